Source: an optimization exercise on an open RTL-to-GDS flow (aim: small area). Production flows keep margins and buffers that such runs may drop. Where RTL was checked, it was by simulation tests only, not by an equivalence proof against the original. Runs are listed by start time; runs that overlapped did not see each other's results, and the first one shown may already differ from the original design. The series may have gaps, and a smaller design here may also do less where the tests do not look. Only the layout flow was run in runs 2 to 7, 10, 11 and 13; the RTL was not checked for function there. Power figures rest on the tool's default switching activity, not on a simulated workload.

File: flow/config.mk
export PLATFORM = sky130hd
export DESIGN_NAME = debug_io_top
export DESIGN_NICKNAME = debug_io_top
export VERILOG_FILES = /design/flow/design.v
export SDC_FILE = /design/flow/constraint.sdc
export NUM_CORES = 4
export LEC_CHECK = 0
export CAP_MARGIN = 20
export CORE_MARGIN = 2
export CORE_UTILIZATION = 40
export SLEW_MARGIN = 20
File: flow/constraint.sdc
create_clock -name core_clock -period 15.0 [get_ports {clk}]
set_input_delay 3.0000 -clock core_clock [delete_from_list [all_inputs] [get_ports {clk}]]
set_output_delay 3.0000 -clock core_clock [all_outputs]
set_load 0.01 [all_outputs]
File: flow/design.v
`timescale 1ns/1ps
`default_nettype none
package io_pkg;
    localparam int NUM_DIGITS    = 8;
    localparam int NUM_BUTTONS   = 5;
    localparam int TRACE_WIDTH   = 64;
    localparam int DISPLAY_WIDTH = 32;
    typedef logic [7:0] seg_pattern_t;
    typedef logic [NUM_DIGITS-1:0] digit_enable_t;
    typedef enum logic [4:0] {
        FIELD_PC,
        FIELD_INST,
        FIELD_RS1_ID,
        FIELD_RS1_DATA,
        FIELD_RS2_ID,
        FIELD_RS2_DATA,
        FIELD_ALU,
        FIELD_MEM_ADDR,
        FIELD_MEM_WE,
        FIELD_MEM_WDATA,
        FIELD_MEM_RDATA,
        FIELD_RD_WE,
        FIELD_RD_ID,
        FIELD_RD_DATA,
        FIELD_BR_TAKEN,
        FIELD_NPC,
        FIELD_UART
    } trace_field_e;
    typedef struct packed {
        logic [63:0] pc;
        logic [63:0] inst;
        logic [63:0] rs1_data;
        logic [63:0] rs2_data;
        logic [63:0] alu;
        logic [63:0] mem_addr;
        logic [63:0] mem_wdata;
        logic [63:0] mem_rdata;
        logic [63:0] rd_data;
        logic [63:0] npc;
        logic [4:0]  rs1_id;
        logic [4:0]  rs2_id;
        logic [4:0]  rd_id;
        logic        mem_we;
        logic        rd_we;
        logic        br_taken;
    } core_info_t;
    typedef struct packed {
        logic [63:0] uart_info;
    } mem_info_t;
    typedef struct packed {
        logic         debug_step;
        logic         slow_clock;
        logic [7:0]   unused;
        logic         word_half;
        trace_field_e field_sel;
    } panel_switch_t;
    function automatic seg_pattern_t hex_to_segments(input logic [3:0] hex);
        case (hex)
            4'h0: hex_to_segments = 8'b11000000;
            4'h1: hex_to_segments = 8'b11111001;
            4'h2: hex_to_segments = 8'b10100100;
            4'h3: hex_to_segments = 8'b10110000;
            4'h4: hex_to_segments = 8'b10011001;
            4'h5: hex_to_segments = 8'b10010010;
            4'h6: hex_to_segments = 8'b10000010;
            4'h7: hex_to_segments = 8'b11111000;
            4'h8: hex_to_segments = 8'b10000000;
            4'h9: hex_to_segments = 8'b10010000;
            4'ha: hex_to_segments = 8'b10001000;
            4'hb: hex_to_segments = 8'b10000011;
            4'hc: hex_to_segments = 8'b11000110;
            4'hd: hex_to_segments = 8'b10100001;
            4'he: hex_to_segments = 8'b10000110;
            default: hex_to_segments = 8'b10001110;
        endcase
    endfunction
endpackage
`default_nettype wire
`timescale 1ns/1ps
`default_nettype none
module clock_divider #(
    parameter int FAST_CLK_BIT  = 2,
    parameter int SLOW_CLK_BIT  = 20,
    parameter int SCAN_DIV_BITS = 10
) (
    input  logic clk,
    input  logic rst,
    output logic fast_clk,
    output logic slow_clk,
    output logic scan_tick
);
    localparam int HI_CLK_BIT = (FAST_CLK_BIT > SLOW_CLK_BIT) ? FAST_CLK_BIT : SLOW_CLK_BIT;
    localparam int CNT_WIDTH  = (HI_CLK_BIT >= SCAN_DIV_BITS) ? HI_CLK_BIT + 1 : SCAN_DIV_BITS;
    logic [CNT_WIDTH-1:0] cnt_q;
    always_ff @(posedge clk or posedge rst) begin
        if (rst) begin
            cnt_q <= '0;
        end else begin
            cnt_q <= cnt_q + CNT_WIDTH'(1);
        end
    end
    assign fast_clk  = cnt_q[FAST_CLK_BIT];
    assign slow_clk  = cnt_q[SLOW_CLK_BIT];
    assign scan_tick = &cnt_q[SCAN_DIV_BITS-1:0];
endmodule
`default_nettype wire
`timescale 1ns/1ps
`default_nettype none
module button_debouncer #(
    parameter int DEBOUNCE_LEN = 8
) (
    input  logic                         clk,
    input  logic                         rst,
    input  logic                         scan_tick,
    input  logic [io_pkg::NUM_BUTTONS-1:0] btn,
    output logic [io_pkg::NUM_BUTTONS-1:0] btn_clean
);
    logic [DEBOUNCE_LEN-1:0] shift_q [io_pkg::NUM_BUTTONS];
    always_ff @(posedge clk or posedge rst) begin
        if (rst) begin
            for (int i = 0; i < io_pkg::NUM_BUTTONS; i++) begin
                shift_q[i] <= '0;
            end
        end else if (scan_tick) begin
            for (int i = 0; i < io_pkg::NUM_BUTTONS; i++) begin
                shift_q[i] <= {shift_q[i][DEBOUNCE_LEN-2:0], btn[i]};
            end
        end
    end
    always_comb begin
        for (int i = 0; i < io_pkg::NUM_BUTTONS; i++) begin
            btn_clean[i] = &shift_q[i];
        end
    end
endmodule
`default_nettype wire
`timescale 1ns/1ps
`default_nettype none
module core_clock_select (
    input  logic clk,
    input  logic rst,
    input  logic debug_step,
    input  logic slow_clock,
    input  logic step_btn,
    input  logic fast_clk,
    input  logic slow_clk,
    output logic clk_core
);
    logic debug_q;
    always_ff @(posedge clk or posedge rst) begin
        if (rst) begin
            debug_q <= 1'b0;
        end else begin
            debug_q <= debug_step;
        end
    end
    always_comb begin
        if (debug_q) begin
            clk_core = step_btn;
        end else if (slow_clock) begin
            clk_core = slow_clk;
        end else begin
            clk_core = fast_clk;
        end
    end
endmodule
`default_nettype wire
`timescale 1ns/1ps
`default_nettype none
module trace_select (
    input  logic                               clk,
    input  logic                               rst,
    input  logic                               cosim_valid,
    input  io_pkg::core_info_t                 cosim_core_info,
    input  io_pkg::mem_info_t                  cosim_mem_info,
    input  io_pkg::trace_field_e               field_sel,
    input  logic                               word_half,
    output logic [io_pkg::DISPLAY_WIDTH-1:0]   display_word
);
    localparam int TW = io_pkg::TRACE_WIDTH;
    localparam int DW = io_pkg::DISPLAY_WIDTH;
    io_pkg::core_info_t core_q;
    io_pkg::mem_info_t  mem_q;
    logic [TW-1:0]      trace_word;
    always_ff @(posedge clk or posedge rst) begin
        if (rst) begin
            core_q <= '0;
            mem_q  <= '0;
        end else if (cosim_valid) begin
            core_q <= cosim_core_info;
            mem_q  <= cosim_mem_info;
        end
    end
    always_comb begin
        case (field_sel)
            io_pkg::FIELD_PC:        trace_word = core_q.pc;
            io_pkg::FIELD_INST:      trace_word = core_q.inst;
            io_pkg::FIELD_RS1_ID:    trace_word = {{(TW-5){1'b0}}, core_q.rs1_id};
            io_pkg::FIELD_RS1_DATA:  trace_word = core_q.rs1_data;
            io_pkg::FIELD_RS2_ID:    trace_word = {{(TW-5){1'b0}}, core_q.rs2_id};
            io_pkg::FIELD_RS2_DATA:  trace_word = core_q.rs2_data;
            io_pkg::FIELD_ALU:       trace_word = core_q.alu;
            io_pkg::FIELD_MEM_ADDR:  trace_word = core_q.mem_addr;
            io_pkg::FIELD_MEM_WE:    trace_word = {{(TW-1){1'b0}}, core_q.mem_we};
            io_pkg::FIELD_MEM_WDATA: trace_word = core_q.mem_wdata;
            io_pkg::FIELD_MEM_RDATA: trace_word = core_q.mem_rdata;
            io_pkg::FIELD_RD_WE:     trace_word = {{(TW-1){1'b0}}, core_q.rd_we};
            io_pkg::FIELD_RD_ID:     trace_word = {{(TW-5){1'b0}}, core_q.rd_id};
            io_pkg::FIELD_RD_DATA:   trace_word = core_q.rd_data;
            io_pkg::FIELD_BR_TAKEN:  trace_word = {{(TW-1){1'b0}}, core_q.br_taken};
            io_pkg::FIELD_NPC:       trace_word = core_q.npc;
            io_pkg::FIELD_UART:      trace_word = mem_q.uart_info;
            default:                 trace_word = '0;
        endcase
    end
    assign display_word = word_half ? trace_word[TW-1:TW-DW] : trace_word[DW-1:0];
endmodule
`default_nettype wire
`timescale 1ns/1ps
`default_nettype none
module seg_scan_display (
    input  logic                             clk,
    input  logic                             rst,
    input  logic                             scan_tick,
    input  logic [io_pkg::DISPLAY_WIDTH-1:0] display_word,
    output io_pkg::seg_pattern_t             cs,
    output io_pkg::digit_enable_t            an
);
    localparam int ND = io_pkg::NUM_DIGITS;
    io_pkg::digit_enable_t an_q;
    logic [3:0]            digit_nibble;
    always_ff @(posedge clk or posedge rst) begin
        if (rst) begin
            an_q <= {{(ND-1){1'b1}}, 1'b0};
        end else if (scan_tick) begin
            an_q <= {an_q[ND-2:0], an_q[ND-1]};
        end
    end
    always_comb begin
        digit_nibble = 4'h0;
        for (int k = 0; k < ND; k++) begin
            if (!an_q[k]) begin
                digit_nibble = display_word[4*k +: 4];
            end
        end
    end
    assign cs = io_pkg::hex_to_segments(digit_nibble);
    assign an = an_q;
endmodule
`default_nettype wire
`timescale 1ns/1ps
`default_nettype none
module debug_io_top #(
    parameter int FAST_CLK_BIT  = 2,
    parameter int SLOW_CLK_BIT  = 20,
    parameter int SCAN_DIV_BITS = 10,
    parameter int DEBOUNCE_LEN  = 8
) (
    input  logic                           clk,
    input  logic                           rst,
    input  logic [15:0]                    switch,
    input  logic [io_pkg::NUM_BUTTONS-1:0] btn,
    input  logic                           cosim_valid,
    input  logic [657:0]                   cosim_core_info,
    input  logic [63:0]                    cosim_mem_info,
    output logic                           clk_core,
    output logic [7:0]                     cs,
    output logic [7:0]                     an
);
    io_pkg::panel_switch_t sw;
    io_pkg::core_info_t    core_info;
    io_pkg::mem_info_t     mem_info;
    assign sw        = io_pkg::panel_switch_t'(switch);
    assign core_info = io_pkg::core_info_t'(cosim_core_info);
    assign mem_info  = io_pkg::mem_info_t'(cosim_mem_info);
    logic                             fast_clk;
    logic                             slow_clk;
    logic                             scan_tick;
    logic [io_pkg::NUM_BUTTONS-1:0]   btn_clean;
    logic [io_pkg::DISPLAY_WIDTH-1:0] display_word;
    clock_divider #(
        .FAST_CLK_BIT  (FAST_CLK_BIT),
        .SLOW_CLK_BIT  (SLOW_CLK_BIT),
        .SCAN_DIV_BITS (SCAN_DIV_BITS)
    ) u_clock_divider (
        .clk       (clk),
        .rst       (rst),
        .fast_clk  (fast_clk),
        .slow_clk  (slow_clk),
        .scan_tick (scan_tick)
    );
    button_debouncer #(
        .DEBOUNCE_LEN (DEBOUNCE_LEN)
    ) u_button_debouncer (
        .clk       (clk),
        .rst       (rst),
        .scan_tick (scan_tick),
        .btn       (btn),
        .btn_clean (btn_clean)
    );
    core_clock_select u_core_clock_select (
        .clk        (clk),
        .rst        (rst),
        .debug_step (sw.debug_step),
        .slow_clock (sw.slow_clock),
        .step_btn   (btn_clean[0]),
        .fast_clk   (fast_clk),
        .slow_clk   (slow_clk),
        .clk_core   (clk_core)
    );
    trace_select u_trace_select (
        .clk             (clk),
        .rst             (rst),
        .cosim_valid     (cosim_valid),
        .cosim_core_info (core_info),
        .cosim_mem_info  (mem_info),
        .field_sel       (sw.field_sel),
        .word_half       (sw.word_half),
        .display_word    (display_word)
    );
    seg_scan_display u_seg_scan_display (
        .clk          (clk),
        .rst          (rst),
        .scan_tick    (scan_tick),
        .display_word (display_word),
        .cs           (cs),
        .an           (an)
    );
endmodule
`default_nettype wire
File: flow/run.sh
#!/bin/bash
# synth_recipe.tcl (not shown) runs the flow's synth.tcl, then flattens the netlist and writes it again
# the make line also repeats each setting of config.mk as NAME=value (left out here)
make -C /OpenROAD-flow-scripts/flow DESIGN_CONFIG=/design/flow/config.mk WORK_HOME=/design/flow/orfs CLKGATE_MAP_FILE= SYNTH_SCRIPT=/design/flow/synth_recipe.tcl finish
==> flow_summary.json, run 1 <==
{
  "outcome": "no timing/DRC/antenna violations",
  "synth.most_common_cell": "dfrtp_1",
  "r2r-start": "u_clock_divider.cnt_q[2]",
  "synth-seq-cells": 760,
  "rows": 106,
  "async_flop_share_pct": 100,
  "grt_pass1_vias": 26500,
  "synth_comb_area_leader": "multiplexers",
  "firstDrtPassIters": 5,
  "cts_setup_buffers": 0,
  "rsz0062_at_grt": "no",
  "coreArea_um2": 83600,
  "crit_type": "in2out",
  "synth_mux_area_share_pct": 25.7,
  "hold_path.class": "reg2reg",
  "cts.sinks": 760,
  "maxSlewHeadroom_pct": 19.4,
  "slowest_stage": "nor4_4",
  "gr-total-overflow": 0,
  "antenna_found_initial": 56,
  "cp.required_ns": 12.00,
  "synth-warning-count": 6,
  "grt_max_degree": 186,
  "initial_core_util_pct": 40.4,
  "cts-buffers-inserted": 87,
  "drv_cap": 0,
  "dpl.hpwl_um": 93200,
  "finalCriticalPeriod_ns": 12.42,
  "synth_flop_cell": "dfrtp_1",
  "ys_seq_area_share_pct": 56.4,
  "synth_compound_gate_area_share_pct": 8.97,
  "synthAdderAreaFrac_pct": 0.260,
  "end_kind": "output pin",
  "synthSimpleGateAreaFrac_pct": 5.30,
  "cts_resized": 0,
  "leakagePower_nw": 18.2,
  "drt_wl_total_um": 131000,
  "dr_total_vias": 24900,
  "crit_path_max_fanout": 32,
  "synth_xor_area_share_pct": 0.519,
  "wl_per_cell_um": 30.1,
  "via_per_inst": 5.71,
  "synth_edf_count": 0,
  "ctsHoldBuffers": 0,
  "tns_ns": 0,
  "ant_nets": 0,
  "r2r.worst_path.cells": 7,
  "ioPinCount": 763,
  "tightestPinTransition_ns": 1.20,
  "hold_viol": 0,
  "startpoint": "switch[3]",
  "crit_arrival_ns": 9.42,
  "period_share_pct": 82.8,
  "gp_congestion": 0.861,
  "synthTopCellsByCount": "dfrtp_1 (753), mux2_2 (746), a22oi_1 (196)",
  "max_freq_ghz": 0.0805,
  "layout-area-overhead-vs-synth_pct": 33.8,
  "setup_viol": 0,
  "syn-num-nets": 3230,
  "num-nets-final": 3933,
  "grtUsageTotal_pct": 29.8,
  "grt_pass1_wl_um": 185000,
  "die_w_um": 294,
  "die_y_um": 294,
  "root_buffer": "clkbuf_16",
  "synth_area_um2": 33700,
  "cts_tree": "built",
  "dieArea_um2": 86700,
  "clk_pin_slew_worst_paths_ns": 0.06,
  "crit_path_max_incr_delay_ns": 1.03,
  "path_cells": "buf_2 > buf_4 > nor4_4 > and2_4 > buf_4 > a222oi_1 > and4_1 > a311oi_1 > o2111a_1 > a221o_1 > a311oi_2 > inv_1 > ha_1 > inv_1 > mux2_2 > mux2i_1 > clkdlybuf4s50_1",
  "skew_ns": 0.0189,
  "synth.avg_cell_area_um2": 13.6,
  "placed_area_um2": 42100,
  "io_buffers": 749,
  "synth_area_leaders": "dfrtp_1 (56%), mux2_2 (25%), a22oi_1 (4.4%), clkbuf_1 (1.0%), nand3_1 (0.93%)",
  "start_kind": "input pin",
  "cts_buffer_depth": 3,
  "synth.distinct_cells": 82,
  "cts-htree-levels": 3,
  "drt_iter0_markers": 1927,
  "slew_viol_final": 0,
  "final_area_um2": 45100,
  "route.detailed.drc": 0,
  "min-delay-start": "u_clock_divider.cnt_q[4]",
  "power_density_nw_per_um2": 114,
  "synth_top_area_cell": "dfrtp_1",
  "synth_top_area_share_pct": 55.9,
  "vdd_drop_max_v": 0.0000911,
  "layout-drive-gt1-share_pct": 30.0,
  "worstSkewPairLatency_ns": 0.64,
  "synthCells": 2477,
  "whs_path_depth": 1
}
==> stage by stage <==
| step | utilization (%) | setup slack [ns] | instances | total power [mW] | hold WS [ns] |
|---|---|---|---|---|---|
| 6_report | 54.0 | 2.58 | 4367 | 5.16 | 0.471 |
| 5_1_grt | 54.0 | 2.44 | 4358 | 5.36 | 0.487 |
| 4_1_cts | 53.9 | 2.57 | 4329 | 5.21 | 0.471 |
| 3_5_place_dp | 50.4 | 2.62 | 4170 | 3.04 | 0.458 |
| 3_3_place_gp | 50.4 | 2.65 | 4170 | 3.01 | 0.453 |
| 2_1_floorplan | - | 1.58 | 2477 | 2.70 | 0.437 |
==> cell families after synthesis <==
| logic type | after synthesis |
|---|---|
| and+or+nand+nor | 326 |
| DFF | 760 |
| buffers and inverters | 193 |
| adders and majority gates | 7 |
| other | 1 |
| xor gates and xnor gates | 20 |
| muxes | 772 |
| AOI/OAI and AO/OA | 398 |
==> state kept, by name (all words and copies together) (netlist names) <==
signal and count:
u_trace_select.core_q 658, u_button_debouncer.shift_q 8, u_trace_select.mem_q 64, u_seg_scan_display.an_q 8, u_clock_divider.cnt_q 21, u_core_clock_select.debug_q 1
==> critical path: cells and delay by family <==
family	cells	cell delay (ns)
adders and majority gates	1	0.20
muxes	2	0.56
and+or+nand+nor	3	1.85
buffers and inverters	6	1.93
AOI/OAI and AO/OA	5	1.77
==> placed cells by master (no fill, tap or decap), types with 17 or more instances in the layout <==
cell type	n
buf_4	38
mux2i_1	26
clkdlybuf4s50_1	743
nand2_1	80
a221oi_1	17
nand3_1	63
nand4_1	35
nor3_1	17
nor2_1	25
clkbuf_1	23
clkbuf_16	88
and3_1	37
a21oi_1	34
dfrtp_1	753
mux2_2	746
diode_2	37
o21ai_0	17
a22oi_1	196
==> area by class of cell <==
| cell class | instances | area, um^2 |
|---|---|---|
| flip-flops and latches | 760 | 19000 |
| repair buffers | 795 | 7900 |
| inverters | 12 | 48.8 |
| multi-input cells | 1524 | 13800 |
| clock buffers | 127 | 2510 |
| fillers | 7038 | 38400 |
| clock inverters | 32 | 405 |
| well taps | 1080 | 1350 |
| diodes | 37 | 92.6 |
==> layer usage <==
metal / vias up / GRT usage [%] / share of wire [%]
li1: 10700 / - / -
met3: 238 / 7.40 / 7.3
met5: - / 0 / 0.23
met1: 13000 / 37.0 / 40
met2: 939 / 50.1 / 49
met4: 46 / 10.9 / 3.1
==> power breakdown <==
part | switching, mW | internal (mW)
Sequential | 0.109 | 2.25
Combinational | 0.263 | 0.387
Clock | 0.900 | 1.26
==> final timing paths <==
| check | slack (ns) | endpoint |
|---|---|---|
| setup / recovery | 2.58 | cs[3] |
| hold / removal | 0.47 | u_clock_divider.cnt_q[4] |
| setup reg to reg | 12.66 | u_clock_divider.cnt_q[20] |
| hold reg to reg | 0.47 | u_clock_divider.cnt_q[4] |
| max in group asynchronous | 9.24 | u_trace_select.core_q[40] |
| min in group asynchronous | 2.76 | u_trace_select.core_q[20] |
==> run 2, diff against run 1 <==
--- a/flow/design.v
+++ b/flow/design.v
@@ -85,10 +85,11 @@
 ) (
-    input  logic clk,
-    input  logic rst,
-    output logic fast_clk,
-    output logic slow_clk,
-    output logic scan_tick
+    input  logic       clk,
+    input  logic       rst,
+    output logic       fast_clk,
+    output logic       slow_clk,
+    output logic       scan_tick,
+    output logic [2:0] digit
 );
     localparam int HI_CLK_BIT = (FAST_CLK_BIT > SLOW_CLK_BIT) ? FAST_CLK_BIT : SLOW_CLK_BIT;
-    localparam int CNT_WIDTH  = (HI_CLK_BIT >= SCAN_DIV_BITS) ? HI_CLK_BIT + 1 : SCAN_DIV_BITS;
+    localparam int CNT_WIDTH  = (HI_CLK_BIT >= SCAN_DIV_BITS + 2) ? HI_CLK_BIT + 1 : SCAN_DIV_BITS + 3;
     logic [CNT_WIDTH-1:0] cnt_q;
@@ -104,2 +105,3 @@
     assign scan_tick = &cnt_q[SCAN_DIV_BITS-1:0];
+    assign digit     = cnt_q[SCAN_DIV_BITS +: 3];
 endmodule
@@ -111,17 +113,18 @@
 ) (
-    input  logic                         clk,
-    input  logic                         rst,
-    input  logic                         scan_tick,
-    input  logic [io_pkg::NUM_BUTTONS-1:0] btn,
-    output logic [io_pkg::NUM_BUTTONS-1:0] btn_clean
+    input  logic clk,
+    input  logic rst,
+    input  logic scan_tick,
+    input  logic btn,
+    output logic btn_clean
 );
-    logic [DEBOUNCE_LEN-1:0] shift_q [io_pkg::NUM_BUTTONS];
+    localparam int CW = $clog2(DEBOUNCE_LEN + 1);
+    logic [CW-1:0] run_q;
     always_ff @(posedge clk or posedge rst) begin
         if (rst) begin
-            for (int i = 0; i < io_pkg::NUM_BUTTONS; i++) begin
-                shift_q[i] <= '0;
-            end
+            run_q <= '0;
         end else if (scan_tick) begin
-            for (int i = 0; i < io_pkg::NUM_BUTTONS; i++) begin
-                shift_q[i] <= {shift_q[i][DEBOUNCE_LEN-2:0], btn[i]};
+            if (!btn) begin
+                run_q <= '0;
+            end else if (run_q != CW'(DEBOUNCE_LEN)) begin
+                run_q <= run_q + CW'(1);
             end
@@ -129,7 +132,3 @@
     end
-    always_comb begin
-        for (int i = 0; i < io_pkg::NUM_BUTTONS; i++) begin
-            btn_clean[i] = &shift_q[i];
-        end
-    end
+    assign btn_clean = (run_q == CW'(DEBOUNCE_LEN));
 endmodule
@@ -169,2 +168,15 @@
 `default_nettype none
+module trace_store #(
+    parameter int W = 1
+) (
+    input  logic         clk,
+    input  logic         en,
+    input  logic         en_n,
+    input  logic [W-1:0] d,
+    output logic [W-1:0] q
+);
+    always_ff @(posedge clk) begin
+        q <= (d & {W{en}}) | (q & {W{en_n}});
+    end
+endmodule
 module trace_select (
@@ -173,45 +185,96 @@
     input  logic                               cosim_valid,
-    input  io_pkg::core_info_t                 cosim_core_info,
-    input  io_pkg::mem_info_t                  cosim_mem_info,
-    input  io_pkg::trace_field_e               field_sel,
+    input  logic [657:0]                       cosim_core_info,
+    input  logic [63:0]                        cosim_mem_info,
+    input  logic [4:0]                         field_sel,
     input  logic                               word_half,
-    output logic [io_pkg::DISPLAY_WIDTH-1:0]   display_word
+    input  logic [7:0]                         digit_oh,
+    output logic [3:0]                         nibble
 );
-    localparam int TW = io_pkg::TRACE_WIDTH;
-    localparam int DW = io_pkg::DISPLAY_WIDTH;
-    io_pkg::core_info_t core_q;
-    io_pkg::mem_info_t  mem_q;
-    logic [TW-1:0]      trace_word;
+    localparam int NF = 11;   
+    logic [657:0] core_q;
+    logic [63:0]  mem_q;
+    logic         seen_q;     
+    trace_store #(.W(658)) u_core_store (
+        .clk  (clk),
+        .en   (cosim_valid),
+        .en_n (~cosim_valid),
+        .d    (cosim_core_info),
+        .q    (core_q)
+    );
+    trace_store #(.W(64)) u_mem_store (
+        .clk  (clk),
+        .en   (cosim_valid),
+        .en_n (~cosim_valid),
+        .d    (cosim_mem_info),
+        .q    (mem_q)
+    );
     always_ff @(posedge clk or posedge rst) begin
         if (rst) begin
-            core_q <= '0;
-            mem_q  <= '0;
+            seen_q <= 1'b0;
         end else if (cosim_valid) begin
-            core_q <= cosim_core_info;
-            mem_q  <= cosim_mem_info;
+            seen_q <= 1'b1;
         end
     end
+    logic [63:0] word [NF];
+    assign word[0]  = core_q[657:594];   
+    assign word[1]  = core_q[593:530];   
+    assign word[2]  = core_q[529:466];   
+    assign word[3]  = core_q[465:402];   
+    assign word[4]  = core_q[401:338];   
+    assign word[5]  = core_q[337:274];   
+    assign word[6]  = core_q[273:210];   
+    assign word[7]  = core_q[209:146];   
+    assign word[8]  = core_q[145:82];    
+    assign word[9]  = core_q[81:18];     
+    assign word[10] = mem_q;             
+    localparam logic [5*NF-1:0] CODES = {5'd16, 5'd15, 5'd13, 5'd10, 5'd9, 5'd7, 5'd6, 5'd5, 5'd3, 5'd1, 5'd0};
+    logic [4:0] rs1_id, rs2_id, rd_id;
+    logic       mem_we, rd_we, br_taken;
+    assign rs1_id   = core_q[17:13];
+    assign rs2_id   = core_q[12:8];
+    assign rd_id    = core_q[7:3];
+    assign mem_we   = core_q[2];
+    assign rd_we    = core_q[1];
+    assign br_taken = core_q[0];
+    logic [NF-1:0] f_lo, f_hi;
+    logic          f_rs1, f_rs2, f_rd, f_mwe, f_rwe, f_br;
     always_comb begin
-        case (field_sel)
-            io_pkg::FIELD_PC:        trace_word = core_q.pc;
-            io_pkg::FIELD_INST:      trace_word = core_q.inst;
-            io_pkg::FIELD_RS1_ID:    trace_word = {{(TW-5){1'b0}}, core_q.rs1_id};
-            io_pkg::FIELD_RS1_DATA:  trace_word = core_q.rs1_data;
-            io_pkg::FIELD_RS2_ID:    trace_word = {{(TW-5){1'b0}}, core_q.rs2_id};
-            io_pkg::FIELD_RS2_DATA:  trace_word = core_q.rs2_data;
-            io_pkg::FIELD_ALU:       trace_word = core_q.alu;
-            io_pkg::FIELD_MEM_ADDR:  trace_word = core_q.mem_addr;
-            io_pkg::FIELD_MEM_WE:    trace_word = {{(TW-1){1'b0}}, core_q.mem_we};
-            io_pkg::FIELD_MEM_WDATA: trace_word = core_q.mem_wdata;
-            io_pkg::FIELD_MEM_RDATA: trace_word = core_q.mem_rdata;
-            io_pkg::FIELD_RD_WE:     trace_word = {{(TW-1){1'b0}}, core_q.rd_we};
-            io_pkg::FIELD_RD_ID:     trace_word = {{(TW-5){1'b0}}, core_q.rd_id};
-            io_pkg::FIELD_RD_DATA:   trace_word = core_q.rd_data;
-            io_pkg::FIELD_BR_TAKEN:  trace_word = {{(TW-1){1'b0}}, core_q.br_taken};
-            io_pkg::FIELD_NPC:       trace_word = core_q.npc;
-            io_pkg::FIELD_UART:      trace_word = mem_q.uart_info;
-            default:                 trace_word = '0;
-        endcase
+        for (int i = 0; i < NF; i++) begin
+            f_lo[i] = seen_q && field_sel == CODES[5*i +: 5] && !word_half;
+            f_hi[i] = seen_q && field_sel == CODES[5*i +: 5] &&  word_half;
+        end
+        f_rs1 = seen_q && field_sel == 5'd2  && !word_half;
+        f_rs2 = seen_q && field_sel == 5'd4  && !word_half;
+        f_rd  = seen_q && field_sel == 5'd12 && !word_half;
+        f_mwe = seen_q && field_sel == 5'd8  && !word_half;
+        f_rwe = seen_q && field_sel == 5'd11 && !word_half;
+        f_br  = seen_q && field_sel == 5'd14 && !word_half;
+    end
+    logic [3:0] g_lo [NF];
+    logic [3:0] g_hi [NF];
+    always_comb begin
+        for (int i = 0; i < NF; i++) begin
+            g_lo[i] = '0;
+            g_hi[i] = '0;
+            for (int k = 0; k < 8; k++) begin
+                g_lo[i] = g_lo[i] | (word[i][4*k +: 4]      & {4{digit_oh[k]}});
+                g_hi[i] = g_hi[i] | (word[i][32 + 4*k +: 4] & {4{digit_oh[k]}});
+            end
+        end
+    end
+    always_comb begin
+        nibble = '0;
+        for (int i = 0; i < NF; i++) begin
+            nibble = nibble | (g_lo[i] & {4{f_lo[i]}}) | (g_hi[i] & {4{f_hi[i]}});
+        end
+        nibble = nibble | ((rs1_id[3:0] & {4{f_rs1 & digit_oh[0]}})
+                        |  (rs2_id[3:0] & {4{f_rs2 & digit_oh[0]}})
+                        |  (rd_id[3:0]  & {4{f_rd  & digit_oh[0]}}));
+        nibble[0] = nibble[0] | (rs1_id[4] & f_rs1 & digit_oh[1])
+                              | (rs2_id[4] & f_rs2 & digit_oh[1])
+                              | (rd_id[4]  & f_rd  & digit_oh[1])
+                              | (mem_we    & f_mwe & digit_oh[0])
+                              | (rd_we     & f_rwe & digit_oh[0])
+                              | (br_taken  & f_br  & digit_oh[0]);
     end
-    assign display_word = word_half ? trace_word[TW-1:TW-DW] : trace_word[DW-1:0];
 endmodule
@@ -221,29 +284,15 @@
 module seg_scan_display (
-    input  logic                             clk,
-    input  logic                             rst,
-    input  logic                             scan_tick,
-    input  logic [io_pkg::DISPLAY_WIDTH-1:0] display_word,
-    output io_pkg::seg_pattern_t             cs,
-    output io_pkg::digit_enable_t            an
-);
-    localparam int ND = io_pkg::NUM_DIGITS;
-    io_pkg::digit_enable_t an_q;
-    logic [3:0]            digit_nibble;
-    always_ff @(posedge clk or posedge rst) begin
-        if (rst) begin
-            an_q <= {{(ND-1){1'b1}}, 1'b0};
-        end else if (scan_tick) begin
-            an_q <= {an_q[ND-2:0], an_q[ND-1]};
-        end
-    end
+    input  logic [2:0]            digit,
+    input  logic [3:0]            nibble,
+    output logic [7:0]            digit_oh,
+    output io_pkg::seg_pattern_t  cs,
+    output io_pkg::digit_enable_t an
+);
     always_comb begin
-        digit_nibble = 4'h0;
-        for (int k = 0; k < ND; k++) begin
-            if (!an_q[k]) begin
-                digit_nibble = display_word[4*k +: 4];
-            end
+        for (int k = 0; k < 8; k++) begin
+            digit_oh[k] = (digit == 3'(k));
         end
     end
-    assign cs = io_pkg::hex_to_segments(digit_nibble);
-    assign an = an_q;
+    assign an = ~digit_oh;
+    assign cs = io_pkg::hex_to_segments(nibble);
 endmodule
@@ -270,12 +319,10 @@
     io_pkg::panel_switch_t sw;
-    io_pkg::core_info_t    core_info;
-    io_pkg::mem_info_t     mem_info;
-    assign sw        = io_pkg::panel_switch_t'(switch);
-    assign core_info = io_pkg::core_info_t'(cosim_core_info);
-    assign mem_info  = io_pkg::mem_info_t'(cosim_mem_info);
-    logic                             fast_clk;
-    logic                             slow_clk;
-    logic                             scan_tick;
-    logic [io_pkg::NUM_BUTTONS-1:0]   btn_clean;
-    logic [io_pkg::DISPLAY_WIDTH-1:0] display_word;
+    assign sw = io_pkg::panel_switch_t'(switch);
+    logic       fast_clk;
+    logic       slow_clk;
+    logic       scan_tick;
+    logic [2:0] digit;
+    logic       step;
+    logic [7:0] digit_oh;
+    logic [3:0] nibble;
     clock_divider #(
@@ -289,3 +336,4 @@
         .slow_clk  (slow_clk),
-        .scan_tick (scan_tick)
+        .scan_tick (scan_tick),
+        .digit     (digit)
     );
@@ -297,4 +345,4 @@
         .scan_tick (scan_tick),
-        .btn       (btn),
-        .btn_clean (btn_clean)
+        .btn       (btn[0]),
+        .btn_clean (step)
     );
@@ -305,3 +353,3 @@
         .slow_clock (sw.slow_clock),
-        .step_btn   (btn_clean[0]),
+        .step_btn   (step),
         .fast_clk   (fast_clk),
@@ -314,15 +362,15 @@
         .cosim_valid     (cosim_valid),
-        .cosim_core_info (core_info),
-        .cosim_mem_info  (mem_info),
+        .cosim_core_info (cosim_core_info),
+        .cosim_mem_info  (cosim_mem_info),
         .field_sel       (sw.field_sel),
         .word_half       (sw.word_half),
-        .display_word    (display_word)
+        .digit_oh        (digit_oh),
+        .nibble          (nibble)
     );
     seg_scan_display u_seg_scan_display (
-        .clk          (clk),
-        .rst          (rst),
-        .scan_tick    (scan_tick),
-        .display_word (display_word),
-        .cs           (cs),
-        .an           (an)
+        .digit    (digit),
+        .nibble   (nibble),
+        .digit_oh (digit_oh),
+        .cs       (cs),
+        .an       (an)
     );
--- a/flow/config.mk
+++ b/flow/config.mk
@@ -11 +11,2 @@
 export SLEW_MARGIN = 20
+export SYNTH_HIERARCHICAL = 1
==> run 2 against run 1 <==
Fmax up 17%. Register-to-register slack better by 0.44 ns. Sequential power fell by 3%. Critical path type unchanged.
==> flow_summary.json, run 2 <==
{
  "setup_viol": 0,
  "coreArea_um2": 70300,
  "num-nets-final": 3783,
  "dr_total_vias": 24400,
  "whs_ns": 0.464,
  "cts_tree": "built",
  "cts-buffers-inserted": 81,
  "power_density_nw_per_um2": 126,
  "worstSkewPairLatency_ns": 0.62,
  "ctsHoldBuffers": 0,
  "ioPinCount": 763,
  "grt_pass1_vias": 24100,
  "via_per_inst": 5.99,
  "cts_setup_buffers": 0,
  "drt_wl_total_um": 114000,
  "skew_ns": 0.0115,
  "synth_area_leaders": "dfxtp_1 (51%), a22o_1 (23%), a22oi_1 (9.4%), buf_6 (5.6%), dfrtp_1 (2.4%)",
  "cts_resized": 0,
  "largest_register_ffs": 658,
  "layout-area-overhead-vs-synth_pct": 33.7,
  "wl_per_cell_um": 28.0,
  "regMostFlops": "u_trace_select.u_core_store.q",
  "hold_viol": 0,
  "multi_input_area_um2": 11300,
  "reg_top3": "u_trace_select.u_core_store.q x658, u_trace_select.u_mem_store.q x64, u_clock_divider.cnt_q x21",
  "antenna_found_initial": 61,
  "tns_ns": 0,
  "hold_path.class": "reg2reg",
  "ys_seq_area_share_pct": 53.0,
  "outcome": "no timing/DRC/antenna violations",
  "synth.most_common_cell": "a22o_1",
  "cts.sinks": 749,
  "layout-drive-gt1-share_pct": 5.86,
  "place_ws_ns": 4.52,
  "synth_flop_cell": "dfxtp_1",
  "layout_common_cells": "clkdlybuf4s50_1 (748), a22o_1 (735), dfxtp_1 (722), a22oi_1 (358), nand4_1 (84)",
  "tightestPinTransition_ns": 1.20,
  "synth_comb_area_leader": "compound AO/OA/AOI/OAI gates",
  "rows": 97,
  "leakagePower_nw": 14.9,
  "crit_arrival_ns": 7.64,
  "grt_max_degree": 236,
  "period_share_pct": 70.9,
  "grtUsageTotal_pct": 29.5,
  "layout_commonest_cell": "clkdlybuf4s50_1",
  "drv_cap": 0,
  "die_w_um": 271,
  "cts-htree-levels": 3,
  "synth-seq-cells": 749,
  "cp.required_ns": 12.00,
  "dpl.hpwl_um": 80100,
  "vdd_drop_max_v": 0.0000808,
  "gp_congestion": 0.913,
  "synth_compound_gate_area_share_pct": 33.4,
  "finish.utilization_pct": 54.3,
  "maxSlewHeadroom_pct": 19.9,
  "async_flop_share_pct": 3.60,
  "crit_type": "in2out",
  "synthAdderAreaFrac_pct": 0.439,
  "drt_iter0_markers": 2346,
  "synth_top_area_share_pct": 50.7,
  "seqCellArea_um2": 15100,
  "clk_pin_slew_worst_paths_ns": 0.06,
  "finalWorstSetupSlack_ns": 4.36,
  "io_buffers": 749,
  "firstDrtPassIters": 5,
  "synth_xor_area_share_pct": 0.583,
  "route.detailed.drc": 0,
  "synth.distinct_cells": 65,
  "finalCriticalPeriod_ns": 10.64,
  "synth_area_um2": 28500,
  "gr-total-overflow": 0,
  "fillCellCount": 5995,
  "rsz0062_at_grt": "no",
  "synthCells": 2420,
  "synth.avg_cell_area_um2": 11.8,
  "syn-num-nets": 3176,
  "report.power.total_mw": 4.80,
  "dieArea_um2": 73500,
  "synth_mux_area_share_pct": 0.522,
  "ant_nets": 0,
  "initial_core_util_pct": 40.6,
  "synthTopCellsByCount": "a22o_1 (735), dfxtp_1 (722), a22oi_1 (358)",
  "cts_buffer_depth": 3,
  "end_kind": "output pin",
  "start_kind": "input pin",
  "synth_top_area_cell": "dfxtp_1",
  "synth-warning-count": 16,
  "slew_viol_final": 0,
  "synth_edf_count": 0,
  "root_buffer": "clkbuf_16",
  "grt_pass1_wl_um": 163000,
  "die_y_um": 271,
  "max_freq_ghz": 0.0940,
  "crit_path_max_fanout": 19,
  "synthSimpleGateAreaFrac_pct": 4.35
}
==> run 2: cell types whose count changed after synthesis, sizes merged, moves of 16 or more <==
cell	change
mux2i	-16
dfrtp	-726
a21oi	-28
nand4	+51
dfxtp	+722
clkbuf	-34
and3	-33
mux2	-744
buf	+106
a22oi	+161
nand2	-59
a22o	+722
nand3	-49
==> run 2: logic make-up (layout without fill, tap and decap cells) <==
logic type      count (synthesis)  after routing
compound gates               1149           1149
fa+ha+maj                      10             10
flops                         749            749
simple gates                  203            203
xor+xnor                       19             19
other cells                     1             39
mux                            13             13
buf+inv                       276            947
==> run 2: through the flow <==
stage | cell area [um^2] | cells
after floorplan | 28500 | 2420
after global routing | 38100 | 4065
final | 38100 | 4069
after CTS | 38000 | 4031
after detailed placement | 35400 | 3884
after global placement | 35400 | 3884
==> run 2: per-layer routing <==
layer	part of all wire [%]	vias up	track usage (%)	wire, um
met5	0.29	-	0	328
met4	3.0	48	11.3	3430
met3	8.0	212	8.33	9160
met2	48	987	49.1	55100
met1	40	12100	36.1	46000
li1	-	11000	-	-
==> run 2: final cells by class <==
type	instances	share of cell area [%]
Antenna cell	38	0.249
Multi-Input combinational cell	1395	29.5
Tap cell	940	3.08
Inverter	23	0.253
Sequential cell	749	39.7
Clock inverter	22	0.482
Clock buffer	125	6.44
Timing Repair Buffer	777	20.3
==> run 2: Yosys stat by module, one instance, submodules excluded, a selection <==
module / flops+latches / area [um^2] / cells inside
trace_select: 1 / 4450 / 657
core_clock_select: 1 / 47.5 / 5
seg_scan_display: 0 / 377 / 52
==> run 2: worst max-delay path, cell delays in order <==
cell	delay, ns
clkdlybuf4s50_1	1.04
or3b_2	0.31
or2_1	0.29
a41o_1	0.25
nand3_1	0.09
a2111oi_0	0.50
o211ai_1	0.36
inv_1	0.25
ha_1	0.23
and2b_2	0.24
or3b_1	0.36
o21ai_0	0.10
clkdlybuf4s50_1	0.63
==> run 2: power by group <==
part	total (mW)	leakage [nW]	switching, mW	internal [mW]
logic	0.534	7.18	0.202	0.332
registers	2.28	6.43	0.105	2.17
clock network	1.98	1.32	0.833	1.15
total	4.80	14.9	1.14	3.66
==> run 2: worst paths after layout <==
| kind | endpoint | depth (start not counted) | slack [ns] | startpoint |
|---|---|---|---|---|
| setup / recovery | cs[0] | 13 | 4.36 | switch[3] |
| hold / removal | u_trace_select.u_core_store.q[2] | 1 | 0.46 | u_trace_select.u_core_store.q[2] |
| setup reg to reg | u_button_debouncer.run_q[0] | 7 | 13.10 | u_clock_divider.cnt_q[0] |
| hold reg to reg | u_trace_select.u_core_store.q[2] | 1 | 0.46 | u_trace_select.u_core_store.q[2] |
| max in group asynchronous | u_clock_divider.cnt_q[8] | 2 | 11.46 | rst |
| min in group asynchronous | u_core_clock_select.debug_q | 2 | 2.70 | rst |
==> run 3, diff against run 2 <==
--- a/flow/config.mk
+++ b/flow/config.mk
@@ -11,2 +11 @@
 export SLEW_MARGIN = 20
-export SYNTH_HIERARCHICAL = 1
==> run 3 against run 2 <==
Final cell count down 15%. Fmax up 1.6%. Wire length down 2.8%. Flip-flop and latch count unchanged. Highest routed layer unchanged. Setup slack better by 0.17 ns. Critical endpoint is now cs[4].
==> flow_summary.json, run 3 <==
{
  "ctsHoldBuffers": 0,
  "die_y_um": 275,
  "synth-seq-cells": 749,
  "synth.avg_cell_area_um2": 17.7,
  "tns_ns": 0,
  "die_w_um": 275,
  "synthTopCellsByCount": "edfxtp_1 (722), mux2i_1 (88), a21oi_1 (75)",
  "end_kind": "output pin",
  "seqCellArea_um2": 22400,
  "synth_mux_area_share_pct": 8.95,
  "cts.sinks": 749,
  "num-nets-final": 3186,
  "synth_edf_count": 722,
  "whs_path_depth": 1,
  "finalCriticalPeriod_ns": 10.47,
  "synth_flop_cell": "edfxtp_1",
  "antenna_found_initial": 34,
  "r2r.worst_path.cells": 7,
  "gr-total-overflow": 0,
  "drt_iter0_markers": 1997,
  "hold_viol": 0,
  "multi_input_area_um2": 6520,
  "ioPinCount": 763,
  "max_freq_ghz": 0.0955,
  "tightestPinTransition_ns": 1.13,
  "rrSetupSlack_ns": 11.18,
  "route.detailed.drc": 0,
  "synth_top_area_share_pct": 73.6,
  "syn-num-nets": 2418,
  "synthSimpleGateAreaFrac_pct": 3.78,
  "min-delay-start": "u_clock_divider.cnt_q[18]",
  "synth_compound_gate_area_share_pct": 8.19,
  "ys_seq_area_share_pct": 75.9,
  "cts-buffers-inserted": 83,
  "slew_viol_final": 0,
  "synth_area_leaders": "edfxtp_1 (74%), mux4_2 (3.6%), mux2i_1 (3.0%), dfrtp_1 (2.3%), mux2_2 (2.2%)",
  "synthCells": 1663,
  "cts_buffer_depth": 3,
  "period_share_pct": 69.8,
  "synth-warning-count": 10,
  "cts_tree": "built",
  "crit_arrival_ns": 7.47,
  "maxSlewHeadroom_pct": 24.7,
  "dieArea_um2": 75800,
  "vdd_drop_max_v": 0.000118,
  "outcome": "no timing/DRC/antenna violations",
  "firstDrtPassIters": 5,
  "hold_end": "u_clock_divider.cnt_q[18]",
  "drv_cap": 0,
  "start_kind": "input pin",
  "r2r_end": "u_clock_divider.cnt_q[20]",
  "synth_area_um2": 29500,
  "grt_pass1_vias": 19600,
  "grt_pass1_wl_um": 149000,
  "coreArea_um2": 73000,
  "layout_commonest_cell": "clkdlybuf4s50_1",
  "wl_per_cell_um": 31.9,
  "layout-area-overhead-vs-synth_pct": 38.4,
  "ant_nets": 0,
  "drt_wl_total_um": 111000,
  "dpl.hpwl_um": 81900,
  "crit_type": "in2out",
  "initial_core_util_pct": 40.4,
  "hold_path.class": "reg2reg",
  "gp_congestion": 0.865,
  "synth.distinct_cells": 70,
  "setup_viol": 0,
  "cts_resized": 0,
  "leakagePower_nw": 13.8,
  "synthAdderAreaFrac_pct": 0.382,
  "power_density_nw_per_um2": 121,
  "cts-htree-levels": 3,
  "grtUsageTotal_pct": 28.6,
  "layout_common_cells": "clkdlybuf4s50_1 (748), edfxtp_1 (722), mux2i_1 (88), clkbuf_16 (85), a21oi_1 (75)",
  "fillCellCount": 5753,
  "skew_ns": 0.00654,
  "rows": 99,
  "synth_top_area_cell": "edfxtp_1",
  "async_flop_share_pct": 3.60,
  "r2r-start": "u_clock_divider.cnt_q[12]",
  "crit_path_max_fanout": 12,
  "dr_total_vias": 19200,
  "rsz0062_at_grt": "no",
  "cts_setup_buffers": 0,
  "synth_xor_area_share_pct": 0.595,
  "worstSkewPairLatency_ns": 0.64,
  "io_buffers": 749,
  "cp.required_ns": 12.00,
  "layout-drive-gt1-share_pct": 11.4,
  "grt_max_degree": 177,
  "via_per_inst": 5.51,
  "synth.most_common_cell": "edfxtp_1",
  "clk_pin_slew_worst_paths_ns": 0.05,
  "root_buffer": "clkbuf_16",
  "report.power.total_mw": 4.94,
  "synth_comb_area_leader": "multiplexers"
}
## run 3: cell count changes after synthesis, sizes merged, moves of 44 or more
cell / change
mux4: +46
a22oi: -308
o21ai: +44
a21oi: +68
buf: -127
mux2i: +78
dfxtp: -722
nand4: -72
mux2: +59
a22o: -724
edfxtp: +722
## run 3: worst max-delay path: stages
cell	delay, ns
clkdlybuf4s50_1	0.59
nor3b_1	0.96
nand4_1	0.64
a221oi_1	0.51
o21ai_0	0.15
o21ai_0	0.13
nor4_1	0.07
nand3_1	0.49
nand2_1	0.15
o22ai_1	0.17
clkdlybuf4s50_1	0.59
## run 3: layer usage
metal	share of wire, %	global-route usage [%]	vias to the layer above	wire length, um
met4	2.5	8.45	26	2810
met1	38	35.3	9746	42000
met2	51	49.2	893	56700
met3	8.2	7.69	173	9130
li1	-	-	8319	-
met5	0.16	0	-	174
## run 3: worst max-delay path by stage
stage / start / endpoint / slack, ns / cells past startpoint
global placement: switch[5] / cs[0] / 4.98 / 11
CTS: switch[5] / cs[1] / 4.70 / 13
global route: switch[5] / cs[1] / 4.32 / 13
floorplan: switch[5] / cs[0] / 6.62 / 12
finish: switch[5] / cs[4] / 4.53 / 11
detailed placement: switch[5] / cs[1] / 4.71 / 13
## run 3: final cells by class
class                   instances  area share (%)
inverters                      24           0.221
well taps                     959            2.94
repair buffers                779            19.1
flip-flops and latches        749            54.9
multi-input cells             794            16.0
clock buffers                 102            5.40
diodes                         23           0.141
clock inverters                44            1.27
## run 3: metrics by stage
| step | setup slack (ns) | hold WS [ns] | cell area (um^2) | util [%] | instances |
|---|---|---|---|---|---|
| floorplan | 6.62 | 0.436 | 29500 | - | 1663 |
| global placement | 4.98 | 0.451 | 37900 | 52.0 | 3302 |
| detailed placement | 4.71 | 0.466 | 37900 | 52.0 | 3303 |
| CTS | 4.70 | 0.475 | 40700 | 55.7 | 3449 |
| global route | 4.32 | 0.492 | 40700 | 55.8 | 3467 |
| finish | 4.53 | 0.472 | 40800 | 55.9 | 3474 |
## run 3: cells by family (layout without fill, tap and decap cells)
kind of cell,Yosys count,count (layout)
flops,749,749
compound gates,346,346
simple gates,222,222
mux,196,196
buf+inv,120,949
xor+xnor,20,20
fa+ha+maj,9,9
other cells,1,24
## run 3: where the power goes
part           internal (mW)  leakage, nW  switching (mW)  total, mW
combinational          0.231         5.09           0.148      0.379
clock                   1.20         1.32           0.842       2.04
sequential              2.47         7.41          0.0464       2.52
==> run 4, diff against run 3 <==
--- a/flow/config.mk
+++ b/flow/config.mk
@@ -10,2 +10,5 @@
 export CORE_UTILIZATION = 40
+export CTS_BUF_LIST = sky130_fd_sc_hd__clkbuf_4
+export CTS_CLUSTER_SIZE = 20
 export SLEW_MARGIN = 20
+export SYNTH_HIERARCHICAL = 1
==> run 4 against run 3 <==
Die area fell by 3.1%. Setup slack got worse by 0.14 ns. Via count rose by 31%. Core utilization fell by 1.7 points. Hold slack got worse by 0.0075 ns. Sequential share of layout area fell by 15 points. Final cell count rose by 23%. Sequential power fell by 9.5%. Flip-flop and latch count did not move. Synthesized area fell by 3.2%. Critical endpoint is now cs[0]. Largest cell class unchanged.
==> flow_summary.json, run 4 <==
{
  "syn-num-nets": 3176,
  "dpl.hpwl_um": 80100,
  "drv_cap": 0,
  "synth.most_common_cell": "a22o_1",
  "synth_area_um2": 28500,
  "layout_common_cells": "clkdlybuf4s50_1 (748), a22o_1 (735), dfxtp_1 (722), a22oi_1 (358), clkbuf_4 (305)",
  "cts_setup_buffers": 0,
  "crit_path_max_fanout": 19,
  "critPathTopFamily": "buffers and inverters",
  "dieArea_um2": 73500,
  "max_freq_ghz": 0.0942,
  "ys_seq_area_share_pct": 53.0,
  "cts.sinks": 749,
  "layout-area-overhead-vs-synth_pct": 33.4,
  "hold_viol": 0,
  "grt_max_degree": 236,
  "grtUsageTotal_pct": 30.0,
  "synth_edf_count": 0,
  "cp.required_ns": 12.00,
  "wl_per_cell_um": 27.0,
  "die_y_um": 271,
  "crit_type": "in2out",
  "num-nets-final": 3901,
  "route.detailed.drc": 0,
  "synthAdderAreaFrac_pct": 0.439,
  "synth_comb_area_leader": "compound AO/OA/AOI/OAI gates",
  "cts_resized": 0,
  "place_ws_ns": 4.52,
  "maxSlewHeadroom_pct": 19.4,
  "coreArea_um2": 70300,
  "crit_path_max_incr_delay_ns": 1.03,
  "drt_iter0_markers": 2435,
  "synth_mux_area_share_pct": 0.522,
  "seqPwrFrac_pct": 49.4,
  "cts-htree-levels": 4,
  "pwr-share-comb_pct": 11.6,
  "cts_buffer_depth": 3,
  "synth_top_area_cell": "dfxtp_1",
  "synth_top_area_share_pct": 50.7,
  "p_sw_share_pct": 25.5,
  "finalCriticalPeriod_ns": 10.61,
  "cts-buffers-inserted": 198,
  "leakagePower_nw": 15.1,
  "antenna_found_initial": 59,
  "skew_ns": 0.0364,
  "ctsHoldBuffers": 0,
  "setup_viol": 0,
  "finalWorstSetupSlack_ns": 4.39,
  "synth.avg_cell_area_um2": 11.8,
  "hold_path.class": "reg2reg",
  "path_cells": "clkdlybuf4s50_1 > or3b_2 > or2_1 > a41o_1 > nand3_1 > a2111oi_0 > o211ai_1 > inv_1 > ha_1 > and2b_2 > or3b_1 > o21ai_0 > clkdlybuf4s50_1",
  "reg_top3": "u_trace_select.u_core_store.q x658, u_trace_select.u_mem_store.q x64, u_clock_divider.cnt_q x21",
  "grt_pass1_vias": 25100,
  "synth-seq-cells": 749,
  "tightestPinTransition_ns": 1.21,
  "root_buffer": "clkbuf_4",
  "vdd_drop_max_v": 0.0000703,
  "cts_tree": "built",
  "synthTopCellsByCount": "a22o_1 (735), dfxtp_1 (722), a22oi_1 (358)",
  "switching_power_mw": 1.18,
  "slew_viol_final": 0,
  "async_flop_share_pct": 3.60,
  "synthSimpleGateAreaFrac_pct": 4.35,
  "initial_core_util_pct": 40.6,
  "ant_nets": 0,
  "synth_flop_cell": "dfxtp_1",
  "synthCells": 2420,
  "worstSkewPairLatency_ns": 0.99,
  "synth_area_leaders": "dfxtp_1 (51%), a22o_1 (23%), a22oi_1 (9.4%), buf_6 (5.6%), dfrtp_1 (2.4%)",
  "clock_power_share_pct": 39.0,
  "dr_total_vias": 25000,
  "synth_xor_area_share_pct": 0.583,
  "synth_compound_gate_area_share_pct": 33.4,
  "outcome": "no timing/DRC/antenna violations",
  "io_buffers": 749,
  "end_kind": "output pin",
  "rows": 97,
  "die_w_um": 271,
  "gp_congestion": 0.913,
  "firstDrtPassIters": 5,
  "largest_register_ffs": 658,
  "path_common_cell": "clkdlybuf4s50_1",
  "via_per_inst": 5.86,
  "grt_pass1_wl_um": 165000,
  "crit_arrival_ns": 7.61,
  "start_kind": "input pin",
  "ioPinCount": 763,
  "layout-drive-gt1-share_pct": 11.4,
  "period_share_pct": 70.8,
  "synth.distinct_cells": 65,
  "power_density_nw_per_um2": 121,
  "drt_wl_total_um": 115000,
  "gr-total-overflow": 0,
  "layout_commonest_cell": "clkdlybuf4s50_1",
  "clk_pin_slew_worst_paths_ns": 0.06,
  "rsz0062_at_grt": "no",
  "critPathBufInv": 3,
  "report.power.total_mw": 4.61,
  "cellInternalPower_mw": 3.43,
  "regMostFlops": "u_trace_select.u_core_store.q",
  "slowest_stage": "clkdlybuf4s50_1",
  "tns_ns": 0,
  "synth-warning-count": 16
}
run 4: power groups by stage:
stage	Sequential (mW)	Clock [mW]	Combinational, mW
after floorplan	2.28	0	0.285
after global placement	2.31	0	0.521
after detailed placement	2.31	0	0.531
after CTS	2.27	1.84	0.534
after global routing	2.29	1.96	0.567
final	2.28	1.80	0.534
run 4: cell type report:
| cell class | instances | area [um^2] |
|---|---|---|
| fillers | 6120 | 32200 |
| flip-flops and latches | 749 | 15100 |
| multi-input cells | 1395 | 11300 |
| repair buffers | 778 | 7760 |
| clock buffers | 305 | 2290 |
| well taps | 940 | 1180 |
| clock inverters | 38 | 231 |
| diodes | 41 | 103 |
| inverters | 23 | 96.3 |
run 4: path summary, 6_finish.rpt:
check                           slack (ns)                        startpoint  cells after the start                                to
worst max-delay path                  4.39                         switch[3]                     13                             cs[0]
worst min-delay path                  0.46  u_trace_select.u_core_store.q[2]                      1  u_trace_select.u_core_store.q[2]
worst max register to register       13.12          u_clock_divider.cnt_q[0]                      7       u_button_debouncer.run_q[0]
worst min register to register        0.46  u_trace_select.u_core_store.q[2]                      1  u_trace_select.u_core_store.q[2]
max in group asynchronous            11.79                               rst                      2         u_clock_divider.cnt_q[11]
min in group asynchronous             2.35                               rst                      2       u_core_clock_select.debug_q
run 4: routing by layer:
layer,up-vias,global-route usage [%],part of all wire [%]
met1,12400,36.5,40
met4,36,11.9,2.4
met3,193,9.37,8.4
li1,11300,-,-
met2,1064,49.4,49
met5,-,0,0.22
run 4: modules after synthesis (local to each module, per instance), excerpt:
module / cells / flops+latches / times used
trace_select: 657 / 1 / 1
seg_scan_display: 52 / 0 / 1
core_clock_select: 5 / 1 / 1
run 4: worst register-to-register path: stages (launching register included):
cell	delay [ns]
dfrtp_1	0.40
ha_1	0.20
nand3_1	0.21
nor2_4	0.22
and3_4	0.24
inv_1	0.08
a21o_1	0.17
mux2_2	0.26
run 4: cells by family (layout without fill, tap and decap cells):
| logic type | Yosys count | after routing |
|---|---|---|
| DFF | 749 | 749 |
| and+or+nand+nor | 203 | 203 |
| adders and majority gates | 10 | 10 |
| buffers and inverters | 276 | 1144 |
| muxes | 13 | 13 |
| xor gates and xnor gates | 19 | 19 |
| other | 1 | 42 |
| AOI/OAI and AO/OA | 1149 | 1149 |
run 4: per-stage QoR:
stage | std cells | hold slack, ns | util (%) | area, um^2
floorplan | 2420 | 0.431 | - | 28500
global placement | 3884 | 0.448 | 50.4 | 35400
detailed placement | 3884 | 0.447 | 50.4 | 35400
CTS | 4227 | 0.465 | 54.0 | 37900
global route | 4263 | 0.476 | 54.1 | 38000
finish | 4269 | 0.464 | 54.1 | 38000
==> run 5, diff against run 4 <==
==> flow/flow/run.sh (new file) <==
#!/bin/bash
set -euo pipefail
cd "$(dirname "$0")/.."
echo 'export BUFFER_PORTS_ARGS = -buffer_cell sky130_fd_sc_hd__buf_1' >> config.mk
bash standard.sh synth > synth.log 2>&1
bash standard.sh > layout.log 2>&1
==> flow/standard.sh (new file) <==
#!/bin/bash
# synth_recipe.tcl (not shown) runs the flow's synth.tcl, then flattens the netlist and writes it again
# the make line also repeats each setting of config.mk as NAME=value (left out here)
make -C /OpenROAD-flow-scripts/flow DESIGN_CONFIG=/design/flow/config.mk WORK_HOME=/design/flow/orfs CLKGATE_MAP_FILE= SYNTH_SCRIPT=/design/flow/synth_recipe.tcl "${@:-finish}"
--- a/flow/config.mk
+++ b/flow/config.mk
@@ -10,5 +10,6 @@
 export CORE_UTILIZATION = 40
-export CTS_BUF_LIST = sky130_fd_sc_hd__clkbuf_4
-export CTS_CLUSTER_SIZE = 20
+export CTS_BUF_LIST = sky130_fd_sc_hd__clkbuf_8
+export CTS_CLUSTER_SIZE = 30
 export SLEW_MARGIN = 20
 export SYNTH_HIERARCHICAL = 1
+export BUFFER_PORTS_ARGS = -buffer_cell sky130_fd_sc_hd__buf_1
removed: flow/run.sh
==> run 5 against run 4 <==
Flip-flop and latch count did not move. Core utilization decreased by 6.5 points. Setup slack improved by 0.69 ns.
==> flow_summary.json, run 5 <==
{
  "outcome": "no timing/DRC/antenna violations",
  "grt_max_degree": 200,
  "dieArea_um2": 73500,
  "power_density_nw_per_um2": 136,
  "cts_resized": 0,
  "hold_viol": 0,
  "synth_area_leaders": "dfxtp_1 (51%), a22o_1 (23%), a22oi_1 (9.4%), buf_6 (5.6%), dfrtp_1 (2.4%)",
  "tns_ns": 0,
  "synth-warning-count": 16,
  "leakagePower_nw": 13.1,
  "ys_seq_area_share_pct": 53.0,
  "synth.avg_cell_area_um2": 11.8,
  "end_kind": "output pin",
  "vdd_drop_max_v": 0.0000899,
  "pwr-share-comb_pct": 9.0,
  "seqPwrFrac_pct": 50.0,
  "wl_per_cell_um": 26.7,
  "initial_core_util_pct": 40.6,
  "place_ws_ns": 5.17,
  "crit_arrival_ns": 6.93,
  "gr-total-overflow": 0,
  "largest_register_ffs": 658,
  "tightestPinTransition_ns": 1.13,
  "synthTopCellsByCount": "a22o_1 (735), dfxtp_1 (722), a22oi_1 (358)",
  "drt_wl_total_um": 111000,
  "finalCriticalPeriod_ns": 9.93,
  "via_per_inst": 5.97,
  "skew_ns": 0.0186,
  "clk_pin_slew_worst_paths_ns": 0.05,
  "dr_total_vias": 24900,
  "clock_power_share_pct": 41.0,
  "synth_edf_count": 0,
  "grt_pass1_wl_um": 160000,
  "async_flop_share_pct": 3.60,
  "drv_cap": 0,
  "route.detailed.drc": 0,
  "switching_power_mw": 1.19,
  "io_buffers": 749,
  "cts_setup_buffers": 0,
  "reg_top3": "u_trace_select.u_core_store.q x658, u_trace_select.u_mem_store.q x64, u_clock_divider.cnt_q x21",
  "cts-buffers-inserted": 131,
  "die_w_um": 271,
  "ctsHoldBuffers": 0,
  "worstSkewPairLatency_ns": 0.78,
  "ioPinCount": 763,
  "final_area_um2": 33500,
  "slew_viol_final": 0,
  "root_buffer": "clkbuf_8",
  "layout_commonest_cell": "buf_1",
  "final_cells": 4164,
  "placed_area_um2": 30700,
  "synth_flop_cell": "dfxtp_1",
  "coreArea_um2": 70300,
  "layout-drive-gt1-share_pct": 7.55,
  "dpl.hpwl_um": 77100,
  "gp_congestion": 0.902,
  "setup_viol": 0,
  "layout-area-overhead-vs-synth_pct": 17.3,
  "rows": 97,
  "drt_iter0_markers": 2519,
  "antenna_found_initial": 54,
  "start_kind": "input pin",
  "grtUsageTotal_pct": 28.8,
  "cts_tree": "built",
  "cts_buffer_depth": 3,
  "firstDrtPassIters": 6,
  "crit_path_max_fanout": 11,
  "rsz0062_at_grt": "no",
  "max_freq_ghz": 0.101,
  "cts-htree-levels": 4,
  "die_y_um": 271,
  "cellInternalPower_mw": 3.37,
  "synth_top_area_share_pct": 50.7,
  "fillCellCount": 6666,
  "crit_type": "in2out",
  "synth_area_um2": 28500,
  "cp.required_ns": 12.00,
  "regMostFlops": "u_trace_select.u_core_store.q",
  "synth.most_common_cell": "a22o_1",
  "ant_nets": 0,
  "finalWorstSetupSlack_ns": 5.07,
  "maxSlewHeadroom_pct": 24.5,
  "hold_path.class": "reg2reg",
  "dp_cells": 3886,
  "synthCells": 2420,
  "synth-seq-cells": 749,
  "period_share_pct": 66.2,
  "num-nets-final": 3835,
  "synth.distinct_cells": 65,
  "p_sw_share_pct": 26.1,
  "cts.sinks": 749,
  "grt_pass1_vias": 25200,
  "whs_ns": 0.466,
  "syn-num-nets": 3176,
  "layout_common_cells": "buf_1 (748), a22o_1 (735), dfxtp_1 (722), a22oi_1 (358), clkbuf_8 (159)",
  "synth_top_area_cell": "dfxtp_1"
}
-- run 5: cell count changes in the layout (fill, tap and decap cells not counted), moves of 6 or more --
cell	delta
clkinv_1	-22
inv_1	+47
diode_2	+6
buf_1	+748
clkbuf_4	-304
clkbuf_8	+159
clkinv_2	+6
clkdlybuf4s50_1	-748
-- run 5: worst paths after layout --
path / startpoint / to / slack (ns) / cells past startpoint
worst max-delay path: switch[0] / cs[3] / 5.07 / 12
worst min-delay path: u_trace_select.u_core_store.q[439] / u_trace_select.u_core_store.q[439] / 0.47 / 1
worst max register to register: u_clock_divider.cnt_q[0] / u_button_debouncer.run_q[0] / 13.09 / 7
worst min register to register: u_trace_select.u_core_store.q[439] / u_trace_select.u_core_store.q[439] / 0.47 / 1
max in group asynchronous: rst / u_clock_divider.cnt_q[9] / 11.91 / 2
min in group asynchronous: rst / u_core_clock_select.debug_q / 2.22 / 2
-- run 5: layout make-up --
cell class              instances  area [um^2]  share of cell area, %
flip-flops and latches        749        15100                   45.2
multi-input cells            1395        11300                   33.6
repair buffers                779         3070                   9.17
clock buffers                 159         2190                   6.54
well taps                     940         1180                   3.51
clock inverters                72          433                   1.29
diodes                         47          118                  0.351
inverters                      23         96.3                  0.288
-- run 5: kinds of logic (layout without fill, tap and decap cells) --
kind of cell	after synthesis	in the layout	synth area share [%]
DFF	749	749	53.0
adders and majority gates	10	10	0.439
other	1	48	0.0131
AOI/OAI and AO/OA	1149	1149	33.4
buffers and inverters	276	1033	7.61
muxes	13	13	0.522
and+or+nand+nor	203	203	4.35
xor gates and xnor gates	19	19	0.583
-- run 5: power groups by stage --
| stage | combinational (mW) | sequential, mW | clock (mW) |
|---|---|---|---|
| final | 0.408 | 2.28 | 1.87 |
| after global routing | 0.443 | 2.30 | 2.00 |
| after CTS | 0.408 | 2.28 | 1.90 |
| after detailed placement | 0.405 | 2.32 | 0 |
| after global placement | 0.393 | 2.31 | 0 |
| after floorplan | 0.285 | 2.28 | 0 |
-- run 5: per-layer routing --
layer / up-vias / share of wire [%] / GRT usage, % / routed length, um
met5: - / 0.14 / 0 / 154
met4: 24 / 3.4 / 12.4 / 3800
met3: 241 / 8.4 / 8.47 / 9320
met2: 1179 / 48 / 47.6 / 53800
met1: 12300 / 40 / 34.7 / 44200
li1: 11100 / - / - / -
-- run 5: metrics by stage --
| step | total power [mW] | util [%] |
|---|---|---|
| after floorplan | 2.57 | - |
| after global placement | 2.70 | 43.7 |
| after detailed placement | 2.72 | 43.7 |
| after CTS | 4.59 | 47.5 |
| after global routing | 4.74 | 47.6 |
| final | 4.56 | 47.6 |
-- run 5: modules after synthesis (local to each module, per instance), a selection --
module             flip-flops and latches  copies in the design
core_clock_select                       1                     1
seg_scan_display                        0                     1
trace_select                            1                     1
-- run 5: critical path, stage by stage --
cell and delay (ns):
buf_1 0.31, nand4bb_1 0.67, or4b_4 0.82, a41o_1 0.31, nand3_1 0.10, a2111oi_0 0.07
o211ai_1 0.29, inv_1 0.24, ha_1 0.36, inv_1 0.07, mux4_1 0.48, buf_1 0.17
==> run 6, diff against run 5 <==
--- a/flow/design.v
+++ b/flow/design.v
@@ -80,2 +80,11 @@
 `default_nettype none
+module half_adder (
+    input  logic a,
+    input  logic b,
+    output logic s,
+    output logic c
+);
+    assign s = a ^ b;
+    assign c = a & b;
+endmodule
 module clock_divider #(
@@ -95,2 +104,9 @@
     logic [CNT_WIDTH-1:0] cnt_q;
+    logic [CNT_WIDTH-1:0] cnt_d;
+    logic [CNT_WIDTH-1:0] carry;
+    assign cnt_d[0] = ~cnt_q[0];
+    assign carry[0] = cnt_q[0];
+    for (genvar i = 1; i < CNT_WIDTH; i++) begin : g_inc
+        half_adder u_ha (.a(cnt_q[i]), .b(carry[i-1]), .s(cnt_d[i]), .c(carry[i]));
+    end
     always_ff @(posedge clk or posedge rst) begin
@@ -99,3 +115,3 @@
         end else begin
-            cnt_q <= cnt_q + CNT_WIDTH'(1);
+            cnt_q <= cnt_d;
         end
@@ -104,3 +120,3 @@
     assign slow_clk  = cnt_q[SLOW_CLK_BIT];
-    assign scan_tick = &cnt_q[SCAN_DIV_BITS-1:0];
+    assign scan_tick = carry[SCAN_DIV_BITS-1];
     assign digit     = cnt_q[SCAN_DIV_BITS +: 3];
@@ -181,2 +197,73 @@
 endmodule
+module aoi222 (
+    input  logic a1, a2, b1, b2, c1, c2,
+    output logic y
+);
+    assign y = ~((a1 & a2) | (b1 & b2) | (c1 & c2));
+endmodule
+module onehot_mux8 (
+    input  logic [7:0] d,
+    input  logic [7:0] s,
+    output logic       y
+);
+    logic n0, n1, n2;
+    aoi222 u0 (.a1(d[0]), .a2(s[0]), .b1(d[1]), .b2(s[1]), .c1(d[2]), .c2(s[2]), .y(n0));
+    aoi222 u1 (.a1(d[3]), .a2(s[3]), .b1(d[4]), .b2(s[4]), .c1(d[5]), .c2(s[5]), .y(n1));
+    assign n2 = ~((d[6] & s[6]) | (d[7] & s[7]));
+    assign y  = ~(n0 & n1 & n2);
+endmodule
+module and2 (
+    input  logic a, b,
+    output logic y
+);
+    assign y = a & b;
+endmodule
+module onehot_or #(
+    parameter int N = 3
+) (
+    input  logic [N-1:0] d,
+    input  logic [N-1:0] s,
+    output logic         y
+);
+    localparam int NG = (N + 2) / 3;
+    logic [3*NG-1:0] dp, sp;
+    logic [NG-1:0]   n;
+    assign dp = {{(3*NG-N){1'b0}}, d};
+    assign sp = {{(3*NG-N){1'b0}}, s};
+    for (genvar j = 0; j < NG; j++) begin : g_grp
+        if (3*j + 2 < N) begin : g3
+            aoi222 u (.a1(dp[3*j]), .a2(sp[3*j]), .b1(dp[3*j+1]), .b2(sp[3*j+1]),
+                      .c1(dp[3*j+2]), .c2(sp[3*j+2]), .y(n[j]));
+        end else if (3*j + 1 < N) begin : g2
+            assign n[j] = ~((dp[3*j] & sp[3*j]) | (dp[3*j+1] & sp[3*j+1]));
+        end else begin : g1
+            assign n[j] = ~(dp[3*j] & sp[3*j]);
+        end
+    end
+    assign y = ~&n;
+endmodule
+module field_decode #(
+    parameter int NF = 11,
+    parameter logic [5*NF-1:0] CODES = '0
+) (
+    input  logic          seen,
+    input  logic [4:0]    field_sel,
+    input  logic          word_half,
+    output logic [NF-1:0] f_lo,
+    output logic [NF-1:0] f_hi,
+    output logic [5:0]    f_nar
+);
+    always_comb begin
+        for (int i = 0; i < NF; i++) begin
+            f_lo[i] = seen && field_sel == CODES[5*i +: 5] && !word_half;
+            f_hi[i] = seen && field_sel == CODES[5*i +: 5] &&  word_half;
+        end
+        f_nar[0] = seen && field_sel == 5'd2  && !word_half;
+        f_nar[1] = seen && field_sel == 5'd4  && !word_half;
+        f_nar[2] = seen && field_sel == 5'd12 && !word_half;
+        f_nar[3] = seen && field_sel == 5'd8  && !word_half;
+        f_nar[4] = seen && field_sel == 5'd11 && !word_half;
+        f_nar[5] = seen && field_sel == 5'd14 && !word_half;
+    end
+endmodule
 module trace_select (
@@ -230,3 +317,3 @@
     localparam logic [5*NF-1:0] CODES = {5'd16, 5'd15, 5'd13, 5'd10, 5'd9, 5'd7, 5'd6, 5'd5, 5'd3, 5'd1, 5'd0};
-    logic [4:0] rs1_id, rs2_id, rd_id;
+    logic [4:0] rs1_id, rs2_id, rd_id;    
     logic       mem_we, rd_we, br_taken;
@@ -239,41 +326,50 @@
     logic [NF-1:0] f_lo, f_hi;
-    logic          f_rs1, f_rs2, f_rd, f_mwe, f_rwe, f_br;
-    always_comb begin
-        for (int i = 0; i < NF; i++) begin
-            f_lo[i] = seen_q && field_sel == CODES[5*i +: 5] && !word_half;
-            f_hi[i] = seen_q && field_sel == CODES[5*i +: 5] &&  word_half;
-        end
-        f_rs1 = seen_q && field_sel == 5'd2  && !word_half;
-        f_rs2 = seen_q && field_sel == 5'd4  && !word_half;
-        f_rd  = seen_q && field_sel == 5'd12 && !word_half;
-        f_mwe = seen_q && field_sel == 5'd8  && !word_half;
-        f_rwe = seen_q && field_sel == 5'd11 && !word_half;
-        f_br  = seen_q && field_sel == 5'd14 && !word_half;
-    end
+    logic [5:0]    f_nar;    
+    field_decode #(.NF(NF), .CODES(CODES)) u_field_decode (
+        .seen      (seen_q),
+        .field_sel (field_sel),
+        .word_half (word_half),
+        .f_lo      (f_lo),
+        .f_hi      (f_hi),
+        .f_nar     (f_nar)
+    );
     logic [3:0] g_lo [NF];
     logic [3:0] g_hi [NF];
-    always_comb begin
-        for (int i = 0; i < NF; i++) begin
-            g_lo[i] = '0;
-            g_hi[i] = '0;
-            for (int k = 0; k < 8; k++) begin
-                g_lo[i] = g_lo[i] | (word[i][4*k +: 4]      & {4{digit_oh[k]}});
-                g_hi[i] = g_hi[i] | (word[i][32 + 4*k +: 4] & {4{digit_oh[k]}});
+    for (genvar i = 0; i < NF; i++) begin : g_word
+        for (genvar b = 0; b < 4; b++) begin : g_bit
+            logic [7:0] lo_bits, hi_bits;
+            for (genvar k = 0; k < 8; k++) begin : g_dig
+                assign lo_bits[k] = word[i][4*k + b];
+                assign hi_bits[k] = word[i][32 + 4*k + b];
             end
+            onehot_mux8 u_lo (.d(lo_bits), .s(digit_oh), .y(g_lo[i][b]));
+            onehot_mux8 u_hi (.d(hi_bits), .s(digit_oh), .y(g_hi[i][b]));
         end
     end
-    always_comb begin
-        nibble = '0;
-        for (int i = 0; i < NF; i++) begin
-            nibble = nibble | (g_lo[i] & {4{f_lo[i]}}) | (g_hi[i] & {4{f_hi[i]}});
+    logic [8:0] s_nar;
+    and2 u_s0 (.a(f_nar[0]), .b(digit_oh[0]), .y(s_nar[0]));
+    and2 u_s1 (.a(f_nar[1]), .b(digit_oh[0]), .y(s_nar[1]));
+    and2 u_s2 (.a(f_nar[2]), .b(digit_oh[0]), .y(s_nar[2]));
+    and2 u_s3 (.a(f_nar[0]), .b(digit_oh[1]), .y(s_nar[3]));
+    and2 u_s4 (.a(f_nar[1]), .b(digit_oh[1]), .y(s_nar[4]));
+    and2 u_s5 (.a(f_nar[2]), .b(digit_oh[1]), .y(s_nar[5]));
+    and2 u_s6 (.a(f_nar[3]), .b(digit_oh[0]), .y(s_nar[6]));
+    and2 u_s7 (.a(f_nar[4]), .b(digit_oh[0]), .y(s_nar[7]));
+    and2 u_s8 (.a(f_nar[5]), .b(digit_oh[0]), .y(s_nar[8]));
+    for (genvar b = 0; b < 4; b++) begin : g_out
+        localparam int NP = (b == 0) ? 2*NF + 9 : 2*NF + 3;
+        logic [NP-1:0] d, sl;
+        for (genvar i = 0; i < NF; i++) begin : g_pair
+            assign d[2*i]    = g_lo[i][b];
+            assign sl[2*i]   = f_lo[i];
+            assign d[2*i+1]  = g_hi[i][b];
+            assign sl[2*i+1] = f_hi[i];
         end
-        nibble = nibble | ((rs1_id[3:0] & {4{f_rs1 & digit_oh[0]}})
-                        |  (rs2_id[3:0] & {4{f_rs2 & digit_oh[0]}})
-                        |  (rd_id[3:0]  & {4{f_rd  & digit_oh[0]}}));
-        nibble[0] = nibble[0] | (rs1_id[4] & f_rs1 & digit_oh[1])
-                              | (rs2_id[4] & f_rs2 & digit_oh[1])
-                              | (rd_id[4]  & f_rd  & digit_oh[1])
-                              | (mem_we    & f_mwe & digit_oh[0])
-                              | (rd_we     & f_rwe & digit_oh[0])
-                              | (br_taken  & f_br  & digit_oh[0]);
+        assign d[2*NF +: 3]  = {rd_id[b], rs2_id[b], rs1_id[b]};
+        assign sl[2*NF +: 3] = s_nar[2:0];
+        if (b == 0) begin : g_b0
+            assign d[2*NF+3 +: 6]  = {br_taken, rd_we, mem_we, rd_id[4], rs2_id[4], rs1_id[4]};
+            assign sl[2*NF+3 +: 6] = s_nar[8:3];
+        end
+        onehot_or #(.N(NP)) u_or (.d(d), .s(sl), .y(nibble[b]));
     end
@@ -283,2 +379,56 @@
 `default_nettype none
+module nand3_g (
+    input  logic a, b, c,
+    output logic y
+);
+    assign y = ~(a & b & c);
+endmodule
+module inv_g (
+    input  logic a,
+    output logic y
+);
+    assign y = ~a;
+endmodule
+module digit_decode (
+    input  logic [2:0] digit,
+    output logic [7:0] digit_oh,
+    output logic [7:0] an
+);
+    logic [2:0] digit_n;
+    for (genvar j = 0; j < 3; j++) begin : g_inv
+        inv_g u_inv (.a(digit[j]), .y(digit_n[j]));
+    end
+    for (genvar k = 0; k < 8; k++) begin : g_dec
+        nand3_g u_an (.a(k[0] ? digit[0] : digit_n[0]),
+                      .b(k[1] ? digit[1] : digit_n[1]),
+                      .c(k[2] ? digit[2] : digit_n[2]), .y(an[k]));
+        inv_g   u_oh (.a(an[k]), .y(digit_oh[k]));
+    end
+endmodule
+module seg_bit #(
+    parameter logic [15:0] TT = '0
+) (
+    input  logic [3:0] x,
+    output logic       y
+);
+    always_comb begin
+        y = 1'b0;
+        for (int n = 0; n < 16; n++) begin
+            if (TT[n]) y = y | (x == 4'(n));
+        end
+    end
+endmodule
+module hex_segments (
+    input  logic [3:0]           nibble,
+    output io_pkg::seg_pattern_t cs
+);
+    seg_bit #(.TT(16'h2812)) u_s0 (.x(nibble), .y(cs[0]));
+    seg_bit #(.TT(16'hd860)) u_s1 (.x(nibble), .y(cs[1]));
+    seg_bit #(.TT(16'hd004)) u_s2 (.x(nibble), .y(cs[2]));
+    seg_bit #(.TT(16'h8492)) u_s3 (.x(nibble), .y(cs[3]));
+    seg_bit #(.TT(16'h02ba)) u_s4 (.x(nibble), .y(cs[4]));
+    seg_bit #(.TT(16'h208e)) u_s5 (.x(nibble), .y(cs[5]));
+    seg_bit #(.TT(16'h1083)) u_s6 (.x(nibble), .y(cs[6]));
+    assign cs[7] = 1'b1;
+endmodule
 module seg_scan_display (
@@ -290,9 +440,11 @@
 );
-    always_comb begin
-        for (int k = 0; k < 8; k++) begin
-            digit_oh[k] = (digit == 3'(k));
-        end
-    end
-    assign an = ~digit_oh;
-    assign cs = io_pkg::hex_to_segments(nibble);
+    digit_decode u_digit_decode (
+        .digit    (digit),
+        .digit_oh (digit_oh),
+        .an       (an)
+    );
+    hex_segments u_hex_segments (
+        .nibble (nibble),
+        .cs     (cs)
+    );
 endmodule
==> flow/flow/run.sh (replaced) <==
#!/bin/bash
set -euo pipefail
cd "$(dirname "$0")/.."
cat >> config.mk <<'EOC'
export BUFFER_PORTS_ARGS = -buffer_cell sky130_fd_sc_hd__buf_1
export CTS_ARGS = -sink_clustering_enable -repair_clock_nets -sink_clustering_size 18 -sink_clustering_max_diameter 60 -buf_list sky130_fd_sc_hd__clkbuf_8 -dont_use_dummy_load
EOC
bash standard.sh synth > synth.log 2>&1
bash standard.sh > layout.log 2>&1
--- a/flow/config.mk
+++ b/flow/config.mk
@@ -10,4 +10,2 @@
 export CORE_UTILIZATION = 40
-export CTS_BUF_LIST = sky130_fd_sc_hd__clkbuf_8
-export CTS_CLUSTER_SIZE = 30
 export SLEW_MARGIN = 20
@@ -15 +13,2 @@
 export BUFFER_PORTS_ARGS = -buffer_cell sky130_fd_sc_hd__buf_1
+export CTS_ARGS = -sink_clustering_enable -repair_clock_nets -sink_clustering_size 18 -sink_clustering_max_diameter 60 -buf_list sky130_fd_sc_hd__clkbuf_8 -dont_use_dummy_load
==> run 6 against run 5 <==
Sequential power is essentially flat. Critical path depth shrank 3. Non-clock buffer count shrank 9. Flip-flop and latch count is the same. Critical path type unchanged. Still clean.
==> flow_summary.json, run 6 <==
{
  "outcome": "no timing/DRC/antenna violations",
  "synth_area_um2": 27500,
  "cts_setup_buffers": 0,
  "dieArea_um2": 70900,
  "die_y_um": 266,
  "critPathBufInv": 2,
  "layout-area-overhead-vs-synth_pct": 12.1,
  "coreArea_um2": 68300,
  "critPathTopFamily": "compound AO/OA/AOI/OAI gates",
  "maxSlewHeadroom_pct": 19.0,
  "synth_area_leaders": "dfxtp_1 (53%), a22o_1 (23%), a222oi_1 (7.6%), buf_6 (5.8%), dfrtp_1 (2.5%)",
  "crit_path_max_incr_delay_ns": 0.80,
  "synth_top_area_share_pct": 52.5,
  "crit_cells": 9,
  "skew_ns": 0.0360,
  "start_kind": "input pin",
  "dr_total_vias": 23500,
  "placed_area_um2": 29900,
  "root_buffer": "clkbuf_8",
  "use_met2_pct": 45.3,
  "crit_path_max_fanout": 21,
  "fillCellCount": 6553,
  "cts.sinks": 749,
  "crit_end": "cs[2]",
  "rows": 96,
  "grt_max_degree": 253,
  "layout-drive-gt1-share_pct": 3.65,
  "grtUsageMet3_pct": 8.27,
  "gr-total-overflow": 0,
  "drv_cap": 0,
  "regMostFlops": "u_trace_select.u_core_store.q",
  "largest_register_ffs": 658,
  "clk_pin_slew_worst_paths_ns": 0.10,
  "vdd_drop_max_v": 0.0000755,
  "tns_ns": 0,
  "grt_pass1_vias": 22700,
  "via_per_inst": 6.21,
  "setup_viol": 0,
  "grtUsageTotal_pct": 27.5,
  "ant_nets": 0,
  "leakagePower_nw": 12.0,
  "drt_wl_total_um": 104000,
  "final_area_um2": 30900,
  "reg_top3": "u_trace_select.u_core_store.q x658, u_trace_select.u_mem_store.q x64, u_clock_divider.cnt_q x21",
  "antenna_found_initial": 61,
  "synth-seq-cells": 749,
  "tightestPinTransition_ns": 1.21,
  "startpoint": "switch[2]",
  "layout_common_cells": "buf_1 (748), dfxtp_1 (722), a22o_1 (721), a222oi_1 (210), nand3_1 (100)",
  "dp_cells": 3671,
  "grt_pass1_wl_um": 147000,
  "synth.distinct_cells": 48,
  "r2r-start": "u_clock_divider.cnt_q[0]",
  "synth_edf_count": 0,
  "synth.most_common_cell": "dfxtp_1",
  "r2r.worst_path.cells": 20,
  "ys_seq_area_share_pct": 55.0,
  "io_buffers": 749,
  "path_common_cell": "buf_1",
  "ioPinCount": 763,
  "seqCellArea_um2": 15100,
  "synthTopCellsByCount": "dfxtp_1 (722), a22o_1 (721), a222oi_1 (210)",
  "cts_buffer_depth": 3,
  "slew_viol_final": 0,
  "rrSetupSlack_ns": 10.72,
  "route.detailed.drc": 0,
  "final_cells": 3776,
  "synthCells": 2185,
  "dpl.hpwl_um": 72200,
  "layout_commonest_cell": "buf_1",
  "wl_per_cell_um": 27.4,
  "power_density_nw_per_um2": 119,
  "finalCriticalPeriod_ns": 9.28,
  "synth_flop_cell": "dfxtp_1",
  "grt_busiest_layer": "met2",
  "firstDrtPassIters": 13,
  "grtUsageMet1_pct": 33.4,
  "path_cells": "buf_1 > nand4bb_1 > nor2_1 > a222oi_1 > nand4_1 > a211o_1 > or4b_1 > o211ai_1 > buf_1",
  "hold_viol": 0,
  "cp.required_ns": 12.00,
  "cts-buffers-inserted": 59,
  "synth_top_area_cell": "dfxtp_1",
  "end_kind": "output pin",
  "slowest_stage": "a222oi_1",
  "syn-num-nets": 2953,
  "cts_resized": 0,
  "initial_core_util_pct": 40.3,
  "multi_input_area_um2": 10600,
  "hold_path.class": "reg2reg",
  "num-nets-final": 3618,
  "r2r_end": "u_clock_divider.cnt_q[20]",
  "crit_arrival_ns": 6.28,
  "cts_tree": "built",
  "max_freq_ghz": 0.108,
  "crit_type": "in2out",
  "die_w_um": 266,
  "worstSkewPairLatency_ns": 0.67,
  "rsz0062_at_grt": "no",
  "ctsHoldBuffers": 0,
  "gp_congestion": 0.883,
  "synth-warning-count": 24,
  "period_share_pct": 61.9,
  "synth.avg_cell_area_um2": 12.6,
  "drt_iter0_markers": 3153,
  "cts-htree-levels": 2,
  "async_flop_share_pct": 3.60
}
-- run 6: cell types whose count changed after synthesis, sizes merged, moves of 8 or more --
cell    delta
a22oi    -270
a222oi   +210
nand3     +86
nand4     -78
clkbuf    -58
buf       -29
nand2     -17
a22o      -14
ha        +12
xnor2     -12
a221oi    -10
mux2i      -9
a31oi      -8
and2       +8
-- run 6: final cells by class --
class	count	share of cell area (%)
flip-flops and latches	749	49.0
multi-input cells	1249	34.3
repair buffers	770	9.74
well taps	882	3.58
clock buffers	59	2.63
diodes	46	0.373
inverters	21	0.341
-- run 6: power breakdown --
part	leakage (nW)	total, mW	switching [mW]	internal [mW]
logic	5.15	0.394	0.188	0.206
registers	6.43	2.28	0.105	2.17
clock network	0.424	0.990	0.641	0.350
total	12.0	3.66	0.934	2.73
-- run 6: how the worst min path moves through the flow --
stage                        startpoint  slack (ns)                       end  cells past startpoint
6_report       u_clock_divider.cnt_q[0]        0.44  u_clock_divider.cnt_q[0]                      1
3_3_place_gp   u_clock_divider.cnt_q[0]        0.41  u_clock_divider.cnt_q[0]                      1
2_1_floorplan  u_clock_divider.cnt_q[0]        0.40  u_clock_divider.cnt_q[0]                      1
3_5_place_dp   u_clock_divider.cnt_q[0]        0.43  u_clock_divider.cnt_q[0]                      1
4_1_cts        u_clock_divider.cnt_q[0]        0.45  u_clock_divider.cnt_q[0]                      1
5_1_grt        u_clock_divider.cnt_q[0]        0.46  u_clock_divider.cnt_q[0]                      1
-- run 6: cell families (layout without fill, tap and decap cells) --
family	count (synthesis)	after routing	share of synthesized area, %
compound gates	1037	1037	33.5
flops	749	749	55.0
buf+inv	187	850	6.58
simple gates	184	184	3.71
fa+ha+maj	22	22	1.00
mux	4	4	0.200
other cells	1	47	0.0136
xor+xnor	1	1	0.0318
-- run 6: layer usage --
layer  share of wire (%)  vias to the layer above
met5                0.31                        -
met1                  38                    11500
met3                  10                      233
met4                 3.2                       48
li1                    -                    10500
met2                  48                     1214
-- run 6: worst register-to-register path: cells and delay by family, from the launching register on --
family	cells	cell delay [ns]
adder cells (fa/ha/maj)	20	3.78
flip-flops	1	0.40
-- run 6: through the flow --
step	hold WS, ns	util [%]	setup slack [ns]	power (mW)
global route	0.460	45.1	5.50	3.80
CTS	0.446	45.0	5.67	3.68
global placement	0.409	43.8	5.70	2.69
finish	0.440	45.2	5.72	3.66
detailed placement	0.431	43.8	5.67	2.71
floorplan	0.398	-	6.92	2.57
-- run 6: Yosys stat by module (local to each module, per instance), excerpt --
module | area, um^2 | times used | flops+latches
core_clock_select | 47.5 | 1 | 1
trace_select | 38.8 | 1 | 1
half_adder | 12.5 | 20 | 0
onehot_mux8 | 12.5 | 88 | 0
hex_segments | 11.3 | 1 | 0
aoi222 | 10.0 | 210 | 0
and2 | 6.26 | 9 | 0
nand3_g | 5.00 | 8 | 0
inv_g | 3.75 | 11 | 0
==> run 7, diff against run 6 <==
==> flow/flow/run.sh (replaced) <==
#!/bin/bash
set -euo pipefail
cd "$(dirname "$0")/.."
cat >> config.mk <<'EOC'
export BUFFER_PORTS_ARGS = -buffer_cell sky130_fd_sc_hd__buf_1
export CTS_ARGS = -sink_clustering_enable -repair_clock_nets -sink_clustering_size 28 -sink_clustering_max_diameter 80 -buf_list sky130_fd_sc_hd__clkbuf_16 -dont_use_dummy_load
EOC
bash standard.sh synth > synth.log 2>&1
bash standard.sh > layout.log 2>&1
--- a/flow/config.mk
+++ b/flow/config.mk
@@ -13,2 +13,2 @@
 export BUFFER_PORTS_ARGS = -buffer_cell sky130_fd_sc_hd__buf_1
-export CTS_ARGS = -sink_clustering_enable -repair_clock_nets -sink_clustering_size 18 -sink_clustering_max_diameter 60 -buf_list sky130_fd_sc_hd__clkbuf_8 -dont_use_dummy_load
+export CTS_ARGS = -sink_clustering_enable -repair_clock_nets -sink_clustering_size 28 -sink_clustering_max_diameter 80 -buf_list sky130_fd_sc_hd__clkbuf_16 -dont_use_dummy_load
==> run 7 against run 6 <==
Still clean. Global-route usage down 0.12 points. Clock skew down 0.0086 ns. Non-clock buffer count unchanged. Core utilization up 0.24 points. Sequential share of layout area down 0.26 points. Largest cell class unchanged. Largest power group unchanged.
==> flow_summary.json, run 7 <==
{
  "outcome": "no timing/DRC/antenna violations",
  "tns_ns": 0,
  "grt_max_degree": 253,
  "async_flop_share_pct": 3.60,
  "ctsHoldBuffers": 0,
  "grtUsageMet3_pct": 7.42,
  "die_w_um": 266,
  "coreArea_um2": 68300,
  "largest_register_ffs": 658,
  "skew_ns": 0.0274,
  "finalCriticalPeriod_ns": 9.29,
  "root_buffer": "clkbuf_16",
  "gr-total-overflow": 0,
  "fillCellCount": 6508,
  "synth-seq-cells": 749,
  "multi_input_area_um2": 10600,
  "synthCells": 2185,
  "crit_path_max_incr_delay_ns": 0.71,
  "placed_area_um2": 29900,
  "dr_total_vias": 23400,
  "period_share_pct": 61.9,
  "place_ws_ns": 5.67,
  "switching_power_uw": 934,
  "cts_tree": "built",
  "maxSlewHeadroom_pct": 15.4,
  "r2r-start": "u_clock_divider.cnt_q[0]",
  "initial_core_util_pct": 40.3,
  "syn-num-nets": 2953,
  "setup_viol": 0,
  "reg_top3": "u_trace_select.u_core_store.q x658, u_trace_select.u_mem_store.q x64, u_clock_divider.cnt_q x21",
  "p_sw_share_pct": 24.6,
  "startpoint": "switch[2]",
  "vdd_drop_max_v": 0.0000895,
  "cp.required_ns": 12.00,
  "wl_per_cell_um": 27.6,
  "rsz0062_at_grt": "no",
  "max_freq_ghz": 0.108,
  "r2r.worst_path.cells": 20,
  "slowest_stage": "a222oi_1",
  "regMostFlops": "u_trace_select.u_core_store.q",
  "cts_buffer_depth": 3,
  "path_cells": "buf_1 > nand4bb_1 > nor2_1 > a222oi_1 > nand4_1 > a211o_1 > or4b_1 > o211ai_1 > buf_1",
  "seqPwrFrac_pct": 60.1,
  "grtUsageMet1_pct": 34.1,
  "critPathBufInv": 2,
  "io_buffers": 749,
  "start_kind": "input pin",
  "seqCellArea_um2": 15100,
  "synthTopCellsByCount": "dfxtp_1 (722), a22o_1 (721), a222oi_1 (210)",
  "grt_pass1_vias": 22500,
  "drt_iter0_markers": 3322,
  "layout_commonest_cell": "buf_1",
  "cellInternalPower_mw": 2.86,
  "rrSetupSlack_ns": 10.68,
  "worstSkewPairLatency_ns": 0.58,
  "crit_path_max_fanout": 20,
  "clk_pin_slew_worst_paths_ns": 0.10,
  "grt_pass1_wl_um": 147000,
  "ioPinCount": 763,
  "synth_edf_count": 0,
  "final_cells": 3746,
  "grtUsageTotal_pct": 27.3,
  "layout_common_cells": "buf_1 (748), dfxtp_1 (722), a22o_1 (721), a222oi_1 (210), nand3_1 (100)",
  "tightestPinTransition_ns": 1.27,
  "layout-drive-gt1-share_pct": 3.00,
  "whs_ns": 0.440,
  "grt_busiest_layer": "met2",
  "finalWorstSetupSlack_ns": 5.71,
  "synth_top_area_cell": "dfxtp_1",
  "synth_area_leaders": "dfxtp_1 (53%), a22o_1 (23%), a222oi_1 (7.6%), buf_6 (5.8%), dfrtp_1 (2.5%)",
  "ys_seq_area_share_pct": 55.0,
  "die_y_um": 266,
  "gp_congestion": 0.883,
  "end_kind": "output pin",
  "pwr-share-comb_pct": 10.4,
  "synth.avg_cell_area_um2": 12.6,
  "drv_cap": 0,
  "via_per_inst": 6.24,
  "dieArea_um2": 70900,
  "cts-buffers-inserted": 40,
  "cts_resized": 0,
  "crit_type": "in2out",
  "power_density_nw_per_um2": 122,
  "synth.most_common_cell": "dfxtp_1",
  "cts-htree-levels": 2,
  "dpl.hpwl_um": 72200,
  "synth-warning-count": 24,
  "layout-area-overhead-vs-synth_pct": 12.7,
  "final_area_um2": 31000,
  "synth_top_area_share_pct": 52.5,
  "cts_setup_buffers": 0,
  "cts.sinks": 749,
  "crit_arrival_ns": 6.29,
  "ant_nets": 0,
  "crit_cells": 9,
  "firstDrtPassIters": 9,
  "use_met2_pct": 45.9,
  "slew_viol_final": 0,
  "synth_area_um2": 27500,
  "r2r_end": "u_clock_divider.cnt_q[20]",
  "clock_power_share_pct": 29.5,
  "route.detailed.drc": 0,
  "hold_viol": 0,
  "rows": 96,
  "path_common_cell": "buf_1",
  "drt_wl_total_um": 103000,
  "dp_cells": 3671,
  "num-nets-final": 3599,
  "leakagePower_nw": 12.1,
  "synth_flop_cell": "dfxtp_1",
  "crit_end": "cs[0]",
  "synth.distinct_cells": 48,
  "hold_path.class": "reg2reg",
  "antenna_found_initial": 55,
  "critPathTopFamily": "compound AO/OA/AOI/OAI gates"
}
==> run 7: changes by cell type in the layout (fill, tap and decap cells not counted) <==
| cell | delta |
|---|---|
| clkbuf_8 | -59 |
| clkbuf_16 | +40 |
| diode_2 | -11 |
==> run 7: through the flow <==
stage	total power, mW	utilization [%]
2_1_floorplan	2.57	-
3_3_place_gp	2.69	43.8
3_5_place_dp	2.71	43.8
4_1_cts	3.81	45.2
5_1_grt	3.92	45.4
6_report	3.79	45.4
==> run 7: power by group through the flow <==
stage,Combinational (mW),Sequential [mW],Clock [mW]
2_1_floorplan,0.284,2.28,0
3_3_place_gp,0.380,2.31,0
3_5_place_dp,0.390,2.32,0
4_1_cts,0.394,2.27,1.14
5_1_grt,0.429,2.29,1.20
6_report,0.394,2.28,1.12
==> run 7: worst min path at each step <==
stage | startpoint | to | slack (ns) | cells after the start
floorplan | u_clock_divider.cnt_q[0] | u_clock_divider.cnt_q[0] | 0.40 | 1
global placement | u_clock_divider.cnt_q[0] | u_clock_divider.cnt_q[0] | 0.41 | 1
detailed placement | u_clock_divider.cnt_q[0] | u_clock_divider.cnt_q[0] | 0.43 | 1
CTS | u_clock_divider.cnt_q[0] | u_clock_divider.cnt_q[0] | 0.45 | 1
global route | u_clock_divider.cnt_q[0] | u_clock_divider.cnt_q[0] | 0.46 | 1
finish | u_clock_divider.cnt_q[0] | u_clock_divider.cnt_q[0] | 0.44 | 1
==> run 7: per-layer routing <==
layer / part of all wire, % / vias to the layer above
li1: - / 10400
met1: 39 / 11600
met2: 49 / 1129
met3: 9.5 / 179
met4: 2.5 / 44
met5: 0.27 / -
==> run 7: cell families (layout without fill, tap and decap cells) <==
kind of cell,Yosys count,count (layout),synth area share (%)
fa+ha+maj,22,22,1.00
simple gates,184,184,3.71
xor+xnor,1,1,0.0318
other cells,1,36,0.0136
mux,4,4,0.200
compound gates,1037,1037,33.5
flops,749,749,55.0
buf+inv,187,831,6.58
==> run 7: area by class of cell <==
class / instances / share of cell area (%)
flip-flops and latches: 749 / 48.8
inverters: 21 / 0.339
clock buffers: 40 / 3.23
diodes: 35 / 0.282
well taps: 882 / 3.56
repair buffers: 770 / 9.69
multi-input cells: 1249 / 34.1
==> run 7: Yosys stat by module (local to each module, per instance), excerpt <==
module	flip-flops and latches	cells	copies in the design	cell area [um^2]
and2	0	1	9	6.26
aoi222	0	1	210	10.0
core_clock_select	1	5	1	47.5
half_adder	0	1	20	12.5
inv_g	0	1	11	3.75
nand3_g	0	1	8	5.00
onehot_mux8	0	2	88	12.5
trace_select	1	4	1	38.8
==> run 8, diff against run 7 <==
--- a/flow/design.v
+++ b/flow/design.v
@@ -135,3 +135,6 @@
 );
-    localparam int CW = $clog2(DEBOUNCE_LEN + 1);
+    localparam int CW = (DEBOUNCE_LEN < 2)  ? 1 : (DEBOUNCE_LEN < 4)   ? 2 :
+                        (DEBOUNCE_LEN < 8)  ? 3 : (DEBOUNCE_LEN < 16)  ? 4 :
+                        (DEBOUNCE_LEN < 32) ? 5 : (DEBOUNCE_LEN < 64)  ? 6 :
+                        (DEBOUNCE_LEN < 128) ? 7 : 8;
     logic [CW-1:0] run_q;
@@ -143,3 +146,3 @@
                 run_q <= '0;
-            end else if (run_q != CW'(DEBOUNCE_LEN)) begin
+            end else if (!run_q[CW-1]) begin
                 run_q <= run_q + CW'(1);
@@ -148,3 +151,3 @@
     end
-    assign btn_clean = (run_q == CW'(DEBOUNCE_LEN));
+    assign btn_clean = run_q[CW-1];
 endmodule
==> flow/flow/run.sh (replaced) <==
#!/bin/bash
set -euo pipefail
cd "$(dirname "$0")/.."
cat >> config.mk <<'EOC'
export BUFFER_PORTS_ARGS = -buffer_cell sky130_fd_sc_hd__buf_1
export CTS_ARGS = -sink_clustering_enable -repair_clock_nets -sink_clustering_size 18 -sink_clustering_max_diameter 60 -buf_list sky130_fd_sc_hd__clkbuf_8 -dont_use_dummy_load
EOC
bash standard.sh synth > synth.log 2>&1
bash standard.sh > layout.log 2>&1
--- a/flow/config.mk
+++ b/flow/config.mk
@@ -13,2 +13,2 @@
 export BUFFER_PORTS_ARGS = -buffer_cell sky130_fd_sc_hd__buf_1
-export CTS_ARGS = -sink_clustering_enable -repair_clock_nets -sink_clustering_size 28 -sink_clustering_max_diameter 80 -buf_list sky130_fd_sc_hd__clkbuf_16 -dont_use_dummy_load
+export CTS_ARGS = -sink_clustering_enable -repair_clock_nets -sink_clustering_size 18 -sink_clustering_max_diameter 60 -buf_list sky130_fd_sc_hd__clkbuf_8 -dont_use_dummy_load
==> run 8 against run 7 <==
Non-clock buffer count is 3 higher. Via count is 0.77% higher. Clock power is 13% lower. Power is 3.7% lower. Final area is 0.63% lower. Sequential power hardly changed. Final cell count is 0.29% higher. Count of clock-buffer cells in the layout is 17 higher. Combinational power is 2% higher.
==> flow_summary.json, run 8 <==
{
  "outcome": "no timing/DRC/antenna violations",
  "synth.distinct_cells": 46,
  "cts_setup_buffers": 0,
  "layout_common_cells": "buf_1 (748), dfxtp_1 (722), a22o_1 (721), a222oi_1 (210), nand3_1 (99)",
  "grt_pass1_wl_um": 149000,
  "wl_per_cell_um": 27.7,
  "synth_top_area_share_pct": 52.6,
  "syn-num-nets": 2946,
  "fillCellCount": 6470,
  "synthAdderAreaFrac_pct": 0.956,
  "synth_compound_gate_area_share_pct": 33.5,
  "dpl.hpwl_um": 72700,
  "crit_path_max_fanout": 21,
  "setup_viol": 0,
  "ctsHoldBuffers": 0,
  "die_y_um": 266,
  "crit_path_max_incr_delay_ns": 0.59,
  "finalCriticalPeriod_ns": 9.06,
  "dr_total_vias": 23600,
  "dieArea_um2": 70800,
  "seqCellArea_um2": 15100,
  "gr-total-overflow": 0,
  "drt_wl_total_um": 104000,
  "synth.avg_cell_area_um2": 12.6,
  "max_freq_ghz": 0.110,
  "coreArea_um2": 68300,
  "cts-buffers-inserted": 57,
  "antenna_found_initial": 52,
  "grtUsageTotal_pct": 27.7,
  "drt_iter0_markers": 3410,
  "cts_buffer_depth": 3,
  "start_kind": "input pin",
  "grt_pass1_vias": 22900,
  "synth.most_common_cell": "dfxtp_1",
  "synth_mux_area_share_pct": 0.200,
  "synth_area_um2": 27500,
  "rsz0062_at_grt": "no",
  "tns_ns": 0,
  "hold_viol": 0,
  "num-nets-final": 3612,
  "maxSlewHeadroom_pct": 26.4,
  "period_share_pct": 60.4,
  "reg_top3": "u_trace_select.u_core_store.q x658, u_trace_select.u_mem_store.q x64, u_clock_divider.cnt_q x21",
  "leakagePower_nw": 12.0,
  "final_area_um2": 30800,
  "final_cells": 3757,
  "layout-drive-gt1-share_pct": 3.80,
  "slowest_stage": "or4b_1",
  "power_density_nw_per_um2": 118,
  "layout_commonest_cell": "buf_1",
  "gp_congestion": 0.912,
  "grt_max_degree": 244,
  "io_buffers": 749,
  "root_buffer": "clkbuf_8",
  "crit_type": "in2out",
  "clk_pin_slew_worst_paths_ns": 0.10,
  "synthCells": 2179,
  "die_w_um": 266,
  "cts_tree": "built",
  "ys_seq_area_share_pct": 55.0,
  "path_cells": "buf_1 > or4b_1 > nor2_2 > a222oi_1 > nand4_1 > a211o_1 > or4b_1 > o211ai_1 > buf_1",
  "ioPinCount": 763,
  "end_kind": "output pin",
  "synth_flop_cell": "dfxtp_1",
  "critPathTopFamily": "simple AND/OR/NAND/NOR gates",
  "worstSkewPairLatency_ns": 0.68,
  "critPathBufInv": 2,
  "skew_ns": 0.0155,
  "initial_core_util_pct": 40.2,
  "regMostFlops": "u_trace_select.u_core_store.q",
  "synth_comb_area_leader": "compound AO/OA/AOI/OAI gates",
  "firstDrtPassIters": 10,
  "multi_input_area_um2": 10600,
  "slew_viol_final": 0,
  "placed_area_um2": 29900,
  "synth_top_area_cell": "dfxtp_1",
  "vdd_drop_max_v": 0.0000784,
  "async_flop_share_pct": 3.60,
  "hold_path.class": "reg2reg",
  "cts-htree-levels": 2,
  "cts_resized": 0,
  "tightestPinTransition_ns": 1.10,
  "synth_xor_area_share_pct": 0.0319,
  "via_per_inst": 6.27,
  "cp.required_ns": 12.00,
  "route.detailed.drc": 0,
  "synth-warning-count": 24,
  "synthTopCellsByCount": "dfxtp_1 (722), a22o_1 (721), a222oi_1 (210)",
  "synth_edf_count": 0,
  "rows": 96,
  "ant_nets": 0,
  "synthSimpleGateAreaFrac_pct": 3.69,
  "synth-seq-cells": 749,
  "synth_area_leaders": "dfxtp_1 (53%), a22o_1 (23%), a222oi_1 (7.6%), buf_6 (5.8%), dfrtp_1 (2.5%)",
  "dp_cells": 3666,
  "layout-area-overhead-vs-synth_pct": 12.1,
  "crit_arrival_ns": 6.06,
  "largest_register_ffs": 658,
  "cts.sinks": 749,
  "drv_cap": 0
}
-- run 8: cell count changes in the layout (fill, tap and decap cells not counted), sizes merged, moves of 3 or more --
cell,change
clkbuf,+17
clkinv,+3
diode,-3
inv,-6
buf,+3
-- run 8: metal layers --
metal | up-vias | global-route usage, % | wire [um]
met5 | - | 0 | 277
met4 | 42 | 10.9 | 3900
met3 | 252 | 7.23 | 9540
met2 | 1202 | 46.0 | 49800
met1 | 11600 | 34.3 | 40700
li1 | 10400 | - | -
-- run 8: final cells by class --
class / count / share of cell area, %
Tap cell: 882 / 3.58
Sequential cell: 749 / 49.1
Inverter: 18 / 0.292
Multi-Input combinational cell: 1246 / 34.3
Antenna cell: 32 / 0.260
Clock buffer: 57 / 2.54
Timing Repair Buffer: 773 / 9.97
-- run 8: kinds of logic after synthesis --
logic type	Yosys count
flops	749
other cells	1
xor+xnor	1
fa+ha+maj	21
mux	4
compound gates	1036
buf+inv	184
simple gates	183
-- run 8: worst paths after layout --
kind	slack, ns	cells past startpoint	endpoint	startpoint
max reg2reg	10.68	20	u_clock_divider.cnt_q[20]	u_clock_divider.cnt_q[0]
min	0.43	1	u_clock_divider.cnt_q[0]	u_clock_divider.cnt_q[0]
max	5.94	9	cs[2]	switch[2]
min reg2reg	0.43	1	u_clock_divider.cnt_q[0]	u_clock_divider.cnt_q[0]
max in group asynchronous	11.99	2	u_clock_divider.cnt_q[10]	rst
min in group asynchronous	2.22	2	u_core_clock_select.debug_q	rst
-- run 8: power breakdown --
part           total [mW]  switching [mW]  internal (mW)
Sequential           2.28           0.108           2.17
Clock               0.970           0.632          0.338
Combinational       0.400           0.193          0.207
Total                3.65           0.932           2.72
-- run 8: worst register-to-register path, stage by stage, from the launching register on --
cell	delay, ns
dfrtp_1	0.39
ha_1	0.18
ha_1	0.18
ha_1	0.18
ha_1	0.18
ha_1	0.17
ha_1	0.17
ha_1	0.17
ha_1	0.18
ha_1	0.26
ha_1	0.22
ha_1	0.18
ha_1	0.19
ha_1	0.18
ha_1	0.18
ha_1	0.18
ha_1	0.19
ha_1	0.18
ha_1	0.18
ha_1	0.18
ha_1	0.27
-- run 8: modules after synthesis, one instance, submodules excluded, excerpt --
module | flip-flops and latches | area, um^2
and2 | 0 | 6.26
aoi222 | 0 | 10.0
half_adder | 0 | 12.5
hex_segments | 0 | 11.3
inv_g | 0 | 3.75
nand3_g | 0 | 5.00
onehot_mux8 | 0 | 12.5
-- run 8: per-stage QoR --
stage | power, mW | hold WS (ns) | util [%] | setup WS, ns
floorplan | 2.57 | 0.398 | - | 6.92
global placement | 2.69 | 0.409 | 43.8 | 5.93
detailed placement | 2.71 | 0.425 | 43.8 | 5.86
CTS | 3.67 | 0.440 | 44.9 | 5.87
global route | 3.80 | 0.447 | 45.1 | 5.78
finish | 3.65 | 0.431 | 45.1 | 5.94
==> run 9, diff against run 8 <==
==> flow/flow/run.sh (replaced) <==
#!/bin/bash
set -euo pipefail
cd "$(dirname "$0")/.."
cat >> config.mk <<'EOC'
export BUFFER_PORTS_ARGS = -buffer_cell sky130_fd_sc_hd__buf_1
export CTS_ARGS = -sink_clustering_enable -repair_clock_nets -sink_clustering_size 24 -sink_clustering_max_diameter 50 -buf_list sky130_fd_sc_hd__clkbuf_8 -dont_use_dummy_load
EOC
bash standard.sh synth > synth.log 2>&1
bash standard.sh > layout.log 2>&1
==> flow/config.mk (replaced) <==
export PLATFORM = sky130hd
export DESIGN_NAME = debug_io_top
export DESIGN_NICKNAME = debug_io_top
export VERILOG_FILES = /design/flow/design.v
export SDC_FILE = /design/flow/constraint.sdc
export NUM_CORES = 4
export LEC_CHECK = 0
export CAP_MARGIN = 0
export CORE_MARGIN = 2
export CORE_UTILIZATION = 65
export SLEW_MARGIN = 0
export SYNTH_HIERARCHICAL = 1
export BUFFER_PORTS_ARGS = -buffer_cell sky130_fd_sc_hd__buf_1
export CTS_ARGS = -sink_clustering_enable -repair_clock_nets -sink_clustering_size 24 -sink_clustering_max_diameter 50 -buf_list sky130_fd_sc_hd__clkbuf_8 -dont_use_dummy_load
==> run 9 against run 8 <==
The flow now stops in 3_2_place_iop. Synthesized area unchanged. Synthesized cell count unchanged.
==> flow_summary.json, run 9 <==
{
  "outcome": "stopped before the end",
  "synth_area_um2": 27500,
  "die_y_um": 210,
  "synth_edf_count": 0,
  "syn-num-nets": 2946,
  "synth.avg_cell_area_um2": 12.6,
  "die_w_um": 210,
  "synth.distinct_cells": 46,
  "ys_seq_area_share_pct": 55.0,
  "synth.most_common_cell": "dfxtp_1",
  "firstError": "[ERROR PPL-0024] Number of IO pins (763) exceeds maximum number of available positions (752). Increase the die perimeter from 838.66um to 1037.68um.",
  "initial_core_util_pct": 65.7,
  "async_flop_share_pct": 3.60,
  "synth-seq-cells": 749,
  "rows": 75,
  "synth_flop_cell": "dfxtp_1",
  "synth_top_area_share_pct": 52.6,
  "synth_area_leaders": "dfxtp_1 (53%), a22o_1 (23%), a222oi_1 (7.6%), buf_6 (5.8%), dfrtp_1 (2.5%)",
  "synthTopCellsByCount": "dfxtp_1 (722), a22o_1 (721), a222oi_1 (210)",
  "synth-warning-count": 24,
  "lastStage": "3_2_place_iop",
  "synthCells": 2179,
  "synth_top_area_cell": "dfxtp_1"
}
## run 9: cell counts after synthesis
No cell type changed its count.
## run 9: kinds of logic after synthesis
group,after synthesis,synth area share (%)
fa+ha+maj,21,0.956
other cells,1,0.0136
flops,749,55.0
buf+inv,184,6.54
mux,4,0.200
compound gates,1036,33.5
simple gates,183,3.69
xor+xnor,1,0.0319
## run 9: per-module statistics from Yosys, one instance, submodules excluded, excerpt
module,cells,flip-flops and latches,cell area [um^2],copies in the design
hex_segments,2,0,11.3,1
nand3_g,1,0,5.00,8
onehot_mux8,2,0,12.5,88
core_clock_select,5,1,47.5,1
inv_g,1,0,3.75,11
aoi222,1,0,10.0,210
half_adder,1,0,12.5,20
trace_select,4,1,38.8,1
and2,1,0,6.26,9
==> run 10, diff against run 9 <==
--- a/flow/design.v
+++ b/flow/design.v
@@ -247,2 +247,8 @@
 endmodule
+module nor2_g (
+    input  logic a, b,
+    output logic y
+);
+    assign y = ~(a | b);
+endmodule
 module field_decode #(
@@ -258,14 +264,21 @@
 );
+    logic [7:0] hi_n;    
+    logic [7:0] lo_n;    
     always_comb begin
-        for (int i = 0; i < NF; i++) begin
-            f_lo[i] = seen && field_sel == CODES[5*i +: 5] && !word_half;
-            f_hi[i] = seen && field_sel == CODES[5*i +: 5] &&  word_half;
+        for (int j = 0; j < 8; j++) begin
+            hi_n[j] = ~(seen && {word_half, field_sel[4:3]} == 3'(j));
+            lo_n[j] = ~(field_sel[2:0] == 3'(j));
         end
-        f_nar[0] = seen && field_sel == 5'd2  && !word_half;
-        f_nar[1] = seen && field_sel == 5'd4  && !word_half;
-        f_nar[2] = seen && field_sel == 5'd12 && !word_half;
-        f_nar[3] = seen && field_sel == 5'd8  && !word_half;
-        f_nar[4] = seen && field_sel == 5'd11 && !word_half;
-        f_nar[5] = seen && field_sel == 5'd14 && !word_half;
     end
+    for (genvar i = 0; i < NF; i++) begin : g_full
+        localparam logic [4:0] C = CODES[5*i +: 5];
+        nor2_g u_lo (.a(hi_n[{1'b0, C[4:3]}]), .b(lo_n[C[2:0]]), .y(f_lo[i]));
+        nor2_g u_hi (.a(hi_n[{1'b1, C[4:3]}]), .b(lo_n[C[2:0]]), .y(f_hi[i]));
+    end
+    nor2_g u_n0 (.a(hi_n[0]), .b(lo_n[2]), .y(f_nar[0]));
+    nor2_g u_n1 (.a(hi_n[0]), .b(lo_n[4]), .y(f_nar[1]));
+    nor2_g u_n2 (.a(hi_n[1]), .b(lo_n[4]), .y(f_nar[2]));
+    nor2_g u_n3 (.a(hi_n[1]), .b(lo_n[0]), .y(f_nar[3]));
+    nor2_g u_n4 (.a(hi_n[1]), .b(lo_n[3]), .y(f_nar[4]));
+    nor2_g u_n5 (.a(hi_n[1]), .b(lo_n[6]), .y(f_nar[5]));
 endmodule
==> flow/flow/run.sh (replaced) <==
#!/bin/bash
set -euo pipefail
cd "$(dirname "$0")/.."
cat >> config.mk <<'EOC'
export BUFFER_PORTS_ARGS = -buffer_cell sky130_fd_sc_hd__buf_1
export CTS_ARGS = -sink_clustering_enable -repair_clock_nets -sink_clustering_size 18 -sink_clustering_max_diameter 80 -buf_list sky130_fd_sc_hd__clkbuf_8 -dont_use_dummy_load
EOC
bash standard.sh synth > synth.log 2>&1
bash standard.sh > layout.log 2>&1
==> flow/config.mk (replaced) <==
export PLATFORM = sky130hd
export DESIGN_NAME = debug_io_top
export DESIGN_NICKNAME = debug_io_top
export VERILOG_FILES = /design/flow/design.v
export SDC_FILE = /design/flow/constraint.sdc
export NUM_CORES = 4
export LEC_CHECK = 0
export CAP_MARGIN = 20
export CORE_MARGIN = 2
export CORE_UTILIZATION = 40
export SLEW_MARGIN = 20
export SYNTH_HIERARCHICAL = 1
export BUFFER_PORTS_ARGS = -buffer_cell sky130_fd_sc_hd__buf_1
export CTS_ARGS = -sink_clustering_enable -repair_clock_nets -sink_clustering_size 18 -sink_clustering_max_diameter 80 -buf_list sky130_fd_sc_hd__clkbuf_8 -dont_use_dummy_load
==> run 10 against run 9 <==
The run now finishes clean. Synthesized cell count about the same. Synthesized area barely moved.
==> flow_summary.json, run 10 <==
{
  "gr-total-overflow": 0,
  "synth.avg_cell_area_um2": 12.6,
  "end_kind": "output pin",
  "regMostFlops": "u_trace_select.u_core_store.q",
  "ys_seq_area_share_pct": 55.1,
  "async_flop_share_pct": 3.60,
  "grt_max_degree": 264,
  "rsz0062_at_grt": "no",
  "cellInternalPower_mw": 2.67,
  "outcome": "no timing/DRC/antenna violations",
  "start_kind": "input pin",
  "vdd_drop_max_v": 0.0000811,
  "drt_wl_total_um": 104000,
  "synth_top_area_share_pct": 52.6,
  "drv_cap": 0,
  "cts_tree": "built",
  "drt_iter0_markers": 3473,
  "cp.required_ns": 12.00,
  "wl_per_cell_um": 27.6,
  "skew_ns": 0.0526,
  "cts_buffer_depth": 3,
  "slowest_stage": "or4b_1",
  "ant_nets": 0,
  "ctsHoldBuffers": 0,
  "initial_core_util_pct": 40.2,
  "fillCellCount": 6558,
  "cts.sinks": 749,
  "synthCells": 2178,
  "coreArea_um2": 68300,
  "tightestPinTransition_ns": 1.18,
  "period_share_pct": 62.5,
  "pwr-share-comb_pct": 11.0,
  "critPathBufInv": 2,
  "min-delay-start": "u_clock_divider.cnt_q[0]",
  "whs_path_depth": 1,
  "rows": 96,
  "r2r-start": "u_clock_divider.cnt_q[0]",
  "dieArea_um2": 70800,
  "clock_power_share_pct": 25.6,
  "grt_pass1_wl_um": 149000,
  "largest_register_ffs": 658,
  "antenna_found_initial": 46,
  "synth_area_um2": 27500,
  "critPathTopFamily": "simple AND/OR/NAND/NOR gates",
  "die_w_um": 266,
  "die_y_um": 266,
  "synth.distinct_cells": 44,
  "maxSlewHeadroom_pct": 21.2,
  "grtUsageTotal_pct": 27.6,
  "dr_total_vias": 23200,
  "root_buffer": "clkbuf_8",
  "ioPinCount": 763,
  "hold_end": "u_clock_divider.cnt_q[0]",
  "crit_type": "in2out",
  "r2r_end": "u_clock_divider.cnt_q[20]",
  "slew_viol_final": 0,
  "worstSkewPairLatency_ns": 0.64,
  "switching_power_uw": 922,
  "p_sw_share_pct": 25.7,
  "layout-drive-gt1-share_pct": 3.28,
  "layout_commonest_cell": "buf_1",
  "cts_resized": 0,
  "grt_pass1_vias": 23000,
  "via_per_inst": 6.17,
  "cts_setup_buffers": 0,
  "path_cells": "buf_1 > nand4bb_1 > nor2_1 > a222oi_1 > nand4_1 > a2111o_1 > or4b_1 > o211ai_1 > buf_1",
  "layout-area-overhead-vs-synth_pct": 11.8,
  "cts-buffers-inserted": 49,
  "num-nets-final": 3605,
  "tns_ns": 0,
  "layout_common_cells": "buf_1 (748), dfxtp_1 (722), a22o_1 (721), a222oi_1 (210), nand3_1 (99)",
  "io_buffers": 749,
  "leakagePower_nw": 12.0,
  "synthTopCellsByCount": "dfxtp_1 (722), a22o_1 (721), a222oi_1 (210)",
  "hold_path.class": "reg2reg",
  "synth_area_leaders": "dfxtp_1 (53%), a22o_1 (23%), a222oi_1 (7.7%), buf_6 (5.7%), dfrtp_1 (2.5%)",
  "seqPwrFrac_pct": 63.4,
  "dpl.hpwl_um": 71500,
  "max_freq_ghz": 0.107,
  "setup_viol": 0,
  "synth_flop_cell": "dfxtp_1",
  "finalCriticalPeriod_ns": 9.38,
  "path_common_cell": "buf_1",
  "crit_path_max_incr_delay_ns": 0.58,
  "synth-warning-count": 24,
  "syn-num-nets": 2945,
  "synth_top_area_cell": "dfxtp_1",
  "whs_ns": 0.445,
  "clk_pin_slew_worst_paths_ns": 0.10,
  "firstDrtPassIters": 7,
  "power_density_nw_per_um2": 117,
  "reg_top3": "u_trace_select.u_core_store.q x658, u_trace_select.u_mem_store.q x64, u_clock_divider.cnt_q x21",
  "hold_viol": 0,
  "synth_edf_count": 0,
  "cts-htree-levels": 2,
  "synth.most_common_cell": "dfxtp_1",
  "crit_arrival_ns": 6.38,
  "synth-seq-cells": 749,
  "route.detailed.drc": 0,
  "r2r.worst_path.cells": 20,
  "crit_path_max_fanout": 14,
  "gp_congestion": 0.861,
  "rrSetupSlack_ns": 10.59
}
[run 10: changes by cell type after synthesis]
cell | before | now
nor2_1 | 24 | 31
nor2_2 | 8 | 1
buf_6 | 141 | 140
clkbuf_1 | 1 | 0
nand4b_1 | 4 | 5
nand4bb_1 | 3 | 4
or4bb_1 | 1 | 0
[run 10: Yosys stat by module, one instance, submodules excluded, excerpt]
module,cells,times used,area (um^2)
nor2_g,1,28,3.75
nand3_g,1,8,5.00
aoi222,1,210,10.0
trace_select,4,1,38.8
and2,1,9,6.26
core_clock_select,5,1,47.5
inv_g,1,11,3.75
hex_segments,2,1,11.3
onehot_mux8,2,88,12.5
half_adder,1,20,12.5
[run 10: layer usage]
metal | track usage (%) | up-vias | routed length [um]
li1 | - | 10500 | -
met4 | 10.7 | 18 | 2730
met1 | 34.8 | 11500 | 42000
met3 | 6.49 | 174 | 8320
met2 | 45.7 | 1067 | 50500
met5 | 0 | - | 127
[run 10: cell families (layout without fill, tap and decap cells)]
family | Yosys count | in the layout | share of synthesized area [%]
xor gates and xnor gates | 1 | 1 | 0.0319
DFF | 749 | 749 | 55.1
and+or+nand+nor | 184 | 184 | 3.66
other | 1 | 44 | 0.0137
muxes | 4 | 4 | 0.200
AOI/OAI and AO/OA | 1036 | 1036 | 33.6
buffers and inverters | 182 | 840 | 6.50
adders and majority gates | 21 | 21 | 0.956
[run 10: worst max path at each step]
stage               from  endpoint  slack [ns]  depth (start not counted)
2_1_floorplan  switch[5]     cs[0]        6.90                          8
3_3_place_gp   switch[5]     cs[0]        5.64                          9
3_5_place_dp   switch[4]     cs[0]        5.61                          9
4_1_cts        switch[4]     cs[0]        5.60                          9
5_1_grt        switch[4]     cs[0]        5.43                          9
6_report       switch[4]     cs[0]        5.62                          9
[run 10: layout make-up]
type	instances	area, um^2	share of cell area (%)
sequential	749	15100	49.2
multi-input combinational	1247	10600	34.4
antenna	43	108	0.350
timing repair buffer	773	3060	9.97
inverter	18	87.6	0.285
tap	882	1100	3.59
clock buffer	49	674	2.20
[run 10: worst reg2reg max path: stages, from the launching register on]
cell and delay, ns:
dfrtp_1 0.40, ha_1 0.19, ha_1 0.18, ha_1 0.18, ha_1 0.18, ha_1 0.18, ha_1 0.18, ha_1 0.18
ha_1 0.19, ha_1 0.28, ha_1 0.23, ha_1 0.18, ha_1 0.20, ha_1 0.19, ha_1 0.17, ha_1 0.18
ha_1 0.18, ha_1 0.18, ha_1 0.18, ha_1 0.18, ha_1 0.27
[run 10: metrics by stage]
stage | cells | power (mW) | setup slack (ns) | area, um^2 | util, %
finish | 3761 | 3.60 | 5.62 | 30700 | 45.0
global route | 3752 | 3.74 | 5.43 | 30700 | 44.9
CTS | 3716 | 3.61 | 5.60 | 30600 | 44.7
detailed placement | 3667 | 2.71 | 5.61 | 29900 | 43.7
global placement | 3667 | 2.69 | 5.64 | 29900 | 43.7
floorplan | 2178 | 2.57 | 6.90 | 27500 | -
[run 10: power groups by stage]
stage / logic, mW / registers [mW] / clock network (mW)
3_5_place_dp: 0.389 / 2.32 / 0
6_report: 0.395 / 2.28 / 0.921
2_1_floorplan: 0.284 / 2.28 / 0
5_1_grt: 0.431 / 2.30 / 1.02
3_3_place_gp: 0.378 / 2.31 / 0
4_1_cts: 0.393 / 2.27 / 0.942
==> run 11, diff against run 10 <==
==> flow/flow/run.sh (replaced) <==
#!/bin/bash
set -euo pipefail
cd "$(dirname "$0")/.."
cat >> config.mk <<'EOC'
export BUFFER_PORTS_ARGS = -buffer_cell sky130_fd_sc_hd__buf_1
export CTS_ARGS = -sink_clustering_enable -repair_clock_nets -sink_clustering_size 18 -sink_clustering_max_diameter 90 -buf_list sky130_fd_sc_hd__clkbuf_8 -dont_use_dummy_load
EOC
bash standard.sh synth > synth.log 2>&1
bash standard.sh > layout.log 2>&1
--- a/flow/config.mk
+++ b/flow/config.mk
@@ -13,2 +13,2 @@
 export BUFFER_PORTS_ARGS = -buffer_cell sky130_fd_sc_hd__buf_1
-export CTS_ARGS = -sink_clustering_enable -repair_clock_nets -sink_clustering_size 18 -sink_clustering_max_diameter 80 -buf_list sky130_fd_sc_hd__clkbuf_8 -dont_use_dummy_load
+export CTS_ARGS = -sink_clustering_enable -repair_clock_nets -sink_clustering_size 18 -sink_clustering_max_diameter 90 -buf_list sky130_fd_sc_hd__clkbuf_8 -dont_use_dummy_load
==> run 11 against run 10 <==
Count of clock-buffer cells in the layout did not move. Via count up 0.44%. Global-route usage barely moved. Critical path depth increased by 1. Clock power about the same. Critical endpoint unchanged.
==> flow_summary.json, run 11 <==
{
  "dpl.hpwl_um": 71500,
  "r2r.worst_path.cells": 20,
  "firstDrtPassIters": 10,
  "hold_path.class": "reg2reg",
  "cts.sinks": 749,
  "synth-seq-cells": 749,
  "max_freq_ghz": 0.106,
  "rrSetupSlack_ns": 10.60,
  "slew_viol_final": 0,
  "layout-area-overhead-vs-synth_pct": 11.8,
  "finalCriticalPeriod_ns": 9.45,
  "ctsHoldBuffers": 0,
  "reg_top3": "u_trace_select.u_core_store.q x658, u_trace_select.u_mem_store.q x64, u_clock_divider.cnt_q x21",
  "synth_edf_count": 0,
  "crit_arrival_ns": 6.45,
  "slowest_stage": "a222oi_1",
  "setup_viol": 0,
  "die_w_um": 266,
  "cts-htree-levels": 2,
  "tns_ns": 0,
  "syn-num-nets": 2945,
  "wl_per_cell_um": 27.6,
  "cts_resized": 0,
  "grtUsageTotal_pct": 27.6,
  "leakagePower_nw": 12.0,
  "initial_core_util_pct": 40.2,
  "path_common_cell": "buf_1",
  "grt_pass1_wl_um": 149000,
  "period_share_pct": 63.0,
  "skew_ns": 0.0511,
  "synth.avg_cell_area_um2": 12.6,
  "drv_cap": 0,
  "r2r-start": "u_clock_divider.cnt_q[0]",
  "power_density_nw_per_um2": 117,
  "gr-total-overflow": 0,
  "vdd_drop_max_v": 0.0000779,
  "regMostFlops": "u_trace_select.u_core_store.q",
  "place_ws_ns": 5.61,
  "crit_path_max_incr_delay_ns": 0.61,
  "whs_ns": 0.444,
  "crit_end": "cs[0]",
  "cts_buffer_depth": 3,
  "io_buffers": 749,
  "synth_top_area_cell": "dfxtp_1",
  "cp.required_ns": 12.00,
  "tightestPinTransition_ns": 1.18,
  "crit_cells": 10,
  "synthTopCellsByCount": "dfxtp_1 (722), a22o_1 (721), a222oi_1 (210)",
  "crit_path_max_fanout": 14,
  "root_buffer": "clkbuf_8",
  "seqCellArea_um2": 15100,
  "start_kind": "input pin",
  "drt_wl_total_um": 104000,
  "dr_total_vias": 23300,
  "synthCells": 2178,
  "layout-drive-gt1-share_pct": 3.28,
  "synth.distinct_cells": 44,
  "synth-warning-count": 24,
  "grt_pass1_vias": 23000,
  "path_cells": "buf_1 > nand4bb_1 > nor2_1 > and2_1 > a222oi_1 > nand4_1 > a2111o_1 > or4b_1 > o211ai_1 > buf_1",
  "via_per_inst": 6.20,
  "antenna_found_initial": 42,
  "cts_tree": "built",
  "rows": 96,
  "multi_input_area_um2": 10600,
  "placed_area_um2": 29900,
  "dieArea_um2": 70800,
  "critPathBufInv": 2,
  "final_cells": 3758,
  "finish.utilization_pct": 44.9,
  "report.power.total_mw": 3.60,
  "synth_area_leaders": "dfxtp_1 (53%), a22o_1 (23%), a222oi_1 (7.7%), buf_6 (5.7%), dfrtp_1 (2.5%)",
  "cts_setup_buffers": 0,
  "r2r_end": "u_clock_divider.cnt_q[20]",
  "end_kind": "output pin",
  "num-nets-final": 3605,
  "gp_congestion": 0.861,
  "ys_seq_area_share_pct": 55.1,
  "hold_viol": 0,
  "coreArea_um2": 68300,
  "dp_cells": 3667,
  "synth_flop_cell": "dfxtp_1",
  "clk_pin_slew_worst_paths_ns": 0.11,
  "finalWorstSetupSlack_ns": 5.55,
  "crit_type": "in2out",
  "drt_iter0_markers": 3319,
  "maxSlewHeadroom_pct": 21.3,
  "outcome": "no timing/DRC/antenna violations",
  "die_y_um": 266,
  "worstSkewPairLatency_ns": 0.66,
  "synth_top_area_share_pct": 52.6,
  "synth.most_common_cell": "dfxtp_1",
  "route.detailed.drc": 0,
  "startpoint": "switch[4]",
  "rsz0062_at_grt": "no",
  "final_area_um2": 30700,
  "synth_area_um2": 27500,
  "ioPinCount": 763,
  "critPathTopFamily": "simple AND/OR/NAND/NOR gates",
  "layout_commonest_cell": "buf_1",
  "largest_register_ffs": 658,
  "layout_common_cells": "buf_1 (748), dfxtp_1 (722), a22o_1 (721), a222oi_1 (210), nand3_1 (99)",
  "async_flop_share_pct": 3.60,
  "grt_max_degree": 264,
  "ant_nets": 0,
  "cts-buffers-inserted": 49,
  "fillCellCount": 6568
}
## run 11: cell counts after synthesis
No cell type changed its count.
## run 11: where the power goes
group          total [mW]  internal (mW)  leakage [nW]  switching, mW
sequential           2.28           2.17          6.43          0.107
clock               0.922          0.294         0.353          0.628
combinational       0.395          0.207          5.17          0.188
total                3.60           2.67          12.0          0.923
## run 11: how the worst min path moves through the flow
stage	start	endpoint	cells after the start
6_report	u_clock_divider.cnt_q[0]	u_clock_divider.cnt_q[0]	1
5_1_grt	u_clock_divider.cnt_q[0]	u_clock_divider.cnt_q[0]	1
4_1_cts	u_clock_divider.cnt_q[0]	u_clock_divider.cnt_q[0]	1
3_5_place_dp	u_clock_divider.cnt_q[0]	u_clock_divider.cnt_q[0]	1
3_3_place_gp	u_clock_divider.cnt_q[0]	u_clock_divider.cnt_q[0]	1
2_1_floorplan	u_clock_divider.cnt_q[0]	u_clock_divider.cnt_q[0]	1
## run 11: logic make-up (layout without fill, tap and decap cells)
kind of cell / after synthesis / in the layout / share of synthesized area [%]
XOR/XNOR: 1 / 1 / 0.0319
other: 1 / 41 / 0.0137
adder cells (fa/ha/maj): 21 / 21 / 0.956
buffers and inverters: 182 / 840 / 6.50
AO/OA/AOI/OAI: 1036 / 1036 / 33.6
multiplexers: 4 / 4 / 0.200
flip-flops: 749 / 749 / 55.1
AND/OR/NAND/NOR: 184 / 184 / 3.66
## run 11: final cells by class
cell class,instances,share of cell area [%]
inverters,18,0.285
diodes,40,0.326
well taps,882,3.59
flip-flops and latches,749,49.3
clock buffers,49,2.20
multi-input cells,1247,34.4
repair buffers,773,9.98
## run 11: worst register-to-register path: stages (launching register included)
cell	delay [ns]
dfrtp_1	0.40
ha_1	0.19
ha_1	0.18
ha_1	0.18
ha_1	0.18
ha_1	0.19
ha_1	0.18
ha_1	0.18
ha_1	0.19
ha_1	0.28
ha_1	0.23
ha_1	0.18
ha_1	0.20
ha_1	0.19
ha_1	0.17
ha_1	0.18
ha_1	0.18
ha_1	0.18
ha_1	0.18
ha_1	0.18
ha_1	0.27
## run 11: modules after synthesis, one instance, submodules excluded, a selection
module	area (um^2)	cells inside
inv_g	3.75	1
onehot_mux8	12.5	2
aoi222	10.0	1
core_clock_select	47.5	5
nor2_g	3.75	1
trace_select	38.8	4
hex_segments	11.3	2
half_adder	12.5	1
and2	6.26	1
nand3_g	5.00	1
## run 11: metal layers
| metal | up-vias | global-route usage (%) | wire length [um] | part of all wire (%) |
|---|---|---|---|---|
| li1 | 10500 | - | - | - |
| met1 | 11600 | 34.7 | 41500 | 40 |
| met2 | 1089 | 45.8 | 50400 | 49 |
| met3 | 193 | 6.63 | 8700 | 8.4 |
| met4 | 18 | 10.5 | 3070 | 3.0 |
| met5 | - | 0 | 113 | 0.11 |
==> run 12, diff against run 11 <==
--- a/flow/design.v
+++ b/flow/design.v
@@ -247,8 +247,2 @@
 endmodule
-module nor2_g (
-    input  logic a, b,
-    output logic y
-);
-    assign y = ~(a | b);
-endmodule
 module field_decode #(
@@ -264,21 +258,14 @@
 );
-    logic [7:0] hi_n;    
-    logic [7:0] lo_n;    
     always_comb begin
-        for (int j = 0; j < 8; j++) begin
-            hi_n[j] = ~(seen && {word_half, field_sel[4:3]} == 3'(j));
-            lo_n[j] = ~(field_sel[2:0] == 3'(j));
+        for (int i = 0; i < NF; i++) begin
+            f_lo[i] = seen && field_sel == CODES[5*i +: 5] && !word_half;
+            f_hi[i] = seen && field_sel == CODES[5*i +: 5] &&  word_half;
         end
+        f_nar[0] = seen && field_sel == 5'd2  && !word_half;
+        f_nar[1] = seen && field_sel == 5'd4  && !word_half;
+        f_nar[2] = seen && field_sel == 5'd12 && !word_half;
+        f_nar[3] = seen && field_sel == 5'd8  && !word_half;
+        f_nar[4] = seen && field_sel == 5'd11 && !word_half;
+        f_nar[5] = seen && field_sel == 5'd14 && !word_half;
     end
-    for (genvar i = 0; i < NF; i++) begin : g_full
-        localparam logic [4:0] C = CODES[5*i +: 5];
-        nor2_g u_lo (.a(hi_n[{1'b0, C[4:3]}]), .b(lo_n[C[2:0]]), .y(f_lo[i]));
-        nor2_g u_hi (.a(hi_n[{1'b1, C[4:3]}]), .b(lo_n[C[2:0]]), .y(f_hi[i]));
-    end
-    nor2_g u_n0 (.a(hi_n[0]), .b(lo_n[2]), .y(f_nar[0]));
-    nor2_g u_n1 (.a(hi_n[0]), .b(lo_n[4]), .y(f_nar[1]));
-    nor2_g u_n2 (.a(hi_n[1]), .b(lo_n[4]), .y(f_nar[2]));
-    nor2_g u_n3 (.a(hi_n[1]), .b(lo_n[0]), .y(f_nar[3]));
-    nor2_g u_n4 (.a(hi_n[1]), .b(lo_n[3]), .y(f_nar[4]));
-    nor2_g u_n5 (.a(hi_n[1]), .b(lo_n[6]), .y(f_nar[5]));
 endmodule
==> run 12 against run 11 <==
Highest routed layer unchanged. Still clean. Via count rose by 1.1%. Wire length is 0.60% higher. Register-to-register slack gained 0.12 ns. Setup slack improved by 0.31 ns.
==> flow_summary.json, run 12 <==
{
  "outcome": "no timing/DRC/antenna violations",
  "synthCells": 2179,
  "leakagePower_nw": 11.9,
  "layout-drive-gt1-share_pct": 3.46,
  "path_cells": "buf_1 > or4b_1 > nor2_2 > a222oi_1 > nand4_1 > a211o_1 > or4b_1 > o211ai_1 > buf_1",
  "cts-htree-levels": 2,
  "met1_length_um": 40900,
  "cts-buffers-inserted": 47,
  "cp.required_ns": 12.00,
  "gp_congestion": 0.912,
  "num-nets-final": 3602,
  "dr.max_layer_used": "met5",
  "synth_flop_cell": "dfxtp_1",
  "cts_resized": 0,
  "crit_path_max_fanout": 21,
  "synth-seq-cells": 749,
  "synth_area_um2": 27500,
  "syn-num-nets": 2946,
  "end_kind": "output pin",
  "synth_top_area_share_pct": 52.6,
  "antenna_found_initial": 48,
  "synth_area_leaders": "dfxtp_1 (53%), a22o_1 (23%), a222oi_1 (7.6%), buf_6 (5.8%), dfrtp_1 (2.5%)",
  "grt_pass1_vias": 22900,
  "whs_ns": 0.430,
  "period_share_pct": 60.9,
  "vdd_drop_max_v": 0.0000761,
  "grtUsageTotal_pct": 27.8,
  "dieArea_um2": 70800,
  "grt_max_degree": 244,
  "setup_viol": 0,
  "slowest_stage": "or4b_1",
  "wl_per_cell_um": 27.9,
  "synth.avg_cell_area_um2": 12.6,
  "layout_commonest_cell": "buf_1",
  "dr_wl_met3_um": 9430,
  "maxSlewHeadroom_pct": 27.0,
  "drt_iter0_markers": 3633,
  "initial_core_util_pct": 40.2,
  "finalWorstSetupSlack_ns": 5.86,
  "power_density_nw_per_um2": 117,
  "synth_edf_count": 0,
  "drt_wl_total_um": 104000,
  "ioPinCount": 763,
  "route.detailed.drc": 0,
  "crit_path_max_incr_delay_ns": 0.59,
  "cts_tree": "built",
  "synth.distinct_cells": 46,
  "cts.sinks": 749,
  "ctsHoldBuffers": 0,
  "multi_input_area_um2": 10600,
  "grt_pass1_wl_um": 149000,
  "layout_common_cells": "buf_1 (748), dfxtp_1 (722), a22o_1 (721), a222oi_1 (210), nand3_1 (99)",
  "io_buffers": 749,
  "finish.utilization_pct": 44.9,
  "crit_arrival_ns": 6.14,
  "report.power.total_mw": 3.59,
  "ys_seq_area_share_pct": 55.0,
  "largest_register_ffs": 658,
  "max_freq_ghz": 0.109,
  "via_per_inst": 6.29,
  "slew_viol_final": 0,
  "cts_buffer_depth": 3,
  "root_buffer": "clkbuf_8",
  "gr-total-overflow": 0,
  "clk_pin_slew_worst_paths_ns": 0.09,
  "start_kind": "input pin",
  "regMostFlops": "u_trace_select.u_core_store.q",
  "worstSkewPairLatency_ns": 0.68,
  "dpl.hpwl_um": 72700,
  "hold_viol": 0,
  "synth.most_common_cell": "dfxtp_1",
  "async_flop_share_pct": 3.60,
  "fillCellCount": 6467,
  "synth_top_area_cell": "dfxtp_1",
  "hold_path.class": "reg2reg",
  "reg_top3": "u_trace_select.u_core_store.q x658, u_trace_select.u_mem_store.q x64, u_clock_divider.cnt_q x21",
  "firstDrtPassIters": 10,
  "cts_setup_buffers": 0,
  "layout-area-overhead-vs-synth_pct": 11.6,
  "drv_cap": 0,
  "ant_nets": 0,
  "tightestPinTransition_ns": 1.09,
  "die_y_um": 266,
  "tns_ns": 0,
  "rows": 96,
  "skew_ns": 0.0224,
  "synthTopCellsByCount": "dfxtp_1 (722), a22o_1 (721), a222oi_1 (210)",
  "synth-warning-count": 24,
  "dr_total_vias": 23600,
  "route.met2.wl_um": 50200,
  "seqCellArea_um2": 15100,
  "finalCriticalPeriod_ns": 9.14,
  "coreArea_um2": 68300,
  "die_w_um": 266,
  "place_ws_ns": 5.86,
  "crit_type": "in2out",
  "rsz0062_at_grt": "no"
}
==> run 12: cell types whose count changed after synthesis <==
cell | previous run | this run
or4bb_1 | 0 | 1
nand4bb_1 | 4 | 3
nor2_2 | 1 | 8
clkbuf_1 | 0 | 1
buf_6 | 140 | 141
nand4b_1 | 5 | 4
nor2_1 | 31 | 24
==> run 12: cell type report <==
class	instances	share of cell area, %
multi-input cells	1246	34.4
repair buffers	773	10.0
diodes	32	0.261
well taps	882	3.60
clock buffers	47	2.11
flip-flops and latches	749	49.3
inverters	18	0.294
==> run 12: final timing paths <==
kind,startpoint,end,slack [ns],cells past startpoint
worst max-delay path,switch[2],cs[2],5.86,9
worst min-delay path,u_clock_divider.cnt_q[0],u_clock_divider.cnt_q[0],0.43,1
worst max register to register,u_clock_divider.cnt_q[0],u_clock_divider.cnt_q[20],10.72,20
worst min register to register,u_clock_divider.cnt_q[0],u_clock_divider.cnt_q[0],0.43,1
max in group asynchronous,rst,u_clock_divider.cnt_q[17],11.98,2
min in group asynchronous,rst,u_core_clock_select.debug_q,2.21,2
==> run 12: critical path: cells and delay by family <==
kind	cells	cell delay (ns)
compound gates	3	1.22
simple gates	4	1.48
buf+inv	2	0.42
==> run 12: cell families (layout without fill, tap and decap cells) <==
kind of cell    after synthesis  after routing  synth area share, %
fa+ha+maj                    21             21                0.956
xor+xnor                      1              1               0.0319
compound gates             1036           1036                 33.5
buf+inv                     184            838                 6.54
flops                       749            749                 55.0
mux                           4              4                0.200
other cells                   1             33               0.0136
simple gates                183            183                 3.69
==> run 12: metrics by stage <==
| stage | instance area (um^2) | std cells |
|---|---|---|
| final | 30700 | 3747 |
| after global routing | 30700 | 3739 |
| after CTS | 30600 | 3713 |
| after detailed placement | 29900 | 3666 |
| after global placement | 29900 | 3666 |
| after floorplan | 27500 | 2179 |
==> run 12: modules after synthesis (local to each module, per instance), excerpt <==
module,area [um^2],copies in the design,flip-flops and latches
core_clock_select,47.5,1,1
trace_select,38.8,1,1
half_adder,12.5,20,0
onehot_mux8,12.5,88,0
hex_segments,11.3,1,0
aoi222,10.0,210,0
and2,6.26,9,0
nand3_g,5.00,8,0
inv_g,3.75,11,0
==> run 12: routing by layer <==
layer	vias to the layer above	GRT usage (%)
met5	-	0
met4	42	10.7
met3	229	7.14
met2	1215	46.1
met1	11700	34.5
li1	10400	-
==> run 12: report_power, final <==
group	internal, mW	switching [mW]	total, mW
combinational	0.207	0.193	0.400
clock	0.283	0.624	0.907
sequential	2.17	0.108	2.28
total	2.66	0.925	3.59
==> run 13, diff against run 12 <==
--- a/flow/design.v
+++ b/flow/design.v
@@ -247,2 +247,8 @@
 endmodule
+module nor2_g (
+    input  logic a, b,
+    output logic y
+);
+    assign y = ~(a | b);
+endmodule
 module field_decode #(
@@ -258,14 +264,21 @@
 );
+    logic [7:0] hi_n;    
+    logic [7:0] lo_n;    
     always_comb begin
-        for (int i = 0; i < NF; i++) begin
-            f_lo[i] = seen && field_sel == CODES[5*i +: 5] && !word_half;
-            f_hi[i] = seen && field_sel == CODES[5*i +: 5] &&  word_half;
+        for (int j = 0; j < 8; j++) begin
+            hi_n[j] = ~(seen && {word_half, field_sel[4:3]} == 3'(j));
+            lo_n[j] = ~(field_sel[2:0] == 3'(j));
         end
-        f_nar[0] = seen && field_sel == 5'd2  && !word_half;
-        f_nar[1] = seen && field_sel == 5'd4  && !word_half;
-        f_nar[2] = seen && field_sel == 5'd12 && !word_half;
-        f_nar[3] = seen && field_sel == 5'd8  && !word_half;
-        f_nar[4] = seen && field_sel == 5'd11 && !word_half;
-        f_nar[5] = seen && field_sel == 5'd14 && !word_half;
     end
+    for (genvar i = 0; i < NF; i++) begin : g_full
+        localparam logic [4:0] C = CODES[5*i +: 5];
+        nor2_g u_lo (.a(hi_n[{1'b0, C[4:3]}]), .b(lo_n[C[2:0]]), .y(f_lo[i]));
+        nor2_g u_hi (.a(hi_n[{1'b1, C[4:3]}]), .b(lo_n[C[2:0]]), .y(f_hi[i]));
+    end
+    nor2_g u_n0 (.a(hi_n[0]), .b(lo_n[2]), .y(f_nar[0]));
+    nor2_g u_n1 (.a(hi_n[0]), .b(lo_n[4]), .y(f_nar[1]));
+    nor2_g u_n2 (.a(hi_n[1]), .b(lo_n[4]), .y(f_nar[2]));
+    nor2_g u_n3 (.a(hi_n[1]), .b(lo_n[0]), .y(f_nar[3]));
+    nor2_g u_n4 (.a(hi_n[1]), .b(lo_n[3]), .y(f_nar[4]));
+    nor2_g u_n5 (.a(hi_n[1]), .b(lo_n[6]), .y(f_nar[5]));
 endmodule
--- a/flow/config.mk
+++ b/flow/config.mk
@@ -7,6 +7,6 @@
 export LEC_CHECK = 0
-export CAP_MARGIN = 20
+export CAP_MARGIN = 0
 export CORE_MARGIN = 2
 export CORE_UTILIZATION = 40
-export SLEW_MARGIN = 20
+export SLEW_MARGIN = 0
 export SYNTH_HIERARCHICAL = 1
==> run 13 against run 12 <==
Register-to-register slack worse by 0.12 ns. Clock skew is 0.029 ns higher. Setup slack got worse by 0.40 ns. Non-clock buffer count fell by 2. Wire length down 0.97%. Critical path type unchanged. Critical endpoint is now cs[0]. Largest power group unchanged.
==> flow_summary.json, run 13 <==
{
  "antenna_found_initial": 42,
  "clock_power_share_pct": 25.7,
  "leakagePower_nw": 11.9,
  "coreArea_um2": 68300,
  "switching_power_uw": 922,
  "dp_cells": 3667,
  "cts_setup_buffers": 0,
  "async_flop_share_pct": 3.60,
  "synth.distinct_cells": 44,
  "worstSkewPairLatency_ns": 0.66,
  "cts_buffer_depth": 3,
  "hold_end": "u_clock_divider.cnt_q[0]",
  "setup_viol": 0,
  "hold_viol": 0,
  "start_kind": "input pin",
  "synth_top_area_cell": "dfxtp_1",
  "finalCriticalPeriod_ns": 9.54,
  "route.detailed.drc": 0,
  "max_freq_ghz": 0.105,
  "rrSetupSlack_ns": 10.60,
  "cts.sinks": 749,
  "synth_top_area_share_pct": 52.6,
  "crit_type": "in2out",
  "synth_xor_area_share_pct": 0.0319,
  "grt_max_degree": 264,
  "p_sw_share_pct": 25.6,
  "synth_area_um2": 27500,
  "r2r.worst_path.cells": 20,
  "cts-htree-levels": 2,
  "ys_seq_area_share_pct": 55.1,
  "maxSlewHeadroom_pct": 2.92,
  "synthCells": 2178,
  "crit_path_max_fanout": 14,
  "skew_ns": 0.0511,
  "r2r_end": "u_clock_divider.cnt_q[20]",
  "grt_pass1_vias": 23000,
  "dr_total_vias": 23200,
  "regMostFlops": "u_trace_select.u_core_store.q",
  "reg_top3": "u_trace_select.u_core_store.q x658, u_trace_select.u_mem_store.q x64, u_clock_divider.cnt_q x21",
  "cts-buffers-inserted": 49,
  "clk_pin_slew_worst_paths_ns": 0.11,
  "firstDrtPassIters": 9,
  "dpl.hpwl_um": 71500,
  "layout_commonest_cell": "buf_1",
  "synth_edf_count": 0,
  "min-delay-start": "u_clock_divider.cnt_q[0]",
  "synth_area_leaders": "dfxtp_1 (53%), a22o_1 (23%), a222oi_1 (7.7%), buf_6 (5.7%), dfrtp_1 (2.5%)",
  "cts_tree": "built",
  "layout-area-overhead-vs-synth_pct": 11.6,
  "drt_wl_total_um": 103000,
  "die_y_um": 266,
  "synth_comb_area_leader": "compound AO/OA/AOI/OAI gates",
  "ioPinCount": 763,
  "tns_ns": 0,
  "cts_resized": 0,
  "r2r-start": "u_clock_divider.cnt_q[0]",
  "synthAdderAreaFrac_pct": 0.957,
  "gp_congestion": 0.861,
  "drt_iter0_markers": 3504,
  "seqPwrFrac_pct": 63.4,
  "synth.most_common_cell": "dfxtp_1",
  "vdd_drop_max_v": 0.0000784,
  "syn-num-nets": 2945,
  "synth-warning-count": 24,
  "wl_per_cell_um": 27.5,
  "period_share_pct": 63.6,
  "via_per_inst": 6.18,
  "pwr-share-comb_pct": 11.0,
  "slew_viol_final": 0,
  "initial_core_util_pct": 40.2,
  "synthSimpleGateAreaFrac_pct": 3.66,
  "grt_pass1_wl_um": 149000,
  "layout_common_cells": "buf_1 (748), dfxtp_1 (722), a22o_1 (721), a222oi_1 (210), nand3_1 (99)",
  "dieArea_um2": 70800,
  "layout-drive-gt1-share_pct": 3.21,
  "cellInternalPower_mw": 2.67,
  "gr-total-overflow": 0,
  "ant_nets": 0,
  "die_w_um": 266,
  "io_buffers": 749,
  "hold_path.class": "reg2reg",
  "tightestPinTransition_ns": 1.46,
  "synth_compound_gate_area_share_pct": 33.6,
  "outcome": "no timing/DRC/antenna violations",
  "rows": 96,
  "num-nets-final": 3603,
  "drv_cap": 0,
  "cp.required_ns": 12.00,
  "largest_register_ffs": 658,
  "synth_flop_cell": "dfxtp_1",
  "crit_arrival_ns": 6.54,
  "synth-seq-cells": 749,
  "final_cells": 3757,
  "grtUsageTotal_pct": 27.6,
  "power_density_nw_per_um2": 117,
  "ctsHoldBuffers": 0,
  "whs_path_depth": 1,
  "report.power.total_mw": 3.59,
  "synth.avg_cell_area_um2": 12.6,
  "synthTopCellsByCount": "dfxtp_1 (722), a22o_1 (721), a222oi_1 (210)",
  "rsz0062_at_grt": "no",
  "root_buffer": "clkbuf_8",
  "end_kind": "output pin",
  "synth_mux_area_share_pct": 0.200
}
-- run 13: power by group through the flow --
stage | Combinational (mW) | Sequential [mW] | Clock (mW)
2_1_floorplan | 0.284 | 2.28 | 0
4_1_cts | 0.393 | 2.27 | 0.943
5_1_grt | 0.429 | 2.30 | 1.02
6_report | 0.394 | 2.28 | 0.922
3_3_place_gp | 0.378 | 2.31 | 0
3_5_place_dp | 0.389 | 2.32 | 0
-- run 13: critical path: stages --
cell	delay (ns)
buf_1	0.20
nand4bb_1	0.55
nor2_1	0.10
and2_1	0.25
a222oi_1	0.66
nand4_1	0.16
a2111o_1	0.57
or4b_1	0.58
o211ai_1	0.14
buf_1	0.33
-- run 13: cell families after synthesis --
group	Yosys count
AOI/OAI and AO/OA	1036
xor gates and xnor gates	1
adders and majority gates	21
buffers and inverters	182
DFF	749
muxes	4
other	1
and+or+nand+nor	184
-- run 13: worst max-delay path by stage --
stage                          from  cells past startpoint  slack (ns)  endpoint
after floorplan           switch[5]                      8        6.90     cs[0]
after global placement    switch[5]                      9        5.64     cs[0]
after detailed placement  switch[4]                      9        5.61     cs[0]
after CTS                 switch[4]                      9        5.60     cs[0]
after global routing      switch[4]                      9        5.43     cs[0]
final                     switch[4]                     10        5.46     cs[0]
-- run 13: cell type report --
type	count	area [um^2]
fill	6573	37700
sequential	749	15100
multi-input combinational	1247	10600
timing repair buffer	771	3010
tap	882	1100
clock buffer	49	674
antenna	41	103
inverter	18	87.6
-- run 13: per-module statistics from Yosys, one instance, submodules excluded, excerpt --
module             cell area [um^2]  cells inside
trace_select                   38.8             4
and2                           6.26             1
half_adder                     12.5             1
aoi222                         10.0             1
inv_g                          3.75             1
nor2_g                         3.75             1
nand3_g                        5.00             1
core_clock_select              47.5             5
-- run 13: metrics by stage --
step	instance area [um^2]	hold slack (ns)	worst slack, ns	utilization, %
3_3_place_gp	29900	0.410	5.64	43.7
5_1_grt	30600	0.461	5.43	44.8
4_1_cts	30600	0.441	5.60	44.7
2_1_floorplan	27500	0.398	6.90	-
6_report	30700	0.445	5.46	44.9
3_5_place_dp	29900	0.425	5.61	43.7
-- run 13: per-layer routing --
layer | GRT usage [%] | routed length [um]
met4 | 10.5 | 3190
met3 | 6.63 | 8020
met2 | 45.8 | 50000
met5 | 0 | 113
met1 | 34.7 | 42100
==> run 14, diff against run 13 <==
--- a/flow/design.v
+++ b/flow/design.v
@@ -436,2 +436,26 @@
 endmodule
+module nand2_g (input logic a, b, output logic y);
+    assign y = ~(a & b);
+endmodule
+module or2_g (input logic a, b, output logic y);
+    assign y = a | b;
+endmodule
+module xor2_g (input logic a, b, output logic y);
+    assign y = a ^ b;
+endmodule
+module a21oi_g (input logic a1, a2, b1, output logic y);
+    assign y = ~((a1 & a2) | b1);
+endmodule
+module o21ai_g (input logic a1, a2, b1, output logic y);
+    assign y = ~((a1 | a2) & b1);
+endmodule
+module o31ai_g (input logic a1, a2, a3, b1, output logic y);
+    assign y = ~((a1 | a2 | a3) & b1);
+endmodule
+module o2bb2ai_g (input logic a1, a2, b1, b2, output logic y);
+    assign y = ~((~a1 | ~a2) & (b1 | b2));
+endmodule
+module mux2i_g (input logic a, b, s, output logic y);
+    assign y = ~(s ? b : a);
+endmodule
 module hex_segments (
@@ -440,8 +464,22 @@
 );
+    logic x0, x1, x2, x3;
+    assign {x3, x2, x1, x0} = nibble;
     seg_bit #(.TT(16'h2812)) u_s0 (.x(nibble), .y(cs[0]));
-    seg_bit #(.TT(16'hd860)) u_s1 (.x(nibble), .y(cs[1]));
+    logic s1a, s1b, s1s;
+    nand2_g u_s1a (.a(x1), .b(x3), .y(s1a));
+    o31ai_g u_s1b (.a1(x1), .a2(x0), .a3(x3), .b1(x2), .y(s1b));
+    o21ai_g u_s1s (.a1(x3), .a2(x1), .b1(x0), .y(s1s));
+    mux2i_g u_s1  (.a(s1a), .b(s1b), .s(s1s), .y(cs[1]));
     seg_bit #(.TT(16'hd004)) u_s2 (.x(nibble), .y(cs[2]));
-    seg_bit #(.TT(16'h8492)) u_s3 (.x(nibble), .y(cs[3]));
+    logic s3a, s3b, s3s;
+    o21ai_g u_s3a (.a1(x0), .a2(x3), .b1(x1), .y(s3a));
+    or2_g   u_s3b (.a(x1), .b(x3), .y(s3b));
+    xor2_g  u_s3s (.a(x0), .b(x2), .y(s3s));
+    mux2i_g u_s3  (.a(s3a), .b(s3b), .s(s3s), .y(cs[3]));
     seg_bit #(.TT(16'h02ba)) u_s4 (.x(nibble), .y(cs[4]));
-    seg_bit #(.TT(16'h208e)) u_s5 (.x(nibble), .y(cs[5]));
+    logic s5a, s5b, s5c;
+    nand2_g   u_s5a (.a(x0), .b(x1), .y(s5a));
+    xor2_g    u_s5b (.a(x2), .b(x3), .y(s5b));
+    o2bb2ai_g u_s5c (.a1(x3), .a2(x1), .b1(x1), .b2(x0), .y(s5c));
+    a21oi_g   u_s5  (.a1(s5a), .a2(s5b), .b1(s5c), .y(cs[5]));
     seg_bit #(.TT(16'h1083)) u_s6 (.x(nibble), .y(cs[6]));
==> run 14 against run 13 <==
Critical path depth fell by 1. Clock skew shrank 0.044 ns. Final cell count is essentially flat. Count of clock-buffer cells in the layout decreased by 1. Non-clock buffer count rose by 1. Clock power down 0.4%. Final area down 0.15%. Register-to-register slack improved by 0.04 ns. Setup slack improved by 0.17 ns. Die area about the same. Critical path type unchanged.
==> flow_summary.json, run 14 <==
{
  "crit_path_max_fanout": 14,
  "cts.sinks": 749,
  "power_density_nw_per_um2": 117,
  "synth.most_common_cell": "dfxtp_1",
  "leakagePower_nw": 11.9,
  "initial_core_util_pct": 40.2,
  "cts-buffers-inserted": 48,
  "synth_top_area_share_pct": 52.7,
  "coreArea_um2": 68200,
  "grt_max_degree": 246,
  "synth-warning-count": 21,
  "rsz0062_at_grt": "no",
  "ant_nets": 0,
  "cp.required_ns": 12.00,
  "io_buffers": 749,
  "route.detailed.drc": 0,
  "layout_commonest_cell": "buf_1",
  "worstSkewPairLatency_ns": 0.66,
  "dpl.hpwl_um": 72500,
  "ctsHoldBuffers": 0,
  "layout-area-overhead-vs-synth_pct": 11.6,
  "synth.distinct_cells": 39,
  "hold_path.class": "reg2reg",
  "drt_wl_total_um": 104000,
  "cts_resized": 0,
  "syn-num-nets": 2944,
  "vdd_drop_max_v": 0.0000706,
  "cts_buffer_depth": 3,
  "path_common_cell": "buf_1",
  "period_share_pct": 62.5,
  "gr-total-overflow": 0,
  "root_buffer": "clkbuf_8",
  "start_kind": "input pin",
  "async_flop_share_pct": 3.60,
  "dp_cells": 3667,
  "via_per_inst": 6.25,
  "gp_congestion": 0.889,
  "largest_register_ffs": 658,
  "finalCriticalPeriod_ns": 9.37,
  "die_w_um": 266,
  "ioPinCount": 763,
  "fillCellCount": 6602,
  "placed_area_um2": 29900,
  "cts-htree-levels": 2,
  "grt_pass1_vias": 23000,
  "rows": 96,
  "tns_ns": 0,
  "antenna_found_initial": 51,
  "die_y_um": 266,
  "grt_pass1_wl_um": 149000,
  "slowest_stage": "a2111o_1",
  "synth_flop_cell": "dfxtp_1",
  "synth_edf_count": 0,
  "ys_seq_area_share_pct": 55.1,
  "max_freq_ghz": 0.107,
  "crit_path_max_incr_delay_ns": 0.60,
  "grtUsageTotal_pct": 27.7,
  "firstDrtPassIters": 13,
  "dr_total_vias": 23500,
  "reg_top3": "u_trace_select.u_core_store.q x658, u_trace_select.u_mem_store.q x64, u_clock_divider.cnt_q x21",
  "hold_viol": 0,
  "dieArea_um2": 70700,
  "synth_top_area_cell": "dfxtp_1",
  "skew_ns": 0.00739,
  "num-nets-final": 3602,
  "synthCells": 2177,
  "final_cells": 3756,
  "synth_area_leaders": "dfxtp_1 (53%), a22o_1 (23%), a222oi_1 (7.7%), buf_6 (5.7%), dfrtp_1 (2.5%)",
  "layout-drive-gt1-share_pct": 3.21,
  "cts_setup_buffers": 0,
  "whs_ns": 0.436,
  "drt_iter0_markers": 3382,
  "crit_arrival_ns": 6.37,
  "path_cells": "buf_1 > nand4bb_1 > nor2_1 > a222oi_1 > nand4_1 > a2111o_1 > or4b_1 > o211ai_1 > buf_1",
  "synth_area_um2": 27400,
  "regMostFlops": "u_trace_select.u_core_store.q",
  "cts_tree": "built",
  "slew_viol_final": 0,
  "clk_pin_slew_worst_paths_ns": 0.11,
  "tightestPinTransition_ns": 1.21,
  "wl_per_cell_um": 27.7,
  "outcome": "no timing/DRC/antenna violations",
  "synthTopCellsByCount": "dfxtp_1 (722), a22o_1 (721), a222oi_1 (210)",
  "maxSlewHeadroom_pct": 19.0,
  "crit_type": "in2out",
  "end_kind": "output pin",
  "synth-seq-cells": 749,
  "final_area_um2": 30600,
  "drv_cap": 0,
  "setup_viol": 0,
  "layout_common_cells": "buf_1 (748), dfxtp_1 (722), a22o_1 (721), a222oi_1 (210), nand3_1 (99)",
  "synth.avg_cell_area_um2": 12.6
}
-- run 14: logic make-up after synthesis --
| kind of cell | synth area share (%) |
|---|---|
| AND/OR/NAND/NOR | 3.46 |
| AO/OA/AOI/OAI | 33.7 |
| XOR/XNOR | 0.0958 |
| flip-flops | 55.1 |
| other | 0.0137 |
| adder cells (fa/ha/maj) | 0.957 |
| multiplexers | 0.150 |
| buffers and inverters | 6.50 |
-- run 14: per-stage QoR --
step	worst slack (ns)	total power [mW]	utilization, %
final	5.63	3.59	44.9
after global routing	5.41	3.74	44.8
after CTS	5.66	3.61	44.7
after detailed placement	5.66	2.71	43.8
after global placement	5.73	2.69	43.8
after floorplan	6.88	2.57	-
-- run 14: area by class of cell --
class                           instances  area [um^2]  area share (%)
Sequential cell                       749        15100            49.4
Clock buffer                           48          661            2.16
Antenna cell                           41          103           0.335
Tap cell                              882         1100            3.60
Inverter                               18         87.6           0.286
Timing Repair Buffer                  772         3000            9.80
Multi-Input combinational cell       1246        10500            34.4
-- run 14: layer usage --
layer	global-route usage (%)	up-vias	routed length, um
li1	-	10400	-
met1	35.4	11700	42100
met2	45.1	1092	49600
met3	6.84	215	8840
met4	10.9	28	3300
met5	0	-	172
-- run 14: worst paths after layout --
kind                                                from                          end  slack (ns)  cells past startpoint
max in group asynchronous                            rst    u_clock_divider.cnt_q[16]       11.90                      2
worst max register to register  u_clock_divider.cnt_q[0]    u_clock_divider.cnt_q[20]       10.64                     20
worst max-delay path                           switch[5]                        cs[0]        5.63                      9
worst min-delay path            u_clock_divider.cnt_q[0]     u_clock_divider.cnt_q[0]        0.44                      1
worst min register to register  u_clock_divider.cnt_q[0]     u_clock_divider.cnt_q[0]        0.44                      1
min in group asynchronous                            rst  u_core_clock_select.debug_q        2.27                      2
-- run 14: power breakdown --
group / total [mW] / internal [mW] / switching, mW
Sequential: 2.28 / 2.17 / 0.107
Clock: 0.918 / 0.289 / 0.630
Combinational: 0.397 / 0.205 / 0.193
-- run 14: worst max-delay path: cells and delay by family --
kind / cells / cell delay [ns]
AO/OA/AOI/OAI: 3 / 1.35
AND/OR/NAND/NOR: 4 / 1.63
buffers and inverters: 2 / 0.38
-- run 14: modules after synthesis, one instance, submodules excluded, excerpt --
module	cells	copies in the design
aoi222	1	210
a21oi_g	1	1
or2_g	1	1
o31ai_g	1	1
half_adder	1	20
o21ai_g	1	2
and2	1	9
==> run 15, diff against run 14 <==
--- a/flow/config.mk
+++ b/flow/config.mk
@@ -10,2 +10,4 @@
 export CORE_UTILIZATION = 40
+export GPL_ROUTABILITY_DRIVEN = 0
+export GPL_TIMING_DRIVEN = 0
 export SLEW_MARGIN = 0
==> run 15 against run 14 <==
Still clean on timing, DRC and antenna. Synthesized cell count did not move. Combinational power rose by 14%. Sequential power barely moved. Global-route usage rose by 1.9 points. Via count rose by 3.6%. Sequential share of layout area fell by 2.7 points. Power rose by 1.8%. Hold slack improved by 0.0029 ns. Non-clock buffer count rose by 149. First-iteration DRC count fell by 9.8%. Die area did not move. Critical endpoint unchanged.
==> flow_summary.json, run 15 <==
{
  "p_sw_share_pct": 26.2,
  "die_y_um": 266,
  "cts.sinks": 749,
  "synth_edf_count": 0,
  "ioPinCount": 763,
  "skew_ns": 0.0173,
  "clock_power_share_pct": 25.4,
  "ys_seq_area_share_pct": 55.1,
  "via_per_inst": 6.19,
  "dr_total_vias": 24300,
  "reg_top3": "u_trace_select.u_core_store.q x658, u_trace_select.u_mem_store.q x64, u_clock_divider.cnt_q x21",
  "cellInternalPower_mw": 2.70,
  "place_ws_ns": 5.50,
  "finalWorstSetupSlack_ns": 5.43,
  "period_share_pct": 63.8,
  "grtUsageTotal_pct": 29.6,
  "whs_path_depth": 1,
  "cts-buffers-inserted": 48,
  "grt_max_degree": 52,
  "synth_top_area_cell": "dfxtp_1",
  "largest_register_ffs": 658,
  "synth-seq-cells": 749,
  "cp.required_ns": 12.00,
  "root_buffer": "clkbuf_8",
  "finalCriticalPeriod_ns": 9.57,
  "clk_pin_slew_worst_paths_ns": 0.11,
  "gr-total-overflow": 0,
  "final_area_um2": 32400,
  "drt_wl_total_um": 110000,
  "rsz0062_at_grt": "no",
  "synth.most_common_cell": "dfxtp_1",
  "tns_ns": 0,
  "synthTopCellsByCount": "dfxtp_1 (722), a22o_1 (721), a222oi_1 (210)",
  "wl_per_cell_um": 28.1,
  "vdd_drop_max_v": 0.0000796,
  "report.power.total_mw": 3.66,
  "dpl.hpwl_um": 82800,
  "layout_commonest_cell": "buf_1",
  "initial_core_util_pct": 40.2,
  "cts_setup_buffers": 0,
  "coreArea_um2": 68200,
  "start_kind": "input pin",
  "synth_top_area_share_pct": 52.7,
  "cts_tree": "built",
  "crit_arrival_ns": 6.57,
  "layout-drive-gt1-share_pct": 7.98,
  "maxSlewHeadroom_pct": 49.0,
  "rows": 96,
  "seqPwrFrac_pct": 62.2,
  "hold_viol": 0,
  "drt_iter0_markers": 3050,
  "leakagePower_nw": 12.8,
  "power_density_nw_per_um2": 113,
  "die_w_um": 266,
  "switching_power_uw": 958,
  "outcome": "no timing/DRC/antenna violations",
  "cts_buffer_depth": 3,
  "synthCells": 2177,
  "synth.avg_cell_area_um2": 12.6,
  "drv_cap": 0,
  "ctsHoldBuffers": 0,
  "cts-htree-levels": 2,
  "dieArea_um2": 70700,
  "crit_path_max_fanout": 14,
  "async_flop_share_pct": 3.60,
  "ant_nets": 0,
  "regMostFlops": "u_trace_select.u_core_store.q",
  "synth.distinct_cells": 39,
  "firstDrtPassIters": 10,
  "grt_pass1_wl_um": 158000,
  "crit_type": "in2out",
  "io_buffers": 749,
  "end_kind": "output pin",
  "layout-area-overhead-vs-synth_pct": 18.1,
  "hold_path.class": "reg2reg",
  "placed_area_um2": 31600,
  "max_freq_ghz": 0.104,
  "tightestPinTransition_ns": 0.765,
  "syn-num-nets": 2944,
  "antenna_found_initial": 75,
  "setup_viol": 0,
  "synth-warning-count": 21,
  "synth_flop_cell": "dfxtp_1",
  "synth_area_leaders": "dfxtp_1 (53%), a22o_1 (23%), a222oi_1 (7.7%), buf_6 (5.7%), dfrtp_1 (2.5%)",
  "grt_pass1_vias": 24200,
  "route.detailed.drc": 0,
  "synth_area_um2": 27400,
  "num-nets-final": 3751,
  "r2r.worst_path.cells": 20,
  "slew_viol_final": 0,
  "layout_common_cells": "buf_1 (749), dfxtp_1 (722), a22o_1 (721), a222oi_1 (210), buf_6 (140)",
  "worstSkewPairLatency_ns": 0.67,
  "cts_resized": 0,
  "pwr-share-comb_pct": 12.3
}
-- run 15: changes by cell type in the layout (fill, tap and decap cells not counted), sizes merged --
cell	before	now
buf	771	921
clkbuf	49	48
clkinv	6	0
diode	41	61
inv	12	18
-- run 15: layout make-up --
class,instances,area [um^2]
Inverter,18,87.6
Timing Repair Buffer,757,3030
Buffer,164,1720
Multi-Input combinational cell,1246,10500
Clock buffer,48,661
Antenna cell,61,153
Tap cell,882,1100
Fill cell,6408,35800
Sequential cell,749,15100
-- run 15: power by group through the flow --
stage | registers [mW] | clock network (mW) | logic [mW]
after floorplan | 2.28 | 0 | 0.284
after global placement | 2.31 | 0 | 0.436
after detailed placement | 2.31 | 0 | 0.448
after CTS | 2.27 | 0.949 | 0.451
after global routing | 2.29 | 1.02 | 0.488
final | 2.28 | 0.931 | 0.451
-- run 15: path summary, 6_finish.rpt --
kind,end,startpoint,slack [ns]
max in group asynchronous,u_clock_divider.cnt_q[18],rst,11.96
worst min register to register,u_clock_divider.cnt_q[0],u_clock_divider.cnt_q[0],0.44
min in group asynchronous,u_core_clock_select.debug_q,rst,2.27
worst max-delay path,cs[0],switch[5],5.43
worst min-delay path,u_clock_divider.cnt_q[0],u_clock_divider.cnt_q[0],0.44
worst max register to register,u_clock_divider.cnt_q[20],u_clock_divider.cnt_q[0],10.63
-- run 15: Yosys stat by module (local to each module, per instance), a selection --
module	times used	flip-flops and latches
inv_g	11	0
aoi222	210	0
trace_select	1	1
half_adder	20	0
core_clock_select	1	1
or2_g	1	0
hex_segments	1	0
o21ai_g	2	0
-- run 15: per-stage QoR --
step	std cells	utilization (%)	hold slack, ns
after floorplan	2177	-	0.398
final	3925	47.5	0.439
after global routing	3911	47.5	0.466
after CTS	3864	47.3	0.435
after global placement	3808	46.0	0.418
after detailed placement	3816	46.3	0.419
-- run 15: per-layer routing --
metal / vias up / track usage, % / part of all wire, %
met5: - / 0 / 0.26
met4: 46 / 11.7 / 3.3
met3: 232 / 7.82 / 9.0
met2: 1182 / 48.8 / 48
met1: 12100 / 36.9 / 40
li1: 10800 / - / -
-- run 15: cells by family (layout without fill, tap and decap cells) --
| group | after synthesis | in the layout | synth area share (%) |
|---|---|---|---|
| fa+ha+maj | 21 | 21 | 0.957 |
| compound gates | 1039 | 1039 | 33.7 |
| mux | 4 | 4 | 0.150 |
| xor+xnor | 3 | 3 | 0.0958 |
| simple gates | 178 | 178 | 3.46 |
| buf+inv | 182 | 987 | 6.50 |
| other cells | 1 | 62 | 0.0137 |
| flops | 749 | 749 | 55.1 |
-- run 15: worst max-delay path, stage by stage --
cell and delay (ns):
buf_1 0.19, nand4bb_1 0.53, nor2_1 0.24, a222oi_1 0.57, nand4_1 0.41, a2111o_1 0.62, or4b_1 0.58, o211ai_1 0.11
buf_1 0.31
==> run 16, diff against run 15 <==
==> flow/flow/run.sh (replaced) <==
#!/bin/bash
set -euo pipefail
cd "$(dirname "$0")/.."
cat >> config.mk <<'EOC'
export BUFFER_PORTS_ARGS = -buffer_cell sky130_fd_sc_hd__buf_1
export CTS_ARGS = -sink_clustering_enable -repair_clock_nets -sink_clustering_size 10 -sink_clustering_max_diameter 60 -buf_list sky130_fd_sc_hd__clkbuf_4 -dont_use_dummy_load
EOC
bash standard.sh synth > synth.log 2>&1
bash standard.sh > layout.log 2>&1
==> flow/config.mk (replaced) <==
export PLATFORM = sky130hd
export DESIGN_NAME = debug_io_top
export DESIGN_NICKNAME = debug_io_top
export VERILOG_FILES = /design/flow/design.v
export SDC_FILE = /design/flow/constraint.sdc
export NUM_CORES = 4
export LEC_CHECK = 0
export CAP_MARGIN = 0
export CORE_MARGIN = 2
export CORE_UTILIZATION = 40
export SLEW_MARGIN = 0
export SYNTH_HIERARCHICAL = 1
export BUFFER_PORTS_ARGS = -buffer_cell sky130_fd_sc_hd__buf_1
export CTS_ARGS = -sink_clustering_enable -repair_clock_nets -sink_clustering_size 10 -sink_clustering_max_diameter 60 -buf_list sky130_fd_sc_hd__clkbuf_4 -dont_use_dummy_load
==> run 16 against run 15 <==
Still clean on timing, DRC and antenna. Synthesized area unchanged. Synthesized cell count unchanged. Clock power decreased by 2%. Register-to-register slack lost 0.04 ns. Setup slack improved by 0.15 ns. Power decreased by 1.8%. Fmax is 1.5% higher. Hold slack better by 0.011 ns. Sequential share of layout area rose by 2.7 points. Critical endpoint unchanged. Largest power group unchanged.
==> flow_summary.json, run 16 <==
{
  "gp_congestion": 0.889,
  "seqPwrFrac_pct": 63.4,
  "crit_arrival_ns": 6.43,
  "max_freq_ghz": 0.106,
  "ant_nets": 0,
  "synth_top_area_cell": "dfxtp_1",
  "synth_top_area_share_pct": 52.7,
  "power_density_nw_per_um2": 117,
  "rrSetupSlack_ns": 10.59,
  "skew_ns": 0.0504,
  "dieArea_um2": 70700,
  "root_buffer": "clkbuf_4",
  "start_kind": "input pin",
  "cts.sinks": 749,
  "synth-warning-count": 21,
  "wl_per_cell_um": 27.5,
  "clock_power_share_pct": 25.5,
  "r2r_end": "u_clock_divider.cnt_q[20]",
  "die_y_um": 266,
  "layout_commonest_cell": "buf_1",
  "grtUsageTotal_pct": 28.0,
  "crit_path_max_fanout": 14,
  "r2r-start": "u_clock_divider.cnt_q[0]",
  "cts_tree": "built",
  "cts_resized": 0,
  "min-delay-start": "u_clock_divider.cnt_q[0]",
  "via_per_inst": 6.26,
  "placed_area_um2": 29900,
  "setup_viol": 0,
  "drt_wl_total_um": 105000,
  "grt_pass1_vias": 23300,
  "worstSkewPairLatency_ns": 0.82,
  "crit_type": "in2out",
  "tightestPinTransition_ns": 1.23,
  "outcome": "no timing/DRC/antenna violations",
  "ys_seq_area_share_pct": 55.1,
  "drv_cap": 0,
  "startpoint": "switch[5]",
  "ioPinCount": 763,
  "cts_setup_buffers": 0,
  "r2r.worst_path.cells": 20,
  "slew_viol_final": 0,
  "layout-area-overhead-vs-synth_pct": 11.6,
  "reg_top3": "u_trace_select.u_core_store.q x658, u_trace_select.u_mem_store.q x64, u_clock_divider.cnt_q x21",
  "switching_power_uw": 952,
  "clk_pin_slew_worst_paths_ns": 0.11,
  "num-nets-final": 3640,
  "rsz0062_at_grt": "no",
  "dpl.hpwl_um": 72500,
  "synth.avg_cell_area_um2": 12.6,
  "synthCells": 2177,
  "synth_edf_count": 0,
  "pwr-share-comb_pct": 11.1,
  "tns_ns": 0,
  "coreArea_um2": 68200,
  "grt_pass1_wl_um": 151000,
  "maxSlewHeadroom_pct": 17.8,
  "layout_common_cells": "buf_1 (748), dfxtp_1 (722), a22o_1 (721), a222oi_1 (210), nand3_1 (99)",
  "end_kind": "output pin",
  "cts-htree-levels": 3,
  "synth.distinct_cells": 39,
  "synth.most_common_cell": "dfxtp_1",
  "whs_path_depth": 1,
  "ctsHoldBuffers": 0,
  "dr_total_vias": 23800,
  "async_flop_share_pct": 3.60,
  "fillCellCount": 6647,
  "io_buffers": 749,
  "finalCriticalPeriod_ns": 9.43,
  "drt_iter0_markers": 3191,
  "synth_area_leaders": "dfxtp_1 (53%), a22o_1 (23%), a222oi_1 (7.7%), buf_6 (5.7%), dfrtp_1 (2.5%)",
  "gr-total-overflow": 0,
  "regMostFlops": "u_trace_select.u_core_store.q",
  "p_sw_share_pct": 26.5,
  "rows": 96,
  "synth_area_um2": 27400,
  "antenna_found_initial": 58,
  "cts_buffer_depth": 3,
  "synth_flop_cell": "dfxtp_1",
  "synth-seq-cells": 749,
  "leakagePower_nw": 12.0,
  "cellInternalPower_mw": 2.64,
  "period_share_pct": 62.8,
  "cp.required_ns": 12.00,
  "hold_end": "u_clock_divider.cnt_q[0]",
  "initial_core_util_pct": 40.2,
  "grt_max_degree": 246,
  "vdd_drop_max_v": 0.0000714,
  "route.detailed.drc": 0,
  "layout-drive-gt1-share_pct": 4.49,
  "firstDrtPassIters": 10,
  "cts-buffers-inserted": 86,
  "largest_register_ffs": 658,
  "hold_viol": 0,
  "synthTopCellsByCount": "dfxtp_1 (722), a22o_1 (721), a222oi_1 (210)",
  "hold_path.class": "reg2reg",
  "final_area_um2": 30600,
  "syn-num-nets": 2944,
  "die_w_um": 266
}
## run 16: cell count changes in the layout (fill, tap and decap cells not counted), sizes merged
cell    previous run  this run
clkinv             0         6
diode             61        52
buf              921       771
inv               18        12
clkbuf            48        87
## run 16: layout make-up
class	instances	area [um^2]	share of cell area (%)
repair buffers	772	3000	9.80
inverters	18	87.6	0.286
flip-flops and latches	749	15100	49.4
multi-input cells	1246	10500	34.4
well taps	882	1100	3.60
clock buffers	86	646	2.11
diodes	52	130	0.425
## run 16: worst max path at each step
stage / to / cells past startpoint / slack (ns)
4_1_cts: cs[0] / 9 / 5.66
6_report: cs[0] / 9 / 5.57
3_3_place_gp: cs[0] / 9 / 5.73
3_5_place_dp: cs[0] / 9 / 5.66
5_1_grt: cs[0] / 9 / 5.42
2_1_floorplan: cs[0] / 8 / 6.88
## run 16: power groups by stage
stage / Sequential, mW / Combinational [mW] / Clock [mW]
after global routing: 2.30 / 0.433 / 1.02
after detailed placement: 2.32 / 0.394 / 0
after floorplan: 2.28 / 0.284 / 0
after CTS: 2.27 / 0.397 / 0.940
after global placement: 2.31 / 0.383 / 0
final: 2.28 / 0.397 / 0.916
## run 16: routing by layer
layer	vias up	track usage [%]	wire length [um]
met4	32	13.0	3460
met1	11800	35.3	41600
met5	-	0	195
met3	231	7.37	9680
met2	1194	44.8	49700
li1	10500	-	-
## run 16: cell families after synthesis
kind of cell / Yosys count / share of synthesized area [%]
other: 1 / 0.0137
buffers and inverters: 182 / 6.50
xor gates and xnor gates: 3 / 0.0958
and+or+nand+nor: 178 / 3.46
AOI/OAI and AO/OA: 1039 / 33.7
DFF: 749 / 55.1
adders and majority gates: 21 / 0.957
muxes: 4 / 0.150
## run 16: metrics by stage
step / hold WS, ns / std cells / setup WS [ns] / utilization [%] / power [mW]
2_1_floorplan: 0.398 / 2177 / 6.88 / - / 2.57
6_report: 0.450 / 3805 / 5.57 / 44.9 / 3.59
3_3_place_gp: 0.414 / 3667 / 5.73 / 43.8 / 2.69
3_5_place_dp: 0.420 / 3667 / 5.66 / 43.8 / 2.71
5_1_grt: 0.465 / 3791 / 5.42 / 44.8 / 3.74
4_1_cts: 0.435 / 3753 / 5.66 / 44.7 / 3.61
## run 16: per-module statistics from Yosys, one instance, submodules excluded, a selection
module	flops+latches	area [um^2]
a21oi_g	0	8.76
and2	0	6.26
aoi222	0	10.0
core_clock_select	1	47.5
half_adder	0	12.5
hex_segments	0	11.3
inv_g	0	3.75
mux2i_g	0	10.0
nand2_g	0	3.75
nand3_g	0	5.00
o21ai_g	0	5.00
o31ai_g	0	12.5
onehot_mux8	0	12.5
or2_g	0	6.26
trace_select	1	38.8
xor2_g	0	8.76
## run 16: critical path: stages
cell and delay, ns:
buf_1 0.18, nand4bb_1 0.50, nor2_1 0.19, a222oi_1 0.51, nand4_1 0.41, a2111o_1 0.63
or4b_1 0.58, o211ai_1 0.22, buf_1 0.20
==> run 17, diff against run 16 <==
==> flow/flow/run.sh (replaced) <==
#!/bin/bash
set -euo pipefail
cd "$(dirname "$0")/.."
cat >> config.mk <<'EOC'
export BUFFER_PORTS_ARGS = -buffer_cell sky130_fd_sc_hd__buf_1
export CTS_ARGS = -sink_clustering_enable -repair_clock_nets -sink_clustering_size 14 -sink_clustering_max_diameter 80 -buf_list "sky130_fd_sc_hd__clkbuf_4 sky130_fd_sc_hd__clkbuf_8" -dont_use_dummy_load
EOC
bash standard.sh synth > synth.log 2>&1
bash standard.sh > layout.log 2>&1
--- a/flow/config.mk
+++ b/flow/config.mk
@@ -13,2 +13,2 @@
 export BUFFER_PORTS_ARGS = -buffer_cell sky130_fd_sc_hd__buf_1
-export CTS_ARGS = -sink_clustering_enable -repair_clock_nets -sink_clustering_size 10 -sink_clustering_max_diameter 60 -buf_list sky130_fd_sc_hd__clkbuf_4 -dont_use_dummy_load
+export CTS_ARGS = -sink_clustering_enable -repair_clock_nets -sink_clustering_size 14 -sink_clustering_max_diameter 80 -buf_list "sky130_fd_sc_hd__clkbuf_4 sky130_fd_sc_hd__clkbuf_8" -dont_use_dummy_load
==> run 17 against run 16 <==
Core utilization increased by 0.24 points. Sequential share of layout area down 0.26 points. Power rose by 2.4%.
==> flow_summary.json, run 17 <==
{
  "grt_pass1_vias": 23100,
  "critPathBufInv": 2,
  "synth.avg_cell_area_um2": 12.6,
  "critPathTopFamily": "simple AND/OR/NAND/NOR gates",
  "num-nets-final": 3614,
  "r2r.worst_path.cells": 20,
  "grt_max_degree": 246,
  "synth_top_area_share_pct": 52.7,
  "tightestPinTransition_ns": 1.22,
  "r2r_end": "u_clock_divider.cnt_q[20]",
  "regMostFlops": "u_trace_select.u_core_store.q",
  "finalWorstSetupSlack_ns": 5.51,
  "startpoint": "switch[5]",
  "outcome": "no timing/DRC/antenna violations",
  "synth_area_um2": 27400,
  "synthTopCellsByCount": "dfxtp_1 (722), a22o_1 (721), a222oi_1 (210)",
  "dieArea_um2": 70700,
  "slowest_stage": "a2111o_1",
  "synth_top_area_cell": "dfxtp_1",
  "drv_cap": 0,
  "skew_ns": 0.0157,
  "route.detailed.drc": 0,
  "reg_top3": "u_trace_select.u_core_store.q x658, u_trace_select.u_mem_store.q x64, u_clock_divider.cnt_q x21",
  "worstSkewPairLatency_ns": 0.66,
  "via_per_inst": 6.25,
  "initial_core_util_pct": 40.2,
  "tns_ns": 0,
  "crit_cells": 9,
  "synth_flop_cell": "dfxtp_1",
  "io_buffers": 749,
  "r2r-start": "u_clock_divider.cnt_q[0]",
  "synth_edf_count": 0,
  "gp_congestion": 0.889,
  "cts_setup_buffers": 0,
  "cts_buffer_depth": 3,
  "cts-htree-levels": 2,
  "setup_viol": 0,
  "layout_common_cells": "buf_1 (748), dfxtp_1 (722), a22o_1 (721), a222oi_1 (210), nand3_1 (99)",
  "slew_viol_final": 0,
  "finalCriticalPeriod_ns": 9.49,
  "grt_pass1_wl_um": 150000,
  "dpl.hpwl_um": 72500,
  "maxSlewHeadroom_pct": 18.6,
  "drt_wl_total_um": 104000,
  "end_kind": "output pin",
  "dp_cells": 3667,
  "async_flop_share_pct": 3.60,
  "clk_pin_slew_worst_paths_ns": 0.09,
  "ioPinCount": 763,
  "rsz0062_at_grt": "no",
  "synthCells": 2177,
  "cts-buffers-inserted": 60,
  "layout-area-overhead-vs-synth_pct": 12.2,
  "synth-warning-count": 21,
  "hold_viol": 0,
  "rrSetupSlack_ns": 10.62,
  "cp.required_ns": 12.00,
  "cts_resized": 0,
  "crit_end": "cs[0]",
  "synth_area_leaders": "dfxtp_1 (53%), a22o_1 (23%), a222oi_1 (7.7%), buf_6 (5.7%), dfrtp_1 (2.5%)",
  "ys_seq_area_share_pct": 55.1,
  "power_density_nw_per_um2": 119,
  "leakagePower_nw": 12.0,
  "report.power.total_mw": 3.68,
  "layout_commonest_cell": "buf_1",
  "synth.distinct_cells": 39,
  "cts_tree": "built",
  "ctsHoldBuffers": 0,
  "syn-num-nets": 2944,
  "antenna_found_initial": 51,
  "crit_type": "in2out",
  "period_share_pct": 63.3,
  "wl_per_cell_um": 27.7,
  "crit_path_max_fanout": 14,
  "crit_arrival_ns": 6.49,
  "coreArea_um2": 68200,
  "die_y_um": 266,
  "place_ws_ns": 5.66,
  "rows": 96,
  "drt_iter0_markers": 3269,
  "hold_path.class": "reg2reg",
  "root_buffer": "clkbuf_8",
  "path_common_cell": "buf_1",
  "whs_path_depth": 1,
  "firstDrtPassIters": 10,
  "max_freq_ghz": 0.105,
  "synth.most_common_cell": "dfxtp_1",
  "grtUsageTotal_pct": 27.8,
  "dr_total_vias": 23600,
  "cts.sinks": 749,
  "crit_path_max_incr_delay_ns": 0.63,
  "synth-seq-cells": 749,
  "start_kind": "input pin",
  "gr-total-overflow": 0,
  "final_cells": 3772,
  "die_w_um": 266,
  "ant_nets": 0,
  "layout-drive-gt1-share_pct": 3.62,
  "vdd_drop_max_v": 0.0000925,
  "largest_register_ffs": 658,
  "path_cells": "buf_1 > nand4bb_1 > nor2_1 > a222oi_1 > nand4_1 > a2111o_1 > or4b_1 > o211ai_1 > buf_1"
}
run 17: cell count changes in the layout (fill, tap and decap cells not counted):
cell      previous run  this run
diode_2             52        45
clkbuf_4            87         1
clkbuf_8             0        60
run 17: worst reg2reg max path, stage by stage, from the launching register on:
cell and delay [ns]:
dfrtp_1 0.41, ha_1 0.19, ha_1 0.18, ha_1 0.18, ha_1 0.18, ha_1 0.18, ha_1 0.19, ha_1 0.18
ha_1 0.19, ha_1 0.28, ha_1 0.22, ha_1 0.17, ha_1 0.19, ha_1 0.19, ha_1 0.18, ha_1 0.18
ha_1 0.18, ha_1 0.18, ha_1 0.18, ha_1 0.18, ha_1 0.27
run 17: worst min path at each step:
| stage | end | from |
|---|---|---|
| finish | u_clock_divider.cnt_q[0] | u_clock_divider.cnt_q[0] |
| global route | u_clock_divider.cnt_q[0] | u_clock_divider.cnt_q[0] |
| CTS | u_clock_divider.cnt_q[0] | u_clock_divider.cnt_q[0] |
| detailed placement | u_clock_divider.cnt_q[0] | u_clock_divider.cnt_q[0] |
| global placement | u_clock_divider.cnt_q[0] | u_clock_divider.cnt_q[0] |
| floorplan | u_clock_divider.cnt_q[0] | u_clock_divider.cnt_q[0] |
run 17: modules after synthesis, one instance, submodules excluded, excerpt:
module        flops+latches  cell area, um^2  cells inside  copies in the design
aoi222                    0             10.0             1                   210
a21oi_g                   0             8.76             1                     1
xor2_g                    0             8.76             1                     2
and2                      0             6.26             1                     9
nand2_g                   0             3.75             1                     2
or2_g                     0             6.26             1                     1
o31ai_g                   0             12.5             1                     1
onehot_mux8               0             12.5             2                    88
hex_segments              0             11.3             2                     1
nor2_g                    0             3.75             1                    28
run 17: metal layers:
metal	vias up	GRT usage, %	wire (um)
li1	10500	-	-
met1	11700	35.4	42100
met2	1148	45.1	49600
met3	223	6.83	9050
met4	28	11.4	3380
met5	-	0	172
run 17: report_power, final:
| group | internal [mW] | leakage [nW] | switching (mW) |
|---|---|---|---|
| sequential | 2.17 | 6.43 | 0.107 |
| combinational | 0.205 | 5.14 | 0.193 |
| clock | 0.356 | 0.432 | 0.646 |
run 17: logic make-up (layout without fill, tap and decap cells):
| family | Yosys count | count (layout) | share of synthesized area [%] |
|---|---|---|---|
| compound gates | 1039 | 1039 | 33.7 |
| flops | 749 | 749 | 55.1 |
| buf+inv | 182 | 850 | 6.50 |
| simple gates | 178 | 178 | 3.46 |
| fa+ha+maj | 21 | 21 | 0.957 |
| mux | 4 | 4 | 0.150 |
| xor+xnor | 3 | 3 | 0.0958 |
| other cells | 1 | 46 | 0.0137 |
run 17: layout make-up:
cell class	instances	area, um^2
multi-input cells	1246	10500
clock buffers	60	826
diodes	45	113
well taps	882	1100
fillers	6593	37400
inverters	18	87.6
repair buffers	772	3000
flip-flops and latches	749	15100
run 17: stage by stage:
stage	utilization (%)	area, um^2	hold slack [ns]
2_1_floorplan	-	27400	0.398
3_3_place_gp	43.8	29900	0.414
3_5_place_dp	43.8	29900	0.420
4_1_cts	45.0	30700	0.433
5_1_grt	45.1	30800	0.462
6_report	45.1	30800	0.453
==> run 18, diff against run 17 <==
==> flow/flow/run.sh (replaced) <==
#!/bin/bash
set -euo pipefail
cd "$(dirname "$0")/.."
cat >> config.mk <<'EOC'
export BUFFER_PORTS_ARGS = -buffer_cell sky130_fd_sc_hd__buf_1
export CTS_ARGS = -sink_clustering_enable -repair_clock_nets -sink_clustering_size 18 -sink_clustering_max_diameter 90 -buf_list sky130_fd_sc_hd__clkbuf_8 -dont_use_dummy_load
EOC
bash standard.sh synth > synth.log 2>&1
bash standard.sh > layout.log 2>&1
==> flow/config.mk (replaced) <==
export PLATFORM = sky130hd
export DESIGN_NAME = debug_io_top
export DESIGN_NICKNAME = debug_io_top
export VERILOG_FILES = /design/flow/design.v
export SDC_FILE = /design/flow/constraint.sdc
export NUM_CORES = 4
export LEC_CHECK = 0
export CAP_MARGIN = 0
export CORE_MARGIN = 2
export CORE_UTILIZATION = 36
export SLEW_MARGIN = 0
export SYNTH_HIERARCHICAL = 1
export BUFFER_PORTS_ARGS = -buffer_cell sky130_fd_sc_hd__buf_1
export CTS_ARGS = -sink_clustering_enable -repair_clock_nets -sink_clustering_size 18 -sink_clustering_max_diameter 90 -buf_list sky130_fd_sc_hd__clkbuf_8 -dont_use_dummy_load
==> run 18 against run 17 <==
Clock skew rose by 0.012 ns. Synthesized cell count did not move. Sequential power barely moved. Core utilization fell by 4.5 points. Final area barely moved. First-iteration DRC count fell by 3.8%. Setup slack got worse by 0.043 ns. Clock power fell by 9%. Fmax fell by 0.46%.
==> flow_summary.json, run 18 <==
{
  "cts_setup_buffers": 0,
  "ys_seq_area_share_pct": 55.1,
  "setup_viol": 0,
  "synth.distinct_cells": 39,
  "period_share_pct": 63.6,
  "crit_arrival_ns": 6.54,
  "vdd_drop_max_v": 0.0000693,
  "r2r_end": "u_clock_divider.cnt_q[20]",
  "outcome": "no timing/DRC/antenna violations",
  "coreArea_um2": 75700,
  "r2r-start": "u_clock_divider.cnt_q[0]",
  "synth_top_area_share_pct": 52.7,
  "synth-seq-cells": 749,
  "synthTopCellsByCount": "dfxtp_1 (722), a22o_1 (721), a222oi_1 (210)",
  "die_w_um": 280,
  "syn-num-nets": 2944,
  "slew_viol_final": 0,
  "grt_pass1_vias": 22600,
  "r2r.worst_path.cells": 20,
  "critPathTopFamily": "simple AND/OR/NAND/NOR gates",
  "dr_total_vias": 23200,
  "async_flop_share_pct": 3.60,
  "ant_nets": 0,
  "multi_input_area_um2": 10500,
  "cts-htree-levels": 2,
  "crit_end": "cs[2]",
  "leakagePower_nw": 11.9,
  "end_kind": "output pin",
  "skew_ns": 0.0274,
  "fillCellCount": 7354,
  "hold_viol": 0,
  "seqCellArea_um2": 15100,
  "tns_ns": 0,
  "cts_buffer_depth": 3,
  "ctsHoldBuffers": 0,
  "layout_common_cells": "buf_1 (748), dfxtp_1 (722), a22o_1 (721), a222oi_1 (210), nand3_1 (99)",
  "gr-total-overflow": 0,
  "path_common_cell": "buf_1",
  "die_y_um": 280,
  "rrSetupSlack_ns": 10.68,
  "startpoint": "switch[5]",
  "synth_top_area_cell": "dfxtp_1",
  "grt_max_degree": 230,
  "finalCriticalPeriod_ns": 9.54,
  "place_ws_ns": 5.43,
  "antenna_found_initial": 39,
  "regMostFlops": "u_trace_select.u_core_store.q",
  "synth.avg_cell_area_um2": 12.6,
  "dieArea_um2": 78500,
  "slowest_stage": "a2111o_1",
  "root_buffer": "clkbuf_8",
  "max_freq_ghz": 0.105,
  "drt_iter0_markers": 3146,
  "tightestPinTransition_ns": 1.17,
  "via_per_inst": 6.03,
  "largest_register_ffs": 658,
  "synth_area_leaders": "dfxtp_1 (53%), a22o_1 (23%), a222oi_1 (7.7%), buf_6 (5.7%), dfrtp_1 (2.5%)",
  "start_kind": "input pin",
  "reg_top3": "u_trace_select.u_core_store.q x658, u_trace_select.u_mem_store.q x64, u_clock_divider.cnt_q x21",
  "drv_cap": 0,
  "crit_path_max_incr_delay_ns": 0.62,
  "route.detailed.drc": 0,
  "finish.utilization_pct": 40.7,
  "worstSkewPairLatency_ns": 0.67,
  "synth.most_common_cell": "dfxtp_1",
  "synth_area_um2": 27400,
  "cts-buffers-inserted": 48,
  "maxSlewHeadroom_pct": 22.3,
  "crit_type": "in2out",
  "cts_resized": 0,
  "synth_edf_count": 0,
  "crit_cells": 9,
  "layout-drive-gt1-share_pct": 3.35,
  "power_density_nw_per_um2": 116,
  "cts.sinks": 749,
  "cp.required_ns": 12.00,
  "hold_path.class": "reg2reg",
  "synthCells": 2177,
  "clk_pin_slew_worst_paths_ns": 0.10,
  "initial_core_util_pct": 36.3,
  "io_buffers": 749,
  "drt_wl_total_um": 103000,
  "dpl.hpwl_um": 72300,
  "grt_pass1_wl_um": 147000,
  "rows": 101,
  "crit_path_max_fanout": 14,
  "rsz0062_at_grt": "no",
  "wl_per_cell_um": 26.8,
  "path_cells": "buf_1 > nand4bb_1 > nor2_1 > a222oi_1 > nand4_1 > a2111o_1 > or4b_1 > o211ai_1 > buf_1",
  "cts_tree": "built",
  "layout_commonest_cell": "buf_1",
  "gp_congestion": 0.889,
  "critPathBufInv": 2,
  "layout-area-overhead-vs-synth_pct": 12.1,
  "synth_flop_cell": "dfxtp_1",
  "num-nets-final": 3606,
  "grtUsageTotal_pct": 24.7,
  "synth-warning-count": 21,
  "ioPinCount": 763,
  "finalWorstSetupSlack_ns": 5.46,
  "firstDrtPassIters": 13
}
## run 18: cell counts after synthesis
No cell type changed its count.
## run 18: how the worst min path moves through the flow
stage / from / endpoint / slack, ns / cells past startpoint
finish: u_clock_divider.cnt_q[0] / u_clock_divider.cnt_q[0] / 0.43 / 1
global route: u_clock_divider.cnt_q[0] / u_clock_divider.cnt_q[0] / 0.47 / 1
CTS: u_clock_divider.cnt_q[0] / u_clock_divider.cnt_q[0] / 0.43 / 1
detailed placement: u_clock_divider.cnt_q[0] / u_clock_divider.cnt_q[0] / 0.42 / 1
global placement: u_clock_divider.cnt_q[0] / u_clock_divider.cnt_q[0] / 0.41 / 1
floorplan: u_clock_divider.cnt_q[0] / u_clock_divider.cnt_q[0] / 0.40 / 1
## run 18: modules after synthesis, one instance, submodules excluded, a selection
module | flops+latches | copies in the design | cells
trace_select | 1 | 1 | 4
inv_g | 0 | 11 | 1
or2_g | 0 | 1 | 1
nand2_g | 0 | 2 | 1
o31ai_g | 0 | 1 | 1
xor2_g | 0 | 2 | 1
o2bb2ai_g | 0 | 1 | 1
nor2_g | 0 | 28 | 1
and2 | 0 | 9 | 1
nand3_g | 0 | 8 | 1
## run 18: metal layers
| metal | up-vias | GRT usage [%] | share of wire, % |
|---|---|---|---|
| met1 | 11600 | 31.6 | 41 |
| met2 | 1030 | 40.9 | 48 |
| met5 | - | 0 | 0.13 |
| li1 | 10400 | - | - |
| met4 | 22 | 9.13 | 2.9 |
| met3 | 185 | 5.00 | 7.8 |
## run 18: cell type report
type	count	share of cell area, %
repair buffers	776	9.89
well taps	978	3.98
clock buffers	48	2.15
diodes	38	0.309
multi-input cells	1246	34.2
inverters	18	0.305
flip-flops and latches	749	49.2
## run 18: kinds of logic after synthesis
kind of cell    share of synthesized area, %
compound gates                          33.7
xor+xnor                              0.0958
fa+ha+maj                              0.957
buf+inv                                 6.50
flops                                   55.1
mux                                    0.150
other cells                           0.0137
simple gates                            3.46
## run 18: where the power goes
part	internal (mW)	total, mW	switching, mW
clock network	0.289	0.910	0.621
logic	0.205	0.394	0.189
registers	2.17	2.28	0.109
## run 18: stage by stage
stage                     cells  hold WS, ns  instance area [um^2]  power, mW
after floorplan            2177        0.398                 27400       2.57
after global placement     3767        0.409                 30000       2.69
after detailed placement   3767        0.419                 30000       2.71
after CTS                  3815        0.435                 30700       3.61
after global routing       3838        0.465                 30700       3.74
final                      3853        0.427                 30800       3.58
==> run 19, diff against run 18 <==
--- a/flow/config.mk
+++ b/flow/config.mk
@@ -9,3 +9,3 @@
 export CORE_MARGIN = 2
-export CORE_UTILIZATION = 36
+export CORE_UTILIZATION = 42
 export SLEW_MARGIN = 0
==> run 19 against run 18 <==
Clock skew decreased by 0.022 ns. Global-route usage increased by 4.2 points. Via count increased by 0.77%. Synthesized area unchanged. Critical path type unchanged. Critical endpoint is now cs[0]. Largest power group unchanged.
==> flow_summary.json, run 19 <==
{
  "outcome": "no timing/DRC/antenna violations",
  "rsz0062_at_grt": "no",
  "cts-htree-levels": 2,
  "route.detailed.drc": 0,
  "grtUsageTotal_pct": 28.8,
  "maxSlewHeadroom_pct": 25.2,
  "ctsHoldBuffers": 0,
  "whs_path_depth": 1,
  "report.power.total_mw": 3.57,
  "ys_seq_area_share_pct": 55.1,
  "crit_type": "in2out",
  "synth_edf_count": 0,
  "cellInternalPower_mw": 2.66,
  "seqPwrFrac_pct": 63.7,
  "synthCells": 2177,
  "reg_top3": "u_trace_select.u_core_store.q x658, u_trace_select.u_mem_store.q x64, u_clock_divider.cnt_q x21",
  "synth-seq-cells": 749,
  "grt_max_degree": 236,
  "regMostFlops": "u_trace_select.u_core_store.q",
  "die_y_um": 260,
  "finish.utilization_pct": 47.3,
  "syn-num-nets": 2944,
  "firstDrtPassIters": 10,
  "antenna_found_initial": 56,
  "die_w_um": 260,
  "max_freq_ghz": 0.106,
  "layout_common_cells": "buf_1 (748), dfxtp_1 (722), a22o_1 (721), a222oi_1 (210), nand3_1 (99)",
  "gp_congestion": 0.897,
  "synth-warning-count": 21,
  "path_cells": "buf_1 > nand4bb_1 > nor2_1 > a222oi_1 > nand4_1 > a211o_1 > or4b_1 > o211ai_1 > buf_1",
  "cts-buffers-inserted": 47,
  "start_kind": "input pin",
  "root_buffer": "clkbuf_8",
  "dr_total_vias": 23400,
  "hold_viol": 0,
  "async_flop_share_pct": 3.60,
  "worstSkewPairLatency_ns": 0.63,
  "clock_power_share_pct": 25.3,
  "slowest_stage": "a222oi_1",
  "synth_flop_cell": "dfxtp_1",
  "cts_buffer_depth": 3,
  "vdd_drop_max_v": 0.0000728,
  "cts_resized": 0,
  "p_sw_share_pct": 25.6,
  "period_share_pct": 63.1,
  "synth.most_common_cell": "dfxtp_1",
  "grt_pass1_vias": 22700,
  "ioPinCount": 763,
  "crit_path_max_incr_delay_ns": 0.63,
  "gr-total-overflow": 0,
  "slew_viol_final": 0,
  "synth_area_um2": 27400,
  "largest_register_ffs": 658,
  "cts.sinks": 749,
  "io_buffers": 749,
  "synth_top_area_share_pct": 52.7,
  "cp.required_ns": 12.00,
  "synth.avg_cell_area_um2": 12.6,
  "grt_pass1_wl_um": 148000,
  "synth_area_leaders": "dfxtp_1 (53%), a22o_1 (23%), a222oi_1 (7.7%), buf_6 (5.7%), dfrtp_1 (2.5%)",
  "setup_viol": 0,
  "wl_per_cell_um": 27.6,
  "path_common_cell": "buf_1",
  "drt_iter0_markers": 3575,
  "initial_core_util_pct": 42.5,
  "ant_nets": 0,
  "layout-drive-gt1-share_pct": 3.11,
  "via_per_inst": 6.28,
  "leakagePower_nw": 11.9,
  "crit_path_max_fanout": 18,
  "pwr-share-comb_pct": 11.0,
  "hold_path.class": "reg2reg",
  "rows": 93,
  "num-nets-final": 3599,
  "fillCellCount": 6092,
  "layout-area-overhead-vs-synth_pct": 11.4,
  "switching_power_uw": 915,
  "tns_ns": 0,
  "drt_wl_total_um": 103000,
  "cts_setup_buffers": 0,
  "synth_top_area_cell": "dfxtp_1",
  "drv_cap": 0,
  "synth.distinct_cells": 39,
  "cts_tree": "built",
  "layout_commonest_cell": "buf_1",
  "dpl.hpwl_um": 71700,
  "end_kind": "output pin",
  "r2r.worst_path.cells": 20,
  "coreArea_um2": 64600,
  "finalCriticalPeriod_ns": 9.46,
  "synthTopCellsByCount": "dfxtp_1 (722), a22o_1 (721), a222oi_1 (210)",
  "skew_ns": 0.00498,
  "clk_pin_slew_worst_paths_ns": 0.11,
  "power_density_nw_per_um2": 117,
  "crit_arrival_ns": 6.46,
  "dieArea_um2": 67400,
  "tightestPinTransition_ns": 1.12
}
-- run 19: through the flow --
| stage | hold WS (ns) | area, um^2 | worst slack (ns) | instances |
|---|---|---|---|---|
| after floorplan | 0.398 | 27400 | 6.88 | 2177 |
| after global placement | 0.410 | 29800 | 5.52 | 3638 |
| after detailed placement | 0.418 | 29800 | 5.44 | 3638 |
| after CTS | 0.435 | 30500 | 5.44 | 3685 |
| after global routing | 0.469 | 30600 | 5.30 | 3723 |
| final | 0.432 | 30600 | 5.54 | 3728 |
-- run 19: power by group through the flow --
stage / sequential, mW / combinational [mW] / clock (mW)
finish: 2.28 / 0.394 / 0.903
global route: 2.30 / 0.430 / 0.999
CTS: 2.27 / 0.393 / 0.925
detailed placement: 2.32 / 0.390 / 0
global placement: 2.31 / 0.379 / 0
floorplan: 2.28 / 0.284 / 0
-- run 19: path summary, 6_finish.rpt --
kind	slack, ns	start	end
setup reg to reg	10.56	u_clock_divider.cnt_q[0]	u_clock_divider.cnt_q[20]
setup / recovery	5.54	switch[5]	cs[0]
hold reg to reg	0.43	u_clock_divider.cnt_q[0]	u_clock_divider.cnt_q[0]
max in group asynchronous	11.86	rst	u_clock_divider.cnt_q[10]
hold / removal	0.43	u_clock_divider.cnt_q[0]	u_clock_divider.cnt_q[0]
min in group asynchronous	2.32	rst	u_core_clock_select.debug_q
-- run 19: routing by layer --
metal / part of all wire [%] / wire length, um / track usage, % / up-vias
met2: 49 / 50100 / 47.5 / 1180
li1: - / - / - / 10400
met3: 8.6 / 8820 / 6.31 / 219
met5: 0.21 / 218 / 0 / -
met1: 39 / 40100 / 36.5 / 11600
met4: 3.5 / 3650 / 12.2 / 32
-- run 19: Yosys stat by module, one instance, submodules excluded, excerpt --
module             flip-flops and latches  cell area (um^2)  cells inside
inv_g                                   0              3.75             1
mux2i_g                                 0              10.0             1
xor2_g                                  0              8.76             1
aoi222                                  0              10.0             1
and2                                    0              6.26             1
core_clock_select                       1              47.5             5
a21oi_g                                 0              8.76             1
-- run 19: cells by family (layout without fill, tap and decap cells) --
| kind of cell | Yosys count | in the layout | share of synthesized area, % |
|---|---|---|---|
| flip-flops | 749 | 749 | 55.1 |
| buffers and inverters | 182 | 835 | 6.50 |
| multiplexers | 4 | 4 | 0.150 |
| XOR/XNOR | 3 | 3 | 0.0958 |
| AND/OR/NAND/NOR | 178 | 178 | 3.46 |
| AO/OA/AOI/OAI | 1039 | 1039 | 33.7 |
| adder cells (fa/ha/maj) | 21 | 21 | 0.957 |
| other | 1 | 44 | 0.0137 |
-- run 19: area by class of cell --
class	count	area (um^2)	area share, %
inverters	18	87.6	0.287
flip-flops and latches	749	15100	49.5
multi-input cells	1246	10500	34.4
clock buffers	47	647	2.12
repair buffers	770	3000	9.81
diodes	43	108	0.352
well taps	855	1070	3.50
-- run 19: critical path: cells and delay by family --
kind	cells	cell delay, ns
compound gates	3	1.29
buf+inv	2	0.46
simple gates	4	1.70

-- static timing again, ports no longer ideal --
In the flow no input, the clock included, has a driving cell. The finished layouts below were timed again as built, in two steps. Step 1 sets driving cells, clkbuf_16 on the clock port and buf_2 on the other inputs (assumed; they add their load-dependent delay and slew). Step 2 also shifts input and output timing later by t, the mid clock arrival at the registers, as if the neighbouring blocks saw the same clock. a / b / c = no drivers / after step 1 / after step 2; a / b = the first two.
run	t (ns)	slack for setup (ns)	worst register clock-pin slew, ns	worst data-port slew with drivers (ns)	cell pins on the clock port's net
run 1	0.702	2.583 / 2.561 / 2.561	0.06 / 0.06	0.15	1
run 2	0.685	4.364 / 4.287 / 4.287	0.07 / 0.07	0.17	1
run 3	0.693	4.530 / 4.450 / 4.450	0.06 / 0.06	0.18	1
run 4	1.069	4.386 / 4.306 / 4.306	0.07 / 0.07	0.16	1
run 5	0.828	5.073 / 4.993 / 4.993	0.06 / 0.06	0.17	1
run 6	0.737	5.719 / 5.621 / 5.621	0.11 / 0.11	0.22	1
run 7	0.630	5.713 / 5.625 / 5.625	0.11 / 0.11	0.20	1
run 8	0.719	5.941 / 5.824 / 5.824	0.12 / 0.12	0.16	1
run 10	0.701	5.623 / 5.542 / 5.542	0.12 / 0.12	0.14	1
run 11	0.713	5.555 / 5.463 / 5.463	0.12 / 0.12	0.14	1
run 12	0.713	5.862 / 5.740 / 5.740	0.12 / 0.12	0.15	1
run 13	0.712	5.464 / 5.375 / 5.375	0.12 / 0.12	0.13	1
run 14	0.722	5.631 / 5.511 / 5.511	0.12 / 0.12	0.15	1
run 15	0.739	5.428 / 5.347 / 5.347	0.12 / 0.12	0.15	1
run 16	0.895	5.574 / 5.457 / 5.457	0.12 / 0.12	0.15	1
run 17	0.743	5.508 / 5.392 / 5.392	0.10 / 0.10	0.15	1
run 18	0.723	5.465 / 5.336 / 5.336	0.12 / 0.12	0.15	1
run 19	0.722	5.537 / 5.460 / 5.460	0.12 / 0.12	0.14	1
After both steps every run listed still meets setup and hold. For run 18, which loses most, drivers alone change the setup slack by -0.129 ns; drivers and shift together by -0.129 ns.
